Background: an optimization exercise with open tools, aiming at small area, a short achievable clock period and few clock cycles per item. Do not read the settings as production practice. Where RTL was checked, it was by simulation tests only, not by an equivalence proof against the original. Runs are listed by start time; runs that overlapped did not see each other's results, and the first one shown may already differ from the original design. Some runs may be left out. An edit can pass the tests and still lose a function that they never use. Function not checked in runs 2 to 6: the RTL went through the layout flow alone. No activity file was given, so power comes from the tool's default toggle rates.

**flow/design.v**
```verilog
package spp_pkg;
    localparam logic [1:0] KIND_TICK = 2'd0;
    localparam logic [1:0] KIND_MOVE = 2'd1;
    localparam logic [1:0] KIND_HOME = 2'd2;
    localparam logic [1:0] MODE_IDLE   = 2'd0;
    localparam logic [1:0] MODE_SETTLE = 2'd1;
    localparam logic [1:0] MODE_STEP   = 2'd2;
    localparam logic [1:0] MODE_HOME   = 2'd3;
    localparam logic [2:0] CFG_FULL_TRAVEL   = 3'd0;
    localparam logic [2:0] CFG_STEP_PERIOD   = 3'd1;
    localparam logic [2:0] CFG_HOMING_PERIOD = 3'd2;
    localparam logic [2:0] CFG_HOMING_EXTRA  = 3'd3;
    localparam logic [2:0] CFG_SETTLE        = 3'd4;
    localparam logic [15:0] RST_FULL_TRAVEL   = 16'd2000;
    localparam logic [19:0] RST_STEP_PERIOD   = 20'd1000;
    localparam logic [19:0] RST_HOMING_PERIOD = 20'd5000;
    localparam logic [15:0] RST_HOMING_EXTRA  = 16'd500;
    localparam logic [15:0] RST_SETTLE        = 16'd1000;
    localparam logic [14:0] PERCENT_FULL_Q8 = 15'd25600;
    localparam logic [23:0] RECIP_100   = 24'd10737419;
    localparam int          RECIP_SHIFT = 30;
    typedef struct packed {
        logic [1:0]  kind;
        logic [15:0] target;
    } t_cmd;
    typedef struct packed {
        logic        step_level;
        logic        direction_level;
        logic [15:0] position_steps;
        logic        busy_res;
        logic        command_ignored;
    } t_res;
    typedef struct packed {
        logic [15:0] full_travel;
        logic [19:0] step_period;
        logic [19:0] homing_period;
        logic [15:0] homing_extra;
        logic [15:0] settle;
    } t_cfg;
    function automatic logic [19:0] half_of(input logic [19:0] period);
        logic [19:0] h;
        h = {1'b0, period[19:1]};
        if (h == 20'd0) h = 20'd1;
        half_of = h;
    endfunction
endpackage
module spp_fifo #(
    parameter int WIDTH = 18,
    parameter int DEPTH = 4
) (
    input  logic                       i_clk,
    input  logic                       i_rst_n,
    input  logic                       i_push,
    input  logic [WIDTH-1:0]           i_data,
    input  logic                       i_pop,
    output logic [WIDTH-1:0]           o_data,
    output logic                       o_empty,
    output logic                       o_full,
    output logic [$clog2(DEPTH+1)-1:0] o_count
);
    localparam int PTR_W = (DEPTH > 1) ? $clog2(DEPTH) : 1;
    localparam int CNT_W = $clog2(DEPTH + 1);
    logic [WIDTH-1:0] r_mem [DEPTH];
    logic [PTR_W-1:0] r_wr_ptr, r_rd_ptr;
    logic [CNT_W-1:0] r_count;
    logic             do_push, do_pop;
    assign o_empty = (r_count == '0);
    assign o_full  = (r_count == CNT_W'(DEPTH));
    assign o_count = r_count;
    assign o_data  = r_mem[r_rd_ptr];
    assign do_push = i_push && !o_full;
    assign do_pop  = i_pop && !o_empty;
    always_ff @(posedge i_clk) begin
        if (!i_rst_n) begin
            r_wr_ptr <= '0;
            r_rd_ptr <= '0;
            r_count  <= '0;
        end else begin
            if (do_push) r_wr_ptr <= r_wr_ptr + PTR_W'(1);
            if (do_pop)  r_rd_ptr <= r_rd_ptr + PTR_W'(1);
            if (do_push && !do_pop)      r_count <= r_count + CNT_W'(1);
            else if (do_pop && !do_push) r_count <= r_count - CNT_W'(1);
        end
    end
    always_ff @(posedge i_clk) begin
        if (do_push) r_mem[r_wr_ptr] <= i_data;
    end
endmodule
module spp_front (
    input  logic               i_clk,
    input  logic               i_rst_n,
    input  logic               i_valid,
    input  logic [1:0]         i_kind,
    input  logic signed [15:0] i_target_percent,
    input  logic [15:0]        i_full_travel,
    output logic               o_cmd_valid,
    output spp_pkg::t_cmd      o_cmd,
    output logic [1:0]         o_inflight
);
    logic [14:0] pc;
    logic [30:0] n_prod1;
    logic [46:0] n_prod2;
    logic [30:0] r_prod1;
    logic [46:0] r_prod2;
    logic [1:0]  r_kind1, r_kind2;
    logic        r_v1, r_v2;
    always_comb begin
        if (i_target_percent[15])                          pc = '0;
        else if (i_target_percent[14:0] > spp_pkg::PERCENT_FULL_Q8) pc = spp_pkg::PERCENT_FULL_Q8;
        else                                               pc = i_target_percent[14:0];
    end
    assign n_prod1 = 31'(pc) * 31'(i_full_travel);
    assign n_prod2 = 47'(r_prod1[30:8]) * 47'(spp_pkg::RECIP_100);
    always_ff @(posedge i_clk) begin
        if (!i_rst_n) begin
            r_v1 <= 1'b0;
            r_v2 <= 1'b0;
        end else begin
            r_v1 <= i_valid;
            r_v2 <= r_v1;
        end
    end
    always_ff @(posedge i_clk) begin
        r_prod1 <= n_prod1;
        r_kind1 <= i_kind;
        r_prod2 <= n_prod2;
        r_kind2 <= r_kind1;
    end
    assign o_cmd_valid   = r_v2;
    assign o_cmd.kind    = r_kind2;
    assign o_cmd.target  = r_prod2[spp_pkg::RECIP_SHIFT+15:spp_pkg::RECIP_SHIFT];
    assign o_inflight    = 2'(r_v1) + 2'(r_v2);
endmodule
module spp_back (
    input  logic          i_clk,
    input  logic          i_rst_n,
    input  spp_pkg::t_cfg i_cfg,
    input  logic          i_cmd_valid,
    input  spp_pkg::t_cmd i_cmd,
    input  logic          i_res_room,
    output logic          o_cmd_take,
    output logic          o_res_valid,
    output spp_pkg::t_res o_res
);
    logic [15:0] r_position, n_position;
    logic        r_dir, n_dir;
    logic        r_pulse, n_pulse;
    logic [1:0]  r_mode, n_mode;
    logic [16:0] r_steps, n_steps;
    logic [19:0] r_timer, n_timer;
    logic        fire, ignored;
    logic [19:0] half_step, half_home, cur_half, t_dec;
    logic [16:0] s_dec, total;
    assign fire       = i_cmd_valid && i_res_room;
    assign half_step  = spp_pkg::half_of(i_cfg.step_period);
    assign half_home  = spp_pkg::half_of(i_cfg.homing_period);
    assign cur_half   = (r_mode == spp_pkg::MODE_HOME) ? half_home : half_step;
    assign t_dec      = (r_timer != 20'd0) ? r_timer - 20'd1 : 20'd0;
    assign s_dec      = r_steps - 17'd1;
    assign total      = 17'(i_cfg.full_travel) + 17'(i_cfg.homing_extra);
    always_comb begin
        n_position = r_position;
        n_dir      = r_dir;
        n_pulse    = r_pulse;
        n_mode     = r_mode;
        n_steps    = r_steps;
        n_timer    = r_timer;
        ignored    = 1'b0;
        if (fire) begin
            unique case (i_cmd.kind)
                spp_pkg::KIND_TICK: begin
                    if (r_mode != spp_pkg::MODE_IDLE) begin
                        n_timer = t_dec;
                        if (t_dec == 20'd0) begin
                            if (r_mode == spp_pkg::MODE_SETTLE) begin
                                n_mode  = spp_pkg::MODE_STEP;
                                n_pulse = 1'b1;
                                n_timer = half_step;
                            end else if (r_pulse) begin
                                n_pulse = 1'b0;
                                n_timer = cur_half;
                            end else begin
                                if (r_mode == spp_pkg::MODE_STEP)
                                    n_position = r_dir ? r_position + 16'd1
                                                       : r_position - 16'd1;
                                n_steps = s_dec;
                                if (s_dec == 17'd0) begin
                                    if (r_mode == spp_pkg::MODE_HOME) n_position = '0;
                                    n_mode  = spp_pkg::MODE_IDLE;
                                    n_timer = '0;
                                end else begin
                                    n_pulse = 1'b1;
                                    n_timer = cur_half;
                                end
                            end
                        end
                    end
                end
                spp_pkg::KIND_MOVE: begin
                    if (r_mode != spp_pkg::MODE_IDLE) begin
                        ignored = 1'b1;
                    end else if (i_cmd.target != r_position) begin
                        n_dir   = (i_cmd.target > r_position);
                        n_steps = n_dir ? 17'(i_cmd.target - r_position)
                                        : 17'(r_position - i_cmd.target);
                        if (i_cfg.settle == 16'd0) begin
                            n_mode  = spp_pkg::MODE_STEP;
                            n_pulse = 1'b1;
                            n_timer = half_step;
                        end else begin
                            n_mode  = spp_pkg::MODE_SETTLE;
                            n_pulse = 1'b0;
                            n_timer = 20'(i_cfg.settle);
                        end
                    end
                end
                spp_pkg::KIND_HOME: begin
                    if (r_mode != spp_pkg::MODE_IDLE) begin
                        ignored = 1'b1;
                    end else begin
                        n_dir = 1'b0;
                        if (total == 17'd0) begin
                            n_position = '0;
                        end else begin
                            n_steps = total;
                            n_mode  = spp_pkg::MODE_HOME;
                            n_pulse = 1'b1;
                            n_timer = half_home;
                        end
                    end
                end
                default: ;   
            endcase
        end
    end
    always_ff @(posedge i_clk) begin
        if (!i_rst_n) begin
            r_position <= '0;
            r_dir      <= 1'b0;
            r_pulse    <= 1'b0;
            r_mode     <= spp_pkg::MODE_IDLE;
            r_steps    <= '0;
            r_timer    <= '0;
        end else begin
            r_position <= n_position;
            r_dir      <= n_dir;
            r_pulse    <= n_pulse;
            r_mode     <= n_mode;
            r_steps    <= n_steps;
            r_timer    <= n_timer;
        end
    end
    assign o_cmd_take            = fire;
    assign o_res_valid           = fire;
    assign o_res.step_level      = n_pulse;
    assign o_res.direction_level = n_dir;
    assign o_res.position_steps  = n_position;
    assign o_res.busy_res        = (n_mode != spp_pkg::MODE_IDLE);
    assign o_res.command_ignored = ignored;
endmodule
module stepper_position_pulser #(
    parameter int QUEUE_DEPTH  = 4,    
    parameter int RESULT_DEPTH = 2     
) (
    input  logic               i_clk,
    input  logic               i_rst_n,
    input  logic               push,
    output logic               full,
    input  logic [1:0]         i_kind,
    input  logic signed [15:0] i_target_percent,
    input  logic               pop,
    output logic               empty,
    output logic               o_step_level,
    output logic               o_direction_level,
    output logic [15:0]        o_position_steps,
    output logic               o_busy_res,
    output logic               o_command_ignored,
    input  logic               i_cfg_valid,
    output logic               o_cfg_ready,
    input  logic [2:0]         i_cfg_index,
    input  logic [19:0]        i_cfg_data
);
    localparam int QCNT_W = $clog2(QUEUE_DEPTH + 1);
    localparam int RCNT_W = $clog2(RESULT_DEPTH + 1);
    spp_pkg::t_cfg  r_cfg;
    spp_pkg::t_cmd  front_cmd, q_cmd;
    spp_pkg::t_res  back_res, out_res;
    logic  front_valid, q_empty, q_full, q_take;
    logic  res_valid, res_full;
    logic  [1:0]        inflight;
    logic  [QCNT_W-1:0] q_count;
    logic  [RCNT_W-1:0] res_count;
    logic  [QCNT_W:0]   occupancy;
    logic  in_xfer;
    assign o_cfg_ready = 1'b1;
    always_ff @(posedge i_clk) begin
        if (!i_rst_n) begin
            r_cfg.full_travel   <= spp_pkg::RST_FULL_TRAVEL;
            r_cfg.step_period   <= spp_pkg::RST_STEP_PERIOD;
            r_cfg.homing_period <= spp_pkg::RST_HOMING_PERIOD;
            r_cfg.homing_extra  <= spp_pkg::RST_HOMING_EXTRA;
            r_cfg.settle        <= spp_pkg::RST_SETTLE;
        end else if (i_cfg_valid && o_cfg_ready) begin
            unique case (i_cfg_index)
                spp_pkg::CFG_FULL_TRAVEL:   r_cfg.full_travel   <= i_cfg_data[15:0];
                spp_pkg::CFG_STEP_PERIOD:   r_cfg.step_period   <= i_cfg_data;
                spp_pkg::CFG_HOMING_PERIOD: r_cfg.homing_period <= i_cfg_data;
                spp_pkg::CFG_HOMING_EXTRA:  r_cfg.homing_extra  <= i_cfg_data[15:0];
                spp_pkg::CFG_SETTLE:        r_cfg.settle        <= i_cfg_data[15:0];
                default: ;   
            endcase
        end
    end
    assign occupancy = {1'b0, q_count} + (QCNT_W + 1)'(inflight);
    assign full      = (occupancy >= (QCNT_W + 1)'(QUEUE_DEPTH));
    assign in_xfer   = push && !full;
    spp_front u_front (
        .i_clk            (i_clk),
        .i_rst_n          (i_rst_n),
        .i_valid          (in_xfer),
        .i_kind           (i_kind),
        .i_target_percent (i_target_percent),
        .i_full_travel    (r_cfg.full_travel),
        .o_cmd_valid      (front_valid),
        .o_cmd            (front_cmd),
        .o_inflight       (inflight)
    );
    spp_fifo #(
        .WIDTH ($bits(front_cmd)),
        .DEPTH (QUEUE_DEPTH)
    ) u_cmd_q (
        .i_clk   (i_clk),
        .i_rst_n (i_rst_n),
        .i_push  (front_valid),
        .i_data  (front_cmd),
        .i_pop   (q_take),
        .o_data  (q_cmd),
        .o_empty (q_empty),
        .o_full  (q_full),
        .o_count (q_count)
    );
    spp_back u_back (
        .i_clk       (i_clk),
        .i_rst_n     (i_rst_n),
        .i_cfg       (r_cfg),
        .i_cmd_valid (!q_empty),
        .i_cmd       (q_cmd),
        .i_res_room  (!res_full),
        .o_cmd_take  (q_take),
        .o_res_valid (res_valid),
        .o_res       (back_res)
    );
    spp_fifo #(
        .WIDTH ($bits(back_res)),
        .DEPTH (RESULT_DEPTH)
    ) u_res_q (
        .i_clk   (i_clk),
        .i_rst_n (i_rst_n),
        .i_push  (res_valid),
        .i_data  (back_res),
        .i_pop   (pop),
        .o_data  (out_res),
        .o_empty (empty),
        .o_full  (res_full),
        .o_count (res_count)
    );
    assign o_step_level      = out_res.step_level;
    assign o_direction_level = out_res.direction_level;
    assign o_position_steps  = out_res.position_steps;
    assign o_busy_res        = out_res.busy_res;
    assign o_command_ignored = out_res.command_ignored;
endmodule
```
**flow/run.sh**
```bash
#!/bin/bash
# synth_recipe.tcl (not shown) runs the flow's synth.tcl, then flattens the netlist and writes it again
# the make line also repeats each setting of config.mk as NAME=value (left out here)
make -C /OpenROAD-flow-scripts/flow DESIGN_CONFIG=/design/flow/config.mk WORK_HOME=/design/flow/orfs CLKGATE_MAP_FILE= SYNTH_SCRIPT=/design/flow/synth_recipe.tcl finish
```
**flow/config.mk**
```make
export PLATFORM = sky130hd
export DESIGN_NAME = stepper_position_pulser
export DESIGN_NICKNAME = stepper_position_pulser
export VERILOG_FILES = /design/flow/design.v
export SDC_FILE = /design/flow/constraint.sdc
export NUM_CORES = 4
export LEC_CHECK = 0
export CAP_MARGIN = 20
export CORE_MARGIN = 2
export CORE_UTILIZATION = 40
export SLEW_MARGIN = 20
```
**flow/constraint.sdc**
```tcl
create_clock -name core_clock -period 8.0 [get_ports {i_clk}]
set_input_delay 1.6000 -clock core_clock [delete_from_list [all_inputs] [get_ports {i_clk}]]
set_output_delay 1.6000 -clock core_clock [all_outputs]
set_load 0.01 [all_outputs]
```
==> summary.txt, run 1 <==
status complete, no violations; Layout Cells excl Fill 4804; Placer Congestion 0.906; Clk pin slew, worst setup/hold paths 0.06 ns; Post-route DRC 0; CP Class in2reg; GRT overflow 0; port buffer count 67; vias in the first global route 26061; clock latency on the worst-skew pair 0.58 ns; number of flops mapped to enable cells by yosys 112; post-synth top area share 22.7%; Fin Hold WS 0.418 ns; CP endpoint kind flop; pre-CTS WS -0.883 ns; Die ar. 85800 µm²; Worst Path Arrival 8.24 ns; slowest stage delay, CP 0.55 ns; relative slew slack 31.4%; synthesized area 33400 µm²; f_max 0.129 GHz; flop and latch count out of synthesis 314; Routed Antenna Nets 0; Max Slew Vio Count 0; largest family of logic cells by synthesized area adder cells; mux cell area share after synthesis 2.57%; global-route usage over all layers 20.7%; clk_skew 0.0353 ns; total clock sinks 314; Synth area leaders fa_1 (23%), ha_1 (15%), dfxtp_1 (12%); clock buffer depth 3; via count 25759; CP Data Required Time 8.47 ns; iteration count of the initial detailed-routing pass 6; IO Pins 69; detailed placement HPWL 69900 µm; Commonest cells post-synth inv_1 (602), ha_1 (404), nand2_1 (396); Final period util 97.1%; simple-gate share of the synthesized area 14.9%; TritonCTS clock tree built; Synth area leader fa_1; antenna violations before repair 1; adder-cell share of the synthesized area 37.9%; # setup viols final 0; share of layout cells above drive strength 1 8.49%; mean post-synth cell area 9.26 µm²; row count 105; crit path max fanout 14; worst setup margin 0.235 ns; area grow syn2layout 11.8%; Hold Fails Final Rpt 0; die height 293 µm; first-pass GRT wire length 142000 µm; Tightest Pin Transition 1.03 ns; CP startpoint kind input port; Syn Nets 4434; xor-xnor portion of the synthesized cell area 2.39%; number of buffers created by CTS 37; Tmin final 7.76 ns; htree depth 2; Cells after DPL 4731; register area 7410 µm²; count leader, synth inv_1; initial drt markers 1758; fillcell total 7964; Ys Warns 5; floorplan core area 82400 µm²; synth unique cells 102; Async SR Flop Fraction 0%; Compound-Gate Fraction of Synth Area 11.6%; final WL 88600 µm; post-synthesis instance total 3605; nets@finish 4533; RSZ-0062 raised after global routing true; Initial Utilization 40.5%; register area share after synthesis 22.2%; area taken by multi-input logic gates 23300 µm²; largest net degree at the start of global routing 73; Hold Crit Class reg2reg; drt wl/cell 18.4 µm; CTS root buf clkbuf_16; Post-synth top flop dfxtp_1; CP max-delay cell fa_1; vias per inst 5.36; max cap viols 0; Die W 293 µm
worst paths after layout:
check                 startpoint             endpoint  slack (ns)  cells past startpoint
max reg2reg  u_front.r_prod1[17]  u_front.r_prod2[44]        0.51                     22
max          i_target_percent[9]  u_front.r_prod1[25]        0.24                     31
min reg2reg   u_front.r_kind1[1]   u_front.r_kind2[1]        0.42                      0
min           u_front.r_kind1[1]   u_front.r_kind2[1]        0.42                      0
area by class of cell:
| type | instances | share of cell area [%] |
|---|---|---|
| well taps | 1070 | 3.59 |
| diodes | 1 | 0.00670 |
| repair buffers | 195 | 4.51 |
| clock inverters | 23 | 0.828 |
| flip-flops and latches | 314 | 19.8 |
| multi-input cells | 2552 | 62.4 |
| clock buffers | 45 | 2.70 |
| inverters | 604 | 6.07 |
state kept, by name, summed over array words and instances, names as in the netlist, 3 cells and up, named ones only:
| signal | count |
|---|---|
| u_front.r_prod1 | 23 |
| u_front.r_prod2 | 16 |
| u_back.r_position | 16 |
| r_cfg | 86 |
| u_cmd_q.r_mem | 72 |
| u_back.r_steps | 17 |
| u_back.r_timer | 20 |
| u_res_q.r_mem | 40 |
| u_cmd_q.r_count | 3 |
layout by cell type (no fill, tap or decap), drive strengths merged, types with 21 or more instances in the layout:
cell and instances:
a21oi 203, edfxtp 112, a21o 40, or3 21, mux2 25, xnor2 50
nor2 152, and3 80, o21ai 117, clkdlybuf4s50 65, nand2 397, and2 89
dfxtp 202, xor2 41, buf 128, inv 608, fa 379, nor3 55
ha 404, nand3 95, clkbuf 46, nor4 32
logic make-up (layout without fill, tap and decap cells):
family / count (synthesis) / after routing
simple gates: 1019 / 1019
fa+ha+maj: 783 / 783
buf+inv: 739 / 867
compound gates: 598 / 598
flops: 314 / 314
xor+xnor: 91 / 91
mux: 60 / 60
other cells: 1 / 2
layer usage:
metal | up-vias | GRT usage, % | wire length, µm
met2 | 622 | 35.3 | 42600
met1 | 12736 | 27.9 | 39600
met4 | 0 | 5.58 | 2040
met5 | - | 0 | 0
li1 | 12282 | - | -
met3 | 119 | 2.31 | 4390
critical path: cells and delay by family:
family                     cells  cell delay (ns)
AOI/OAI and AO/OA              5             0.66
buffers and inverters         12             1.57
adders and majority gates      7             3.33
and+or+nand+nor                7             1.05
repair_timing:
action,4_1_cts,5_1_grt
setup buffers,0,3
gates cloned,0,1
gates resized for setup,6,33
hold buffers,0,0
pin swaps,0,19
endpoints found under the setup margin,12,15
per-stage QoR:
step	cell area, µm²	setup TNS (ns)	utilization [%]
floorplan	33400	0	-
global placement	35800	-11.42	43.5
detailed placement	35800	-11.36	43.5
CTS	37100	0	45.1
global route	37300	-0.106	45.3
finish	37300	0	45.3
Testbench counts, summed over its fixed seeds: cycles 32,160, items 32,000.
Power of run 1 is left out: the tool's default activity adds up to more than one toggle a clock period on the data nets, which glitch-free logic cannot reach.
==> run 2, diff against run 1 <==
==> flow/design.v (replaced) <==
package spp_pkg;
    localparam logic [1:0] KIND_TICK = 2'd0;
    localparam logic [1:0] KIND_MOVE = 2'd1;
    localparam logic [1:0] KIND_HOME = 2'd2;
    localparam logic [1:0] MODE_IDLE   = 2'd0;
    localparam logic [1:0] MODE_SETTLE = 2'd1;
    localparam logic [1:0] MODE_STEP   = 2'd2;
    localparam logic [1:0] MODE_HOME   = 2'd3;
    localparam logic [2:0] CFG_FULL_TRAVEL   = 3'd0;
    localparam logic [2:0] CFG_STEP_PERIOD   = 3'd1;
    localparam logic [2:0] CFG_HOMING_PERIOD = 3'd2;
    localparam logic [2:0] CFG_HOMING_EXTRA  = 3'd3;
    localparam logic [2:0] CFG_SETTLE        = 3'd4;
    localparam logic [15:0] RST_FULL_TRAVEL   = 16'd2000;
    localparam logic [18:0] RST_STEP_HALF     = 19'd500;
    localparam logic [18:0] RST_HOMING_HALF   = 19'd2500;
    localparam logic [15:0] RST_HOMING_EXTRA  = 16'd500;
    localparam logic [15:0] RST_SETTLE        = 16'd1000;
    localparam logic [14:0] PERCENT_FULL_Q8 = 15'd25600;
endpackage
module stepper_position_pulser (
    input  logic               i_clk,
    input  logic               i_rst_n,
    input  logic               push,
    output logic               full,
    input  logic [1:0]         i_kind,
    input  logic signed [15:0] i_target_percent,
    input  logic               pop,
    output logic               empty,
    output logic               o_step_level,
    output logic               o_direction_level,
    output logic [15:0]        o_position_steps,
    output logic               o_busy_res,
    output logic               o_command_ignored,
    input  logic               i_cfg_valid,
    output logic               o_cfg_ready,
    input  logic [2:0]         i_cfg_index,
    input  logic [19:0]        i_cfg_data
);
    logic [15:0] c_travel, c_extra, c_settle;
    logic [18:0] c_shalf, c_hhalf;    
    assign o_cfg_ready = 1'b1;
    always_ff @(posedge i_clk) begin
        if (!i_rst_n) begin
            c_travel <= spp_pkg::RST_FULL_TRAVEL;
            c_shalf  <= spp_pkg::RST_STEP_HALF;
            c_hhalf  <= spp_pkg::RST_HOMING_HALF;
            c_extra  <= spp_pkg::RST_HOMING_EXTRA;
            c_settle <= spp_pkg::RST_SETTLE;
        end else if (i_cfg_valid) begin
            case (i_cfg_index)
                spp_pkg::CFG_FULL_TRAVEL:   c_travel <= i_cfg_data[15:0];
                spp_pkg::CFG_STEP_PERIOD:   c_shalf  <= i_cfg_data[19:1];
                spp_pkg::CFG_HOMING_PERIOD: c_hhalf  <= i_cfg_data[19:1];
                spp_pkg::CFG_HOMING_EXTRA:  c_extra  <= i_cfg_data[15:0];
                spp_pkg::CFG_SETTLE:        c_settle <= i_cfg_data[15:0];
                default: ;   
            endcase
        end
    end
    logic [18:0] hs, hh;
    assign hs = {c_shalf[18:1], c_shalf[0] | (c_shalf[18:1] == 18'd0)};
    assign hh = {c_hhalf[18:1], c_hhalf[0] | (c_hhalf[18:1] == 18'd0)};
    logic        a_v, b_v;
    logic [1:0]  a_kind, b_kind;
    logic [15:0] a_pct, b_pct;
    logic        acc, take;
    assign full = b_v;
    assign acc  = push && !b_v;
    always_ff @(posedge i_clk) begin
        if (!i_rst_n) begin
            a_v <= 1'b0;
            b_v <= 1'b0;
        end else if (take) begin
            if (b_v) b_v <= 1'b0;
            else     a_v <= acc;
        end else if (!a_v) begin
            a_v <= acc;
        end else if (acc) begin
            b_v <= 1'b1;
        end
    end
    always_ff @(posedge i_clk) begin
        if (take && b_v) begin
            a_kind <= b_kind;
            a_pct  <= b_pct;
        end else if (acc && (take || !a_v)) begin
            a_kind <= i_kind;
            a_pct  <= i_target_percent;
        end
        if (acc && a_v && !take) begin
            b_kind <= i_kind;
            b_pct  <= i_target_percent;
        end
    end
    logic [15:0] pos;
    logic        dir, pulse;
    logic [1:0]  mode;
    logic [16:0] left;
    logic [18:0] timer;
    logic        ign, rv;
    logic        calc;
    logic [4:0]  cc;
    logic [15:0] n_pos;
    logic        n_dir, n_pulse;
    logic [1:0]  n_mode;
    logic [16:0] n_left;
    logic [18:0] n_timer;
    logic        n_ign, n_rv, n_calc;
    logic [4:0]  n_cc;
    logic        idle, res_free, start, exec;
    logic        ph_mul, ph_div, ph_sub, ph_apply;
    logic [14:0] pc;
    logic [15:0] add_a, gq;
    logic [16:0] add_b, sum;
    logic        mbit;
    logic        tev, lone, lzero;
    logic [18:0] tdec, reload;
    logic [16:0] ldec;
    logic [15:0] pos_step;
    logic        total_zero;
    logic [4:0]  dv_r;
    logic [3:0]  dv_q;
    assign idle     = (mode == spp_pkg::MODE_IDLE);
    assign res_free = !rv || pop;
    assign start    = !calc && a_v && (a_kind == spp_pkg::KIND_MOVE) && idle;
    assign ph_mul   = calc && (cc < 5'd15);
    assign ph_div   = calc && (cc >= 5'd15) && (cc < 5'd19);
    assign ph_sub   = calc && (cc == 5'd19);
    assign ph_apply = calc && (cc == 5'd20);
    assign exec     = a_v && res_free &&
                      !((a_kind == spp_pkg::KIND_MOVE) && idle && !ph_apply);
    assign take     = exec;
    always_comb begin
        if (a_pct[15])                                pc = '0;
        else if (a_pct[14:0] > spp_pkg::PERCENT_FULL_Q8) pc = spp_pkg::PERCENT_FULL_Q8;
        else                                          pc = a_pct[14:0];
    end
    assign gq    = {left[10:0], timer[14:10]};    
    assign mbit  = calc ? timer[0] : (a_kind[1] | pc[0]);
    assign add_a = calc ? (ph_sub ? gq : left[15:0]) : (a_kind[1] ? c_extra : 16'd0);
    assign add_b = ph_sub ? {1'b1, ~pos} : {1'b0, c_travel & {16{mbit}}};
    assign sum   = {1'b0, add_a} + add_b + {16'd0, ph_sub};
    always_comb begin
        logic [5:0] t;
        dv_r = left[15:11];
        for (int i = 3; i >= 0; i--) begin
            t       = {dv_r, left[7 + i]};
            dv_q[i] = (t >= 6'd25);
            dv_r    = dv_q[i] ? 5'(t - 6'd25) : t[4:0];
        end
    end
    assign tev        = (timer == 19'd1);
    assign lzero      = (left[16:1] == 16'd0);
    assign lone       = lzero && left[0];
    assign tdec       = timer - 19'd1;
    assign ldec       = left - 17'd1;
    assign reload     = (mode == spp_pkg::MODE_HOME) ? hh : hs;
    assign pos_step   = dir ? pos + 16'd1 : pos - 16'd1;
    assign total_zero = (c_travel == 16'd0) && (c_extra == 16'd0);
    always_comb begin
        n_pos   = pos;
        n_dir   = dir;
        n_pulse = pulse;
        n_mode  = mode;
        n_left  = left;
        n_timer = timer;
        n_ign   = ign;
        n_rv    = rv && !pop;
        n_calc  = calc;
        n_cc    = cc;
        if (start) begin
            n_left[15:0]  = sum[16:1];
            n_timer[14:0] = {sum[0], pc[14:1]};
            n_calc        = 1'b1;
            n_cc          = 5'd1;
        end else if (ph_mul) begin
            n_left[15:0]  = sum[16:1];
            n_timer[14:0] = {sum[0], timer[14:1]};
            n_cc          = cc + 5'd1;
        end else if (ph_div) begin
            {n_left[15:0], n_timer[14:10]} = {dv_r, left[6:0], timer[14:10], dv_q};
            n_cc          = cc + 5'd1;
        end else if (ph_sub) begin
            n_left        = sum;              
            n_cc          = cc + 5'd1;
        end
        if (exec) begin
            n_rv  = 1'b1;
            n_ign = 1'b0;
            unique case (a_kind)
                spp_pkg::KIND_TICK: begin
                    if (!idle) begin
                        n_timer = tev ? reload : tdec;
                        if (tev) begin
                            if (mode == spp_pkg::MODE_SETTLE) begin
                                n_mode  = spp_pkg::MODE_STEP;
                                n_pulse = 1'b1;
                            end else if (pulse) begin
                                n_pulse = 1'b0;
                            end else begin
                                if (mode == spp_pkg::MODE_STEP) n_pos = pos_step;
                                n_left = ldec;
                                if (lone) begin
                                    if (mode == spp_pkg::MODE_HOME) n_pos = '0;
                                    n_mode = spp_pkg::MODE_IDLE;
                                end else begin
                                    n_pulse = 1'b1;
                                end
                            end
                        end
                    end
                end
                spp_pkg::KIND_MOVE: begin
                    if (!idle) begin
                        n_ign = 1'b1;
                    end else begin
                        n_calc = 1'b0;
                        if (!(lzero && !left[0])) begin
                            n_dir  = !left[16];
                            n_left = left[16] ? ~ldec : left;
                            if (c_settle == 16'd0) begin
                                n_mode  = spp_pkg::MODE_STEP;
                                n_pulse = 1'b1;
                                n_timer = hs;
                            end else begin
                                n_mode  = spp_pkg::MODE_SETTLE;
                                n_pulse = 1'b0;
                                n_timer = {3'd0, c_settle};
                            end
                        end
                    end
                end
                spp_pkg::KIND_HOME: begin
                    if (!idle) begin
                        n_ign = 1'b1;
                    end else begin
                        n_dir = 1'b0;
                        if (total_zero) begin
                            n_pos = '0;
                        end else begin
                            n_left  = sum;            
                            n_mode  = spp_pkg::MODE_HOME;
                            n_pulse = 1'b1;
                            n_timer = hh;
                        end
                    end
                end
                default: ;   
            endcase
        end
    end
    always_ff @(posedge i_clk) begin
        if (!i_rst_n) begin
            pos   <= '0;
            dir   <= 1'b0;
            pulse <= 1'b0;
            mode  <= spp_pkg::MODE_IDLE;
            rv    <= 1'b0;
            calc  <= 1'b0;
        end else begin
            pos   <= n_pos;
            dir   <= n_dir;
            pulse <= n_pulse;
            mode  <= n_mode;
            rv    <= n_rv;
            calc  <= n_calc;
        end
    end
    always_ff @(posedge i_clk) begin
        left  <= n_left;
        timer <= n_timer;
        ign   <= n_ign;
        cc    <= n_cc;
    end
    assign empty             = !rv;
    assign o_step_level      = pulse;
    assign o_direction_level = dir;
    assign o_position_steps  = pos;
    assign o_busy_res        = !idle;
    assign o_command_ignored = ign;
endmodule
==> run 2 against run 1 <==
Net effect:
- still clean on timing, DRC and antenna
- critical path depth down 9
- worst hold slack gained 0.060 ns
- via count shrank 52%
- first-iteration DRC count shrank 29%
- clock-buffer cell count decreased by 28
- core utilization grew 0.39 points
- largest cell class unchanged
- highest routed layer unchanged
==> summary.txt, run 2 <==
top sig layer met4; Tightest Pin Transition 1.13 ns; Synth area leader dfxtp_1; CTS root buf clkbuf_16; Ys Warns 1; initial drt markers 1246; post-route setup TNS 0 ns; Fin Hold WS 0.478 ns; nets@finish 1764; Die W 181 µm; global-route usage over all layers 24.9%; die height 181 µm; Post-Place Cell Area 13400 µm²; Synth area leaders dfxtp_1 (21%), edfxtp_1 (14%), nand2_1 (11%); fillcell total 3077; vias in the first global route 11471; static leakage 5.09 nW; Routed Antenna Nets 0; clk_skew 0.0129 ns; final WL 41600 µm; commonest non-fill, non-tap cells in the layout nand2_1 (371), a21oi_1 (164), nor2_1 (132); Compound-Gate Fraction of Synth Area 22.6%; Comb pwr share 44.4%; WL met1 18100 µm; clock buffer depth 2; Initial Utilization 40.7%; Post-route DRC 0; CP bufs+invs 3; clock latency on the worst-skew pair 0.45 ns; Cells after DPL 2044; largest net degree at the start of global routing 72; slowest stage delay, CP 0.53 ns; IO Pins 69; htree depth 4; total clock sinks 188; vias per inst 5.91; f_max 0.150 GHz; Syn Nets 1766; antenna violations before repair 1; pre-CTS WS 1.47 ns; mean post-synth cell area 7.48 µm²; port buffer count 67; CP max-delay cell edfxtp_1; PwrDens 280 nW/µm²; xor-xnor portion of the synthesized cell area 4.00%; Async SR Flop Fraction 0%; post-CTS setup buffer count 0; area taken by multi-input logic gates 7580 µm²; Max VDD drop 0.134 mV; Max Slew Vio Count 0; largest family of logic cells by synthesized area simple AND/OR/NAND/NOR gates; Core Util, Final 45.7%; mux cell area share after synthesis 2.83%; count leader, synth nand2_1; Die ar. 32700 µm²; relative slew slack 24.3%; register area 4330 µm²; adder-cell share of the synthesized area 5.29%; CP Class reg2reg; Tmin final 6.65 ns; Clk pin slew, worst setup/hold paths 0.08 ns; Seq pwr share 33.3%; PnR Total Power 3.93 mW; simple-gate share of the synthesized area 25.7%; share of layout cells above drive strength 1 5.77%; Layout Cells excl Fill 2076; first-pass GRT wire length 64900 µm; drt wl/cell 20.1 µm; CP startpoint kind flop; sw power 1.71 mW; crit path max fanout 10; floorplan core area 30700 µm²; TritonCTS clock tree built; # setup viols final 0; biggest regs c_hhalf x19, c_shalf x19, timer x19; Worst Path Arrival 6.84 ns; CP cell instances inv_1 -> ha_1 -> or3b_1 -> a31oi_2 -> xnor2_1 -> ha_1 -> inv_1 -> nor3_1 -> o311ai_0 -> nor2_1 -> xnor2_1 -> ha_1 -> or4b_4 -> a31o_4 -> xnor2_1 -> ha_1 -> inv_1 -> or4b_4 -> a41oi_2 -> xnor2_1 -> a211oi_2 -> o31ai_1; status complete, no violations; via count 12270; post-CTS sizing 0; clock share of power 22.3%; CP endpoint kind flop; metal3 WL 2470 µm; met2 WL 19400 µm; Ant. Diodes 0; area grow syn2layout 12.2%; Hold Crit Class reg2reg; worst setup margin 1.35 ns; synth unique cells 81; Commonest cells post-synth nand2_1 (371), a21oi_1 (164), nor2_1 (133); iteration count of the initial detailed-routing pass 8; flop and latch count out of synthesis 188; hold buffer count at cts 0; detailed placement HPWL 30200 µm; final instance area 14000 µm²; synthesized area 12500 µm²; post-synthesis instance total 1669; Placer Congestion 0.892; register area share after synthesis 34.7%; commonest non-fill, non-tap cell in the layout nand2_1; RSZ-0062 raised after global routing false; number of flops mapped to enable cells by yosys 57; Net Sw Frac 43.4%; Int Power 2.23 mW; GRT overflow 0; post-synth top area share 21.0%; number of buffers created by CTS 17; family with the most delay on the worst path compound AO/OA/AOI/OAI gates; Hold Fails Final Rpt 0; CP Data Required Time 8.19 ns; row count 64; max cap viols 0; Post-synth top flop dfxtp_1; Final period util 83.1%
run 2: worst reg2reg max path, cell delays in order (launching register included):
cell and delay, ns:
edfxtp_1 0.53, inv_1 0.22, ha_1 0.26, or3b_1 0.41, a31oi_2 0.34, xnor2_1 0.19
ha_1 0.23, inv_1 0.11, nor3_1 0.07, o311ai_0 0.51, nor2_1 0.19, xnor2_1 0.39
ha_1 0.29, or4b_4 0.49, a31o_4 0.29, xnor2_1 0.27, ha_1 0.27, inv_1 0.06
or4b_4 0.52, a41oi_2 0.29, xnor2_1 0.12, a211oi_2 0.23, o31ai_1 0.10
run 2: path summary, 6_finish.rpt:
kind                              startpoint            to  slack (ns)  cells after the start
worst max-delay path                left[10]      left[11]        1.35                     22
worst min-delay path            c_settle[10]  c_settle[10]        0.48                      2
worst max register to register      left[10]      left[11]        1.35                     22
worst min register to register  c_settle[10]  c_settle[10]        0.48                      2
run 2: cell families after synthesis:
logic type / count (synthesis)
buffers and inverters: 158
muxes: 32
AOI/OAI and AO/OA: 461
xor gates and xnor gates: 57
other: 1
and+or+nand+nor: 721
adders and majority gates: 51
DFF: 188
run 2: cell type report:
| type | instances | share of cell area, % |
|---|---|---|
| Multi-Input combinational cell | 1323 | 54.1 |
| Sequential cell | 188 | 30.9 |
| Timing Repair Buffer | 85 | 5.75 |
| Tap cell | 396 | 3.53 |
| Clock buffer | 17 | 3.03 |
| Inverter | 52 | 1.39 |
| Clock inverter | 15 | 1.29 |
run 2: power groups by stage:
| stage | sequential (mW) | clock, mW | combinational (mW) |
|---|---|---|---|
| after floorplan | 1.20 | 0 | 1.41 |
| after global placement | 1.32 | 0 | 1.68 |
| after detailed placement | 1.32 | 0 | 1.71 |
| after CTS | 1.30 | 0.890 | 1.72 |
| after global routing | 1.32 | 0.931 | 1.93 |
| final | 1.31 | 0.876 | 1.75 |
run 2: layer usage:
layer  track usage, %  vias to the layer above
met5                0                        -
met4             9.81                        0
met3             3.04                       85
met2             40.8                      460
met1             33.3                     5770
li1                 -                     5955
==> run 3, diff against run 2 <==
--- a/flow/design.v
+++ b/flow/design.v
@@ -64,7 +64,7 @@
     logic        a_v, b_v;
     logic [1:0]  a_kind, b_kind;
     logic [15:0] a_pct, b_pct;
-    logic        acc, take;
+    logic        acc, take, start;
     assign full = b_v;
     assign acc  = push && !b_v;
     always_ff @(posedge i_clk) begin
@@ -87,6 +87,8 @@
         end else if (acc && (take || !a_v)) begin
             a_kind <= i_kind;
             a_pct  <= i_target_percent;
+        end else if (start) begin
+            a_pct  <= {1'b0, pc};            
         end
         if (acc && a_v && !take) begin
             b_kind <= i_kind;
@@ -101,6 +103,7 @@
     logic        ign, rv;
     logic        calc;
     logic [4:0]  cc;
+    logic        fbit;
     logic [15:0] n_pos;
     logic        n_dir, n_pulse;
     logic [1:0]  n_mode;
@@ -108,47 +111,51 @@
     logic [18:0] n_timer;
     logic        n_ign, n_rv, n_calc;
     logic [4:0]  n_cc;
-    logic        idle, res_free, start, exec;
-    logic        ph_mul, ph_div, ph_sub, ph_apply;
+    logic        idle, res_free, exec;
+    logic        ph_step, ph_sub, ph_apply;
     logic [14:0] pc;
-    logic [15:0] add_a, gq;
-    logic [16:0] add_b, sum;
-    logic        mbit;
+    logic [15:0] add_a, add_b;
+    logic [16:0] sum;
+    logic [6:0]  th;
+    logic [1:0]  qd;
+    logic [4:0]  rh;
     logic        tev, lone, lzero;
     logic [18:0] tdec, reload;
     logic [16:0] ldec;
     logic [15:0] pos_step;
     logic        total_zero;
-    logic [4:0]  dv_r;
-    logic [3:0]  dv_q;
     assign idle     = (mode == spp_pkg::MODE_IDLE);
     assign res_free = !rv || pop;
     assign start    = !calc && a_v && (a_kind == spp_pkg::KIND_MOVE) && idle;
-    assign ph_mul   = calc && (cc < 5'd15);
-    assign ph_div   = calc && (cc >= 5'd15) && (cc < 5'd19);
-    assign ph_sub   = calc && (cc == 5'd19);
-    assign ph_apply = calc && (cc == 5'd20);
+    assign ph_step  = calc && !cc[4];
+    assign ph_sub   = calc && (cc == 5'd16);
+    assign ph_apply = calc && (cc == 5'd17);
     assign exec     = a_v && res_free &&
                       !((a_kind == spp_pkg::KIND_MOVE) && idle && !ph_apply);
     assign take     = exec;
     always_comb begin
-        if (a_pct[15])                                pc = '0;
+        if (a_pct[15])                                   pc = '0;
         else if (a_pct[14:0] > spp_pkg::PERCENT_FULL_Q8) pc = spp_pkg::PERCENT_FULL_Q8;
-        else                                          pc = a_pct[14:0];
-    end
-    assign gq    = {left[10:0], timer[14:10]};    
-    assign mbit  = calc ? timer[0] : (a_kind[1] | pc[0]);
-    assign add_a = calc ? (ph_sub ? gq : left[15:0]) : (a_kind[1] ? c_extra : 16'd0);
-    assign add_b = ph_sub ? {1'b1, ~pos} : {1'b0, c_travel & {16{mbit}}};
-    assign sum   = {1'b0, add_a} + add_b + {16'd0, ph_sub};
-    always_comb begin
-        logic [5:0] t;
-        dv_r = left[15:11];
-        for (int i = 3; i >= 0; i--) begin
-            t       = {dv_r, left[7 + i]};
-            dv_q[i] = (t >= 6'd25);
-            dv_r    = dv_q[i] ? 5'(t - 6'd25) : t[4:0];
-        end
+        else                                             pc = a_pct[14:0];
+    end
+    always_comb begin
+        if (ph_step) begin
+            add_a = {timer[14:0], 1'b0};
+            add_b = {1'b0, a_pct[14:0] & {15{fbit}}};
+        end else if (ph_sub) begin
+            add_a = left[15:0];             
+            add_b = pos;
+        end else begin
+            add_a = c_extra;
+            add_b = c_travel;
+        end
+    end
+    assign sum = {ph_sub, add_a} + {1'b0, add_b} + {16'd0, ph_sub};
+    assign th = sum[16:10];
+    always_comb begin
+        if (th >= 7'd50)      begin qd = 2'd2; rh = 5'(th - 7'd50); end
+        else if (th >= 7'd25) begin qd = 2'd1; rh = 5'(th - 7'd25); end
+        else                  begin qd = 2'd0; rh = th[4:0];        end
     end
     assign tev        = (timer == 19'd1);
     assign lzero      = (left[16:1] == 16'd0);
@@ -170,16 +177,13 @@
         n_calc  = calc;
         n_cc    = cc;
         if (start) begin
-            n_left[15:0]  = sum[16:1];
-            n_timer[14:0] = {sum[0], pc[14:1]};
+            n_left[15:0]  = 16'hFFFF;         
+            n_timer[14:0] = 15'd0;            
             n_calc        = 1'b1;
-            n_cc          = 5'd1;
-        end else if (ph_mul) begin
-            n_left[15:0]  = sum[16:1];
-            n_timer[14:0] = {sum[0], timer[14:1]};
-            n_cc          = cc + 5'd1;
-        end else if (ph_div) begin
-            {n_left[15:0], n_timer[14:10]} = {dv_r, left[6:0], timer[14:10], dv_q};
+            n_cc          = 5'd0;
+        end else if (ph_step) begin
+            n_left[15:0]  = {(qd[1] ? ldec[14:0] : left[14:0]), ~qd[0]};
+            n_timer[14:0] = {rh, sum[9:0]};
             n_cc          = cc + 5'd1;
         end else if (ph_sub) begin
             n_left        = sum;              
@@ -217,7 +221,7 @@
                     end else begin
                         n_calc = 1'b0;
                         if (!(lzero && !left[0])) begin
-                            n_dir  = !left[16];
+                            n_dir  = left[16];
                             n_left = left[16] ? ~ldec : left;
                             if (c_settle == 16'd0) begin
                                 n_mode  = spp_pkg::MODE_STEP;
@@ -268,6 +272,9 @@
         end
     end
     always_ff @(posedge i_clk) begin
+        fbit <= c_travel[start ? 4'd15 : 4'(~(cc[3:0] + 4'd1))];
+    end
+    always_ff @(posedge i_clk) begin
         left  <= n_left;
         timer <= n_timer;
         ign   <= n_ign;
--- a/flow/config.mk
+++ b/flow/config.mk
@@ -8,4 +8,5 @@
 export CAP_MARGIN = 20
 export CORE_MARGIN = 2
 export CORE_UTILIZATION = 40
+export SETUP_SLACK_MARGIN = 5
 export SLEW_MARGIN = 20
==> run 3 against run 2 <==
Net effect:
- worst setup slack gained 2.1 ns
- clock-buffer cell count is the same
- first-iteration DRC count is 42% higher
- sequential power is essentially flat
- sequential cell count grew 1
- core utilization is 5.8 points higher
- global-route usage is 3.0 points higher
- register-to-register slack gained 2.1 ns
- final cell count is 2.6% higher
- non-clock buffer count increased by 86
- die area increased by 0.38%
- worst hold slack worse by 0.012 ns
==> summary.txt, run 3 <==
status complete, no violations; sw power 1.41 mW; Async SR Flop Fraction 0%; Routed Antenna Nets 0; CP max-delay cell nor3_1; Synth area leader dfxtp_1; flop and latch count out of synthesis 189; synthesized area 12500 µm²; largest net degree at the start of global routing 63; Ant. Diodes 0; post-synthesis instance total 1640; Commonest cells post-synth nand2_1 (275), nor2_1 (186), a21oi_1 (160); final WL 47300 µm; Hold Fails Final Rpt 0; cells on worst reg2reg path 18; CTS root buf clkbuf_16; clock latency on the worst-skew pair 0.47 ns; htree depth 4; cell mode on critical path ha_4; hold depth 2; global-route usage over all layers 27.8%; clk_skew 0.0164 ns; Comb pwr share 36.4%; Max VDD drop 0.245 mV; Hold EP c_shalf[0]; Tightest Pin Transition 0.959 ns; max cap viols 0; Core Util, Final 51.5%; CP startpoint kind flop; Fin Hold WS 0.466 ns; drt wl/cell 22.2 µm; IO Pins 69; Tmin final 4.55 ns; vias in the first global route 11964; CP cell instances and4bb_2 -> nand2_8 -> buf_4 -> nor2_1 -> nor3_1 -> ha_4 -> o21a_1 -> nor2_2 -> or4_4 -> and3b_2 -> nor2_4 -> inv_2 -> ha_4 -> a21boi_4 -> a211oi_4 -> o21ai_2 -> a221oi_1 -> a31oi_1; floorplan core area 30700 µm²; Synth area leaders dfxtp_1 (21%), edfxtp_1 (14%), nand2_1 (8.2%); biggest regs c_hhalf x19, c_shalf x19, timer x19; total clock sinks 189; hold path start c_shalf[0]; PwrDens 223 nW/µm²; detailed placement HPWL 32200 µm; die height 181 µm; r2r setup slk 3.45 ns; first-pass GRT wire length 70900 µm; share of layout cells above drive strength 1 17.9%; Worst Path Arrival 4.74 ns; count leader, synth nand2_1; TritonCTS clock tree built; register area 4400 µm²; Die W 181 µm; Max Slew Vio Count 0; initial drt markers 1774; commonest non-fill, non-tap cell in the layout nand2_1; Syn Nets 1735; nets@finish 1816; antenna violations before repair 0; slowest stage delay, CP 0.58 ns; area taken by multi-input logic gates 8520 µm²; relative slew slack 36.1%; f_max 0.220 GHz; RSZ-0062 raised after global routing true; mean post-synth cell area 7.65 µm²; number of buffers created by CTS 17; commonest non-fill, non-tap cells in the layout nand2_1 (272), nor2_1 (171), a21oi_1 (155); post-route setup TNS 0 ns; Int Power 2.12 mW; area grow syn2layout 26.2%; CP endpoint kind flop; Placer Congestion 0.944; synth unique cells 84; Net Sw Frac 40.0%; GRT overflow 0; iteration count of the initial detailed-routing pass 7; family with the most delay on the worst path simple AND/OR/NAND/NOR gates; post-synth top area share 21.1%; Final period util 56.9%; number of flops mapped to enable cells by yosys 57; crit path max fanout 14; static leakage 6.15 nW; reg2reg end left[0]; vias per inst 6.21; reg2reg start cc[2]; Initial Utilization 40.8%; PnR Total Power 3.53 mW; Die ar. 32800 µm²; Clk pin slew, worst setup/hold paths 0.09 ns; register area share after synthesis 34.7%; CP Data Required Time 8.19 ns; via count 13220; Ys Warns 1; clock buffer depth 2; row count 64; fillcell total 2975; CP Class reg2reg; Post-synth top flop dfxtp_1; Seq pwr share 38.0%; Post-route DRC 0; hold buffer count at cts 0; # setup viols final 0; Hold Crit Class reg2reg; clock share of power 25.7%; port buffer count 67; CP bufs+invs 2
==> run 3: power groups by stage <==
| stage | Sequential [mW] | Clock, mW | Combinational, mW |
|---|---|---|---|
| finish | 1.34 | 0.906 | 1.28 |
| global route | 1.35 | 0.950 | 1.38 |
| CTS | 1.33 | 0.913 | 1.13 |
| detailed placement | 1.35 | 0 | 1.01 |
| global placement | 1.34 | 0 | 1.00 |
| floorplan | 1.21 | 0 | 0.830 |
==> run 3: metal layers <==
layer	part of all wire, %	wire, µm	GRT usage (%)
met2	43	20500	41.7
met1	44	20700	39.2
met4	4.3	2040	11.8
met5	0	0	0
met3	8.6	4070	5.26
==> run 3: worst max-delay path by stage <==
| stage | start | end | slack, ns | cells after the start |
|---|---|---|---|---|
| after global placement | cc[0] | left[0] | 2.51 | 18 |
| after CTS | cc[2] | left[13] | 3.53 | 21 |
| after global routing | cc[2] | timer[11] | 3.36 | 21 |
| after floorplan | cc[2] | left[0] | 3.66 | 21 |
| after detailed placement | cc[0] | left[0] | 2.42 | 18 |
| final | cc[2] | left[0] | 3.45 | 18 |
==> run 3: cell families after synthesis <==
kind of cell               count (synthesis)  synth area share, %
AOI/OAI and AO/OA                        448                 23.2
muxes                                     20                 1.75
and+or+nand+nor                          726                 26.3
buffers and inverters                    147                 4.60
DFF                                      189                 34.7
adders and majority gates                 49                 5.07
xor gates and xnor gates                  60                 4.34
other                                      1               0.0299
==> run 3: worst reg2reg max path: stages, from the launching register on <==
cell	delay, ns
dfxtp_4	0.36
and4bb_2	0.28
nand2_8	0.12
buf_4	0.21
nor2_1	0.07
nor3_1	0.58
ha_4	0.29
o21a_1	0.15
nor2_2	0.08
or4_4	0.54
and3b_2	0.25
nor2_4	0.13
inv_2	0.08
ha_4	0.17
a21boi_4	0.14
a211oi_4	0.35
o21ai_2	0.13
a221oi_1	0.28
a31oi_1	0.06
==> run 3: cell type report <==
class                           count  share of cell area [%]
Multi-Input combinational cell   1307                    53.8
Sequential cell                   189                    27.8
Timing Repair Buffer              171                    10.4
Tap cell                          396                    3.13
Clock buffer                       17                    2.69
Clock inverter                     15                    1.24
Inverter                           35                   0.957
==> run 3: per-stage QoR <==
step           cell area (µm²)  instances  setup WS, ns
3_5_place_dp             13600       2006          2.42
6_report                 15800       2130          3.45
3_3_place_gp             13600       2006          2.51
4_1_cts                  15200       2097          3.53
2_1_floorplan            12900       1640          3.66
5_1_grt                  15800       2130          3.36
==> run 3: timing repair <==
| action | in CTS | in global routing |
|---|---|---|
| resized for setup | 133 | 76 |
| setup buffers | 56 | 31 |
| endpoints found under the setup margin | 148 | 123 |
| gates cloned | 3 | 2 |
| pin swaps | 44 | 44 |
==> run 4, diff against run 3 <==
--- a/flow/config.mk
+++ b/flow/config.mk
@@ -8,5 +8,4 @@
 export CAP_MARGIN = 20
 export CORE_MARGIN = 2
 export CORE_UTILIZATION = 40
-export SETUP_SLACK_MARGIN = 5
 export SLEW_MARGIN = 20
==> run 4 against run 3 <==
Net effect:
- die area unchanged
- clock skew increased by 0.0012 ns
- sequential power about the same
- worst hold slack about the same
- power decreased by 9.3%
- wire length decreased by 4.0%
- maximum frequency decreased by 25%
- combinational power decreased by 21%
- core utilization decreased by 5.9 points
- sequential cell count unchanged
- synthesized cell count unchanged
==> summary.txt, run 4 <==
TritonCTS clock tree built; r2r setup slk 1.96 ns; commonest non-fill, non-tap cells in the layout nand2_1 (274), nor2_1 (186), a21oi_1 (159); CP endpoint kind flop; Syn Nets 1735; Placer Congestion 0.960; status complete, no violations; initial drt markers 1627; largest net degree at the start of global routing 63; Tightest Pin Transition 1.04 ns; nets@finish 1731; mean post-synth cell area 7.65 µm²; flop and latch count out of synthesis 189; Async SR Flop Fraction 0%; commonest non-fill, non-tap cell in the layout nand2_1; floorplan core area 30700 µm²; Max Slew Vio Count 0; clock buffer depth 2; port buffer count 67; static leakage 5.16 nW; # setup viols final 0; drt wl/cell 22.2 µm; htree depth 4; CP Data Required Time 8.18 ns; synth unique cells 84; biggest regs c_hhalf x19, c_shalf x19, timer x19; fillcell total 3159; Hold Fails Final Rpt 0; area grow syn2layout 11.7%; Post-route DRC 0; Hold EP c_shalf[0]; first-pass GRT wire length 69400 µm; Die W 181 µm; Synth area leader dfxtp_1; PwrDens 229 nW/µm²; vias per inst 6.24; share of layout cells above drive strength 1 5.52%; final instance area 14000 µm²; max cap viols 0; post-CTS sizing 0; Post-Place Cell Area 13400 µm²; global-route usage over all layers 27.2%; PnR Total Power 3.20 mW; Ant. Diodes 0; vias in the first global route 11569; count leader, synth nand2_1; hold depth 2; reg2reg start cc[0]; final WL 45400 µm; synthesized area 12500 µm²; total clock sinks 189; number of flops mapped to enable cells by yosys 57; Core Util, Final 45.6%; row count 64; cells on worst reg2reg path 21; antenna violations before repair 0; f_max 0.166 GHz; post-CTS setup buffer count 0; reg2reg end left[0]; Tmin final 6.04 ns; number of buffers created by CTS 17; detailed placement HPWL 33000 µm; register area share after synthesis 34.7%; post-synth top area share 21.1%; Initial Utilization 40.8%; Ys Warns 1; Worst Path Arrival 6.22 ns; Die ar. 32800 µm²; iteration count of the initial detailed-routing pass 7; relative slew slack 30.3%; CP Class reg2reg; CP startpoint kind flop; CTS root buf clkbuf_16; post-synthesis instance total 1640; clk_skew 0.0176 ns; Post-synth top flop dfxtp_1; Hold Crit Class reg2reg; Commonest cells post-synth nand2_1 (275), nor2_1 (186), a21oi_1 (160); IO Pins 69; clock latency on the worst-skew pair 0.46 ns; die height 181 µm; crit path max fanout 45; Synth area leaders dfxtp_1 (21%), edfxtp_1 (14%), nand2_1 (8.2%); Final period util 75.5%; RSZ-0062 raised after global routing false; post-route setup TNS 0 ns; hold buffer count at cts 0; hold path start c_shalf[0]; Clk pin slew, worst setup/hold paths 0.09 ns; Routed Antenna Nets 0; Max VDD drop 0.165 mV; via count 12755; GRT overflow 0
==> run 4: cell count changes in the layout (fill, tap and decap cells not counted), moves of 11 or more <==
cell / delta
dlymetal6s2s_1: -11
buf_6: -12
nor2_1: +15
buf_4: -60
clkdlybuf4s50_1: +22
dfxtp_1: +21
dfxtp_2: -15
o21ai_0: +12
==> run 4: cell type report <==
class | count | area [µm²] | share of cell area, %
inverters | 35 | 131 | 0.938
multi-input cells | 1304 | 7630 | 54.5
well taps | 396 | 495 | 3.54
clock buffers | 17 | 425 | 3.04
repair buffers | 89 | 836 | 5.97
flip-flops and latches | 189 | 4350 | 31.1
clock inverters | 15 | 133 | 0.947
==> run 4: logic make-up (layout without fill, tap and decap cells) <==
| group | Yosys count | in the layout | share of synthesized area, % |
|---|---|---|---|
| adder cells (fa/ha/maj) | 49 | 49 | 5.07 |
| buffers and inverters | 147 | 156 | 4.60 |
| flip-flops | 189 | 189 | 34.7 |
| AND/OR/NAND/NOR | 726 | 726 | 26.3 |
| AO/OA/AOI/OAI | 448 | 448 | 23.2 |
| other | 1 | 1 | 0.0299 |
| XOR/XNOR | 60 | 60 | 4.34 |
| multiplexers | 20 | 20 | 1.75 |
==> run 4: layer usage <==
| layer | up-vias | GRT usage, % | part of all wire [%] |
|---|---|---|---|
| met4 | 0 | 11.1 | 3.4 |
| met3 | 95 | 4.72 | 8.2 |
| met2 | 658 | 40.9 | 44 |
| li1 | 5953 | - | - |
| met5 | - | 0 | 0 |
| met1 | 6049 | 38.7 | 45 |
==> run 4: worst max-delay path by stage <==
stage / from / to / slack (ns)
after global placement: cc[0] / left[0] / 2.30
after floorplan: cc[0] / left[0] / 2.48
after detailed placement: cc[0] / left[0] / 2.14
after global routing: cc[0] / left[0] / 1.57
after CTS: cc[0] / left[0] / 2.11
final: cc[0] / left[0] / 1.96
==> run 4: per-stage QoR <==
stage | worst slack, ns | hold WS [ns] | cells
2_1_floorplan | 2.48 | 0.436 | 1640
3_3_place_gp | 2.30 | 0.448 | 2013
3_5_place_dp | 2.14 | 0.456 | 2013
4_1_cts | 2.11 | 0.466 | 2045
5_1_grt | 1.57 | 0.482 | 2045
6_report | 1.96 | 0.466 | 2045
==> run 4: worst max-delay path: stages (launching register included) <==
cell	delay, ns
dfxtp_1	0.59
inv_1	0.11
ha_1	0.23
nand2_2	0.20
buf_4	0.46
nand3_1	0.16
o21ai_0	0.18
fa_1	0.30
fa_1	0.25
a211oi_1	0.11
o211a_1	0.28
or4_1	0.54
a21boi_0	0.31
nor2_1	0.17
inv_1	0.16
ha_1	0.21
nand3_1	0.15
a31oi_2	0.49
buf_4	0.27
o21ai_0	0.17
a221oi_1	0.30
a31oi_1	0.07
==> run 4: report_power, final <==
group / internal [mW] / switching [mW]
sequential: 1.11 / 0.236
clock: 0.409 / 0.435
combinational: 0.390 / 0.615
total: 1.91 / 1.29
==> run 5, diff against run 4 <==
--- a/flow/design.v
+++ b/flow/design.v
@@ -101,8 +101,9 @@
     logic [16:0] left;
     logic [18:0] timer;
     logic        ign, rv;
-    logic        calc;
-    logic [4:0]  cc;
+    logic        calc;             
+    logic        ph_step, ph_sub, ph_apply;
+    logic [3:0]  cc;
     logic        fbit;
     logic [15:0] n_pos;
     logic        n_dir, n_pulse;
@@ -110,9 +111,9 @@
     logic [16:0] n_left;
     logic [18:0] n_timer;
     logic        n_ign, n_rv, n_calc;
-    logic [4:0]  n_cc;
+    logic        n_step, n_sub, n_apply;
+    logic [3:0]  n_cc;
     logic        idle, res_free, exec;
-    logic        ph_step, ph_sub, ph_apply;
     logic [14:0] pc;
     logic [15:0] add_a, add_b;
     logic [16:0] sum;
@@ -127,9 +128,6 @@
     assign idle     = (mode == spp_pkg::MODE_IDLE);
     assign res_free = !rv || pop;
     assign start    = !calc && a_v && (a_kind == spp_pkg::KIND_MOVE) && idle;
-    assign ph_step  = calc && !cc[4];
-    assign ph_sub   = calc && (cc == 5'd16);
-    assign ph_apply = calc && (cc == 5'd17);
     assign exec     = a_v && res_free &&
                       !((a_kind == spp_pkg::KIND_MOVE) && idle && !ph_apply);
     assign take     = exec;
@@ -150,7 +148,9 @@
             add_b = c_travel;
         end
     end
-    assign sum = {ph_sub, add_a} + {1'b0, add_b} + {16'd0, ph_sub};
+    logic [17:0] sum_c;
+    assign sum_c = {ph_sub, add_a, 1'b1} + {1'b0, add_b, ph_sub};
+    assign sum   = sum_c[17:1];
     assign th = sum[16:10];
     always_comb begin
         if (th >= 7'd50)      begin qd = 2'd2; rh = 5'(th - 7'd50); end
@@ -175,19 +175,27 @@
         n_ign   = ign;
         n_rv    = rv && !pop;
         n_calc  = calc;
-        n_cc    = cc;
+        n_step  = ph_step;
+        n_sub   = ph_sub;
+        n_apply = ph_apply;
+        n_cc    = cc + 4'd1;
         if (start) begin
             n_left[15:0]  = 16'hFFFF;         
             n_timer[14:0] = 15'd0;            
             n_calc        = 1'b1;
-            n_cc          = 5'd0;
+            n_step        = 1'b1;
+            n_cc          = 4'd0;
         end else if (ph_step) begin
             n_left[15:0]  = {(qd[1] ? ldec[14:0] : left[14:0]), ~qd[0]};
             n_timer[14:0] = {rh, sum[9:0]};
-            n_cc          = cc + 5'd1;
+            if (cc == 4'd15) begin
+                n_step = 1'b0;
+                n_sub  = 1'b1;
+            end
         end else if (ph_sub) begin
             n_left        = sum;              
-            n_cc          = cc + 5'd1;
+            n_sub         = 1'b0;
+            n_apply       = 1'b1;
         end
         if (exec) begin
             n_rv  = 1'b1;
@@ -219,7 +227,8 @@
                     if (!idle) begin
                         n_ign = 1'b1;
                     end else begin
-                        n_calc = 1'b0;
+                        n_calc  = 1'b0;
+                        n_apply = 1'b0;
                         if (!(lzero && !left[0])) begin
                             n_dir  = left[16];
                             n_left = left[16] ? ~ldec : left;
@@ -262,7 +271,13 @@
             mode  <= spp_pkg::MODE_IDLE;
             rv    <= 1'b0;
             calc  <= 1'b0;
+            ph_step  <= 1'b0;
+            ph_sub   <= 1'b0;
+            ph_apply <= 1'b0;
         end else begin
+            ph_step  <= n_step;
+            ph_sub   <= n_sub;
+            ph_apply <= n_apply;
             pos   <= n_pos;
             dir   <= n_dir;
             pulse <= n_pulse;
@@ -272,7 +287,7 @@
         end
     end
     always_ff @(posedge i_clk) begin
-        fbit <= c_travel[start ? 4'd15 : 4'(~(cc[3:0] + 4'd1))];
+        fbit <= c_travel[start ? 4'd15 : ~(cc + 4'd1)];
     end
     always_ff @(posedge i_clk) begin
         left  <= n_left;
--- a/flow/config.mk
+++ b/flow/config.mk
@@ -5,7 +5,9 @@
 export SDC_FILE = /design/flow/constraint.sdc
 export NUM_CORES = 4
 export LEC_CHECK = 0
+export ABC_AREA = 1
 export CAP_MARGIN = 20
 export CORE_MARGIN = 2
 export CORE_UTILIZATION = 40
+export SETUP_SLACK_MARGIN = 5
 export SLEW_MARGIN = 20
==> run 5 against run 4 <==
Net effect:
- maximum frequency grew 63%
- synthesized area increased by 1.9%
- first-iteration DRC count increased by 6.3%
- cell area increased by 17%
- via count rose by 12%
- sequential share of layout area is 4.0 points lower
- wire length up 11%
- register-to-register slack better by 2.3 ns
- critical path depth up 4
- non-clock buffer count up 66
==> summary.txt, run 5 <==
status complete, no violations; detailed placement HPWL 34300 µm; GRT Max-Usage Layer met2; Cells after DPL 2260; commonest non-fill, non-tap cell in the layout nand2_1; worst setup margin 4.29 ns; area grow syn2layout 28.2%; post-synth top area share 21.0%; Hold Fails Final Rpt 0; Synth area leader dfxtp_1; biggest regs c_hhalf x19, c_shalf x19, timer x19; mean post-synth cell area 6.87 µm²; first-pass GRT wire length 74600 µm; Initial Utilization 40.6%; synthesized area 12800 µm²; GRT met1 Usage 41.5%; Net Sw Frac 43.9%; Clk pin slew, worst setup/hold paths 0.09 ns; commonest non-fill, non-tap cells in the layout nand2_1 (323), o21ai_0 (194), inv_1 (187); mux cell area share after synthesis 0%; CP Class reg2reg; Comb pwr share 45.9%; drt wl/cell 21.1 µm; largest family of logic cells by synthesized area compound AO/OA/AOI/OAI gates; flop and latch count out of synthesis 191; Async SR Flop Fraction 0%; row count 65; Synth area leaders dfxtp_1 (21%), edfxtp_1 (13%), nand2_1 (11%); IO Pins 69; clock latency on the worst-skew pair 0.46 ns; Max Slew Vio Count 0; crit path max fanout 8; via count 14245; clock buffer depth 2; adder-cell share of the synthesized area 4.62%; met2 Track Usage GR 43.2%; Tightest Pin Transition 0.928 ns; Hold Crit Class reg2reg; number of buffers created by CTS 17; global-route usage over all layers 29.2%; relative slew slack 38.0%; Post-synth top flop dfxtp_1; CP Data Required Time 8.20 ns; Die ar. 33400 µm²; count leader, synth nand2_1; CP endpoint kind flop; simple-gate share of the synthesized area 23.9%; Compound-Gate Fraction of Synth Area 25.2%; Die W 183 µm; die height 183 µm; final WL 50200 µm; antenna violations before repair 0; synth unique cells 59; TritonCTS clock tree built; iteration count of the initial detailed-routing pass 8; vias in the first global route 12594; max cap viols 0; Syn Nets 1952; Seq pwr share 32.2%; RSZ-0062 raised after global routing true; fillcell total 2971; Worst Path Arrival 3.91 ns; pre-CTS WS 3.25 ns; Final period util 46.4%; Ys Warns 1; largest net degree at the start of global routing 95; sw power 1.79 mW; met3 usage 5.09%; vias per inst 5.98; htree depth 4; final instance area 16400 µm²; number of flops mapped to enable cells by yosys 57; share of layout cells above drive strength 1 18.8%; post-route setup TNS 0 ns; Post-Place Cell Area 13800 µm²; # setup viols final 0; clock share of power 21.9%; clk_skew 0.0198 ns; post-synthesis instance total 1860; register area share after synthesis 34.4%; Max VDD drop 0.188 mV; Placer Congestion 0.949; Tmin final 3.71 ns; GRT overflow 0; CTS root buf clkbuf_16; static leakage 6.77 nW; nets@finish 2058; Commonest cells post-synth nand2_1 (361), o21ai_0 (233), inv_1 (209); Layout Cells excl Fill 2382; xor-xnor portion of the synthesized cell area 2.74%; total clock sinks 191; Routed Antenna Nets 0; f_max 0.269 GHz; Post-route DRC 0; CP startpoint kind flop; floorplan core area 31500 µm²; PwrDens 248 nW/µm²; port buffer count 67; Int Power 2.28 mW; initial drt markers 1729
[run 5: cell types whose count changed after synthesis, sizes merged, moves of 16 or more]
cell,previous run,this run
a21oi,160,182
clkbuf,95,64
inv,33,215
nand2,275,370
nor3,38,18
o211ai,21,46
o21ai,68,247
or3,16,0
xnor2,32,10
[run 5: cells by family after synthesis]
group	count (synthesis)
AND/OR/NAND/NOR	718
AO/OA/AOI/OAI	567
buffers and inverters	297
flip-flops	191
adder cells (fa/ha/maj)	46
XOR/XNOR	40
other	1
[run 5: power groups by stage]
stage               combinational (mW)  clock (mW)  sequential [mW]
global placement                  1.35           0             1.32
floorplan                        0.994           0             1.26
global route                      2.00       0.932             1.32
CTS                               1.61       0.900             1.29
finish                            1.87       0.891             1.31
detailed placement                1.36           0             1.32
[run 5: stage by stage]
step	utilization, %	total power [mW]	hold WS [ns]
final	52.0	4.07	0.481
after global routing	52.0	4.26	0.512
after CTS	49.6	3.80	0.480
after detailed placement	43.9	2.67	0.454
after global placement	43.9	2.67	0.442
after floorplan	-	2.25	0.429
[run 5: critical path, stage by stage, from the launching register on]
cell and delay, ns:
dfxtp_4 0.40, clkinvlp_4 0.25, buf_12 0.24, o21ai_2 0.06, a21oi_1 0.07, a21oi_2 0.23, ha_4 0.26, a21oi_2 0.18
nor2_1 0.07, nor2_2 0.12, nand2_4 0.09, a21oi_4 0.18, inv_2 0.06, nand2_4 0.09, nand2_8 0.09, inv_4 0.07
ha_4 0.14, nand2_4 0.05, nand3_4 0.08, nand2_8 0.13, nand2_8 0.17, a21oi_2 0.07, o21ai_2 0.07, nand3_1 0.08
o21ai_1 0.09, nand2_1 0.07
[run 5: final timing paths]
path	start	to	slack, ns	cells past startpoint
setup / recovery	ph_step	left[5]	4.29	25
hold / removal	c_shalf[0]	c_shalf[0]	0.48	2
setup reg to reg	ph_step	left[5]	4.29	25
hold reg to reg	c_shalf[0]	c_shalf[0]	0.48	2
[run 5: what timing repair did]
item                                    CTS  global route
gates resized for setup                 215           111
hold buffers                              0             0
endpoints found under the setup margin  168           117
setup buffers                            42            29
cloned                                   12             6
pin swaps                                39            52
[run 5: layout make-up]
type / count / area (µm²) / area share, %
Clock buffer: 17 / 425 / 2.60
Timing Repair Buffer: 155 / 1560 / 9.52
Timing Repair inverter: 7 / 51.3 / 0.313
Sequential cell: 191 / 4440 / 27.1
Tap cell: 402 / 503 / 3.07
Antenna cell: 1 / 2.50 / 0.0153
Multi-Input combinational cell: 1377 / 8320 / 50.8
Inverter: 217 / 907 / 5.54
Clock inverter: 15 / 173 / 1.05
[run 5: routing by layer]
metal  wire length (µm)  vias up
met3               4890      173
met4               2370        0
met2              21100      845
met1              21800     6609
met5                  0        -
li1                   -     6618
==> run 6, diff against run 5 <==
--- a/flow/config.mk
+++ b/flow/config.mk
@@ -9,5 +9,4 @@
 export CAP_MARGIN = 20
 export CORE_MARGIN = 2
 export CORE_UTILIZATION = 40
-export SETUP_SLACK_MARGIN = 5
 export SLEW_MARGIN = 20
==> run 6 against run 5 <==
Net effect:
- sequential share of layout area rose by 3.6 points
- final cell count fell by 3.7%
- non-clock buffer count fell by 74
- via count fell by 6.3%
- still clean on timing, DRC and antenna
- register-to-register slack got worse by 1.3 ns
- largest power group unchanged
- cell area fell by 13%
- worst hold slack got worse by 0.015 ns
- critical endpoint is now left[11]
- clock skew fell by 0.00091 ns
- wire length fell by 8.7%
- sequential power barely moved
==> summary.txt, run 6 <==
via count 13344; Worst Path Arrival 5.24 ns; Max Slew Vio Count 0; global-route usage over all layers 27.6%; clock buffer depth 2; relative slew slack 33.3%; hold buffer count at cts 0; die height 183 µm; detailed placement HPWL 34300 µm; clock share of power 24.8%; PnR Total Power 3.57 mW; clk_skew 0.0188 ns; floorplan core area 31500 µm²; count leader, synth nand2_1; number of flops mapped to enable cells by yosys 57; antenna violations before repair 3; iteration count of the initial detailed-routing pass 7; IO Pins 69; Final period util 63.0%; port buffer count 67; GRT overflow 0; slowest stage delay, CP 0.71 ns; largest net degree at the start of global routing 94; status complete, no violations; Tightest Pin Transition 0.997 ns; synthesized area 12800 µm²; Synth area leaders dfxtp_1 (21%), edfxtp_1 (13%), nand2_1 (11%); Routed Antenna Nets 0; Hold Fails Final Rpt 0; max cap viols 0; vias per inst 5.81; Commonest cells post-synth nand2_1 (361), o21ai_0 (233), inv_1 (209); Fin Hold WS 0.466 ns; Max VDD drop 0.215 mV; first-pass GRT wire length 71200 µm; Tmin final 5.04 ns; f_max 0.198 GHz; # setup viols final 0; Die W 183 µm; crit path max fanout 74; post-route setup TNS 0 ns; cell mode on critical path a21oi_1; post-synthesis instance total 1860; Async SR Flop Fraction 0%; share of layout cells above drive strength 1 4.60%; Seq pwr share 36.3%; static leakage 6.02 nW; commonest non-fill, non-tap cells in the layout nand2_1 (361), o21ai_0 (233), inv_1 (208); Hold Crit Class reg2reg; Clk pin slew, worst setup/hold paths 0.09 ns; synth unique cells 59; Int Power 2.04 mW; Post-synth top flop dfxtp_1; CTS root buf clkbuf_16; CP bufs+invs 3; RSZ-0062 raised after global routing false; Cells after DPL 2263; vias in the first global route 12326; CP Data Required Time 8.20 ns; Comb pwr share 38.9%; family with the most delay on the worst path compound AO/OA/AOI/OAI gates; Placer Congestion 0.970; clock latency on the worst-skew pair 0.46 ns; Ys Warns 1; final WL 45800 µm; area grow syn2layout 12.0%; TritonCTS clock tree built; Post-route DRC 0; Die ar. 33400 µm²; mean post-synth cell area 6.87 µm²; Initial Utilization 40.6%; sw power 1.53 mW; CP startpoint kind flop; row count 65; PwrDens 250 nW/µm²; Synth area leader dfxtp_1; CP endpoint kind flop; post-CTS setup buffer count 0; register area share after synthesis 34.4%; Syn Nets 1952; CP Class reg2reg; post-synth top area share 21.0%; Net Sw Frac 42.8%; initial drt markers 1548; biggest regs c_hhalf x19, c_shalf x19, timer x19; Ant. Diodes 0; CP max-delay cell clkinv_2; post-CTS sizing 0; pre-CTS WS 3.33 ns; Layout Cells excl Fill 2295; nets@finish 1972; commonest non-fill, non-tap cell in the layout nand2_1; drt wl/cell 20.0 µm; htree depth 4; worst setup margin 2.96 ns; CP cell instances clkinv_2 -> o21ai_0 -> a21oi_1 -> a21oi_1 -> ha_1 -> a21oi_1 -> nor2_1 -> nor2_1 -> nand2_1 -> a21oi_1 -> nand2_1 -> nand2_1 -> inv_1 -> ha_1 -> nand2_2 -> nand3_1 -> nand2_2 -> nand2_4 -> inv_2 -> nand2_1 -> nand3_1 -> nand3_1 -> nor2_1 -> a21oi_1; total clock sinks 191; flop and latch count out of synthesis 191; number of buffers created by CTS 17
==> run 6: cell families after synthesis <==
logic type               synth area share, %
flip-flops                              34.4
buffers and inverters                   9.05
XOR/XNOR                                2.74
AO/OA/AOI/OAI                           25.2
AND/OR/NAND/NOR                         23.9
other                                 0.0294
adder cells (fa/ha/maj)                 4.62
==> run 6: metrics by stage <==
stage	instance area [µm²]	util, %
final	14300	45.5
after global routing	14300	45.5
after CTS	14300	45.5
after detailed placement	13700	43.6
after global placement	13700	43.6
after floorplan	12800	-
==> run 6: worst paths after layout <==
kind                             start  endpoint  slack, ns  cells past startpoint
worst max-delay path            ph_sub  left[11]       2.96                     24
worst min-delay path              calc      calc       0.47                      2
worst max register to register  ph_sub  left[11]       2.96                     24
worst min register to register    calc      calc       0.47                      2
==> run 6: power by group through the flow <==
stage	logic [mW]	registers (mW)	clock network, mW
after CTS	1.36	1.29	0.898
final	1.39	1.30	0.888
after detailed placement	1.35	1.31	0
after global placement	1.34	1.31	0
after global routing	1.54	1.31	0.931
after floorplan	0.963	1.26	0
==> run 6: worst min-delay path: cells and delay by family (launching register included) <==
kind / cells / cell delay [ns]
flops: 1 / 0.31
buf+inv: 1 / 0.06
compound gates: 1 / 0.06
==> run 6: area by class of cell <==
class | instances | area (µm²)
Multi-Input combinational cell | 1372 | 7230
Clock buffer | 19 | 443
Fill cell | 3204 | 17200
Timing Repair Buffer | 81 | 771
Tap cell | 402 | 503
Inverter | 217 | 818
Sequential cell | 191 | 4400
Clock inverter | 13 | 146
==> run 6: routing by layer <==
metal | vias up | share of wire [%] | GRT usage (%)
met3 | 117 | 8.9 | 5.85
li1 | 6412 | - | -
met5 | - | 0.068 | 0
met2 | 626 | 41 | 40.0
met1 | 6185 | 45 | 39.2
met4 | 4 | 4.2 | 12.7
==> run 7, diff against run 6 <==
--- a/flow/design.v
+++ b/flow/design.v
@@ -63,8 +63,13 @@
     assign hh = {c_hhalf[18:1], c_hhalf[0] | (c_hhalf[18:1] == 18'd0)};
     logic        a_v, b_v;
     logic [1:0]  a_kind, b_kind;
-    logic [15:0] a_pct, b_pct;
-    logic        acc, take, start;
+    logic [14:0] a_pc, b_pc, in_pc;
+    logic        acc, take;
+    always_comb begin
+        if (i_target_percent[15])                                in_pc = '0;
+        else if (i_target_percent[14:0] > spp_pkg::PERCENT_FULL_Q8) in_pc = spp_pkg::PERCENT_FULL_Q8;
+        else                                                     in_pc = i_target_percent[14:0];
+    end
     assign full = b_v;
     assign acc  = push && !b_v;
     always_ff @(posedge i_clk) begin
@@ -83,16 +88,14 @@
     always_ff @(posedge i_clk) begin
         if (take && b_v) begin
             a_kind <= b_kind;
-            a_pct  <= b_pct;
+            a_pc   <= b_pc;
         end else if (acc && (take || !a_v)) begin
             a_kind <= i_kind;
-            a_pct  <= i_target_percent;
-        end else if (start) begin
-            a_pct  <= {1'b0, pc};            
+            a_pc   <= in_pc;
         end
         if (acc && a_v && !take) begin
             b_kind <= i_kind;
-            b_pct  <= i_target_percent;
+            b_pc   <= in_pc;
         end
     end
     logic [15:0] pos;
@@ -101,8 +104,7 @@
     logic [16:0] left;
     logic [18:0] timer;
     logic        ign, rv;
-    logic        calc;             
-    logic        ph_step, ph_sub, ph_apply;
+    logic        ph_step, ph_sub, ph_apply;    
     logic [3:0]  cc;
     logic        fbit;
     logic [15:0] n_pos;
@@ -110,21 +112,21 @@
     logic [1:0]  n_mode;
     logic [16:0] n_left;
     logic [18:0] n_timer;
-    logic        n_ign, n_rv, n_calc;
+    logic        n_ign, n_rv;
     logic        n_step, n_sub, n_apply;
     logic [3:0]  n_cc;
-    logic        idle, res_free, exec;
-    logic [14:0] pc;
+    logic        calc, idle, res_free, start, exec;
     logic [15:0] add_a, add_b;
     logic [16:0] sum;
-    logic [6:0]  th;
+    logic [17:0] sum_c;
     logic [1:0]  qd;
-    logic [4:0]  rh;
+    logic [14:0] rp;
     logic        tev, lone, lzero;
     logic [18:0] tdec, reload;
     logic [16:0] ldec;
     logic [15:0] pos_step;
     logic        total_zero;
+    assign calc     = ph_step || ph_sub || ph_apply;
     assign idle     = (mode == spp_pkg::MODE_IDLE);
     assign res_free = !rv || pop;
     assign start    = !calc && a_v && (a_kind == spp_pkg::KIND_MOVE) && idle;
@@ -132,31 +134,28 @@
                       !((a_kind == spp_pkg::KIND_MOVE) && idle && !ph_apply);
     assign take     = exec;
     always_comb begin
-        if (a_pct[15])                                   pc = '0;
-        else if (a_pct[14:0] > spp_pkg::PERCENT_FULL_Q8) pc = spp_pkg::PERCENT_FULL_Q8;
-        else                                             pc = a_pct[14:0];
+        if (timer[16:10] >= 7'd50)      begin qd = 2'd2; rp[14:10] = 5'(timer[16:10] - 7'd50); end
+        else if (timer[16:10] >= 7'd25) begin qd = 2'd1; rp[14:10] = 5'(timer[16:10] - 7'd25); end
+        else                            begin qd = 2'd0; rp[14:10] = timer[14:10];             end
     end
+    assign rp[9:0] = timer[9:0];
     always_comb begin
         if (ph_step) begin
-            add_a = {timer[14:0], 1'b0};
-            add_b = {1'b0, a_pct[14:0] & {15{fbit}}};
+            add_a = {rp, 1'b0};
+            add_b = {1'b0, a_pc & {15{fbit}}};
         end else if (ph_sub) begin
             add_a = left[15:0];             
             add_b = pos;
-        end else begin
+        end else if (a_kind[1]) begin
             add_a = c_extra;
             add_b = c_travel;
+        end else begin
+            add_a = 16'd0;
+            add_b = {1'b0, a_pc & {15{fbit}}};
         end
     end
-    logic [17:0] sum_c;
     assign sum_c = {ph_sub, add_a, 1'b1} + {1'b0, add_b, ph_sub};
     assign sum   = sum_c[17:1];
-    assign th = sum[16:10];
-    always_comb begin
-        if (th >= 7'd50)      begin qd = 2'd2; rh = 5'(th - 7'd50); end
-        else if (th >= 7'd25) begin qd = 2'd1; rh = 5'(th - 7'd25); end
-        else                  begin qd = 2'd0; rh = th[4:0];        end
-    end
     assign tev        = (timer == 19'd1);
     assign lzero      = (left[16:1] == 16'd0);
     assign lone       = lzero && left[0];
@@ -174,20 +173,19 @@
         n_timer = timer;
         n_ign   = ign;
         n_rv    = rv && !pop;
-        n_calc  = calc;
         n_step  = ph_step;
         n_sub   = ph_sub;
         n_apply = ph_apply;
-        n_cc    = cc + 4'd1;
+        n_cc    = 4'd15;
         if (start) begin
             n_left[15:0]  = 16'hFFFF;         
-            n_timer[14:0] = 15'd0;            
-            n_calc        = 1'b1;
+            n_timer[16:0] = sum;              
             n_step        = 1'b1;
-            n_cc          = 4'd0;
+            n_cc          = 4'd14;
         end else if (ph_step) begin
             n_left[15:0]  = {(qd[1] ? ldec[14:0] : left[14:0]), ~qd[0]};
-            n_timer[14:0] = {rh, sum[9:0]};
+            n_timer[16:0] = sum;
+            n_cc          = cc - 4'd1;
             if (cc == 4'd15) begin
                 n_step = 1'b0;
                 n_sub  = 1'b1;
@@ -227,7 +225,6 @@
                     if (!idle) begin
                         n_ign = 1'b1;
                     end else begin
-                        n_calc  = 1'b0;
                         n_apply = 1'b0;
                         if (!(lzero && !left[0])) begin
                             n_dir  = left[16];
@@ -265,29 +262,27 @@
     end
     always_ff @(posedge i_clk) begin
         if (!i_rst_n) begin
-            pos   <= '0;
-            dir   <= 1'b0;
-            pulse <= 1'b0;
-            mode  <= spp_pkg::MODE_IDLE;
-            rv    <= 1'b0;
-            calc  <= 1'b0;
+            pos      <= '0;
+            dir      <= 1'b0;
+            pulse    <= 1'b0;
+            mode     <= spp_pkg::MODE_IDLE;
+            rv       <= 1'b0;
             ph_step  <= 1'b0;
             ph_sub   <= 1'b0;
             ph_apply <= 1'b0;
         end else begin
+            pos      <= n_pos;
+            dir      <= n_dir;
+            pulse    <= n_pulse;
+            mode     <= n_mode;
+            rv       <= n_rv;
             ph_step  <= n_step;
             ph_sub   <= n_sub;
             ph_apply <= n_apply;
-            pos   <= n_pos;
-            dir   <= n_dir;
-            pulse <= n_pulse;
-            mode  <= n_mode;
-            rv    <= n_rv;
-            calc  <= n_calc;
         end
     end
     always_ff @(posedge i_clk) begin
-        fbit <= c_travel[start ? 4'd15 : ~(cc + 4'd1)];
+        fbit <= c_travel[n_cc];
     end
     always_ff @(posedge i_clk) begin
         left  <= n_left;
--- a/flow/config.mk
+++ b/flow/config.mk
@@ -5,8 +5,8 @@
 export SDC_FILE = /design/flow/constraint.sdc
 export NUM_CORES = 4
 export LEC_CHECK = 0
-export ABC_AREA = 1
 export CAP_MARGIN = 20
 export CORE_MARGIN = 2
 export CORE_UTILIZATION = 40
+export SETUP_SLACK_MARGIN = 5
 export SLEW_MARGIN = 20
==> run 7 against run 6 <==
Net effect:
- sequential share of layout area fell by 3.5 points
- highest routed layer unchanged
- still clean
- worst setup slack improved by 1.5 ns
- clock power rose by 2%
==> summary.txt, run 7 <==
clock latency on the worst-skew pair 0.48 ns; hold buffer count at cts 0; Max Slew Vio Count 0; mux cell area share after synthesis 4.55%; number of flops mapped to enable cells by yosys 53; static leakage 6.01 nW; Ys Warns 2; simple-gate share of the synthesized area 22.7%; xor-xnor portion of the synthesized cell area 5.09%; commonest non-fill, non-tap cell in the layout nand2_1; Die W 180 µm; largest family of logic cells by synthesized area compound AO/OA/AOI/OAI gates; Initial Utilization 40.6%; Tightest Pin Transition 0.871 ns; iteration count of the initial detailed-routing pass 7; Cells after DPL 1939; Placer Congestion 0.910; sw power 1.38 mW; Async SR Flop Fraction 0%; clock buffer depth 2; adder-cell share of the synthesized area 4.97%; CP Data Required Time 8.20 ns; IO Pins 69; largest net degree at the start of global routing 64; CP startpoint kind flop; initial drt markers 1697; Hold Fails Final Rpt 0; Clk pin slew, worst setup/hold paths 0.10 ns; Critical Path Source ph_step; f_max 0.280 GHz; Max VDD drop 0.227 mV; cell mode on critical path inv_1; post-route setup TNS 0 ns; Post-Place Cell Area 13400 µm²; row count 64; RSZ-0062 raised after global routing true; pre-CTS WS 3.69 ns; PnR Total Power 3.52 mW; detailed placement HPWL 31500 µm; Core Util, Final 52.4%; mean post-synth cell area 7.89 µm²; Seq pwr share 37.4%; post-synthesis instance total 1571; register area share after synthesis 34.7%; PwrDens 220 nW/µm²; final instance area 16000 µm²; Syn Nets 1665; clock share of power 25.6%; flop and latch count out of synthesis 188; vias per inst 6.21; Net Sw Frac 39.1%; Post-route DRC 0; Compound-Gate Fraction of Synth Area 23.4%; Die ar. 32400 µm²; Fin Hold WS 0.469 ns; port buffer count 67; GRT overflow 0; number of buffers created by CTS 17; CP Class reg2reg; biggest regs c_hhalf x19, c_shalf x19, timer x19; hold path start c_shalf[0]; global-route usage over all layers 27.7%; vias in the first global route 12034; floorplan core area 30500 µm²; CP cell instances buf_12 -> inv_1 -> nand2_1 -> inv_1 -> ha_4 -> a211oi_4 -> o211ai_1 -> buf_4 -> a21o_1 -> a21oi_4 -> o21ai_2 -> xor2_2 -> a221oi_2 -> o21ai_1; drt wl/cell 22.6 µm; Tmin final 3.57 ns; first-pass GRT wire length 70000 µm; antenna violations before repair 1; status complete, no violations; Synth area leaders dfxtp_1 (22%), edfxtp_1 (13%), nand2_1 (7.8%); reg2reg start ph_step; share of layout cells above drive strength 1 22.9%; CP max-delay cell dfxtp_4; TritonCTS clock tree built; area grow syn2layout 29.1%; relative slew slack 41.8%; Final period util 44.6%; via count 12894; # setup viols final 0; nets@finish 1761; CTS root buf clkbuf_16; synth unique cells 74; CP endpoint kind flop; Comb pwr share 37.0%; Hold Crit Class reg2reg; Commonest cells post-synth nand2_1 (257), a21oi_1 (182), dfxtp_1 (135); Synth area leader dfxtp_1; worst setup margin 4.43 ns; total clock sinks 188; Worst Path Arrival 3.77 ns; clk_skew 0.0297 ns; count leader, synth nand2_1; max cap viols 0; commonest non-fill, non-tap cells in the layout nand2_1 (250), a21oi_1 (157), dfxtp_1 (108); crit path max fanout 63; final WL 46900 µm; Ant. Diodes 0; Layout Cells excl Fill 2076; die height 180 µm; post-synth top area share 21.8%; Int Power 2.15 mW; Post-synth top flop dfxtp_1; htree depth 4; slowest stage delay, CP 0.50 ns; synthesized area 12400 µm²; Routed Antenna Nets 0
[run 7: changes by cell type in the layout (fill, tap and decap cells not counted), sizes merged, moves of 29 or more]
| cell | change |
|---|---|
| nand2 | -113 |
| inv | -181 |
| nor2 | -57 |
| and3 | +29 |
| o211ai | -37 |
| nand3 | -55 |
| xnor2 | +36 |
| o21ai | -165 |
| buf | +100 |
| a32oi | +29 |
[run 7: repair_timing]
action / in CTS / in global routing
pin swaps: 75 / 78
endpoints found under the setup margin: 222 / 139
cloned: 3 / 0
gates resized for setup: 215 / 91
setup buffers: 76 / 26
[run 7: cells by family after synthesis]
family | Yosys count
DFF | 188
AOI/OAI and AO/OA | 461
adders and majority gates | 48
muxes | 49
other | 1
buffers and inverters | 145
and+or+nand+nor | 607
xor gates and xnor gates | 72
[run 7: worst max-delay path, delay by kind of cell, from the launching register on]
family	cells	cell delay, ns
buf+inv	4	0.85
simple gates	1	0.18
compound gates	7	1.26
flops	1	0.50
xor+xnor	1	0.22
fa+ha+maj	1	0.26
[run 7: layout make-up]
cell class	count	area, µm²
clock buffers	20	468
clock inverters	12	124
fillers	2799	14500
inverters	38	191
multi-input cells	1241	8690
flip-flops and latches	188	4360
well taps	396	495
repair buffers	181	1670
[run 7: worst paths after layout]
| check | to | slack [ns] | cells past startpoint |
|---|---|---|---|
| hold reg to reg | c_shalf[0] | 0.47 | 2 |
| setup reg to reg | left[10] | 4.43 | 14 |
| setup / recovery | left[10] | 4.43 | 14 |
| hold / removal | c_shalf[0] | 0.47 | 2 |
[run 7: layer usage]
metal	global-route usage (%)	wire [µm]	up-vias
li1	-	-	5946
met1	38.3	20000	6163
met2	41.0	20600	684
met3	7.29	4770	99
met4	10.9	1560	2
met5	0	11	-
[run 7: power groups by stage]
stage	clock network (mW)	registers (mW)	logic (mW)
floorplan	0	1.19	0.787
global placement	0	1.33	0.938
detailed placement	0	1.32	0.947
CTS	0.906	1.29	1.15
global route	0.942	1.32	1.40
finish	0.903	1.32	1.30
Testbench counts for the RTL of run 7, summed over its fixed seeds: cycles 34,364, items 32,000.
==> run 8, diff against run 7 <==
--- a/flow/design.v
+++ b/flow/design.v
@@ -120,7 +120,9 @@
     logic [16:0] sum;
     logic [17:0] sum_c;
     logic [1:0]  qd;
-    logic [14:0] rp;
+    logic [14:0] r_in, pcf, r_new;
+    logic [10:0] s_lo;
+    logic [15:0] q_base;
     logic        tev, lone, lzero;
     logic [18:0] tdec, reload;
     logic [16:0] ldec;
@@ -133,25 +135,33 @@
     assign exec     = a_v && res_free &&
                       !((a_kind == spp_pkg::KIND_MOVE) && idle && !ph_apply);
     assign take     = exec;
+    function automatic logic [6:0] reduce_hi(input logic [5:0] r2, input logic [4:0] p,
+                                             input logic c);
+        logic [7:0] tc;
+        logic [6:0] t;
+        tc = {1'b0, r2, 1'b1} + {2'b0, p, c};    
+        t  = tc[7:1];
+        if (t >= 7'd50)      reduce_hi = {2'd2, 5'(t - 7'd50)};
+        else if (t >= 7'd25) reduce_hi = {2'd1, 5'(t - 7'd25)};
+        else                 reduce_hi = {2'd0, t[4:0]};
+    endfunction
+    logic [6:0] hi0, hi1, hi;
+    assign r_in   = ph_step ? timer[14:0] : 15'd0;
+    assign pcf    = a_pc & {15{fbit}};
+    assign s_lo   = {1'b0, r_in[8:0], 1'b0} + {1'b0, pcf[9:0]};
+    assign hi0    = reduce_hi(r_in[14:9], pcf[14:10], 1'b0);
+    assign hi1    = reduce_hi(r_in[14:9], pcf[14:10], 1'b1);
+    assign hi     = s_lo[10] ? hi1 : hi0;
+    assign qd     = hi[6:5];
+    assign r_new  = {hi[4:0], s_lo[9:0]};
+    assign q_base = ph_step ? left[15:0] : 16'hFFFF;
     always_comb begin
-        if (timer[16:10] >= 7'd50)      begin qd = 2'd2; rp[14:10] = 5'(timer[16:10] - 7'd50); end
-        else if (timer[16:10] >= 7'd25) begin qd = 2'd1; rp[14:10] = 5'(timer[16:10] - 7'd25); end
-        else                            begin qd = 2'd0; rp[14:10] = timer[14:10];             end
-    end
-    assign rp[9:0] = timer[9:0];
-    always_comb begin
-        if (ph_step) begin
-            add_a = {rp, 1'b0};
-            add_b = {1'b0, a_pc & {15{fbit}}};
-        end else if (ph_sub) begin
+        if (ph_sub) begin
             add_a = left[15:0];             
             add_b = pos;
-        end else if (a_kind[1]) begin
+        end else begin
             add_a = c_extra;
             add_b = c_travel;
-        end else begin
-            add_a = 16'd0;
-            add_b = {1'b0, a_pc & {15{fbit}}};
         end
     end
     assign sum_c = {ph_sub, add_a, 1'b1} + {1'b0, add_b, ph_sub};
@@ -177,16 +187,12 @@
         n_sub   = ph_sub;
         n_apply = ph_apply;
         n_cc    = 4'd15;
-        if (start) begin
-            n_left[15:0]  = 16'hFFFF;         
-            n_timer[16:0] = sum;              
+        if (start || ph_step) begin
+            n_left[15:0]  = {(qd[1] ? ldec[14:0] : q_base[14:0]), ~qd[0]};
+            n_timer[14:0] = r_new;
             n_step        = 1'b1;
-            n_cc          = 4'd14;
-        end else if (ph_step) begin
-            n_left[15:0]  = {(qd[1] ? ldec[14:0] : left[14:0]), ~qd[0]};
-            n_timer[16:0] = sum;
-            n_cc          = cc - 4'd1;
-            if (cc == 4'd15) begin
+            n_cc          = start ? 4'd14 : cc - 4'd1;
+            if (ph_step && cc == 4'd0) begin
                 n_step = 1'b0;
                 n_sub  = 1'b1;
             end
--- a/flow/config.mk
+++ b/flow/config.mk
@@ -5,6 +5,7 @@
 export SDC_FILE = /design/flow/constraint.sdc
 export NUM_CORES = 4
 export LEC_CHECK = 0
+export ABC_AREA = 1
 export CAP_MARGIN = 20
 export CORE_MARGIN = 2
 export CORE_UTILIZATION = 40
==> run 8 against run 7 <==
Net effect:
- worst hold slack got worse by 0.0080 ns
- highest routed layer is now met4
- clock skew shrank 0.015 ns
- still clean
- critical path type is now in2reg
- core utilization decreased by 3.2 points
- sequential power is 3% lower
==> summary.txt, run 8 <==
status complete, no violations; register area share after synthesis 30.8%; clock share of power 27.2%; PnR Total Power 3.15 mW; Net Sw Frac 38.8%; Routed Antenna Nets 0; Fin Hold WS 0.461 ns; Max VDD drop 0.170 mV; Async SR Flop Fraction 0%; commonest non-fill, non-tap cells in the layout nand2_1 (490), inv_1 (224), o21ai_0 (193); Placer Congestion 0.928; Die ar. 36500 µm²; total clock sinks 188; share of layout cells above drive strength 1 14.2%; # setup viols final 0; flop and latch count out of synthesis 188; max cap viols 0; commonest non-fill, non-tap cell in the layout nand2_1; CTS root buf clkbuf_16; synthesized area 14000 µm²; Tmin final 2.95 ns; IO Pins 69; via count 14506; RSZ-0062 raised after global routing true; Hold Fails Final Rpt 0; GRT met1 Usage 32.2%; CP cell instances clkdlybuf4s50_1 -> inv_1 -> nor3_4 -> buf_4 -> clkinvlp_4 -> buf_12 -> o21ai_0 -> a21oi_1; Comb pwr share 32.2%; f_max 0.339 GHz; Seq pwr share 40.6%; row count 68; CP endpoint kind flop; die height 191 µm; CP bufs+invs 5; vias in the first global route 13439; nets@finish 2300; Synth area leaders dfxtp_1 (19%), nand2_1 (14%), edfxtp_1 (12%); post-synth top area share 19.0%; Worst Path Arrival 3.30 ns; area grow syn2layout 21.3%; global-route usage over all layers 25.2%; Synth area leader dfxtp_1; Post-synth top flop dfxtp_1; clock latency on the worst-skew pair 0.47 ns; clk_skew 0.0147 ns; initial drt markers 1059; Int Power 1.93 mW; number of buffers created by CTS 17; Max Slew Vio Count 0; final WL 46800 µm; GRT Max-Usage Layer met2; Final period util 36.9%; Ant. Diodes 0; biggest regs c_hhalf x19, c_shalf x19, timer x19; CP Class in2reg; CP Data Required Time 8.35 ns; met3 usage 2.92%; TritonCTS clock tree built; Hold Crit Class reg2reg; r2r setup slk 5.08 ns; count leader, synth nand2_1; mean post-synth cell area 6.70 µm²; Ys Warns 1; port buffer count 67; first-pass GRT wire length 72000 µm; Tightest Pin Transition 0.717 ns; iteration count of the initial detailed-routing pass 5; antenna violations before repair 2; CP max-delay cell clkdlybuf4s50_1; Die W 191 µm; slowest stage delay, CP 0.56 ns; relative slew slack 51.7%; clock buffer depth 2; crit path max fanout 13; post-synthesis instance total 2091; Post-Place Cell Area 15000 µm²; htree depth 4; Clk pin slew, worst setup/hold paths 0.07 ns; static leakage 7.78 nW; family with the most delay on the worst path buffers and inverters; pre-CTS WS 3.72 ns; CP startpoint kind input port; GRT overflow 0; post-route setup TNS 0 ns; Commonest cells post-synth nand2_1 (513), inv_1 (243), o21ai_0 (205); Syn Nets 2207; sw power 1.22 mW; final instance area 17000 µm²; Post-route DRC 0; vias per inst 5.47; number of flops mapped to enable cells by yosys 55; floorplan core area 34500 µm²; detailed placement HPWL 33400 µm; drt wl/cell 17.6 µm; largest net degree at the start of global routing 88; PwrDens 186 nW/µm²; met2 Track Usage GR 44.6%; worst setup margin 5.05 ns; Initial Utilization 40.6%; synth unique cells 57
[run 8: cell count changes in the layout (fill, tap and decap cells not counted), sizes merged, moves of 43 or more]
cell / previous run / this run
inv: 40 / 263
o211ai: 9 / 52
buf: 115 / 72
nand2: 257 / 530
o21ai: 82 / 215
nor2: 118 / 205
nand3: 58 / 136
[run 8: what timing repair did]
| action | CTS | global route |
|---|---|---|
| endpoints found under the setup margin | 189 | 138 |
| resized for setup | 109 | 132 |
| setup buffers | 24 | 36 |
| cloned | 4 | 4 |
| hold buffers | 0 | 0 |
| pin swaps | 16 | 50 |
[run 8: final cells by class]
cell class | count | area [µm²]
fillers | 3500 | 17500
clock inverters | 12 | 120
multi-input cells | 1568 | 8940
repair buffers | 142 | 1460
repair inverters | 3 | 22.5
clock buffers | 19 | 464
inverters | 264 | 1070
flip-flops and latches | 188 | 4350
well taps | 455 | 569
[run 8: power groups by stage]
stage          clock (mW)  sequential (mW)  combinational, mW
3_5_place_dp            0             1.29              0.892
6_report            0.858             1.28               1.02
4_1_cts             0.873             1.27              0.927
2_1_floorplan           0             1.23              0.673
5_1_grt             0.904             1.29               1.13
3_3_place_gp            0             1.29              0.879
[run 8: worst paths after layout]
| check | start | end | cells past startpoint |
|---|---|---|---|
| worst min-delay path | c_hhalf[0] | c_hhalf[0] | 2 |
| worst max-delay path | i_cfg_index[0] | c_shalf[14] | 8 |
| worst max register to register | ph_step | timer[11] | 22 |
| worst min register to register | c_hhalf[0] | c_hhalf[0] | 2 |
[run 8: per-stage QoR]
step	instances	util [%]
6_report	2651	49.2
5_1_grt	2651	49.2
4_1_cts	2611	46.8
3_5_place_dp	2552	43.5
3_3_place_gp	2552	43.5
2_1_floorplan	2091	-
[run 8: kinds of logic (layout without fill, tap and decap cells)]
| logic type | Yosys count | count (layout) | share of synthesized area, % |
|---|---|---|---|
| simple gates | 936 | 937 | 28.9 |
| fa+ha+maj | 70 | 70 | 6.52 |
| mux | 4 | 4 | 0.322 |
| flops | 188 | 188 | 30.8 |
| xor+xnor | 57 | 57 | 3.56 |
| buf+inv | 336 | 440 | 9.50 |
| other cells | 1 | 1 | 0.0268 |
| compound gates | 499 | 499 | 20.3 |
[run 8: layer usage]
metal  wire length [µm]  vias up
met1              20000     6865
li1                   -     7160
met4                813        0
met5                  0        -
met2              23300      421
met3               2610       60
[run 8: tightest hold or removal path, cell delays in order, from the launching register on]
cell,delay [ns]
dfxtp_1,0.30
inv_1,0.06
a21oi_1,0.05
Testbench counts for the RTL of run 8, summed over its fixed seeds: cycles 34,238, items 32,000.
==> run 9, diff against run 8 <==
--- a/flow/design.v
+++ b/flow/design.v
@@ -148,6 +148,12 @@
     logic [6:0] hi0, hi1, hi;
     assign r_in   = ph_step ? timer[14:0] : 15'd0;
     assign pcf    = a_pc & {15{fbit}};
+    logic [3:0] ft_msb;
+    always_comb begin
+        ft_msb = 4'd0;
+        for (int i = 1; i < 16; i++)
+            if (c_travel[i]) ft_msb = 4'(i);
+    end
     assign s_lo   = {1'b0, r_in[8:0], 1'b0} + {1'b0, pcf[9:0]};
     assign hi0    = reduce_hi(r_in[14:9], pcf[14:10], 1'b0);
     assign hi1    = reduce_hi(r_in[14:9], pcf[14:10], 1'b1);
@@ -186,13 +192,13 @@
         n_step  = ph_step;
         n_sub   = ph_sub;
         n_apply = ph_apply;
-        n_cc    = 4'd15;
+        n_cc    = ft_msb;
         if (start || ph_step) begin
             n_left[15:0]  = {(qd[1] ? ldec[14:0] : q_base[14:0]), ~qd[0]};
             n_timer[14:0] = r_new;
             n_step        = 1'b1;
-            n_cc          = start ? 4'd14 : cc - 4'd1;
-            if (ph_step && cc == 4'd0) begin
+            n_cc          = (start ? ft_msb : cc) - 4'd1;
+            if ((start ? ft_msb : cc) == 4'd0) begin
                 n_step = 1'b0;
                 n_sub  = 1'b1;
             end
==> run 9 against run 8 <==
Net effect:
- clock skew hardly changed
- synthesized area shrank 1.8%
- synthesized cell count decreased by 5.0%
- cell area rose by 1.4%
- still clean on timing, DRC and antenna
- core utilization up 1.9 points
- first-iteration DRC count up 6.7%
- die area fell by 1.8%
==> summary.txt, run 9 <==
CP startpoint kind flop; Compound-Gate Fraction of Synth Area 22.5%; floorplan core area 33700 µm²; CTS root buf clkbuf_16; IO Pins 69; clock buffer depth 2; Hold Crit Class reg2reg; Tightest Pin Transition 0.976 ns; Syn Nets 2103; Final period util 37.4%; via count 14403; CP Class reg2reg; max cap viols 0; Tmin final 2.99 ns; Synth area leaders dfxtp_1 (19%), edfxtp_1 (12%), nand2_1 (11%); Commonest cells post-synth nand2_1 (418), inv_1 (226), o21ai_0 (212); register area share after synthesis 31.4%; Worst Path Arrival 3.19 ns; clk_skew 0.0148 ns; Placer Congestion 0.961; biggest regs c_hhalf x19, c_shalf x19, timer x19; crit path max fanout 7; clock latency on the worst-skew pair 0.46 ns; vias in the first global route 13421; xor-xnor portion of the synthesized cell area 3.73%; drt wl/cell 18.7 µm; vias per inst 5.60; port buffer count 67; first-pass GRT wire length 72500 µm; mux cell area share after synthesis 1.23%; Post-route DRC 0; Net Sw Frac 40.4%; htree depth 4; flop and latch count out of synthesis 188; total clock sinks 188; # setup viols final 0; mean post-synth cell area 6.92 µm²; commonest non-fill, non-tap cell in the layout nand2_1; Hold Fails Final Rpt 0; number of buffers created by CTS 17; row count 67; number of flops mapped to enable cells by yosys 55; Die ar. 35900 µm²; post-synthesis instance total 1987; adder-cell share of the synthesized area 6.64%; Synth area leader dfxtp_1; synth unique cells 74; simple-gate share of the synthesized area 25.4%; register area 4360 µm²; GRT overflow 0; Initial Utilization 40.8%; relative slew slack 34.7%; Routed Antenna Nets 0; r2r setup slk 5.01 ns; fillcell total 3333; largest net degree at the start of global routing 74; count leader, synth nand2_1; Die W 189 µm; synthesized area 13800 µm²; static leakage 7.61 nW; PwrDens 206 nW/µm²; PnR Total Power 3.55 mW; Clk pin slew, worst setup/hold paths 0.08 ns; area taken by multi-input logic gates 8950 µm²; f_max 0.334 GHz; TritonCTS clock tree built; hold buffer count at cts 0; commonest non-fill, non-tap cells in the layout nand2_1 (388), inv_1 (198), o21ai_0 (193); Max Slew Vio Count 0; final WL 48000 µm; initial drt markers 1130; share of layout cells above drive strength 1 19.6%; antenna violations before repair 0; Core Util, Final 51.1%; iteration count of the initial detailed-routing pass 7; Comb pwr share 38.2%; largest family of logic cells by synthesized area simple AND/OR/NAND/NOR gates; RSZ-0062 raised after global routing true; status complete, no violations; area grow syn2layout 25.2%; nets@finish 2228; Post-synth top flop dfxtp_1; post-route setup TNS 0 ns; post-synth top area share 19.4%; Ys Warns 1; CP Data Required Time 8.20 ns; detailed placement HPWL 33100 µm; CP endpoint kind flop; die height 189 µm; Int Power 2.12 mW; global-route usage over all layers 25.7%; Max VDD drop 0.167 mV; clock share of power 25.3%; Fin Hold WS 0.486 ns; sw power 1.44 mW; Async SR Flop Fraction 0%; Seq pwr share 36.5%
[run 9: cell count changes in the layout (fill, tap and decap cells not counted), sizes merged, moves of 11 or more]
cell    delta
nand3     -31
nor4      +11
mux2      +11
o22ai     +11
o21ai     +29
nor2      -11
buf       +31
inv       -22
o211ai    -11
nand2    -101
[run 9: worst max-delay path: stages (launching register included)]
cell and delay, ns:
dfxtp_4 0.38, buf_12 0.13, nand2_8 0.06, inv_4 0.06
ha_4 0.14, inv_4 0.03, fa_2 0.37, inv_2 0.09
nand2_2 0.05, nand2_2 0.09, inv_4 0.06, buf_4 0.14
nand2_2 0.06, nand3_2 0.08, nand2_2 0.09, nand2_2 0.06
nand2_4 0.10, nand2_4 0.08, nand2_8 0.13, inv_8 0.05
o31ai_4 0.21, nand2_1 0.09, o211ai_2 0.06, o21ai_1 0.10
[run 9: kinds of logic (layout without fill, tap and decap cells)]
group	count (synthesis)	after routing
mux	15	15
flops	188	188
buf+inv	323	460
xor+xnor	56	56
simple gates	797	798
other cells	1	2
compound gates	537	537
fa+ha+maj	70	70
[run 9: final cells by class]
cell class / instances / area share, %
Sequential cell: 188 / 25.3
Tap cell: 448 / 3.25
Timing Repair inverter: 8 / 0.334
Inverter: 248 / 5.92
Multi-Input combinational cell: 1477 / 52.0
Clock buffer: 20 / 2.71
Timing Repair Buffer: 172 / 9.57
Clock inverter: 12 / 0.886
Antenna cell: 1 / 0.0145
[run 9: path summary, 6_finish.rpt]
check,cells after the start,endpoint,startpoint
hold / removal,2,c_extra[3],c_extra[3]
setup / recovery,23,left[3],ph_step
setup reg to reg,23,left[3],ph_step
hold reg to reg,2,c_extra[3],c_extra[3]
[run 9: power groups by stage]
stage,combinational [mW],sequential (mW),clock (mW)
after floorplan,0.836,1.23,0
after global routing,1.49,1.31,0.939
after CTS,1.16,1.28,0.908
after global placement,1.06,1.31,0
final,1.36,1.30,0.899
after detailed placement,1.07,1.30,0
[run 9: stage by stage]
step	worst slack, ns	instances	instance area [µm²]
floorplan	4.99	1987	13800
global placement	3.66	2433	14800
detailed placement	3.61	2433	14800
CTS	4.96	2516	16100
global route	4.81	2573	17200
finish	5.01	2574	17200
[run 9: per-layer routing]
| layer | track usage [%] | up-vias | part of all wire (%) |
|---|---|---|---|
| met5 | 0 | - | 0 |
| met4 | 9.84 | 0 | 3.5 |
| met3 | 3.95 | 113 | 6.4 |
| met2 | 43.6 | 504 | 48 |
| met1 | 33.0 | 6785 | 42 |
| li1 | - | 7001 | - |
[run 9: what timing repair did]
item                                    4_1_cts  5_1_grt
setup buffers                                45       52
cloned                                        6        5
pin swaps                                    23       67
resized for setup                           121      176
endpoints found under the setup margin      195      133
Testbench counts for the RTL of run 9, summed over its fixed seeds: cycles 33,094, items 32,000.
==> run 10, diff against run 9 <==
--- a/flow/config.mk
+++ b/flow/config.mk
@@ -11,3 +11,4 @@
 export CORE_UTILIZATION = 40
 export SETUP_SLACK_MARGIN = 5
 export SLEW_MARGIN = 20
+export TNS_END_PERCENT = 10
==> run 10 against run 9 <==
Net effect:
- worst setup slack got worse by 0.16 ns
- still clean
- cell area down 2.5%
- critical endpoint is now o_step_level
- power is 3.2% lower
==> summary.txt, run 10 <==
clock buffer depth 2; Seq pwr share 37.4%; drt wl/cell 18.5 µm; antenna violations before repair 0; post-synthesis instance total 1987; crit path max fanout 5; final WL 47200 µm; CP cell instances clkdlybuf4s50_1; static leakage 7.29 nW; Max Slew Vio Count 0; Final period util 39.4%; initial drt markers 1294; flop and latch count out of synthesis 188; vias per inst 5.61; status complete, no violations; global-route usage over all layers 25.2%; commonest non-fill, non-tap cells in the layout nand2_1 (404), inv_1 (202), o21ai_0 (200); total clock sinks 188; first-pass GRT wire length 71300 µm; Synth area leaders dfxtp_1 (19%), edfxtp_1 (12%), nand2_1 (11%); Routed Antenna Nets 0; biggest regs c_hhalf x19, c_shalf x19, timer x19; slowest stage delay, CP 0.65 ns; Placer Congestion 0.957; family with the most delay on the worst path buffers and inverters; Layout Cells excl Fill 2554; clock latency on the worst-skew pair 0.46 ns; row count 67; mean post-synth cell area 6.92 µm²; htree depth 4; Die W 189 µm; Async SR Flop Fraction 0%; Ys Warns 1; nets@finish 2209; CP max-delay cell clkdlybuf4s50_1; port buffer count 67; clk_skew 0.0118 ns; IO Pins 69; largest net degree at the start of global routing 74; CTS root buf clkbuf_16; CP endpoint kind output port; area taken by multi-input logic gates 8770 µm²; Max VDD drop 0.171 mV; # setup viols final 0; relative slew slack 31.0%; TritonCTS clock tree built; via count 14318; Initial Utilization 40.8%; CP Class reg2out; RSZ-0062 raised after global routing true; Post-route DRC 0; Die ar. 35900 µm²; Post-synth top flop dfxtp_1; Int Power 2.06 mW; max cap viols 0; area grow syn2layout 22.2%; Commonest cells post-synth nand2_1 (418), inv_1 (226), o21ai_0 (212); GRT overflow 0; Tmin final 3.16 ns; number of buffers created by CTS 17; share of layout cells above drive strength 1 16.0%; hold buffer count at cts 0; detailed placement HPWL 33400 µm; Net Sw Frac 40.1%; PwrDens 205 nW/µm²; CP Data Required Time 6.40 ns; register area share after synthesis 31.4%; count leader, synth nand2_1; Ant. Diodes 0; Synth area leader dfxtp_1; iteration count of the initial detailed-routing pass 5; Clk pin slew, worst setup/hold paths 0.08 ns; vias in the first global route 13268; Worst Path Arrival 1.56 ns; floorplan core area 33700 µm²; Comb pwr share 37.5%; synth unique cells 74; register area 4330 µm²; f_max 0.317 GHz; die height 189 µm; synthesized area 13800 µm²; worst setup margin 4.84 ns; commonest non-fill, non-tap cell in the layout nand2_1; CP startpoint kind flop; Hold Crit Class reg2reg; Tightest Pin Transition 1.03 ns; sw power 1.38 mW; post-synth top area share 19.4%; Cells after DPL 2433; Hold Fails Final Rpt 0; fillcell total 3435; clock share of power 25.1%; Syn Nets 2103; post-route setup TNS 0 ns; pre-CTS WS 3.54 ns; CP bufs+invs 1; number of flops mapped to enable cells by yosys 55
==> run 10: layer usage <==
layer	GRT usage (%)	part of all wire (%)
met2	42.9	48
met3	3.13	6.1
met5	0	0
met4	7.60	2.3
met1	33.3	44
==> run 10: timing repair <==
| action | CTS | global route |
|---|---|---|
| resized for setup | 61 | 132 |
| setup buffers | 29 | 50 |
| pin swaps | 16 | 54 |
| cloned | 5 | 5 |
| endpoints found under the setup margin | 206 | 165 |
==> run 10: cell type report <==
class                           instances  share of cell area, %
Multi-Input combinational cell       1478                   52.2
Sequential cell                       188                   25.8
Timing Repair Buffer                  156                   9.13
Inverter                              248                   5.90
Tap cell                              448                   3.34
Clock buffer                           21                   2.74
Clock inverter                         11                  0.715
Timing Repair inverter                  4                  0.164
==> run 10: power groups by stage <==
stage | registers, mW | logic, mW | clock network, mW
after floorplan | 1.23 | 0.833 | 0
after global placement | 1.30 | 1.06 | 0
after detailed placement | 1.30 | 1.07 | 0
after CTS | 1.28 | 1.14 | 0.866
after global routing | 1.30 | 1.42 | 0.908
final | 1.29 | 1.29 | 0.864
==> run 10: path summary, 6_finish.rpt <==
| path | startpoint | endpoint | slack [ns] | cells past startpoint |
|---|---|---|---|---|
| setup / recovery | pulse | o_step_level | 4.84 | 1 |
| hold / removal | c_extra[14] | c_extra[14] | 0.48 | 2 |
| setup reg to reg | a_kind[0] | pos[6] | 4.96 | 11 |
| hold reg to reg | c_extra[14] | c_extra[14] | 0.48 | 2 |
==> run 10: cells by family after synthesis <==
group                    after synthesis  share of synthesized area [%]
multiplexers                          15                           1.23
flip-flops                           188                           31.4
AO/OA/AOI/OAI                        537                           22.5
buffers and inverters                323                           9.12
adder cells (fa/ha/maj)               70                           6.64
other                                  1                         0.0273
XOR/XNOR                              56                           3.73
AND/OR/NAND/NOR                      797                           25.4
==> run 10: through the flow <==
stage / hold slack, ns / util, % / area (µm²) / total power [mW]
after floorplan: 0.439 / - / 13800 / 2.06
after global placement: 0.466 / 43.7 / 14700 / 2.37
after detailed placement: 0.470 / 43.7 / 14700 / 2.38
after CTS: 0.480 / 46.9 / 15800 / 3.28
after global routing: 0.506 / 49.9 / 16800 / 3.63
final: 0.484 / 49.9 / 16800 / 3.44
==> run 11, diff against run 10 <==
--- a/flow/config.mk
+++ b/flow/config.mk
@@ -8,7 +8,6 @@
 export ABC_AREA = 1
 export CAP_MARGIN = 20
 export CORE_MARGIN = 2
-export CORE_UTILIZATION = 40
+export CORE_UTILIZATION = 55
 export SETUP_SLACK_MARGIN = 5
 export SLEW_MARGIN = 20
-export TNS_END_PERCENT = 10
==> run 11 against run 10 <==
Net effect:
- largest power group is now combinational logic
- critical path type is now reg2reg
- sequential share of layout area fell by 0.64 points
- non-clock buffer count rose by 25
- worst hold slack got worse by 0.0010 ns
- still clean
==> summary.txt, run 11 <==
status complete, no violations; family with the most delay on the worst path simple AND/OR/NAND/NOR gates; antenna violations before repair 0; Commonest cells post-synth nand2_1 (418), inv_1 (226), o21ai_0 (212); register area share after synthesis 31.4%; PwrDens 206 nW/µm²; number of buffers created by CTS 17; synth unique cells 74; synthesized area 13800 µm²; post-synthesis instance total 1987; CP endpoint kind flop; Fin Hold WS 0.483 ns; Max VDD drop 0.138 mV; Post-synth top flop dfxtp_1; Syn Nets 2103; Hold Fails Final Rpt 0; largest net degree at the start of global routing 68; commonest non-fill, non-tap cells in the layout nand2_1 (385), inv_1 (198), o21ai_0 (191); CP bufs+invs 5; mean post-synth cell area 6.92 µm²; worst setup margin 4.89 ns; IO Pins 69; CP max-delay cell fa_2; fillcell total 2033; Ys Warns 1; Compound-Gate Fraction of Synth Area 22.5%; iteration count of the initial detailed-routing pass 6; Synth area leader dfxtp_1; xor-xnor portion of the synthesized cell area 3.73%; row count 57; Synth area leaders dfxtp_1 (19%), edfxtp_1 (12%), nand2_1 (11%); global-route usage over all layers 34.5%; GRT overflow 0; CP Class reg2reg; crit path max fanout 6; CP cell instances nand2_2 -> ha_4 -> inv_4 -> fa_2 -> inv_2 -> nand2_2 -> nand2_4 -> inv_6 -> ha_2 -> a21oi_4 -> nand2_1 -> nand2_1 -> nor2_1 -> nand3b_4 -> buf_6 -> buf_6 -> nand3_4 -> nand2_2 -> a21oi_2 -> o21ai_2 -> a22o_1; f_max 0.321 GHz; share of layout cells above drive strength 1 20.7%; post-synth top area share 19.4%; post-route setup TNS 0 ns; Post-route DRC 0; port buffer count 67; largest family of logic cells by synthesized area simple AND/OR/NAND/NOR gates; mux cell area share after synthesis 1.23%; number of flops mapped to enable cells by yosys 55; die height 162 µm; htree depth 4; Initial Utilization 56.2%; area grow syn2layout 26.1%; initial drt markers 1894; clk_skew 0.0148 ns; final WL 48200 µm; vias in the first global route 13689; Post-Place Cell Area 14600 µm²; Levels on crit path 21; relative slew slack 35.6%; # setup viols final 0; Worst Path Arrival 3.44 ns; Max Slew Vio Count 0; RSZ-0062 raised after global routing true; Hold Crit Class reg2reg; simple-gate share of the synthesized area 25.4%; hold depth 2; Final period util 38.9%; cells on worst reg2reg path 21; clock latency on the worst-skew pair 0.44 ns; Clk pin slew, worst setup/hold paths 0.08 ns; max cap viols 0; total clock sinks 188; static leakage 7.73 nW; clock buffer depth 2; via count 14914; Tmin final 3.11 ns; biggest regs c_hhalf x19, c_shalf x19, timer x19; final instance area 17300 µm²; CP Data Required Time 8.33 ns; Die W 162 µm; TritonCTS clock tree built; drt wl/cell 19.6 µm; Ant. Diodes 0; CTS root buf clkbuf_16; floorplan core area 24500 µm²; first-pass GRT wire length 71400 µm; count leader, synth nand2_1; Die ar. 26300 µm²; Tightest Pin Transition 0.963 ns; detailed placement HPWL 32400 µm; slowest stage delay, CP 0.41 ns; Async SR Flop Fraction 0%; vias per inst 6.07; CP startpoint kind flop; flop and latch count out of synthesis 188; commonest non-fill, non-tap cell in the layout nand2_1; pre-CTS WS 3.66 ns; nets@finish 2237; cell mode on critical path nand2_2; Routed Antenna Nets 0; hold buffer count at cts 0; Core Util, Final 70.9%; Placer Congestion 0.939; adder-cell share of the synthesized area 6.64%
==> run 11: cell counts after synthesis <==
No cell type changed its count.
==> run 11: area by class of cell <==
cell class	count	area (µm²)	share of cell area, %
Multi-Input combinational cell	1479	9110	52.5
Sequential cell	188	4360	25.2
Tap cell	324	405	2.34
Clock inverter	14	165	0.952
Timing Repair Buffer	181	1820	10.5
Clock buffer	18	429	2.47
Inverter	248	1020	5.86
Timing Repair inverter	6	42.5	0.245
==> run 11: where the power goes <==
part / switching (mW) / internal [mW]
combinational: 0.861 / 0.536
clock: 0.448 / 0.426
sequential: 0.174 / 1.12
==> run 11: worst reg2reg max path: stages (launching register included) <==
cell and delay (ns):
edfxtp_1 0.38, nand2_2 0.11, ha_4 0.16, inv_4 0.04, fa_2 0.41, inv_2 0.08
nand2_2 0.06, nand2_4 0.10, inv_6 0.05, ha_2 0.18, a21oi_4 0.16, nand2_1 0.10
nand2_1 0.07, nor2_1 0.04, nand3b_4 0.17, buf_6 0.14, buf_6 0.11, nand3_4 0.08
nand2_2 0.08, a21oi_2 0.18, o21ai_2 0.11, a22o_1 0.18
==> run 11: worst paths after layout <==
| kind | start | to | slack (ns) |
|---|---|---|---|
| max | a_pc[10] | timer[10] | 4.89 |
| min | c_extra[13] | c_extra[13] | 0.48 |
| max reg2reg | a_pc[10] | timer[10] | 4.89 |
| min reg2reg | c_extra[13] | c_extra[13] | 0.48 |
==> run 11: timing repair <==
action,in CTS,in global routing
pin swaps,18,74
setup endpoints to repair,189,166
gates resized for setup,102,222
setup buffers,42,60
gates cloned,9,4
==> run 11: per-stage QoR <==
step	cells	power (mW)
final	2458	3.57
after global routing	2458	3.74
after CTS	2394	3.33
after detailed placement	2311	2.38
after global placement	2311	2.36
after floorplan	1987	2.06
==> run 11: cells by family (layout without fill, tap and decap cells) <==
group	count (synthesis)	in the layout
xor gates and xnor gates	56	56
buffers and inverters	323	467
and+or+nand+nor	797	800
muxes	15	15
other	1	1
AOI/OAI and AO/OA	537	537
adders and majority gates	70	70
DFF	188	188
==> run 11: layer usage <==
layer,wire length (µm),global-route usage (%)
met1,19700,45.4
met2,22300,56.2
met3,3930,5.26
met4,2280,15.1
met5,0,0
==> run 12, diff against run 11 <==
==> flow/flow/run.sh (new file) <==
#!/bin/bash
set -euo pipefail
cd "$(dirname "$0")/.."
export BUFFER_PORTS_ARGS="-buffer_cell sky130_fd_sc_hd__buf_2"
bash standard.sh finish > std_flow.log 2>&1
test -s out/final.def
==> flow/standard.sh (new file) <==
#!/bin/bash
# synth_recipe.tcl (not shown) runs the flow's synth.tcl, then flattens the netlist and writes it again
# the make line also repeats each setting of config.mk as NAME=value (left out here)
make -C /OpenROAD-flow-scripts/flow DESIGN_CONFIG=/design/flow/config.mk WORK_HOME=/design/flow/orfs CLKGATE_MAP_FILE= SYNTH_SCRIPT=/design/flow/synth_recipe.tcl "${@:-finish}"
--- a/flow/config.mk
+++ b/flow/config.mk
@@ -8,6 +8,6 @@
 export ABC_AREA = 1
 export CAP_MARGIN = 20
 export CORE_MARGIN = 2
-export CORE_UTILIZATION = 55
+export CORE_UTILIZATION = 40
 export SETUP_SLACK_MARGIN = 5
 export SLEW_MARGIN = 20
removed: flow/run.sh
==> run 12 against run 11 <==
Net effect:
- die area up 37%
- cell area down 3.3%
- critical path depth up 4
- largest power group unchanged
- non-clock buffer count down 14
- sequential cell count unchanged
- worst setup slack worse by 0.038 ns
- core utilization down 21 points
- still clean
- clock skew up 0.0037 ns
- worst hold slack worse by 0.0013 ns
- sequential power about the same
- synthesized cell count unchanged
==> summary.txt, run 12 <==
status complete, no violations; commonest non-fill, non-tap cells in the layout nand2_1 (391), inv_1 (203), o21ai_0 (197); cells on worst reg2reg path 25; htree depth 4; clock buffer depth 2; f_max 0.317 GHz; simple-gate share of the synthesized area 25.4%; CP startpoint kind flop; Post-route DRC 0; Routed Antenna Nets 0; reg2reg end timer[14]; relative slew slack 23.2%; Post-synth top flop dfxtp_1; count leader, synth nand2_1; vias per inst 5.59; GRT overflow 0; flop and latch count out of synthesis 188; Clk pin slew, worst setup/hold paths 0.09 ns; Tmin final 3.15 ns; synth unique cells 74; Final period util 39.4%; largest family of logic cells by synthesized area simple AND/OR/NAND/NOR gates; Post-Place Cell Area 14400 µm²; post-synthesis instance total 1987; pre-CTS WS 4.05 ns; total clock sinks 188; final instance area 16800 µm²; area taken by multi-input logic gates 8950 µm²; area grow syn2layout 22.0%; Compound-Gate Fraction of Synth Area 22.5%; mux cell area share after synthesis 1.23%; nets@finish 2219; worst setup margin 4.85 ns; CP endpoint kind flop; cell mode on critical path nand2_1; Syn Nets 2103; IO Pins 69; CP max-delay cell fa_2; port buffer count 67; die height 189 µm; RSZ-0062 raised after global routing true; # setup viols final 0; Synth area leader dfxtp_1; crit path max fanout 5; TritonCTS clock tree built; Tightest Pin Transition 1.14 ns; synthesized area 13800 µm²; CP Data Required Time 8.35 ns; detailed placement HPWL 33000 µm; Initial Utilization 40.8%; global-route usage over all layers 25.7%; initial drt markers 1373; CTS root buf clkbuf_16; slowest stage delay, CP 0.37 ns; hold path start c_settle[2]; Async SR Flop Fraction 0%; first-pass GRT wire length 72000 µm; floorplan core area 33700 µm²; hold buffer count at cts 0; Die W 189 µm; antenna violations before repair 0; Ant. Diodes 0; clock latency on the worst-skew pair 0.47 ns; iteration count of the initial detailed-routing pass 5; commonest non-fill, non-tap cell in the layout nand2_1; row count 67; hold depth 2; clk_skew 0.0185 ns; r2r setup slk 4.85 ns; vias in the first global route 13075; number of buffers created by CTS 17; Commonest cells post-synth nand2_1 (418), inv_1 (226), o21ai_0 (212); Hold Fails Final Rpt 0; Die ar. 35900 µm²; xor-xnor portion of the synthesized cell area 3.73%; final WL 48000 µm; adder-cell share of the synthesized area 6.64%; share of layout cells above drive strength 1 21.3%; static leakage 7.41 nW; via count 14342; register area 4330 µm²; Ys Warns 1; number of flops mapped to enable cells by yosys 55; biggest regs c_hhalf x19, c_shalf x19, timer x19; Fin Hold WS 0.481 ns; fillcell total 3418; max cap viols 0; reg2reg start ph_step; post-route setup TNS 0 ns; largest net degree at the start of global routing 56; CP Class reg2reg; Max VDD drop 0.190 mV; Placer Congestion 0.921; register area share after synthesis 31.4%; Synth area leaders dfxtp_1 (19%), edfxtp_1 (12%), nand2_1 (11%); PwrDens 213 nW/µm²; Worst Path Arrival 3.50 ns; mean post-synth cell area 6.92 µm²; Hold EP c_settle[2]; drt wl/cell 18.7 µm; Max Slew Vio Count 0; Hold Crit Class reg2reg; post-synth top area share 19.4%
-- run 12: cell counts after synthesis --
Identical to the previous run, type by type.
-- run 12: kinds of logic after synthesis --
group                    count (synthesis)
adder cells (fa/ha/maj)                 70
other                                    1
multiplexers                            15
buffers and inverters                  323
AO/OA/AOI/OAI                          537
XOR/XNOR                                56
AND/OR/NAND/NOR                        797
flip-flops                             188
-- run 12: layout make-up --
class | count | area share (%)
clock buffers | 19 | 2.77
clock inverters | 13 | 0.738
inverters | 248 | 6.01
multi-input cells | 1478 | 53.3
flip-flops and latches | 188 | 25.8
well taps | 448 | 3.34
repair buffers | 167 | 7.88
repair inverters | 3 | 0.119
-- run 12: layer usage --
layer  vias up  routed length [µm]  global-route usage (%)
li1       6965                   -                       -
met1      6839               20900                    34.1
met2       456               23200                    43.1
met3        82                2730                    3.87
met4         0                1190                    7.78
met5         -                   0                       0
-- run 12: what timing repair did --
item	4_1_cts	5_1_grt
gates cloned	4	5
resized for setup	85	148
pin swaps	24	65
endpoints found under the setup margin	124	95
setup buffers	46	42
endpoints found under the hold margin	0	0
-- run 12: per-stage QoR --
step	util, %	instances	power, mW
after CTS	46.8	2516	3.35
after global routing	49.8	2564	3.76
after floorplan	-	1987	2.06
after global placement	42.8	2434	2.36
final	49.8	2564	3.57
after detailed placement	42.8	2434	2.37
-- run 12: worst max-delay path by stage --
| stage | from | endpoint | depth (start not counted) |
|---|---|---|---|
| after CTS | ph_sub | left[13] | 15 |
| after detailed placement | pop | mode[1] | 12 |
| after global placement | pop | mode[1] | 12 |
| after global routing | ph_step | timer[14] | 25 |
| final | ph_step | timer[14] | 25 |
| after floorplan | pop | a_kind[0] | 7 |
-- run 12: power by group --
group,switching [mW],internal (mW)
Clock,0.448,0.438
Combinational,0.849,0.542
Sequential,0.176,1.12
-- run 12: worst max-delay path: cells and delay by family (launching register included) --
family | cells | cell delay, ns
fa+ha+maj | 3 | 0.67
flops | 1 | 0.35
buf+inv | 6 | 0.56
xor+xnor | 1 | 0.16
simple gates | 12 | 1.02
compound gates | 3 | 0.25
==> run 13, diff against run 12 <==
--- a/flow/design.v
+++ b/flow/design.v
@@ -178,7 +178,14 @@
     assign tdec       = timer - 19'd1;
     assign ldec       = left - 17'd1;
     assign reload     = (mode == spp_pkg::MODE_HOME) ? hh : hs;
-    assign pos_step   = dir ? pos + 16'd1 : pos - 16'd1;
+    always_comb begin
+        logic run;
+        run = 1'b1;
+        for (int i = 0; i < 16; i++) begin
+            pos_step[i] = pos[i] ^ run;
+            run         = run & (pos[i] ~^ dir);
+        end
+    end
     assign total_zero = (c_travel == 16'd0) && (c_extra == 16'd0);
     always_comb begin
         n_pos   = pos;
==> flow/run.sh (new file) <==
#!/bin/bash
# synth_recipe.tcl (not shown) runs the flow's synth.tcl, then flattens the netlist and writes it again
# the make line also repeats each setting of config.mk as NAME=value (left out here)
make -C /OpenROAD-flow-scripts/flow DESIGN_CONFIG=/design/flow/config.mk WORK_HOME=/design/flow/orfs CLKGATE_MAP_FILE= SYNTH_SCRIPT=/design/flow/synth_recipe.tcl finish
removed: flow/flow/run.sh
removed: flow/standard.sh
==> run 13 against run 12 <==
Net effect:
- sequential share of layout area about the same
- register-to-register slack improved by 0.06 ns
- maximum frequency rose by 2.0%
- clock skew shrank 0.0070 ns
- critical endpoint unchanged
- largest cell class unchanged
==> summary.txt, run 13 <==
status complete, no violations; clk_skew 0.0115 ns; Post-route DRC 0; nets@finish 2159; static leakage 7.47 nW; Hold Crit Class reg2reg; largest family of logic cells by synthesized area simple AND/OR/NAND/NOR gates; reg2reg end timer[14]; first-pass GRT wire length 69700 µm; port buffer count 67; Hold EP c_settle[10]; count leader, synth nand2_1; hold depth 2; vias in the first global route 12765; adder-cell share of the synthesized area 5.48%; IO Pins 69; register area share after synthesis 32.9%; number of buffers created by CTS 17; Synth area leader dfxtp_1; post-synthesis instance total 1905; Seq pwr share 35.7%; max cap viols 0; Net Sw Frac 39.8%; clock share of power 24.5%; # setup viols final 0; commonest non-fill, non-tap cells in the layout nand2_1 (391), nor2_1 (190), inv_1 (179); largest net degree at the start of global routing 94; Final period util 38.6%; CP Data Required Time 8.35 ns; hold buffer count at cts 0; f_max 0.324 GHz; Placer Congestion 0.926; total clock sinks 188; Post-Place Cell Area 14100 µm²; Compound-Gate Fraction of Synth Area 19.8%; Initial Utilization 40.5%; number of flops mapped to enable cells by yosys 55; vias per inst 5.50; antenna violations before repair 0; Ant. Diodes 0; Hold Fails Final Rpt 0; flop and latch count out of synthesis 188; CP endpoint kind flop; global-route usage over all layers 26.2%; CP Class reg2reg; htree depth 4; final instance area 16900 µm²; clock buffer depth 2; Async SR Flop Fraction 0%; reg2reg start ph_step; Commonest cells post-synth nand2_1 (419), nor2_1 (210), inv_1 (209); Int Power 2.14 mW; Post-synth top flop dfxtp_1; Synth area leaders dfxtp_1 (20%), edfxtp_1 (13%), nand2_1 (12%); Max Slew Vio Count 0; synthesized area 13100 µm²; hold path start c_settle[10]; post-route setup TNS 0 ns; detailed placement HPWL 30700 µm; die height 185 µm; worst setup margin 4.91 ns; crit path max fanout 5; Max VDD drop 0.168 mV; post-synth top area share 20.3%; Clk pin slew, worst setup/hold paths 0.08 ns; simple-gate share of the synthesized area 27.2%; Comb pwr share 39.8%; final WL 46000 µm; row count 66; synth unique cells 64; sw power 1.42 mW; commonest non-fill, non-tap cell in the layout nand2_1; RSZ-0062 raised after global routing true; xor-xnor portion of the synthesized cell area 4.54%; relative slew slack 30.3%; TritonCTS clock tree built; mux cell area share after synthesis 1.37%; mean post-synth cell area 6.88 µm²; fillcell total 3219; CTS root buf clkbuf_16; biggest regs c_hhalf x19, c_shalf x19, timer x19; Die W 185 µm; cells on worst reg2reg path 22; Die ar. 34200 µm²; initial drt markers 1225; floorplan core area 32400 µm²; PwrDens 211 nW/µm²; GRT overflow 0; Ys Warns 1; clock latency on the worst-skew pair 0.45 ns; pre-CTS WS 3.77 ns; PnR Total Power 3.56 mW; Routed Antenna Nets 0; share of layout cells above drive strength 1 20.4%; Tightest Pin Transition 1.04 ns; drt wl/cell 18.3 µm; CP startpoint kind flop; area grow syn2layout 28.9%; iteration count of the initial detailed-routing pass 6; Worst Path Arrival 3.44 ns; Tmin final 3.09 ns; Syn Nets 2006; r2r setup slk 4.91 ns; via count 13825
## run 13: per-stage QoR
step / utilization (%) / std cells / hold slack [ns]
floorplan: - / 1905 / 0.439
global placement: 43.7 / 2353 / 0.465
detailed placement: 43.7 / 2353 / 0.468
CTS: 49.1 / 2462 / 0.478
global route: 52.2 / 2513 / 0.497
finish: 52.2 / 2513 / 0.477
## run 13: area by class of cell
type                    instances  area [µm²]  share of cell area [%]
clock buffers                  19         464                    2.75
clock inverters                13         124                   0.734
inverters                     226         900                    5.33
multi-input cells            1421        8480                    50.2
flip-flops and latches        188        4360                    25.8
well taps                     442         553                    3.28
repair buffers                195        1950                    11.6
repair inverters                9        60.1                   0.356
## run 13: how the worst max path moves through the flow
| stage | start | end | slack (ns) | cells after the start |
|---|---|---|---|---|
| after global routing | ph_step | timer[14] | 4.80 | 22 |
| after CTS | ph_sub | left[13] | 4.94 | 19 |
| after detailed placement | pop | a_pc[0] | 3.77 | 7 |
| after global placement | i_cfg_valid | c_hhalf[17] | 3.83 | 8 |
| after floorplan | pop | b_kind[0] | 4.99 | 5 |
| final | ph_step | timer[14] | 4.91 | 22 |
## run 13: critical path, cell delays in order, from the launching register on
cell     delay (ns)
dfxtp_4        0.36
buf_12         0.14
nand2_8        0.06
ha_4           0.15
inv_4          0.04
fa_2           0.41
inv_2          0.09
buf_6          0.10
buf_6          0.08
o21ai_2        0.05
xor2_1         0.23
inv_1          0.11
nor3b_2        0.20
nor2_2         0.07
inv_2          0.10
nand2_2        0.07
o21ai_2        0.07
xor2_1         0.19
nand2_1        0.13
nand3_2        0.13
nand3_2        0.07
nand2_1        0.06
nand2_1        0.05
## run 13: per-layer routing
metal	up-vias	track usage, %	share of wire [%]	routed length [µm]
met5	-	0	0	0
met2	464	45.0	49	22500
met4	0	8.06	2.7	1260
met1	6566	33.8	43	19700
li1	6712	-	-	-
met3	83	4.03	5.5	2540
## run 13: logic make-up (layout without fill, tap and decap cells)
group,Yosys count,count (layout)
xor+xnor,67,67
compound gates,445,445
flops,188,188
fa+ha+maj,55,55
simple gates,837,837
mux,16,16
other cells,1,1
buf+inv,296,462
## run 13: repair_timing
action                     4_1_cts  5_1_grt
pin swaps                       43       60
resized for setup              157      148
gates cloned                     9        8
setup endpoints to repair      176      115
setup buffers                   68       43
## run 13: power by group through the flow
| stage | Sequential (mW) | Combinational (mW) | Clock, mW |
|---|---|---|---|
| global route | 1.28 | 1.55 | 0.922 |
| finish | 1.27 | 1.42 | 0.870 |
| global placement | 1.29 | 1.03 | 0 |
| CTS | 1.26 | 1.25 | 0.882 |
| detailed placement | 1.29 | 1.04 | 0 |
| floorplan | 1.22 | 0.800 | 0 |
Testbench counts for the RTL of run 13, summed over its fixed seeds: cycles 33,094, items 32,000.
==> run 14, diff against run 13 <==
--- a/flow/design.v
+++ b/flow/design.v
@@ -124,7 +124,7 @@
     logic [10:0] s_lo;
     logic [15:0] q_base;
     logic        tev, lone, lzero;
-    logic [18:0] tdec, reload;
+    logic [18:0] tdec;
     logic [16:0] ldec;
     logic [15:0] pos_step;
     logic        total_zero;
@@ -177,7 +177,6 @@
     assign lone       = lzero && left[0];
     assign tdec       = timer - 19'd1;
     assign ldec       = left - 17'd1;
-    assign reload     = (mode == spp_pkg::MODE_HOME) ? hh : hs;
     always_comb begin
         logic run;
         run = 1'b1;
@@ -187,13 +186,60 @@
         end
     end
     assign total_zero = (c_travel == 16'd0) && (c_extra == 16'd0);
+    logic k_tick, k_move, k_home, m_settle, m_step, m_home;
+    logic tick_act, ev, ev_settle, ev_fall, ev_low, fin, ign_item;
+    logic leq0, apply_go, home_go, home_zero, settle_zero;
+    logic s_calc, s_rl, s_settle, s_tdec;
+    logic s_q, s_sum, s_ldec, s_neg;
+    logic s_step, s_zero;
+    logic [18:0] rl;
+    logic [15:0] qword;
+    assign k_tick      = (a_kind == spp_pkg::KIND_TICK);
+    assign k_move      = (a_kind == spp_pkg::KIND_MOVE);
+    assign k_home      = (a_kind == spp_pkg::KIND_HOME);
+    assign m_settle    = (mode == spp_pkg::MODE_SETTLE);
+    assign m_step      = (mode == spp_pkg::MODE_STEP);
+    assign m_home      = (mode == spp_pkg::MODE_HOME);
+    assign settle_zero = (c_settle == 16'd0);
+    assign tick_act  = k_tick && !idle;                  
+    assign ev        = tick_act && tev;                  
+    assign ev_settle = ev && m_settle;                   
+    assign ev_fall   = ev && !m_settle && pulse;         
+    assign ev_low    = ev && !m_settle && !pulse;        
+    assign fin       = ev_low && lone;                   
+    assign ign_item  = (k_move || k_home) && !idle;
+    assign leq0      = lzero && !left[0];                
+    assign apply_go  = k_move && idle && ph_apply && !leq0;
+    assign home_go   = k_home && idle && !total_zero;
+    assign home_zero = k_home && idle && total_zero;
+    assign rl       = (m_home || k_home) ? hh : hs;
+    assign s_calc   = start || ph_step;
+    assign s_rl     = exec && (ev || (apply_go && settle_zero) || home_go);
+    assign s_settle = exec && apply_go && !settle_zero;
+    assign s_tdec   = exec && tick_act && !tev;
+    assign n_timer  = ({19{s_rl}}     & rl)
+                    | ({19{s_settle}} & {3'd0, c_settle})
+                    | ({19{s_tdec}}   & tdec)
+                    | ({19{s_calc}}   & {timer[18:15], r_new})
+                    | ({19{!(s_rl || s_settle || s_tdec || s_calc)}} & timer);
+    assign qword  = {(qd[1] ? ldec[14:0] : q_base[14:0]), ~qd[0]};
+    assign s_q    = start || ph_step;
+    assign s_sum  = ph_sub || (exec && home_go);
+    assign s_ldec = exec && ev_low;
+    assign s_neg  = exec && apply_go && left[16];
+    assign n_left = ({17{s_q}}    & {left[16], qword})
+                  | ({17{s_sum}}  & sum)
+                  | ({17{s_ldec}} & ldec)
+                  | ({17{s_neg}}  & ~ldec)
+                  | ({17{!(s_q || s_sum || s_ldec || s_neg)}} & left);
+    assign s_step = exec && ev_low && m_step;
+    assign s_zero = exec && ((fin && m_home) || home_zero);
+    assign n_pos  = ({16{s_step}} & pos_step)
+                  | ({16{!(s_step || s_zero)}} & pos);
     always_comb begin
-        n_pos   = pos;
         n_dir   = dir;
         n_pulse = pulse;
         n_mode  = mode;
-        n_left  = left;
-        n_timer = timer;
         n_ign   = ign;
         n_rv    = rv && !pop;
         n_step  = ph_step;
@@ -201,8 +247,6 @@
         n_apply = ph_apply;
         n_cc    = ft_msb;
         if (start || ph_step) begin
-            n_left[15:0]  = {(qd[1] ? ldec[14:0] : q_base[14:0]), ~qd[0]};
-            n_timer[14:0] = r_new;
             n_step        = 1'b1;
             n_cc          = (start ? ft_msb : cc) - 4'd1;
             if ((start ? ft_msb : cc) == 4'd0) begin
@@ -210,73 +254,32 @@
                 n_sub  = 1'b1;
             end
         end else if (ph_sub) begin
-            n_left        = sum;              
             n_sub         = 1'b0;
             n_apply       = 1'b1;
         end
         if (exec) begin
             n_rv  = 1'b1;
-            n_ign = 1'b0;
-            unique case (a_kind)
-                spp_pkg::KIND_TICK: begin
-                    if (!idle) begin
-                        n_timer = tev ? reload : tdec;
-                        if (tev) begin
-                            if (mode == spp_pkg::MODE_SETTLE) begin
-                                n_mode  = spp_pkg::MODE_STEP;
-                                n_pulse = 1'b1;
-                            end else if (pulse) begin
-                                n_pulse = 1'b0;
-                            end else begin
-                                if (mode == spp_pkg::MODE_STEP) n_pos = pos_step;
-                                n_left = ldec;
-                                if (lone) begin
-                                    if (mode == spp_pkg::MODE_HOME) n_pos = '0;
-                                    n_mode = spp_pkg::MODE_IDLE;
-                                end else begin
-                                    n_pulse = 1'b1;
-                                end
-                            end
-                        end
-                    end
-                end
-                spp_pkg::KIND_MOVE: begin
-                    if (!idle) begin
-                        n_ign = 1'b1;
-                    end else begin
-                        n_apply = 1'b0;
-                        if (!(lzero && !left[0])) begin
-                            n_dir  = left[16];
-                            n_left = left[16] ? ~ldec : left;
-                            if (c_settle == 16'd0) begin
-                                n_mode  = spp_pkg::MODE_STEP;
-                                n_pulse = 1'b1;
-                                n_timer = hs;
-                            end else begin
-                                n_mode  = spp_pkg::MODE_SETTLE;
-                                n_pulse = 1'b0;
-                                n_timer = {3'd0, c_settle};
-                            end
-                        end
-                    end
-                end
-                spp_pkg::KIND_HOME: begin
-                    if (!idle) begin
-                        n_ign = 1'b1;
-                    end else begin
-                        n_dir = 1'b0;
-                        if (total_zero) begin
-                            n_pos = '0;
-                        end else begin
-                            n_left  = sum;            
-                            n_mode  = spp_pkg::MODE_HOME;
-                            n_pulse = 1'b1;
-                            n_timer = hh;
-                        end
-                    end
-                end
-                default: ;   
-            endcase
+            n_ign = ign_item;
+            if (k_move && idle) n_apply = 1'b0;
+            if (ev_settle) begin
+                n_mode  = spp_pkg::MODE_STEP;
+                n_pulse = 1'b1;
+            end
+            if (ev_fall) n_pulse = 1'b0;
+            if (ev_low) begin
+                if (lone) n_mode  = spp_pkg::MODE_IDLE;
+                else      n_pulse = 1'b1;
+            end
+            if (apply_go) begin
+                n_dir   = left[16];
+                n_mode  = settle_zero ? spp_pkg::MODE_STEP : spp_pkg::MODE_SETTLE;
+                n_pulse = settle_zero;
+            end
+            if (home_go || home_zero) n_dir = 1'b0;
+            if (home_go) begin
+                n_mode  = spp_pkg::MODE_HOME;
+                n_pulse = 1'b1;
+            end
         end
     end
     always_ff @(posedge i_clk) begin
==> run 14 against run 13 <==
Net effect:
- non-clock buffer count fell by 57
- first-iteration DRC count fell by 4.8%
- worst hold slack improved by 0.0011 ns
- via count fell by 10%
- clock-buffer cell count did not move
- cell area fell by 12%
- sequential power barely moved
- critical path type unchanged
- global-route usage fell by 1.8 points
==> summary.txt, run 14 <==
commonest non-fill, non-tap cell in the layout nand2_1; count leader, synth nand2_1; worst setup margin 5.05 ns; Hold Fails Final Rpt 0; Async SR Flop Fraction 0%; CP max-delay cell fa_2; Max Slew Vio Count 0; clock buffer depth 2; iteration count of the initial detailed-routing pass 8; Tmin final 2.95 ns; post-synth top area share 25.2%; CP startpoint kind flop; synth unique cells 65; Fin Hold WS 0.478 ns; Post-synth top flop dfxtp_1; CP Data Required Time 8.40 ns; Cells after DPL 2156; TritonCTS clock tree built; CP Class reg2reg; max cap viols 0; PwrDens 211 nW/µm²; Post-Place Cell Area 13100 µm²; relative slew slack 53.1%; Clk pin slew, worst setup/hold paths 0.08 ns; Ant. Diodes 0; Comb pwr share 32.8%; via count 12402; number of flops mapped to enable cells by yosys 35; RSZ-0062 raised after global routing true; detailed placement HPWL 27100 µm; clock latency on the worst-skew pair 0.46 ns; CP endpoint kind flop; row count 63; hold buffer count at cts 0; global-route usage over all layers 24.5%; Core Util, Final 50.0%; post-synthesis instance total 1752; Synth area leaders dfxtp_1 (25%), nand2_1 (11%), edfxtp_1 (8.7%); Placer Congestion 0.955; crit path max fanout 7; CTS root buf clkbuf_16; area grow syn2layout 22.7%; vias per inst 5.49; Syn Nets 1851; Initial Utilization 40.8%; synthesized area 12100 µm²; status complete, no violations; flop and latch count out of synthesis 188; Worst Path Arrival 3.35 ns; total clock sinks 188; commonest non-fill, non-tap cells in the layout nand2_1 (352), inv_1 (194), nor2_1 (163); port buffer count 67; Seq pwr share 40.1%; CP bufs+invs 5; static leakage 6.61 nW; htree depth 4; drt wl/cell 17.4 µm; CP cell instances buf_12 -> nand2_4 -> inv_4 -> ha_4 -> inv_1 -> fa_2 -> inv_2 -> ha_2 -> nand2_1 -> nand3_1 -> nand3_1 -> and2_4 -> buf_4 -> o22ai_1 -> a21oi_1 -> o21ai_1 -> o211ai_1 -> nand2_1; fillcell total 2928; IO Pins 69; clock share of power 27.1%; Die ar. 31800 µm²; nets@finish 1954; Final period util 36.9%; biggest regs c_hhalf x19, c_shalf x19, timer x19; Max VDD drop 0.173 mV; Tightest Pin Transition 0.702 ns; Post-route DRC 0; number of buffers created by CTS 17; # setup viols final 0; f_max 0.339 GHz; initial drt markers 1166; PnR Total Power 3.14 mW; family with the most delay on the worst path adder cells; clk_skew 0.0178 ns; Commonest cells post-synth nand2_1 (368), inv_1 (210), nor2_1 (177); Int Power 1.91 mW; Routed Antenna Nets 0; floorplan core area 29800 µm²; register area share after synthesis 33.9%; share of layout cells above drive strength 1 16.2%; final instance area 14900 µm²; post-route setup TNS 0 ns; vias in the first global route 11447; Die W 178 µm; Synth area leader dfxtp_1; Layout Cells excl Fill 2258; mean post-synth cell area 6.93 µm²; slowest stage delay, CP 0.52 ns; pre-CTS WS 3.39 ns; antenna violations before repair 0; die height 178 µm; register area 4160 µm²; first-pass GRT wire length 60700 µm; Hold Crit Class reg2reg; Ys Warns 1; largest net degree at the start of global routing 94; Net Sw Frac 39.2%; sw power 1.23 mW; final WL 39200 µm; area taken by multi-input logic gates 7380 µm²; GRT overflow 0; r2r setup slk 5.05 ns
[run 14: cell types whose count changed after synthesis, moves of 9 or more]
| cell | previous run | this run |
|---|---|---|
| nand2_1 | 419 | 368 |
| o21ai_0 | 190 | 152 |
| nor2_1 | 210 | 177 |
| dfxtp_1 | 133 | 153 |
| edfxtp_1 | 55 | 35 |
| xor2_1 | 46 | 28 |
| o211ai_1 | 44 | 33 |
| inv_2 | 14 | 23 |
| xnor2_1 | 20 | 11 |
[run 14: cell families (layout without fill, tap and decap cells)]
logic type	Yosys count	after routing	synth area share, %
fa+ha+maj	53	53	5.71
mux	15	15	1.39
buf+inv	297	411	9.56
flops	188	188	33.9
xor+xnor	40	40	2.95
compound gates	387	387	18.7
simple gates	771	773	27.9
other cells	1	1	0.0309
[run 14: metal layers]
| layer | vias to the layer above | track usage (%) | wire length (µm) |
|---|---|---|---|
| met5 | - | 0 | 0 |
| met4 | 0 | 9.28 | 1210 |
| met3 | 79 | 3.62 | 2010 |
| met2 | 384 | 40.7 | 18900 |
| met1 | 5833 | 32.1 | 17100 |
| li1 | 6106 | - | - |
[run 14: final timing paths]
| path | start | to | cells past startpoint |
|---|---|---|---|
| worst min-delay path | c_hhalf[9] | c_hhalf[9] | 2 |
| worst max-delay path | ph_step | timer[13] | 18 |
| worst min register to register | c_hhalf[9] | c_hhalf[9] | 2 |
| worst max register to register | ph_step | timer[13] | 18 |
[run 14: area by class of cell]
cell class	count	share of cell area, %
clock inverter	13	0.814
sequential	188	27.9
clock buffer	19	2.97
multi-input combinational	1269	49.5
inverter	236	6.41
timing repair inverter	5	0.252
timing repair buffer	138	8.87
tap	390	3.27
[run 14: worst min-delay path, stage by stage, from the launching register on]
cell and delay (ns):
dfxtp_1 0.32, inv_1 0.06, a21oi_1 0.05
[run 14: timing repair]
item	CTS	global route
resized for setup	94	110
setup buffers	26	35
setup endpoints to repair	181	111
cloned	5	4
pin swaps	14	35
hold endpoints to repair	0	0
[run 14: power by group through the flow]
stage	clock network (mW)	logic, mW	registers, mW
after floorplan	0	0.681	1.21
after global placement	0	0.869	1.28
after detailed placement	0	0.883	1.28
after CTS	0.866	0.927	1.25
after global routing	0.901	1.15	1.28
final	0.852	1.03	1.26
Testbench counts for the RTL of run 14, summed over its fixed seeds: cycles 33,094, items 32,000.
==> run 15, diff against run 14 <==
==> flow/flow/run.sh (new file) <==
#!/bin/bash
set -euo pipefail
cd "$(dirname "$0")/.."
export BUFFER_PORTS_ARGS="-buffer_cell sky130_fd_sc_hd__buf_2"
bash standard.sh finish > std_flow.log 2>&1
test -s out/final.def
==> flow/standard.sh (new file) <==
#!/bin/bash
# synth_recipe.tcl (not shown) runs the flow's synth.tcl, then flattens the netlist and writes it again
# the make line also repeats each setting of config.mk as NAME=value (left out here)
make -C /OpenROAD-flow-scripts/flow DESIGN_CONFIG=/design/flow/config.mk WORK_HOME=/design/flow/orfs CLKGATE_MAP_FILE= SYNTH_SCRIPT=/design/flow/synth_recipe.tcl "${@:-finish}"
removed: flow/run.sh
==> run 15 against run 14 <==
Net effect:
- core utilization decreased by 1.5 points
- clock-buffer cell count grew 2
- maximum frequency is 0.69% higher
- clock power grew 11%
- worst hold slack got worse by 0.00061 ns
- die area unchanged
- power is 2.5% higher
- worst setup slack gained 0.020 ns
- clock skew decreased by 0.0030 ns
- register-to-register slack improved by 0.04 ns
- critical path depth is 17 lower
- still clean on timing, DRC and antenna
==> summary.txt, run 15 <==
post-synth top area share 25.2%; Tmin final 2.93 ns; Int Power 2.01 mW; vias per inst 5.48; Routed Antenna Nets 0; TritonCTS clock tree built; Seq pwr share 38.9%; Ys Warns 1; Net Sw Frac 37.6%; clock latency on the worst-skew pair 0.46 ns; static leakage 6.47 nW; htree depth 4; PwrDens 223 nW/µm²; area grow syn2layout 19.0%; final WL 39000 µm; commonest non-fill, non-tap cell in the layout nand2_1; Initial Utilization 40.8%; nets@finish 1938; Die ar. 31800 µm²; CTS root buf clkbuf_16; Core Util, Final 48.5%; f_max 0.341 GHz; CP Data Required Time 6.40 ns; Max Slew Vio Count 0; Async SR Flop Fraction 0%; row count 63; Hold Crit Class reg2reg; Post-synth top flop dfxtp_1; biggest regs c_hhalf x19, c_shalf x19, timer x19; port buffer count 67; Placer Congestion 0.871; die height 178 µm; first-pass GRT wire length 60500 µm; iteration count of the initial detailed-routing pass 5; CP endpoint kind output port; hold buffer count at cts 0; CP max-delay cell dfxtp_2; mean post-synth cell area 6.93 µm²; via count 12292; clock share of power 29.5%; family with the most delay on the worst path flip-flops; initial drt markers 1084; floorplan core area 29800 µm²; drt wl/cell 17.4 µm; slowest stage delay, CP 0.63 ns; vias in the first global route 11228; # setup viols final 0; post-synthesis instance total 1752; Synth area leader dfxtp_1; clk_skew 0.0148 ns; clock buffer depth 2; CP bufs+invs 1; Synth area leaders dfxtp_1 (25%), nand2_1 (11%), edfxtp_1 (8.7%); CP startpoint kind flop; antenna violations before repair 0; Final period util 36.6%; relative slew slack 43.4%; max cap viols 0; status complete, no violations; Tightest Pin Transition 0.846 ns; Hold Fails Final Rpt 0; Post-route DRC 0; Max VDD drop 0.191 mV; detailed placement HPWL 27200 µm; number of flops mapped to enable cells by yosys 35; Comb pwr share 31.6%; share of layout cells above drive strength 1 17.7%; synthesized area 12100 µm²; flop and latch count out of synthesis 188; CP cell instances buf_2; total clock sinks 188; global-route usage over all layers 24.4%; count leader, synth nand2_1; crit path max fanout 21; synth unique cells 65; Syn Nets 1851; RSZ-0062 raised after global routing true; GRT overflow 0; IO Pins 69; Die W 178 µm; register area share after synthesis 33.9%; Clk pin slew, worst setup/hold paths 0.08 ns; Ant. Diodes 0; sw power 1.21 mW; CP Class reg2out; Worst Path Arrival 1.33 ns; commonest non-fill, non-tap cells in the layout nand2_1 (348), inv_1 (193), nor2_1 (173); Commonest cells post-synth nand2_1 (368), inv_1 (210), nor2_1 (177); largest net degree at the start of global routing 94; post-route setup TNS 0 ns; number of buffers created by CTS 17
## run 15: routing by layer
| metal | vias up | routed length [µm] | global-route usage [%] |
|---|---|---|---|
| met4 | 0 | 834 | 7.15 |
| li1 | 6078 | - | - |
| met5 | - | 0 | 0 |
| met3 | 52 | 2020 | 3.41 |
| met2 | 372 | 18500 | 41.1 |
| met1 | 5790 | 17600 | 32.4 |
## run 15: worst min-delay path, cell delays in order (launching register included)
cell,delay [ns]
dfxtp_1,0.32
inv_1,0.06
a21oi_1,0.05
## run 15: power by group through the flow
stage | Clock [mW] | Sequential, mW | Combinational, mW
after floorplan | 0 | 1.21 | 0.681
after global placement | 0 | 1.27 | 0.859
after detailed placement | 0 | 1.27 | 0.868
after CTS | 0.955 | 1.25 | 0.905
after global routing | 0.993 | 1.27 | 1.14
final | 0.949 | 1.25 | 1.02
## run 15: metrics by stage
stage                     worst slack, ns  total power [mW]  hold WS [ns]  instances  instance area (µm²)
after floorplan                      4.98              1.89         0.439       1752                12200
after global placement               3.93              2.13         0.466       2155                12800
after detailed placement             3.82              2.14         0.467       2155                12800
after CTS                            5.00              3.11         0.478       2209                13800
after global routing                 4.79              3.41         0.498       2242                14500
final                                5.07              3.22         0.477       2242                14500
## run 15: logic make-up after synthesis
kind of cell	Yosys count	synth area share, %
fa+ha+maj	53	5.71
flops	188	33.9
compound gates	387	18.7
xor+xnor	40	2.95
simple gates	771	27.9
mux	15	1.39
other cells	1	0.0309
buf+inv	297	9.56
## run 15: repair_timing
action | in CTS | in global routing
pin swaps | 12 | 42
setup buffers | 19 | 29
endpoints found under the setup margin | 75 | 101
hold endpoints to repair | 0 | 0
cloned | 3 | 4
resized for setup | 41 | 103
## run 15: layout make-up
cell class	count	area (µm²)
Inverter	236	951
Timing Repair inverter	3	23.8
Fill cell	3012	15300
Multi-Input combinational cell	1269	7350
Timing Repair Buffer	124	871
Clock inverter	11	141
Clock buffer	21	503
Sequential cell	188	4130
Tap cell	390	488
## run 15: final timing paths
kind	startpoint	end	slack (ns)	cells after the start
worst max register to register	ph_sub	left[11]	5.09	17
worst min register to register	c_extra[0]	c_extra[0]	0.48	2
worst min-delay path	c_extra[0]	c_extra[0]	0.48	2
worst max-delay path	dir	o_direction_level	5.07	1
==> run 16, diff against run 15 <==
==> flow/flow/run.sh (replaced) <==
#!/bin/bash
set -euo pipefail
cd "$(dirname "$0")/.."
export BUFFER_PORTS_ARGS="-buffer_cell sky130_fd_sc_hd__buf_1"
bash standard.sh finish > std_flow.log 2>&1
test -s out/final.def
==> run 16 against run 15 <==
Net effect:
- still clean
- cell area fell by 1.7%
- sequential power about the same
- via count down 0.72%
- worst setup slack better by 0.013 ns
- largest cell class unchanged
- final cell count fell by 0.22%
- maximum frequency is 0.46% higher
- critical path type is now in2reg
- critical path depth rose by 9
- worst hold slack improved by 0.0013 ns
- sequential cell count stayed put
==> summary.txt, run 16 <==
status complete, no violations; Clk pin slew, worst setup/hold paths 0.08 ns; port buffer count 67; detailed placement HPWL 27100 µm; initial drt markers 1014; CP endpoint kind flop; Tightest Pin Transition 0.903 ns; Post-route DRC 0; Tmin final 2.92 ns; Syn Nets 1851; Ys Warns 1; fillcell total 3059; commonest non-fill, non-tap cell in the layout nand2_1; first-pass GRT wire length 59900 µm; flop and latch count out of synthesis 188; Die W 178 µm; number of buffers created by CTS 17; nets@finish 1933; register area share after synthesis 33.9%; antenna violations before repair 0; Hold EP c_hhalf[13]; Worst Path Arrival 3.29 ns; die height 178 µm; CTS root buf clkbuf_16; Max Slew Vio Count 0; Routed Antenna Nets 0; Final period util 36.5%; PwrDens 217 nW/µm²; via count 12203; Post-synth top flop dfxtp_1; Placer Congestion 0.898; IO Pins 69; f_max 0.343 GHz; hold buffer count at cts 0; post-synth top area share 25.2%; register area 4130 µm²; cells on worst reg2reg path 18; clock buffer depth 2; Die ar. 31800 µm²; Max VDD drop 0.162 mV; Ant. Diodes 0; number of flops mapped to enable cells by yosys 35; post-route setup TNS 0 ns; commonest non-fill, non-tap cells in the layout nand2_1 (354), inv_1 (195), nor2_1 (173); clock latency on the worst-skew pair 0.44 ns; Commonest cells post-synth nand2_1 (368), inv_1 (210), nor2_1 (177); clk_skew 0.0132 ns; floorplan core area 29800 µm²; Synth area leaders dfxtp_1 (25%), nand2_1 (11%), edfxtp_1 (8.7%); drt wl/cell 17.1 µm; pre-CTS WS 3.73 ns; row count 63; hold depth 2; Initial Utilization 40.8%; static leakage 6.16 nW; r2r setup slk 5.10 ns; synth unique cells 65; final WL 38300 µm; Synth area leader dfxtp_1; htree depth 4; count leader, synth nand2_1; CP Data Required Time 8.37 ns; global-route usage over all layers 24.0%; area taken by multi-input logic gates 7290 µm²; mean post-synth cell area 6.93 µm²; hold path start c_hhalf[13]; largest net degree at the start of global routing 94; CP Class in2reg; Hold Crit Class reg2reg; synthesized area 12100 µm²; GRT overflow 0; share of layout cells above drive strength 1 13.0%; # setup viols final 0; area grow syn2layout 16.9%; crit path max fanout 10; biggest regs c_hhalf x19, c_shalf x19, timer x19; relative slew slack 39.6%; post-synthesis instance total 1752; TritonCTS clock tree built; total clock sinks 188; max cap viols 0; Hold Fails Final Rpt 0; CP startpoint kind input port; RSZ-0062 raised after global routing true; vias per inst 5.46; worst setup margin 5.08 ns; Async SR Flop Fraction 0%; iteration count of the initial detailed-routing pass 5; reg2reg start ph_step; vias in the first global route 11387; reg2reg end timer[13]
[run 16: cell counts after synthesis]
No cell type changed its count.
[run 16: area by class of cell]
type                            instances  share of cell area [%]
Clock inverter                         12                   0.819
Timing Repair inverter                  3                   0.185
Sequential cell                       188                    29.1
Tap cell                              390                    3.44
Clock buffer                           20                    3.07
Timing Repair Buffer                  119                    5.36
Multi-Input combinational cell       1269                    51.3
Inverter                              236                    6.73
[run 16: worst max-delay path, cell delays in order]
cell and delay, ns:
buf_2 0.16, inv_12 0.04, a21oi_2 0.17, nand2_4 0.13
inv_6 0.12, buf_4 0.12, nand3_2 0.21, nor2_2 0.43
nand3_1 0.12, a21oi_1 0.16
[run 16: cells by family after synthesis]
group / share of synthesized area [%]
AOI/OAI and AO/OA: 18.7
muxes: 1.39
buffers and inverters: 9.56
DFF: 33.9
adders and majority gates: 5.71
xor gates and xnor gates: 2.95
and+or+nand+nor: 27.9
other: 0.0309
[run 16: worst max path at each step]
stage	slack, ns	startpoint	endpoint
3_5_place_dp	3.73	pop	pos[12]
4_1_cts	4.97	i_rst_n	pos[13]
3_3_place_gp	3.86	pop	pos[12]
2_1_floorplan	4.98	pop	a_kind[0]
6_report	5.08	pop	pos[6]
5_1_grt	4.94	ph_step	timer[12]
[run 16: metal layers]
metal,part of all wire [%],routed length (µm),GRT usage [%],vias to the layer above
met5,0,0,0,-
met4,2.3,867,6.78,0
met3,5.5,2120,2.98,59
met2,49,18800,41.8,391
met1,43,16500,31.2,5703
li1,-,-,-,6050
[run 16: report_power, final]
group / total (mW) / leakage [nW] / internal (mW) / switching (mW)
Sequential: 1.26 / 1.59 / 1.10 / 0.161
Combinational: 0.990 / 4.29 / 0.371 / 0.618
Clock: 0.833 / 0.274 / 0.424 / 0.409
[run 16: per-stage QoR]
stage / instance area [µm²] / total power [mW] / util, % / std cells / hold slack (ns)
CTS: 13600 / 3.00 / 45.8 / 2211 / 0.477
global placement: 12700 / 2.13 / 42.7 / 2155 / 0.461
detailed placement: 12700 / 2.14 / 42.7 / 2155 / 0.463
floorplan: 12200 / 1.89 / - / 1752 / 0.439
finish: 14200 / 3.08 / 47.7 / 2237 / 0.478
global route: 14200 / 3.28 / 47.7 / 2237 / 0.505
[run 16: timing repair]
| item | 4_1_cts | 5_1_grt |
|---|---|---|
| pin swaps | 10 | 28 |
| cloned | 3 | 3 |
| gates resized for setup | 41 | 90 |
| endpoints found under the setup margin | 75 | 101 |
| setup buffers | 21 | 23 |
==> run 17, diff against run 16 <==
--- a/flow/design.v
+++ b/flow/design.v
@@ -161,30 +161,30 @@
     assign qd     = hi[6:5];
     assign r_new  = {hi[4:0], s_lo[9:0]};
     assign q_base = ph_step ? left[15:0] : 16'hFFFF;
+    logic add_c;
     always_comb begin
         if (ph_sub) begin
             add_a = left[15:0];             
             add_b = pos;
-        end else begin
+            add_c = 1'b1;
+        end else if (a_kind == spp_pkg::KIND_HOME) begin
             add_a = c_extra;
             add_b = c_travel;
+            add_c = 1'b0;
+        end else begin
+            add_a = {16{~dir}};
+            add_b = pos;
+            add_c = dir;
         end
     end
-    assign sum_c = {ph_sub, add_a, 1'b1} + {1'b0, add_b, ph_sub};
+    assign sum_c = {ph_sub, add_a, 1'b1} + {1'b0, add_b, add_c};
     assign sum   = sum_c[17:1];
     assign tev        = (timer == 19'd1);
     assign lzero      = (left[16:1] == 16'd0);
     assign lone       = lzero && left[0];
     assign tdec       = timer - 19'd1;
     assign ldec       = left - 17'd1;
-    always_comb begin
-        logic run;
-        run = 1'b1;
-        for (int i = 0; i < 16; i++) begin
-            pos_step[i] = pos[i] ^ run;
-            run         = run & (pos[i] ~^ dir);
-        end
-    end
+    assign pos_step   = sum[15:0];
     assign total_zero = (c_travel == 16'd0) && (c_extra == 16'd0);
     logic k_tick, k_move, k_home, m_settle, m_step, m_home;
     logic tick_act, ev, ev_settle, ev_fall, ev_low, fin, ign_item;
==> run 17 against run 16 <==
Net effect:
- still clean
- clock skew about the same
- global-route usage grew 0.98 points
- sequential cell count stayed put
- non-clock buffer count grew 38
- combinational power rose by 23%
- via count shrank 0.79%
- maximum frequency decreased by 9.4%
- critical path depth is 7 higher
- first-iteration DRC count is 4.4% lower
- sequential power is essentially flat
- core utilization increased by 2.3 points
- largest power group unchanged
==> summary.txt, run 17 <==
GRT overflow 0; Post-Place Cell Area 12500 µm²; max cap viols 0; synthesized area 11900 µm²; detailed placement HPWL 27800 µm; CP cell instances inv_2 -> ha_4 -> clkinvlp_4 -> a21oi_4 -> buf_6 -> buf_4 -> o21ai_1 -> o21ai_0 -> ha_1 -> a21oi_1 -> o21ai_0 -> a21oi_1 -> nand2_2 -> a21oi_1 -> o21bai_2 -> buf_4 -> o211ai_1; biggest regs c_hhalf x19, c_shalf x19, timer x19; pre-CTS WS 3.88 ns; via count 12107; Routed Antenna Nets 0; Commonest cells post-synth nand2_1 (341), inv_1 (214), nor2_1 (189); Ant. Diodes 0; TritonCTS clock tree built; static leakage 6.54 nW; RSZ-0062 raised after global routing true; register area share after synthesis 34.7%; Synth area leader dfxtp_1; reg2reg end left[16]; Core Util, Final 50.0%; hold depth 2; slowest stage delay, CP 0.43 ns; Int Power 2.07 mW; drt wl/cell 17.7 µm; clock share of power 26.9%; commonest non-fill, non-tap cells in the layout nand2_1 (316), inv_1 (196), nor2_1 (182); Worst Path Arrival 3.57 ns; Compound-Gate Fraction of Synth Area 18.7%; Fin Hold WS 0.474 ns; total clock sinks 188; flop and latch count out of synthesis 188; post-synthesis instance total 1701; Net Sw Frac 38.5%; Layout Cells excl Fill 2226; nets@finish 1922; Initial Utilization 40.4%; Synth area leaders dfxtp_1 (26%), nand2_1 (11%), edfxtp_1 (8.9%); htree depth 4; hold buffer count at cts 0; CP Class reg2reg; mux cell area share after synthesis 1.42%; Ys Warns 1; Final period util 40.2%; clk_skew 0.0129 ns; largest family of logic cells by synthesized area simple AND/OR/NAND/NOR gates; adder-cell share of the synthesized area 5.73%; Cells after DPL 2105; cell mode on critical path a21oi_1; floorplan core area 29400 µm²; f_max 0.311 GHz; antenna violations before repair 0; CP startpoint kind flop; Critical Path Source a_kind[0]; reg2reg start a_kind[0]; commonest non-fill, non-tap cell in the layout nand2_1; IO Pins 69; final WL 39500 µm; CTS root buf clkbuf_16; PnR Total Power 3.36 mW; area grow syn2layout 23.9%; CP bufs+invs 5; family with the most delay on the worst path compound AO/OA/AOI/OAI gates; synth unique cells 64; Comb pwr share 36.3%; first-pass GRT wire length 60800 µm; Die ar. 31100 µm²; hold path start c_hhalf[1]; mean post-synth cell area 6.98 µm²; die height 176 µm; row count 63; Placer Congestion 0.915; Die W 176 µm; Clk pin slew, worst setup/hold paths 0.07 ns; post-route setup TNS 0 ns; Async SR Flop Fraction 0%; r2r setup slk 4.78 ns; CP endpoint kind flop; vias in the first global route 11241; share of layout cells above drive strength 1 18.7%; global-route usage over all layers 25.0%; vias per inst 5.44; Syn Nets 1799; sw power 1.29 mW; Max VDD drop 0.154 mV; Hold Crit Class reg2reg; status complete, no violations; largest net degree at the start of global routing 67; Hold Fails Final Rpt 0; Post-route DRC 0; PwrDens 229 nW/µm²; Max Slew Vio Count 0; count leader, synth nand2_1; CP Data Required Time 8.35 ns; port buffer count 67; Post-synth top flop dfxtp_1; crit path max fanout 5; final instance area 14700 µm²; number of buffers created by CTS 17; Hold EP c_hhalf[1]; simple-gate share of the synthesized area 26.8%; worst setup margin 4.78 ns; Tightest Pin Transition 0.899 ns; clock buffer depth 2; xor-xnor portion of the synthesized cell area 3.32%; post-synth top area share 25.8%; cells on worst reg2reg path 17; Seq pwr share 36.8%; number of flops mapped to enable cells by yosys 35; initial drt markers 969; CP max-delay cell edfxtp_1; # setup viols final 0; clock latency on the worst-skew pair 0.45 ns; iteration count of the initial detailed-routing pass 5; relative slew slack 39.9%; Tmin final 3.22 ns
==> run 17: cell types whose count changed in the layout (fill, tap and decap cells not counted), moves of 7 or more <==
cell      before  now
buf_6          6   14
a21oi_1      102   70
buf_4         40   71
inv_2         27   20
nand2_2       10   19
o21ai_0      143  135
a21oi_2       11   20
nor2_1       173  182
a221oi_2       0    8
nand2_1      354  316
o21ai_2        1   20
o21ai_1       21   28
==> run 17: worst register-to-register path: cells and delay by family, from the launching register on <==
kind                     cells  cell delay, ns
adder cells (fa/ha/maj)      2            0.50
AND/OR/NAND/NOR              1            0.10
buffers and inverters        5            0.68
flip-flops                   1            0.43
AO/OA/AOI/OAI                9            1.43
==> run 17: worst max-delay path by stage <==
| stage | end | cells after the start |
|---|---|---|
| 2_1_floorplan | left[6] | 14 |
| 3_3_place_gp | c_shalf[12] | 8 |
| 3_5_place_dp | c_shalf[13] | 8 |
| 4_1_cts | left[16] | 19 |
| 5_1_grt | left[16] | 16 |
| 6_report | left[16] | 17 |
==> run 17: routing by layer <==
layer	up-vias	part of all wire, %	global-route usage [%]
met4	0	3.7	10.2
li1	5936	-	-
met5	-	0	0
met1	5706	43	31.9
met2	380	49	42.4
met3	85	4.7	3.64
==> run 17: final cells by class <==
| type | instances | area [µm²] |
|---|---|---|
| Fill cell | 2874 | 14700 |
| Tap cell | 390 | 488 |
| Clock inverter | 13 | 163 |
| Timing Repair inverter | 2 | 13.8 |
| Multi-Input combinational cell | 1228 | 7490 |
| Timing Repair Buffer | 157 | 1050 |
| Clock buffer | 18 | 439 |
| Inverter | 230 | 936 |
| Sequential cell | 188 | 4130 |
==> run 17: power by group through the flow <==
stage / Combinational, mW / Sequential, mW / Clock [mW]
2_1_floorplan: 0.751 / 1.21 / 0
3_3_place_gp: 0.967 / 1.26 / 0
3_5_place_dp: 0.975 / 1.26 / 0
4_1_cts: 1.07 / 1.23 / 0.912
5_1_grt: 1.35 / 1.26 / 0.951
6_report: 1.22 / 1.24 / 0.902
==> run 17: timing repair <==
item,in CTS,in global routing
gates cloned,3,3
setup buffers,40,44
hold endpoints to repair,0,0
pin swaps,38,57
gates resized for setup,115,128
setup endpoints to repair,105,95
==> run 17: cells by family (layout without fill, tap and decap cells) <==
kind of cell,Yosys count,after routing
and+or+nand+nor,738,740
AOI/OAI and AO/OA,374,375
buffers and inverters,288,420
DFF,188,188
adders and majority gates,52,52
xor gates and xnor gates,45,45
muxes,15,15
other,1,1
Testbench counts for the RTL of run 17, summed over its fixed seeds: cycles 33,094, items 32,000.

## port drivers added, routing unchanged
In the flow no input, the clock included, has a driving cell. The finished layouts below were timed again as built, in two steps. Step 1 (the two cells are an assumption about what drives the block):
set clk [get_ports {i_clk}]
set_driving_cell -lib_cell sky130_fd_sc_hd__clkbuf_16 $clk
set_driving_cell -lib_cell sky130_fd_sc_hd__buf_2 [delete_from_list [all_inputs] $clk]
Step 2 moves the port delays by t, midway between the first and last clock arrival at a register: inputs arrive t later, outputs are due t later. That takes back most of the time a late clock gives input paths. Three values: ideal ports, drivers, drivers and shift; two values: the first two.
run | t, ns | setup slack, ns | latest minus earliest clock arrival (ns) | cell pins on the clock port's net
run 1 | 0.630 | 0.235 / 0.274 / -0.356 | 0.035 / 0.036 | 1
run 2 | 0.492 | 1.352 / 1.352 / 1.352 | 0.014 / 0.015 | 1
run 3 | 0.515 | 3.449 / 3.449 / 3.449 | 0.016 / 0.016 | 1
run 4 | 0.508 | 1.963 / 1.963 / 1.963 | 0.018 / 0.017 | 1
run 5 | 0.504 | 4.288 / 4.288 / 4.288 | 0.020 / 0.020 | 1
run 6 | 0.506 | 2.958 / 2.958 / 2.958 | 0.019 / 0.019 | 1
run 7 | 0.518 | 4.432 / 4.432 / 4.432 | 0.030 / 0.030 | 1
run 8 | 0.513 | 5.051 / 5.022 / 4.565 | 0.015 / 0.016 | 1
run 9 | 0.511 | 5.009 / 5.005 / 4.570 | 0.015 / 0.014 | 1
run 10 | 0.503 | 4.844 / 4.792 / 4.443 | 0.012 / 0.012 | 1
run 11 | 0.487 | 4.886 / 4.886 / 4.609 | 0.016 / 0.015 | 1
run 12 | 0.518 | 4.848 / 4.848 / 4.650 | 0.018 / 0.019 | 1
run 13 | 0.502 | 4.909 / 4.909 / 4.554 | 0.011 / 0.012 | 1
run 14 | 0.498 | 5.049 / 5.017 / 4.584 | 0.018 / 0.018 | 1
run 15 | 0.506 | 5.069 / 5.018 / 4.620 | 0.016 / 0.016 | 1
run 16 | 0.487 | 5.082 / 5.073 / 4.615 | 0.014 / 0.013 | 1
run 17 | 0.493 | 4.781 / 4.781 / 4.616 | 0.014 / 0.014 | 1
With both steps, setup timing fails in run 1, where it was met with ideal ports. For run 1, which loses most, drivers alone change the setup slack by +0.039 ns; drivers and shift together by -0.591 ns.
